From an optimization exercise on the open Yosys and OpenROAD flow, aimed at small area, a short achievable clock period and few clock cycles per item; shortcuts taken in it are not production practice.
Where RTL was checked, it was by simulation tests only, not by an equivalence proof against the original.
Order is by start time. A run may have started before the one above it ended, and the first run may already hold edits.
The series may have gaps, and a smaller design here may also do less where the tests do not look.
For runs 1 to 5, 7 and 9, only the layout was checked, not whether the RTL still works.
Power is estimated from default activity; no workload was simulated.

## design.v

```verilog
`default_nettype none
package mnps_pkg;
  localparam int DEF_STACK_DEPTH = 16;
  localparam logic FUNC_NOTE_ON  = 1'b0;
  localparam logic FUNC_NOTE_OFF = 1'b1;
  localparam logic [1:0] ACT_NONE    = 2'd0;
  localparam logic [1:0] ACT_START   = 2'd1;
  localparam logic [1:0] ACT_SLIDE   = 2'd2;
  localparam logic [1:0] ACT_RELEASE = 2'd3;
  typedef struct packed {
    logic               func;
    logic        [15:0] note_id;
    logic signed [15:0] note_pitch;
    logic        [15:0] note_velocity;
  } evt_t;
  typedef struct packed {
    logic        [1:0]  action;
    logic        [15:0] voice_id;
    logic signed [15:0] voice_pitch;
    logic        [15:0] voice_velocity;
    logic               overflow;
    logic        [4:0]  held_count;
  } res_t;
  typedef struct packed {
    logic        [15:0] id;
    logic signed [15:0] pitch;
    logic        [15:0] velocity;
  } entry_t;
endpackage
`default_nettype wire
`default_nettype none
module mnps_stack #(
  parameter int STACK_DEPTH = mnps_pkg::DEF_STACK_DEPTH
) (
  input  wire logic                   clk,
  input  wire logic                   rst,
  input  wire logic                   up,
  input  wire logic [STACK_DEPTH-1:0] dn,
  input  wire logic [47:0]            wentry,
  input  wire logic [15:0]            key,
  output logic [STACK_DEPTH-1:0]      match,
  output logic [STACK_DEPTH-1:0]      valid,
  output logic [47:0]                 ent0,
  output logic [47:0]                 ent1
);
  logic [47:0] mem [0:STACK_DEPTH-1];
  for (genvar i = 0; i < STACK_DEPTH; i++) begin : g_ent
    logic [47:0] below;
    logic [47:0] above;
    logic        vbelow;
    logic        vabove;
    if (i == 0) begin : g_first
      assign below  = wentry;
      assign vbelow = 1'b1;
    end else begin : g_mid
      assign below  = mem[i-1];
      assign vbelow = valid[i-1];
    end
    if (i == STACK_DEPTH - 1) begin : g_last
      assign above  = mem[i];
      assign vabove = 1'b0;
    end else begin : g_inner
      assign above  = mem[i+1];
      assign vabove = valid[i+1];
    end
    always_ff @(posedge clk) begin
      if (up) begin
        mem[i] <= below;
      end else if (dn[i]) begin
        mem[i] <= above;
      end
    end
    always_ff @(posedge clk) begin
      if (rst) begin
        valid[i] <= 1'b0;
      end else if (up) begin
        valid[i] <= vbelow;
      end else if (dn[i]) begin
        valid[i] <= vabove;
      end
    end
    assign match[i] = valid[i] && (mem[i][47:32] == key);
  end
  assign ent0 = mem[0];
  assign ent1 = mem[1];
endmodule
`default_nettype wire
`default_nettype none
module mono_note_priority_stack_unit #(
  parameter int STACK_DEPTH = mnps_pkg::DEF_STACK_DEPTH
) (
  input  wire logic           clk,
  input  wire logic           rst,
  input  wire logic           evt_valid,
  output logic                evt_ready,
  input  wire mnps_pkg::evt_t evt,
  output logic                res_valid,
  input  wire logic           res_ready,
  output mnps_pkg::res_t      res
);
  localparam int D = STACK_DEPTH;
  localparam logic [4:0] C_ONE = 5'd1;
  logic        e_v;
  logic        e_func;
  logic [15:0] e_id;
  logic [15:0] e_p;
  logic [15:0] e_vel;
  logic [1:0]     oc;
  mnps_pkg::res_t s_res;
  mnps_pkg::res_t n_res;
  logic [4:0]  cnt;
  logic [15:0] sid;
  logic        svld;
  logic          go;
  logic          on;
  logic          full;
  logic          push;
  logic          found;
  logic          rem;
  logic          snd;
  logic          one;
  logic          sel1;
  logic [D-1:0]  match;
  logic [D-1:0]  valid;
  logic [D-1:0]  hi;
  logic [D-1:0]  dn;
  logic [47:0]   ent0;
  logic [47:0]   ent1;
  logic [47:0]   top;
  logic [4:0]    cnt_n;
  assign go        = e_v && !oc[1];
  assign evt_ready = !(e_v && oc[1]);
  assign res_valid = (oc != 2'd0);
  assign on    = (e_func == mnps_pkg::FUNC_NOTE_ON);
  assign full  = valid[D-1];
  assign push  = go && on && !full;
  assign found = |match;
  assign rem   = go && !on && found;
  always_comb begin
    hi[D-1] = 1'b0;
    for (int i = D - 2; i >= 0; i--) begin
      hi[i] = hi[i+1] | match[i+1];
    end
  end
  assign dn = rem ? ~hi : '0;
  mnps_stack #(
    .STACK_DEPTH (D)
  ) u_stack (
    .clk    (clk),
    .rst    (rst),
    .up     (push),
    .dn     (dn),
    .wentry ({e_id, e_p, e_vel}),
    .key    (e_id),
    .match  (match),
    .valid  (valid),
    .ent0   (ent0),
    .ent1   (ent1)
  );
  assign snd   = svld && (sid == e_id);
  assign one   = !valid[1];
  assign sel1  = !hi[0] && valid[1];
  assign top   = sel1 ? ent1 : ent0;
  assign cnt_n = push ? cnt + C_ONE : rem ? cnt - C_ONE : cnt;
  always_comb begin
    if (on) begin
      n_res = {mnps_pkg::ACT_START, e_id, e_p, e_vel, full, cnt_n};
    end else if (found && snd) begin
      n_res = {(one ? mnps_pkg::ACT_RELEASE : mnps_pkg::ACT_SLIDE), top, 1'b0, cnt_n};
    end else begin
      n_res = {mnps_pkg::ACT_NONE, 48'd0, 1'b0, cnt_n};
    end
  end
  always_ff @(posedge clk) begin
    if (rst) begin
      e_v  <= 1'b0;
      oc   <= 2'd0;
      cnt  <= 5'd0;
      svld <= 1'b0;
    end else begin
      if (evt_ready) begin
        e_v <= evt_valid;
      end
      oc  <= oc + {1'b0, go} - {1'b0, res_valid && res_ready};
      cnt <= cnt_n;
      if (go && on) begin
        svld <= 1'b1;
      end else if (rem && snd && one) begin
        svld <= 1'b0;
      end
    end
  end
  always_ff @(posedge clk) begin
    if (evt_ready) begin
      e_func <= evt.func;
      e_id   <= evt.note_id;
      e_p    <= evt.note_pitch;
      e_vel  <= evt.note_velocity;
    end
    if (go && on) begin
      sid <= e_id;
    end else if (rem && snd) begin
      sid <= top[47:32];
    end
    if (!oc[1]) begin
      s_res <= n_res;
    end
    if (!res_valid || res_ready) begin
      res <= oc[1] ? s_res : n_res;
    end
  end
endmodule
`default_nettype wire
`default_nettype none
module mnps_top (
  input  wire logic        clk,
  input  wire logic        rst,
  input  wire logic        evt_valid,
  output logic             evt_ready,
  input  wire logic        evt_func,
  input  wire logic [15:0] evt_note_id,
  input  wire logic [15:0] evt_note_pitch,
  input  wire logic [15:0] evt_note_velocity,
  output logic             res_valid,
  input  wire logic        res_ready,
  output logic [1:0]       res_action,
  output logic [15:0]      res_voice_id,
  output logic [15:0]      res_voice_pitch,
  output logic [15:0]      res_voice_velocity,
  output logic             res_overflow,
  output logic [4:0]       res_held_count
);
  mnps_pkg::evt_t evt;
  mnps_pkg::res_t res;
  assign evt = {evt_func, evt_note_id, evt_note_pitch, evt_note_velocity};
  assign res_action         = res.action;
  assign res_voice_id       = res.voice_id;
  assign res_voice_pitch    = res.voice_pitch;
  assign res_voice_velocity = res.voice_velocity;
  assign res_overflow       = res.overflow;
  assign res_held_count     = res.held_count;
  mono_note_priority_stack_unit #(
    .STACK_DEPTH (mnps_pkg::DEF_STACK_DEPTH)
  ) u_unit (
    .clk       (clk),
    .rst       (rst),
    .evt_valid (evt_valid),
    .evt_ready (evt_ready),
    .evt       (evt),
    .res_valid (res_valid),
    .res_ready (res_ready),
    .res       (res)
  );
endmodule
`default_nettype wire
```

## run.sh

```bash
#!/bin/bash
# synth_recipe.tcl (not shown) runs the flow's synth.tcl, then flattens the netlist and writes it again
# the make line also repeats each setting of config.mk as NAME=value (left out here)
make -C /OpenROAD-flow-scripts/flow DESIGN_CONFIG=/design/flow/config.mk WORK_HOME=/design/flow/orfs CLKGATE_MAP_FILE= SYNTH_SCRIPT=/design/flow/synth_recipe.tcl finish
```

## config.mk

```make
export PLATFORM = sky130hd
export DESIGN_NAME = mnps_top
export DESIGN_NICKNAME = mnps_top
export VERILOG_FILES = /design/flow/design.v
export SDC_FILE = /design/flow/constraint.sdc
export NUM_CORES = 4
export LEC_CHECK = 0
export CAP_MARGIN = 20
export CORE_MARGIN = 2
export CORE_UTILIZATION = 40
export SLEW_MARGIN = 20
```

## constraint.sdc

```tcl
create_clock -name core_clock -period 5.0 [get_ports {clk}]
set_input_delay 1.0000 -clock core_clock [delete_from_list [all_inputs] [get_ports {clk}]]
set_output_delay 1.0000 -clock core_clock [all_outputs]
set_load 0.01 [all_outputs]
```

==> flow_metrics.py, run 1 <==
metrics = {
    "outcome": {
        "outcome": "no timing/DRC/antenna violations",
    },
    "synth": {
        "async_flop_share_pct": 0,
        "synth-seq-cells": 970,
        "ys_seq_area_share_pct": 64.4,
        "synth_warnings": 3,
        "synthCells": 4284,
        "synth_top_cell_area_share_pct": 60.7,
        "syn_area_um2": 44000,
        "ys.flop_type": "edfxtp_1",
        "synth.distinct_cells": 74,
        "syn_nets": 4341,
        "synth_edf_count": 889,
        "yosysTopAreaCell": "edfxtp_1",
        "synthTopCellsByArea": "edfxtp_1 61%, nand2_1 19%, dfxtp_1 3.7%",
        "synth_area_per_cell_um2": 10.3,
    },
    "worst_setup_path": {
        "cp-startpoint": "u_unit.e_id[13]",
        "critPathMaxStageDelay_ps": 850,
        "worstPathRequired_ps": 5400,
        "path_cells": "xor2_1 -> or4_1 -> or4_1 -> o22ai_1 -> nor3_1 -> a41oi_1 -> buf_4 -> a21oi_1 -> inv_2 -> buf_4",
        "cp_max_fo": 13,
        "timing.reg2reg.setup_slack_ps": 610,
        "end_kind": "register",
        "start_kind": "register",
        "r2r_start": "u_unit.e_id[13]",
        "crit_type": "reg -> reg",
        "crit_path_top_delay_cell": "edfxtp_1",
        "rr_endpoint": "u_unit.u_stack.mem[11][40]",
        "r2r_cells": 10,
        "cp.arrival_ps": 4780,
    },
    "floorplanning": {
        "dieHeight_um": 336,
        "fp-row-count": 121,
        "start_util_pct": 40.4,
        "dieWidth_um": 336,
        "dieArea_um2": 113000,
        "coreArea_um2": 109000,
        "io_pins": 111,
    },
    "clocking": {
        "clock_latency_ps": 690,
        "hold_buffers": 0,
        "cts_buffer_depth": 3,
        "tritoncts": "built",
        "numCtsBuffers": 102,
        "cts_sinks": 970,
        "post_cts_buffers": 0,
        "root_buffer": "clkbuf_16",
        "cts_resized": 0,
        "cts_max_level": 3,
        "clk_pin_slew_ps": 60,
    },
    "placed_design": {
        "port-buffer-count": 110,
        "postPlaceCellArea_um2": 47000,
        "dp_hpwl_um": 77800,
        "place.gp.congestion": 0.929,
        "dpl.cell_count": 5668,
    },
    "min_path": {
        "hold_class": "reg -> reg",
        "min-delay-start": "u_unit.u_stack.mem[14][2]",
        "hold_end": "u_unit.u_stack.mem[15][2]",
        "hold_depth": 0,
    },
    "pwr": {
        "p_switching_mw": 5.62,
        "clkPwrFrac_pct": 36.3,
        "pwr-share-comb_pct": 14.1,
        "netSwitchingFraction_pct": 26.6,
        "powerDensity_nw_per_um2": 420,
        "leakage_nw": 20.1,
        "p_int_mw": 15.5,
        "seq_power_share_pct": 49.6,
        "peakVddDrop_uv": 272,
    },
    "timing": {
        "hold_viol": 0,
        "fin_crit_sh_pct": 87.7,
        "setup_viol": 0,
        "tightest_slew_ps": 1110,
        "clock_skew_ps": 30.6,
        "finalMaxSlewViolations": 0,
        "max_freq_mhz": 228,
        "setup_tns_ps": 0,
        "relSlewSlack_pct": 26.1,
        "rsz0062_at_grt": "no",
        "timing.hold.ws_ps": 447,
        "fin_crit_ps": 4390,
    },
    "final_layout": {
        "drive_gt1_share_pct": 6.82,
        "antenna_cells": 0,
        "final_area_um2": 50400,
        "mostFrequentLayoutCells": "2214 x nand2_1, 889 x edfxtp_1, 181 x xnor2_1",
        "final_common_cell": "nand2_1",
        "fillCellCount": 10200,
        "fin_util_pct": 46.2,
        "instances_no_fill": 5854,
        "nNetsFinal": 4415,
        "synthToLayoutAreaGrowth_pct": 14.5,
    },
    "drt": {
        "ant_nets": 0,
        "drtPass1Iterations": 6,
        "highest_layer": "met4",
        "avgViaCountPerCell": 5.16,
        "route.met2.wl_um": 49900,
        "wl_met1_um": 55500,
        "wl_per_cell_um": 19.7,
        "drt-total-wl_um": 116000,
        "drt_iter0_markers": 3098,
        "wl_met3_um": 6610,
        "route.detailed.drc": 0,
        "vias": 30200,
    },
    "global_route": {
        "grt_pass1_vias": 28800,
        "grt_max_degree": 230,
        "grt_pass1_wl_um": 177000,
        "grt_overflow": 0,
        "antenna_found_initial": 1,
        "grt_use_total_pct": 20.3,
    },
    "run": {
        "max_cap_violations": 0,
    },
}
[final cells by class]
class | count | area (um2) | share of cell area, %
clock buffer | 134 | 2780 | 5.53
sequential | 970 | 28300 | 56.2
timing repair buffer | 201 | 2120 | 4.21
inverter | 17 | 71.3 | 0.142
clock inverter | 52 | 606 | 1.20
multi-input combinational | 3066 | 14700 | 29.2
tap | 1414 | 1770 | 3.51
[critical path: cells and delay by family (launching register included)]
| family | cells | cell delay [ps] |
|---|---|---|
| buffers and inverters | 3 | 950 |
| AND/OR/NAND/NOR | 3 | 1260 |
| XOR/XNOR | 1 | 180 |
| AO/OA/AOI/OAI | 3 | 870 |
| flip-flops | 1 | 850 |
[logic make-up after synthesis]
group	synth area share, %
simple gates	23.3
xor+xnor	5.57
flops	64.4
compound gates	2.94
mux	1.34
buf+inv	2.37
fa+ha+maj	0.114
[layer usage]
metal	GRT usage, %	vias up
li1	-	14600
met1	30.6	14500
met2	29.9	959
met3	2.62	203
met4	6.85	0
met5	0	-
[worst max path at each step]
stage / endpoint / depth (start not counted)
2_1_floorplan: u_unit.u_stack.mem[12][0] / 8
3_3_place_gp: u_unit.u_stack.mem[11][41] / 10
4_1_cts: u_unit.u_stack.mem[11][40] / 10
5_1_grt: u_unit.res[28] / 9
3_5_place_dp: u_unit.res[19] / 8
6_report: u_unit.u_stack.mem[11][40] / 10
[synthesized netlist by cell type, types with 28 or more instances]
cell type / count
nor4_1: 28
o21ai_0: 35
xnor2_1: 181
a21oi_1: 31
dfxtp_1: 81
mux2i_1: 52
clkbuf_1: 187
nor2_1: 58
nand3_1: 30
a22oi_1: 55
xor2_1: 99
nand4_1: 56
nand2_1: 2223
edfxtp_1: 889
[sequential cells by signal, indices dropped and copies added, names as in the netlist, 16 cells and up]
register              cells
u_unit.e_vel             16
u_unit.u_stack.mem      768
u_unit.e_p               16
u_unit.s_res             56
u_unit.e_id              16
u_unit.res               56
u_unit.u_stack.valid     16
u_unit.sid               16
[power by group through the flow]
| stage | registers [mW] | logic (mW) | clock network [mW] |
|---|---|---|---|
| final | 10.5 | 2.98 | 7.66 |
| after global routing | 10.6 | 3.33 | 8.11 |
| after CTS | 10.5 | 3.01 | 7.81 |
| after detailed placement | 10.7 | 3.00 | 0 |
| after global placement | 10.6 | 2.96 | 0 |
| after floorplan | 10.5 | 1.87 | 0 |
[stage by stage]
stage | power [mW] | worst slack [ps]
after floorplan | 12.3 | 26.9
after global placement | 13.6 | 745
after detailed placement | 13.7 | 761
after CTS | 21.3 | 728
after global routing | 22.0 | 503
final | 21.1 | 613
==> inputs of run 2 (changes only) <==
--- a/design.v
+++ b/design.v
@@ -39,5 +39,5 @@
   input  wire logic [47:0]            wentry,
   input  wire logic [15:0]            key,
-  output logic [STACK_DEPTH-1:0]      match,
+  output logic [STACK_DEPTH-1:0]      eq,
   output logic [STACK_DEPTH-1:0]      valid,
   output logic [47:0]                 ent0,
@@ -50,4 +50,6 @@
     logic        vbelow;
     logic        vabove;
+    logic        sdn;
+    logic        hold;
     if (i == 0) begin : g_first
       assign below  = wentry;
@@ -64,10 +66,8 @@
       assign vabove = valid[i+1];
     end
+    assign sdn  = dn[i] && !up;
+    assign hold = !up && !dn[i];
     always_ff @(posedge clk) begin
-      if (up) begin
-        mem[i] <= below;
-      end else if (dn[i]) begin
-        mem[i] <= above;
-      end
+      mem[i] <= ({48{up}} & below) | ({48{sdn}} & above) | ({48{hold}} & mem[i]);
     end
     always_ff @(posedge clk) begin
@@ -80,5 +80,5 @@
       end
     end
-    assign match[i] = valid[i] && (mem[i][47:32] == key);
+    assign eq[i] = (mem[i][47:32] == key);
   end
   assign ent0 = mem[0];
@@ -106,4 +106,10 @@
   logic [15:0] e_p;
   logic [15:0] e_vel;
+  logic         f_v;
+  logic         f_func;
+  logic [15:0]  f_id;
+  logic [15:0]  f_p;
+  logic [15:0]  f_vel;
+  logic [D-1:0] f_eq;
   logic [1:0]     oc;
   mnps_pkg::res_t s_res;
@@ -113,4 +119,5 @@
   logic        svld;
   logic          go;
+  logic          e_go;
   logic          on;
   logic          full;
@@ -121,4 +128,6 @@
   logic          one;
   logic          sel1;
+  logic [D-1:0]  eq;
+  logic [D-1:0]  eq_n;
   logic [D-1:0]  match;
   logic [D-1:0]  valid;
@@ -129,10 +138,12 @@
   logic [47:0]   top;
   logic [4:0]    cnt_n;
-  assign go        = e_v && !oc[1];
-  assign evt_ready = !(e_v && oc[1]);
+  assign go        = f_v && !oc[1];
+  assign e_go      = e_v && (!f_v || !oc[1]);
+  assign evt_ready = !e_v || !f_v || !oc[1];
   assign res_valid = (oc != 2'd0);
-  assign on    = (e_func == mnps_pkg::FUNC_NOTE_ON);
+  assign on    = (f_func == mnps_pkg::FUNC_NOTE_ON);
   assign full  = valid[D-1];
   assign push  = go && on && !full;
+  assign match = f_eq & valid;
   assign found = |match;
   assign rem   = go && !on && found;
@@ -151,12 +162,21 @@
     .up     (push),
     .dn     (dn),
-    .wentry ({e_id, e_p, e_vel}),
+    .wentry ({f_id, f_p, f_vel}),
     .key    (e_id),
-    .match  (match),
+    .eq     (eq),
     .valid  (valid),
     .ent0   (ent0),
     .ent1   (ent1)
   );
-  assign snd   = svld && (sid == e_id);
+  always_comb begin
+    if (push) begin
+      eq_n = {eq[D-2:0], (f_id == e_id)};
+    end else begin
+      for (int i = 0; i < D; i++) begin
+        eq_n[i] = dn[i] ? ((i == D - 1) ? 1'b0 : eq[(i == D - 1) ? i : i + 1]) : eq[i];
+      end
+    end
+  end
+  assign snd   = svld && (sid == f_id);
   assign one   = !valid[1];
   assign sel1  = !hi[0] && valid[1];
@@ -165,5 +185,5 @@
   always_comb begin
     if (on) begin
-      n_res = {mnps_pkg::ACT_START, e_id, e_p, e_vel, full, cnt_n};
+      n_res = {mnps_pkg::ACT_START, f_id, f_p, f_vel, full, cnt_n};
     end else if (found && snd) begin
       n_res = {(one ? mnps_pkg::ACT_RELEASE : mnps_pkg::ACT_SLIDE), top, 1'b0, cnt_n};
@@ -175,4 +195,5 @@
     if (rst) begin
       e_v  <= 1'b0;
+      f_v  <= 1'b0;
       oc   <= 2'd0;
       cnt  <= 5'd0;
@@ -182,4 +203,7 @@
         e_v <= evt_valid;
       end
+      if (!f_v || !oc[1]) begin
+        f_v <= e_v;
+      end
       oc  <= oc + {1'b0, go} - {1'b0, res_valid && res_ready};
       cnt <= cnt_n;
@@ -198,6 +222,13 @@
       e_vel  <= evt.note_velocity;
     end
+    if (!f_v || !oc[1]) begin
+      f_func <= e_func;
+      f_id   <= e_id;
+      f_p    <= e_p;
+      f_vel  <= e_vel;
+      f_eq   <= eq_n;
+    end
     if (go && on) begin
-      sid <= e_id;
+      sid <= f_id;
     end else if (rem && snd) begin
       sid <= top[47:32];
--- a/config.mk
+++ b/config.mk
@@ -6,6 +6,8 @@
 export NUM_CORES = 4
 export LEC_CHECK = 0
+export ABC_CLOCK_PERIOD_IN_PS = 2000
 export CAP_MARGIN = 20
 export CORE_MARGIN = 2
 export CORE_UTILIZATION = 40
+export SETUP_SLACK_MARGIN = 3.0
 export SLEW_MARGIN = 20
==> run 2 against run 1 <==
Effect of this change:
- still clean
- largest power group unchanged
- critical endpoint is now u_unit.u_stack.mem[6][1]
- wire length up 38%
- critical path depth increased by 4
- register-to-register slack improved by 1600 ps
==> flow_metrics.py, run 2 <==
metrics = {
    "synth": {
        "synth_common_cells": "850 x dfxtp_1, 514 x nand2_1, 338 x a21o_1",
        "synth_area_per_cell_um2": 10.5,
        "syn_nets": 4058,
        "synthTopCellsByArea": "dfxtp_1 41%, edfxtp_1 13%, a22o_1 7.0%",
        "synth.distinct_cells": 50,
        "synth_edf_count": 186,
        "synth_warnings": 3,
        "synth_top_cell_area_share_pct": 40.6,
        "async_flop_share_pct": 0,
        "yosysTopAreaCell": "dfxtp_1",
        "synth-seq-cells": 1036,
        "ys_seq_area_share_pct": 53.9,
        "syn_area_um2": 41900,
        "synthCells": 4001,
        "yosysMostFrequentCell": "dfxtp_1",
        "ys.flop_type": "dfxtp_1",
    },
    "global_route": {
        "grt_overflow": 0,
        "grt_pass1_wl_um": 222000,
        "grt_use_total_pct": 26.8,
        "grt_max_degree": 66,
        "antenna_found_initial": 1,
        "grt_pass1_vias": 33700,
    },
    "drt": {
        "wl_met3_um": 10700,
        "drt-total-wl_um": 160000,
        "drt_iter0_markers": 3812,
        "vias": 36100,
        "avgViaCountPerCell": 6.08,
        "wl_met1_um": 61000,
        "wl_per_cell_um": 26.9,
        "ant_nets": 0,
        "highest_layer": "met4",
        "route.met2.wl_um": 75100,
        "drtPass1Iterations": 6,
        "route.detailed.drc": 0,
    },
    "final_layout": {
        "top_register": "u_unit.u_stack.mem",
        "drive_gt1_share_pct": 31.6,
        "instances_no_fill": 5935,
        "final_common_cell": "dfxtp_1",
        "synthToLayoutAreaGrowth_pct": 43.8,
        "nNetsFinal": 4526,
        "mostFrequentLayoutCells": "843 x dfxtp_1, 400 x nand2_1, 338 x a21o_1",
        "largest_reg_flops": 768,
        "top_regs": "u_unit.u_stack.mem x768, u_unit.res x56, u_unit.s_res x56",
    },
    "timing": {
        "setup_tns_ps": 0,
        "finalMaxSlewViolations": 0,
        "hold_viol": 0,
        "setup_viol": 0,
        "fin_crit_ps": 2760,
        "tightest_slew_ps": 1030,
        "rsz0062_at_grt": "yes",
        "fin_crit_sh_pct": 55.1,
        "clock_skew_ps": 39.8,
        "relSlewSlack_pct": 31.2,
        "max_freq_mhz": 363,
    },
    "worst_setup_path": {
        "timing.reg2reg.setup_slack_ps": 2240,
        "rr_endpoint": "u_unit.u_stack.mem[6][1]",
        "crit_type": "reg -> reg",
        "cp_max_fo": 6,
        "worstPathRequired_ps": 5610,
        "r2r_start": "u_unit.f_eq[2]",
        "start_kind": "register",
        "cp.arrival_ps": 3360,
        "r2r_cells": 14,
        "end_kind": "register",
    },
    "clocking": {
        "hold_buffers": 0,
        "cts_max_level": 3,
        "tritoncts": "built",
        "clk_pin_slew_ps": 70,
        "clock_latency_ps": 710,
        "root_buffer": "clkbuf_16",
        "numCtsBuffers": 104,
        "cts_sinks": 1036,
        "cts_buffer_depth": 3,
    },
    "floorplanning": {
        "dieArea_um2": 107000,
        "fp-row-count": 118,
        "coreArea_um2": 104000,
        "dieWidth_um": 328,
        "dieHeight_um": 328,
        "start_util_pct": 40.4,
        "io_pins": 111,
    },
    "pwr": {
        "powerDensity_nw_per_um2": 404,
        "peakVddDrop_uv": 328,
        "leakage_nw": 26.7,
    },
    "placed_design": {
        "port-buffer-count": 110,
        "place.gp.congestion": 0.812,
        "dpl.cell_count": 5225,
        "dp_hpwl_um": 68300,
    },
    "outcome": {
        "outcome": "no timing/DRC/antenna violations",
    },
    "min_path": {
        "min-delay-start": "u_unit.e_p[6]",
        "hold_class": "reg -> reg",
        "hold_depth": 0,
        "hold_end": "u_unit.f_p[6]",
    },
    "run": {
        "max_cap_violations": 0,
    },
}
==> run 2: how the worst max path moves through the flow <==
stage	startpoint	to
6_report	u_unit.f_eq[2]	u_unit.u_stack.mem[6][1]
5_1_grt	u_unit.f_eq[2]	u_unit.res[18]
4_1_cts	u_unit.oc[1]	evt_ready
3_5_place_dp	u_unit.f_eq[7]	u_unit.res[14]
3_3_place_gp	u_unit.f_eq[3]	u_unit.res[19]
2_1_floorplan	u_unit.f_eq[13]	u_unit.f_eq[5]
==> run 2: per-stage QoR <==
step	setup slack (ps)	area, um2	total power [mW]	hold slack [ps]	utilization [%]
6_report	2240	60300	24.4	416	58.1
5_1_grt	2220	60300	25.3	421	58.1
4_1_cts	2490	56700	23.4	418	54.7
3_5_place_dp	1470	44600	15.2	405	43.0
3_3_place_gp	1120	44500	15.1	404	42.9
2_1_floorplan	2600	42800	13.8	400	-
==> run 2: routing by layer <==
metal	GRT usage (%)	vias to the layer above
met5	0	-
met4	16.5	0
met3	3.42	565
met2	44.3	1825
met1	33.2	17700
li1	-	16000
==> run 2: logic make-up after synthesis <==
family / share of synthesized area (%)
fa+ha+maj: 0.119
simple gates: 10.5
xor+xnor: 6.06
compound gates: 24.8
buf+inv: 3.33
mux: 1.17
flops: 53.9
==> run 2: repair_timing <==
action	in CTS	in global routing
pin swaps	223	298
resized for setup	991	466
setup endpoints to repair	1166	1007
cloned	153	28
setup buffers	251	86
==> run 2: layout make-up <==
type | count | area [um2]
Fill cell | 7852 | 43500
Sequential cell | 1036 | 22600
Multi-Input combinational cell | 2634 | 22000
Timing Repair Buffer | 676 | 10500
Clock buffer | 159 | 3130
Tap cell | 1380 | 1730
Clock inverter | 32 | 200
Inverter | 17 | 76.3
Antenna cell | 1 | 2.50
==> run 2: critical path: stages (launching register included) <==
cell,delay [ps]
edfxtp_1,400
a222oi_1,420
buf_4,220
buf_6,110
and3_4,190
buf_12,140
buf_6,100
buf_6,100
a211oi_4,60
buf_6,140
buf_12,140
buf_12,130
buf_16,130
a22o_1,220
a21o_1,150
==> run 2: report_power, final <==
group          leakage (nW)  internal (mW)  switching (mW)
Sequential             8.96           10.3            2.06
Clock                  1.66           4.31            3.39
Combinational          16.1           2.22            2.08
Total                  26.7           16.8            7.53
==> inputs of run 3 (changes only) <==
--- a/design.v
+++ b/design.v
@@ -101,9 +101,4 @@
   localparam int D = STACK_DEPTH;
   localparam logic [4:0] C_ONE = 5'd1;
-  logic        e_v;
-  logic        e_func;
-  logic [15:0] e_id;
-  logic [15:0] e_p;
-  logic [15:0] e_vel;
   logic         f_v;
   logic         f_func;
@@ -119,5 +114,7 @@
   logic        svld;
   logic          go;
-  logic          e_go;
+  logic          pop;
+  logic          f_v_n;
+  logic [1:0]    oc_n;
   logic          on;
   logic          full;
@@ -138,8 +135,8 @@
   logic [47:0]   top;
   logic [4:0]    cnt_n;
-  assign go        = f_v && !oc[1];
-  assign e_go      = e_v && (!f_v || !oc[1]);
-  assign evt_ready = !e_v || !f_v || !oc[1];
-  assign res_valid = (oc != 2'd0);
+  assign go    = f_v && !oc[1];
+  assign pop   = res_valid && res_ready;
+  assign f_v_n = evt_ready ? evt_valid : f_v;
+  assign oc_n  = oc + {1'b0, go} - {1'b0, pop};
   assign on    = (f_func == mnps_pkg::FUNC_NOTE_ON);
   assign full  = valid[D-1];
@@ -163,5 +160,5 @@
     .dn     (dn),
     .wentry ({f_id, f_p, f_vel}),
-    .key    (e_id),
+    .key    (evt.note_id),
     .eq     (eq),
     .valid  (valid),
@@ -171,5 +168,5 @@
   always_comb begin
     if (push) begin
-      eq_n = {eq[D-2:0], (f_id == e_id)};
+      eq_n = {eq[D-2:0], (f_id == evt.note_id)};
     end else begin
       for (int i = 0; i < D; i++) begin
@@ -194,18 +191,16 @@
   always_ff @(posedge clk) begin
     if (rst) begin
-      e_v  <= 1'b0;
-      f_v  <= 1'b0;
-      oc   <= 2'd0;
-      cnt  <= 5'd0;
-      svld <= 1'b0;
+      f_v       <= 1'b0;
+      oc        <= 2'd0;
+      evt_ready <= 1'b1;
+      res_valid <= 1'b0;
+      cnt       <= 5'd0;
+      svld      <= 1'b0;
     end else begin
-      if (evt_ready) begin
-        e_v <= evt_valid;
-      end
-      if (!f_v || !oc[1]) begin
-        f_v <= e_v;
-      end
-      oc  <= oc + {1'b0, go} - {1'b0, res_valid && res_ready};
-      cnt <= cnt_n;
+      f_v       <= f_v_n;
+      oc        <= oc_n;
+      evt_ready <= !f_v_n || !oc_n[1];
+      res_valid <= (oc_n != 2'd0);
+      cnt       <= cnt_n;
       if (go && on) begin
         svld <= 1'b1;
@@ -217,14 +212,8 @@
   always_ff @(posedge clk) begin
     if (evt_ready) begin
-      e_func <= evt.func;
-      e_id   <= evt.note_id;
-      e_p    <= evt.note_pitch;
-      e_vel  <= evt.note_velocity;
-    end
-    if (!f_v || !oc[1]) begin
-      f_func <= e_func;
-      f_id   <= e_id;
-      f_p    <= e_p;
-      f_vel  <= e_vel;
+      f_func <= evt.func;
+      f_id   <= evt.note_id;
+      f_p    <= evt.note_pitch;
+      f_vel  <= evt.note_velocity;
       f_eq   <= eq_n;
     end
==> run 3 against run 2 <==
Effect of this change:
- final cell count down 1.9%
- still clean on timing, DRC and antenna
- synthesized area down 4.0%
- combinational power up 51%
- worst hold slack better by 20 ps
- largest power group unchanged
- critical endpoint is now u_unit.u_stack.mem[9][2]
- non-clock buffer count down 55
- critical path depth down 2
- fmax up 5.0%
- design area down 6.3%
- wire length down 4.3%
- first-iteration DRC count down 6.7%
- total power up 11%
- flip-flop and latch count down 48
==> flow_metrics.py, run 3 <==
metrics = {
    "synth": {
        "synth_top_cell_area_share_pct": 42.3,
        "yosysTopAreaCell": "dfxtp_1",
        "synthCells": 3991,
        "synth_edf_count": 137,
        "synth_area_per_cell_um2": 10.1,
        "synthSimpleGateAreaFrac_pct": 10.7,
        "synth.distinct_cells": 58,
        "synthAdderAreaFrac_pct": 0.124,
        "synth-seq-cells": 988,
        "yosysMostFrequentCell": "dfxtp_1",
        "syn_nets": 4048,
        "synthMuxAreaShare_pct": 1.30,
        "ys.flop_type": "dfxtp_1",
        "syn_area_um2": 40200,
        "synth_common_cells": "851 x dfxtp_1, 762 x nand2_1, 392 x a22o_1",
        "ys_seq_area_share_pct": 52.6,
        "synth_warnings": 3,
        "async_flop_share_pct": 0,
        "synthTopCellsByArea": "dfxtp_1 42%, edfxtp_1 10%, a22o_1 8.5%",
        "synth_compound_area_share_pct": 25.6,
        "synthXorXnorAreaFrac_pct": 6.31,
        "synth_comb_area_leader": "compound AO/OA/AOI/OAI gates",
    },
    "global_route": {
        "grt_pass1_wl_um": 205000,
        "grt_max_degree": 103,
        "grt_use_total_pct": 25.6,
        "grt_overflow": 0,
        "grt_pass1_vias": 31500,
        "antenna_found_initial": 2,
    },
    "floorplanning": {
        "fp-row-count": 116,
        "io_pins": 111,
        "dieHeight_um": 321,
        "start_util_pct": 40.3,
        "dieArea_um2": 103000,
        "coreArea_um2": 99900,
        "dieWidth_um": 321,
    },
    "clocking": {
        "hold_buffers": 0,
        "cts_sinks": 988,
        "root_buffer": "clkbuf_16",
        "cts_buffer_depth": 3,
        "tritoncts": "built",
        "clk_pin_slew_ps": 70,
        "cts_max_level": 3,
        "clock_latency_ps": 690,
        "numCtsBuffers": 101,
    },
    "final_layout": {
        "nNetsFinal": 4496,
        "synthToLayoutAreaGrowth_pct": 40.5,
        "largest_reg_flops": 768,
        "mostFrequentLayoutCells": "842 x dfxtp_1, 589 x nand2_1, 392 x a22o_1",
        "drive_gt1_share_pct": 29.3,
        "multi_input_area_um2": 21200,
        "instances_no_fill": 5821,
        "top_regs": "u_unit.u_stack.mem x768, u_unit.res x56, u_unit.s_res x56",
        "fillCellCount": 8064,
        "final_common_cell": "dfxtp_1",
        "top_register": "u_unit.u_stack.mem",
        "seq_area_um2": 21200,
    },
    "timing": {
        "tightest_slew_ps": 1340,
        "max_freq_mhz": 381,
        "finalMaxSlewViolations": 0,
        "setup_tns_ps": 0,
        "hold_viol": 0,
        "setup_viol": 0,
        "fin_crit_sh_pct": 52.5,
        "rsz0062_at_grt": "yes",
        "fin_crit_ps": 2630,
        "clock_skew_ps": 20.6,
        "relSlewSlack_pct": 10.3,
        "fin_ws_ps": 2370,
    },
    "worst_setup_path": {
        "cp_max_fo": 6,
        "cp_common_cell": "buf_6",
        "cp_top_family": "buffers and inverters",
        "crit_path_top_delay_cell": "edfxtp_1",
        "start_kind": "register",
        "r2r_start": "u_unit.f_eq[14]",
        "r2r_cells": 12,
        "crit_type": "reg -> reg",
        "path_buf_inv": 7,
        "crit_cells": 12,
        "end_kind": "register",
        "cp-startpoint": "u_unit.f_eq[14]",
        "critPathMaxStageDelay_ps": 450,
        "worstPathRequired_ps": 5570,
        "cp.arrival_ps": 3200,
        "path_cells": "a222oi_1 -> buf_4 -> buf_6 -> and3_4 -> buf_12 -> a21oi_4 -> buf_6 -> buf_12 -> buf_6 -> buf_16 -> a22o_1 -> a21o_1",
    },
    "pwr": {
        "p_int_mw": 17.8,
        "p_switching_mw": 9.15,
        "powerDensity_nw_per_um2": 478,
        "pwr-share-comb_pct": 24.1,
        "netSwitchingFraction_pct": 33.9,
        "peakVddDrop_uv": 309,
        "leakage_nw": 25.7,
        "seq_power_share_pct": 47.9,
        "clkPwrFrac_pct": 28.1,
    },
    "drt": {
        "ant_nets": 0,
        "vias": 34700,
        "avgViaCountPerCell": 5.97,
        "drt_iter0_markers": 3557,
        "drtPass1Iterations": 6,
        "drt-total-wl_um": 153000,
        "wl_per_cell_um": 26.3,
        "route.detailed.drc": 0,
    },
    "min_path": {
        "min-delay-start": "u_unit.u_stack.mem[15][28]",
        "hold_depth": 2,
        "hold_class": "reg -> reg",
    },
    "placed_design": {
        "place.gp.congestion": 0.843,
        "dp_hpwl_um": 69000,
        "port-buffer-count": 110,
        "dpl.cell_count": 5149,
        "place_ws_ps": 1360,
    },
    "outcome": {
        "outcome": "no timing/DRC/antenna violations",
    },
    "run": {
        "max_cap_violations": 0,
    },
}
## run 3: cell types whose count changed after synthesis, moves of 41 or more
| cell | change |
|---|---|
| nand2_1 | +248 |
| a221o_1 | -149 |
| a22o_1 | +56 |
| clkbuf_1 | -41 |
| edfxtp_1 | -49 |
| a21oi_1 | -100 |
| a21o_1 | +50 |
| a22oi_1 | +144 |
| and3_1 | -141 |
## run 3: kinds of logic after synthesis
group,count (synthesis)
flip-flops,988
adder cells (fa/ha/maj),4
AND/OR/NAND/NOR,1008
multiplexers,52
AO/OA/AOI/OAI,1316
XOR/XNOR,290
buffers and inverters,333
## run 3: what timing repair did
item / in CTS / in global routing
pin swaps: 133 / 324
setup buffers: 205 / 98
cloned: 127 / 55
resized for setup: 724 / 575
endpoints found under the setup margin: 1010 / 1003
endpoints found under the hold margin: 0 / 0
## run 3: layout make-up
type / instances / share of cell area, %
Antenna cell: 1 / 0.00443
Clock buffer: 151 / 5.34
Clock inverter: 35 / 0.476
Inverter: 13 / 0.0930
Multi-Input combinational cell: 2714 / 37.4
Sequential cell: 988 / 37.4
Tap cell: 1298 / 2.87
Timing Repair Buffer: 621 / 16.3
## run 3: path summary, 6_finish.rpt
| path | endpoint | slack (ps) |
|---|---|---|
| worst max register to register | u_unit.u_stack.mem[9][2] | 2370 |
| worst max-delay path | u_unit.u_stack.mem[9][2] | 2370 |
| worst min-delay path | u_unit.u_stack.mem[14][28] | 440 |
| worst min register to register | u_unit.u_stack.mem[14][28] | 440 |
## run 3: per-layer routing
layer  track usage (%)  part of all wire (%)  up-vias
li1                  -                     -    15600
met1              32.6                    39    16900
met2              42.9                    47     1625
met3              3.25                   6.0      560
met4              12.6                   7.8        2
met5                 0                 0.060        -
## run 3: power by group through the flow
stage	Combinational [mW]	Clock (mW)	Sequential, mW
floorplan	3.25	0	11.9
global placement	4.43	0	12.6
detailed placement	4.52	0	12.6
CTS	5.48	7.63	12.5
global route	6.93	7.98	13.1
finish	6.49	7.57	12.9
## run 3: through the flow
| step | total power, mW | hold WS, ps | utilization, % | instance area [um2] |
|---|---|---|---|---|
| after floorplan | 15.2 | 415 | - | 41800 |
| after global placement | 17.0 | 420 | 42.9 | 42900 |
| after detailed placement | 17.1 | 425 | 42.9 | 42900 |
| after CTS | 25.6 | 434 | 52.5 | 52400 |
| after global routing | 28.0 | 452 | 56.6 | 56500 |
| final | 27.0 | 436 | 56.6 | 56500 |
## run 3: worst min-delay path, delay by kind of cell, from the launching register on
family | cells | cell delay [ps]
and+or+nand+nor | 2 | 90
DFF | 1 | 310
==> inputs of run 4 (changes only) <==
--- a/design.v
+++ b/design.v
@@ -41,4 +41,5 @@
   output logic [STACK_DEPTH-1:0]      eq,
   output logic [STACK_DEPTH-1:0]      valid,
+  output logic [STACK_DEPTH-1:0]      valid_n,
   output logic [47:0]                 ent0,
   output logic [47:0]                 ent1
@@ -50,5 +51,4 @@
     logic        vbelow;
     logic        vabove;
-    logic        sdn;
     logic        hold;
     if (i == 0) begin : g_first
@@ -66,19 +66,17 @@
       assign vabove = valid[i+1];
     end
-    assign sdn  = dn[i] && !up;
     assign hold = !up && !dn[i];
     always_ff @(posedge clk) begin
-      mem[i] <= ({48{up}} & below) | ({48{sdn}} & above) | ({48{hold}} & mem[i]);
-    end
+      mem[i] <= ({48{up}} & below) | ({48{dn[i]}} & above) | ({48{hold}} & mem[i]);
+    end
+    assign valid_n[i] = (up && vbelow) || (dn[i] && vabove) || (hold && valid[i]);
     always_ff @(posedge clk) begin
       if (rst) begin
         valid[i] <= 1'b0;
-      end else if (up) begin
-        valid[i] <= vbelow;
-      end else if (dn[i]) begin
-        valid[i] <= vabove;
+      end else begin
+        valid[i] <= valid_n[i];
       end
     end
-    assign eq[i] = (mem[i][47:32] == key);
+    assign eq[i] = valid[i] && (mem[i][47:32] == key);
   end
   assign ent0 = mem[0];
@@ -106,5 +104,10 @@
   logic [15:0]  f_p;
   logic [15:0]  f_vel;
-  logic [D-1:0] f_eq;
+  logic [D-1:0] f_eq;      
+  logic         f_found;   
+  logic         f_deep;    
+  logic         f_up;      
+  logic [D-1:0] f_dn;      
+  logic         f_rem;     
   logic [1:0]     oc;
   mnps_pkg::res_t s_res;
@@ -117,71 +120,69 @@
   logic          f_v_n;
   logic [1:0]    oc_n;
+  logic          go_n;
+  logic          on_n;
+  logic [D-1:0]  eq;
+  logic [D-1:0]  eq_c;
+  logic [D-1:0]  eq_n;
+  logic [D-1:0]  hi_n;
+  logic          found_n;
+  logic [D-1:0]  valid;
+  logic [D-1:0]  valid_n;
   logic          on;
-  logic          full;
-  logic          push;
-  logic          found;
-  logic          rem;
   logic          snd;
   logic          one;
   logic          sel1;
-  logic [D-1:0]  eq;
-  logic [D-1:0]  eq_n;
-  logic [D-1:0]  match;
-  logic [D-1:0]  valid;
-  logic [D-1:0]  hi;
-  logic [D-1:0]  dn;
   logic [47:0]   ent0;
   logic [47:0]   ent1;
   logic [47:0]   top;
   logic [4:0]    cnt_n;
+  mnps_stack #(
+    .STACK_DEPTH (D)
+  ) u_stack (
+    .clk     (clk),
+    .rst     (rst),
+    .up      (f_up),
+    .dn      (f_dn),
+    .wentry  ({f_id, f_p, f_vel}),
+    .key     (evt.note_id),
+    .eq      (eq),
+    .valid   (valid),
+    .valid_n (valid_n),
+    .ent0    (ent0),
+    .ent1    (ent1)
+  );
   assign go    = f_v && !oc[1];
   assign pop   = res_valid && res_ready;
   assign f_v_n = evt_ready ? evt_valid : f_v;
   assign oc_n  = oc + {1'b0, go} - {1'b0, pop};
-  assign on    = (f_func == mnps_pkg::FUNC_NOTE_ON);
-  assign full  = valid[D-1];
-  assign push  = go && on && !full;
-  assign match = f_eq & valid;
-  assign found = |match;
-  assign rem   = go && !on && found;
+  assign go_n  = f_v_n && !oc_n[1];
+  assign on_n  = evt_ready ? (evt.func == mnps_pkg::FUNC_NOTE_ON) : (f_func == mnps_pkg::FUNC_NOTE_ON);
   always_comb begin
-    hi[D-1] = 1'b0;
-    for (int i = D - 2; i >= 0; i--) begin
-      hi[i] = hi[i+1] | match[i+1];
-    end
-  end
-  assign dn = rem ? ~hi : '0;
-  mnps_stack #(
-    .STACK_DEPTH (D)
-  ) u_stack (
-    .clk    (clk),
-    .rst    (rst),
-    .up     (push),
-    .dn     (dn),
-    .wentry ({f_id, f_p, f_vel}),
-    .key    (evt.note_id),
-    .eq     (eq),
-    .valid  (valid),
-    .ent0   (ent0),
-    .ent1   (ent1)
-  );
-  always_comb begin
-    if (push) begin
-      eq_n = {eq[D-2:0], (f_id == evt.note_id)};
+    if (f_up) begin
+      eq_c = {eq[D-2:0], (f_id == evt.note_id)};
     end else begin
       for (int i = 0; i < D; i++) begin
-        eq_n[i] = dn[i] ? ((i == D - 1) ? 1'b0 : eq[(i == D - 1) ? i : i + 1]) : eq[i];
+        eq_c[i] = f_dn[i] ? ((i == D - 1) ? 1'b0 : eq[(i == D - 1) ? i : i + 1]) : eq[i];
       end
     end
   end
+  assign eq_n = evt_ready ? eq_c : f_eq;
+  always_comb begin
+    hi_n[D-1] = 1'b0;
+    for (int i = D - 2; i >= 0; i--) begin
+      hi_n[i] = hi_n[i+1] | eq_n[i+1];
+    end
+  end
+  assign found_n = hi_n[0] | eq_n[0];
+  assign on    = (f_func == mnps_pkg::FUNC_NOTE_ON);
   assign snd   = svld && (sid == f_id);
   assign one   = !valid[1];
-  assign sel1  = !hi[0] && valid[1];
+  assign sel1  = !f_deep && valid[1];
   assign top   = sel1 ? ent1 : ent0;
-  assign cnt_n = push ? cnt + C_ONE : rem ? cnt - C_ONE : cnt;
+  assign cnt_n = f_up ? cnt + C_ONE : f_rem ? cnt - C_ONE : cnt;
   always_comb begin
     if (on) begin
-      n_res = {mnps_pkg::ACT_START, f_id, f_p, f_vel, full, cnt_n};
-    end else if (found && snd) begin
+      n_res = {mnps_pkg::ACT_START, f_id, f_p, f_vel, valid[D-1], cnt_n};
+    end else if (f_found && snd) begin
       n_res = {(one ? mnps_pkg::ACT_RELEASE : mnps_pkg::ACT_SLIDE), top, 1'b0, cnt_n};
     end else begin
@@ -192,4 +193,7 @@
     if (rst) begin
       f_v       <= 1'b0;
+      f_up      <= 1'b0;
+      f_dn      <= '0;
+      f_rem     <= 1'b0;
       oc        <= 2'd0;
       evt_ready <= 1'b1;
@@ -199,4 +203,7 @@
     end else begin
       f_v       <= f_v_n;
+      f_up      <= go_n && on_n && !valid_n[D-1];
+      f_dn      <= (go_n && !on_n) ? ~hi_n & {D{found_n}} : '0;
+      f_rem     <= go_n && !on_n && found_n;
       oc        <= oc_n;
       evt_ready <= !f_v_n || !oc_n[1];
@@ -205,5 +212,5 @@
       if (go && on) begin
         svld <= 1'b1;
-      end else if (rem && snd && one) begin
+      end else if (f_rem && snd && one) begin
         svld <= 1'b0;
       end
@@ -216,9 +223,11 @@
       f_p    <= evt.note_pitch;
       f_vel  <= evt.note_velocity;
-      f_eq   <= eq_n;
-    end
+    end
+    f_eq    <= eq_n;
+    f_found <= found_n;
+    f_deep  <= hi_n[0];
     if (go && on) begin
       sid <= f_id;
-    end else if (rem && snd) begin
+    end else if (f_rem && snd) begin
       sid <= top[47:32];
     end
--- a/config.mk
+++ b/config.mk
@@ -6,8 +6,7 @@
 export NUM_CORES = 4
 export LEC_CHECK = 0
-export ABC_CLOCK_PERIOD_IN_PS = 2000
 export CAP_MARGIN = 20
 export CORE_MARGIN = 2
 export CORE_UTILIZATION = 40
-export SETUP_SLACK_MARGIN = 3.0
+export SETUP_SLACK_MARGIN = 2.5
 export SLEW_MARGIN = 20
==> run 4 against run 3 <==
Effect of this change:
- core utilization is 7.6 points lower
- critical endpoint is now u_unit.f_dn[9]
- combinational power is 4.8% lower
- largest cell class unchanged
- critical path type is now in -> reg
- global-route usage is 2.8 points lower
- sequential power hardly changed
- highest routed layer is now met4
- still clean
- design area is 12% lower
- clock skew is 12 ps higher
- fmax is 0.68% lower
==> flow_metrics.py, run 4 <==
metrics = {
    "pwr": {
        "netSwitchingFraction_pct": 34.3,
        "peakVddDrop_uv": 414,
        "pwr-share-comb_pct": 23.2,
        "clkPwrFrac_pct": 29.0,
        "leakage_nw": 20.8,
        "p_switching_mw": 9.15,
        "seq_power_share_pct": 47.8,
        "powerDensity_nw_per_um2": 535,
        "p_int_mw": 17.5,
        "power.total_mw": 26.6,
    },
    "clocking": {
        "clock_latency_ps": 680,
        "cts_max_level": 3,
        "tritoncts": "built",
        "cts_sinks": 1008,
        "numCtsBuffers": 102,
        "clk_pin_slew_ps": 60,
        "cts_buffer_depth": 3,
        "root_buffer": "clkbuf_16",
    },
    "synth": {
        "synthMuxAreaShare_pct": 1.89,
        "synth_edf_count": 121,
        "synth_top_cell_area_share_pct": 43.4,
        "async_flop_share_pct": 0,
        "synth_compound_area_share_pct": 17.5,
        "synthTopCellsByArea": "dfxtp_1 43%, nand2_1 14%, a22oi_1 13%",
        "synth-seq-cells": 1008,
        "synth_warnings": 3,
        "synthXorXnorAreaFrac_pct": 6.21,
        "synth_comb_area_leader": "simple AND/OR/NAND/NOR gates",
        "syn_area_um2": 40900,
        "synth_area_per_cell_um2": 9.09,
        "yosysTopAreaCell": "dfxtp_1",
        "synthSimpleGateAreaFrac_pct": 17.9,
        "ys_seq_area_share_pct": 52.3,
        "ys.flop_type": "dfxtp_1",
        "synth_common_cells": "1506 x nand2_1, 887 x dfxtp_1, 734 x a22oi_1",
        "synthCells": 4500,
        "synthAdderAreaFrac_pct": 0.122,
        "yosysMostFrequentCell": "nand2_1",
        "synth.distinct_cells": 69,
        "syn_nets": 4557,
    },
    "timing": {
        "relSlewSlack_pct": 32.0,
        "fin_crit_sh_pct": 52.9,
        "fin_ws_ps": 2360,
        "setup_tns_ps": 0,
        "hold_viol": 0,
        "tightest_slew_ps": 1020,
        "finalMaxSlewViolations": 0,
        "fin_crit_ps": 2640,
        "max_freq_mhz": 378,
        "rsz0062_at_grt": "yes",
        "clock_skew_ps": 32.2,
        "setup_viol": 0,
    },
    "global_route": {
        "busiest_layer": "met2",
        "gr-usage-met2_pct": 34.1,
        "grt_pass1_vias": 30700,
        "met3_usage_pct": 3.14,
        "met1_usage_pct": 33.2,
        "grt_use_total_pct": 22.8,
        "grt_max_degree": 176,
        "antenna_found_initial": 2,
        "grt_pass1_wl_um": 189000,
        "grt_overflow": 0,
    },
    "floorplanning": {
        "dieWidth_um": 324,
        "dieArea_um2": 105000,
        "start_util_pct": 40.3,
        "io_pins": 111,
        "fp-row-count": 117,
        "dieHeight_um": 324,
        "coreArea_um2": 102000,
    },
    "worst_setup_path": {
        "worstPathRequired_ps": 5570,
        "cp_max_fo": 7,
        "end_kind": "register",
        "crit_type": "in -> reg",
        "start_kind": "input pin",
        "timing.reg2reg.setup_slack_ps": 2390,
        "cp.arrival_ps": 3220,
    },
    "final_layout": {
        "fillCellCount": 9351,
        "antenna_cells": 0,
        "top_regs": "u_unit.u_stack.mem x768, u_unit.res x56, u_unit.s_res x56",
        "mostFrequentLayoutCells": "1503 x nand2_1, 869 x dfxtp_1, 733 x a22oi_1",
        "synthToLayoutAreaGrowth_pct": 21.8,
        "final_common_cell": "nand2_1",
        "largest_reg_flops": 768,
        "final_area_um2": 49800,
        "nNetsFinal": 4641,
        "drive_gt1_share_pct": 15.1,
        "top_register": "u_unit.u_stack.mem",
    },
    "drt": {
        "drtPass1Iterations": 6,
        "wl_per_cell_um": 20.3,
        "route.detailed.drc": 0,
        "vias": 33000,
        "drt_iter0_markers": 3440,
        "avgViaCountPerCell": 5.46,
        "drt-total-wl_um": 123000,
        "ant_nets": 0,
    },
    "placed_design": {
        "place_ws_ps": 576,
        "postPlaceCellArea_um2": 43200,
        "place.gp.congestion": 0.908,
        "port-buffer-count": 110,
        "dp_hpwl_um": 73900,
    },
    "outcome": {
        "outcome": "no timing/DRC/antenna violations",
    },
    "min_path": {
        "hold_class": "reg -> reg",
    },
    "run": {
        "max_cap_violations": 0,
    },
}
-- run 4: area by class of cell --
type	count	area (um2)	share of cell area (%)
Sequential cell	1008	21400	43.0
Multi-Input combinational cell	3111	19500	39.2
Timing Repair Buffer	314	3600	7.22
Clock buffer	151	3040	6.10
Tap cell	1368	1710	3.44
Clock inverter	39	357	0.716
Inverter	47	183	0.367
-- run 4: power groups by stage --
stage	sequential, mW	clock [mW]	combinational [mW]
after detailed placement	12.8	0	5.26
after global placement	12.8	0	5.13
after floorplan	12.0	0	3.68
after CTS	12.6	7.85	5.83
final	12.7	7.72	6.18
after global routing	13.0	8.19	6.82
-- run 4: layer usage --
layer | vias to the layer above | share of wire (%) | routed length (um)
met5 | - | 0 | 0
met4 | 0 | 3.5 | 4260
met3 | 227 | 6.1 | 7430
met2 | 1094 | 44 | 53500
met1 | 15800 | 47 | 57600
li1 | 15900 | - | -
-- run 4: path summary, 6_finish.rpt --
| kind | startpoint | to | depth (start not counted) |
|---|---|---|---|
| max | evt_note_id[4] | u_unit.f_dn[9] | 12 |
| min | u_unit.s_res[42] | u_unit.s_res[42] | 2 |
| max reg2reg | u_unit.f_func | u_unit.res[22] | 5 |
| min reg2reg | u_unit.s_res[42] | u_unit.s_res[42] | 2 |
-- run 4: worst max-delay path: stages --
cell and delay, ps:
buf_6 100, buf_12 140, buf_12 140, buf_4 140
xnor2_1 150, nand4_1 150, nor4_1 440, a32oi_1 210
o21ai_4 150, nor3_4 100, buf_12 160, a2111oi_4 330
-- run 4: cells by family (layout without fill, tap and decap cells) --
| group | after synthesis | in the layout |
|---|---|---|
| AND/OR/NAND/NOR | 1785 | 1788 |
| flip-flops | 1008 | 1008 |
| AO/OA/AOI/OAI | 960 | 960 |
| buffers and inverters | 384 | 551 |
| XOR/XNOR | 290 | 290 |
| multiplexers | 69 | 69 |
| adder cells (fa/ha/maj) | 4 | 4 |
-- run 4: through the flow --
step	hold WS, ps	std cells	util (%)
after floorplan	430	4500	-
after global placement	439	5718	42.4
after detailed placement	446	5722	42.5
after CTS	450	6015	48.0
after global routing	462	6038	49.0
final	447	6038	49.0
-- run 4: what timing repair did --
action / CTS / global route
hold buffers: 0 / 0
endpoints found under the setup margin: 520 / 166
gates resized for setup: 355 / 154
cloned: 17 / 1
pin swaps: 61 / 69
setup buffers: 86 / 21
==> inputs of run 5 (changes only) <==
--- a/config.mk
+++ b/config.mk
@@ -9,4 +9,4 @@
 export CORE_MARGIN = 2
 export CORE_UTILIZATION = 40
-export SETUP_SLACK_MARGIN = 2.5
+export SETUP_SLACK_MARGIN = 1.0
 export SLEW_MARGIN = 20
==> run 5 against run 4 <==
Effect of this change:
- non-clock buffer count decreased by 124
- still clean
- count of clock-buffer cells in the layout increased by 9
- sequential share of layout area increased by 2.9 points
- combinational power decreased by 14%
- critical endpoint is now u_unit.f_dn[7]
- via count decreased by 3.2%
- flip-flop and latch count unchanged
- register-to-register slack got worse by 690 ps
- largest cell class unchanged
==> flow_metrics.py, run 5 <==
metrics = {
    "timing": {
        "max_freq_mhz": 274,
        "timing.hold.ws_ps": 452,
        "tightest_slew_ps": 1040,
        "clock_skew_ps": 16.5,
        "finalMaxSlewViolations": 0,
        "hold_viol": 0,
        "setup_tns_ps": 0,
        "fin_crit_sh_pct": 72.9,
        "rsz0062_at_grt": "no",
        "fin_crit_ps": 3640,
        "relSlewSlack_pct": 30.6,
        "setup_viol": 0,
    },
    "drt": {
        "drtPass1Iterations": 6,
        "drt-total-wl_um": 111000,
        "vias": 31900,
        "ant_nets": 0,
        "route.detailed.drc": 0,
        "avgViaCountPerCell": 5.40,
        "wl_per_cell_um": 18.8,
        "drt_iter0_markers": 3123,
    },
    "synth": {
        "ys_seq_area_share_pct": 52.3,
        "synthCells": 4500,
        "synth_top_cell_area_share_pct": 43.4,
        "ys.flop_type": "dfxtp_1",
        "syn_nets": 4557,
        "synth_edf_count": 121,
        "synth_area_per_cell_um2": 9.09,
        "yosysTopAreaCell": "dfxtp_1",
        "synth_warnings": 3,
        "async_flop_share_pct": 0,
        "synthTopCellsByArea": "dfxtp_1 43%, nand2_1 14%, a22oi_1 13%",
        "synth.distinct_cells": 69,
        "synth-seq-cells": 1008,
        "yosysMostFrequentCell": "nand2_1",
        "syn_area_um2": 40900,
        "synth_common_cells": "1506 x nand2_1, 887 x dfxtp_1, 734 x a22oi_1",
    },
    "global_route": {
        "grt_max_degree": 177,
        "grt_pass1_wl_um": 176000,
        "grt_overflow": 0,
        "antenna_found_initial": 0,
        "grt_pass1_vias": 29500,
        "grt_use_total_pct": 20.7,
    },
    "clocking": {
        "cts_buffer_depth": 3,
        "root_buffer": "clkbuf_16",
        "cts_max_level": 3,
        "cts_resized": 0,
        "clock_latency_ps": 660,
        "post_cts_buffers": 0,
        "hold_buffers": 0,
        "cts_sinks": 1008,
        "numCtsBuffers": 102,
        "tritoncts": "built",
        "clk_pin_slew_ps": 60,
    },
    "worst_setup_path": {
        "cp.arrival_ps": 4150,
        "rr_endpoint": "u_unit.res[18]",
        "end_kind": "register",
        "start_kind": "input pin",
        "worstPathRequired_ps": 5500,
        "timing.reg2reg.setup_slack_ps": 1700,
        "crit_path_top_delay_cell": "clkdlybuf4s50_1",
        "path_cells": "clkdlybuf4s50_1 -> buf_4 -> xor2_1 -> nor4_1 -> and2_1 -> a32o_1 -> a21oi_1 -> nand4_2 -> nor3_2 -> a2111oi_0",
        "r2r_cells": 8,
        "cp_top_family": "buffers and inverters",
        "crit_type": "in -> reg",
        "cp_max_fo": 11,
        "path_buf_inv": 2,
        "r2r_start": "u_unit.f_id[3]",
        "critPathMaxStageDelay_ps": 920,
    },
    "floorplanning": {
        "dieHeight_um": 324,
        "dieArea_um2": 105000,
        "coreArea_um2": 102000,
        "dieWidth_um": 324,
        "start_util_pct": 40.3,
        "io_pins": 111,
        "fp-row-count": 117,
    },
    "final_layout": {
        "mostFrequentLayoutCells": "1506 x nand2_1, 869 x dfxtp_1, 734 x a22oi_1",
        "fillCellCount": 9689,
        "largest_reg_flops": 768,
        "nNetsFinal": 4514,
        "top_regs": "u_unit.u_stack.mem x768, u_unit.res x56, u_unit.s_res x56",
        "final_common_cell": "nand2_1",
        "final_area_um2": 46700,
        "instances_no_fill": 5912,
        "drive_gt1_share_pct": 8.01,
        "synthToLayoutAreaGrowth_pct": 14.2,
        "top_register": "u_unit.u_stack.mem",
    },
    "pwr": {
        "peakVddDrop_uv": 477,
        "leakage_nw": 19.4,
        "powerDensity_nw_per_um2": 558,
    },
    "min_path": {
        "min-delay-start": "u_unit.s_res[27]",
        "hold_end": "u_unit.s_res[27]",
        "hold_class": "reg -> reg",
        "hold_depth": 2,
    },
    "placed_design": {
        "dp_hpwl_um": 73400,
        "postPlaceCellArea_um2": 43100,
        "port-buffer-count": 110,
        "place.gp.congestion": 0.896,
        "dpl.cell_count": 5721,
    },
    "outcome": {
        "outcome": "no timing/DRC/antenna violations",
    },
    "run": {
        "max_cap_violations": 0,
    },
}
[run 5: final cells by class]
type | instances | area [um2] | share of cell area [%]
diodes | 1 | 2.50 | 0.00536
clock buffers | 160 | 3200 | 6.85
clock inverters | 30 | 407 | 0.871
inverters | 47 | 176 | 0.378
multi-input cells | 3108 | 18000 | 38.5
flip-flops and latches | 1008 | 21400 | 45.9
well taps | 1368 | 1710 | 3.67
repair buffers | 190 | 1820 | 3.90
[run 5: kinds of logic after synthesis]
kind of cell | synth area share, %
DFF | 52.3
AOI/OAI and AO/OA | 17.5
buffers and inverters | 4.10
muxes | 1.89
xor gates and xnor gates | 6.21
adders and majority gates | 0.122
and+or+nand+nor | 17.9
[run 5: how the worst max path moves through the flow]
stage / slack [ps] / from / depth (start not counted) / endpoint
2_1_floorplan: 1810 / u_unit.evt_ready / 9 / u_unit.f_dn[10]
4_1_cts: 1450 / evt_note_id[15] / 10 / u_unit.f_dn[7]
3_5_place_dp: 760 / evt_note_id[15] / 10 / u_unit.f_dn[7]
5_1_grt: 1190 / evt_note_id[15] / 10 / u_unit.f_dn[7]
6_report: 1360 / evt_note_id[15] / 10 / u_unit.f_dn[7]
3_3_place_gp: 790 / evt_note_id[15] / 10 / u_unit.f_dn[7]
[run 5: stage by stage]
step	worst slack [ps]	utilization, %	power (mW)
3_5_place_dp	759	42.4	18.0
6_report	1360	46.0	26.0
5_1_grt	1190	46.0	27.4
2_1_floorplan	1810	-	15.7
3_3_place_gp	790	42.3	17.9
4_1_cts	1450	46.0	26.2
[run 5: metal layers]
| metal | routed length, um | part of all wire [%] | vias up | global-route usage, % |
|---|---|---|---|---|
| met5 | 0 | 0 | - | 0 |
| met1 | 54300 | 49 | 15200 | 30.6 |
| met2 | 48000 | 43 | 910 | 31.0 |
| met4 | 3050 | 2.7 | 0 | 6.91 |
| met3 | 5620 | 5.1 | 177 | 2.58 |
| li1 | - | - | 15600 | - |
[run 5: worst reg2reg max path, stage by stage (launching register included)]
cell and delay [ps]:
edfxtp_1 500, xor2_1 230, nor4_1 270, nand4_1 190
nor4_1 340, and2_2 880, buf_4 360, a311oi_1 150
a21oi_1 210
[run 5: power by group]
| group | leakage (nW) | switching, mW | internal, mW |
|---|---|---|---|
| combinational | 9.09 | 3.15 | 2.14 |
| clock | 1.79 | 3.22 | 4.86 |
| sequential | 8.52 | 2.18 | 10.5 |
| total | 19.4 | 8.55 | 17.5 |
==> inputs of run 6 (changes only) <==
--- a/design.v
+++ b/design.v
@@ -105,8 +105,9 @@
   logic [15:0]  f_vel;
   logic [D-1:0] f_eq;      
+  logic         f_go;      
+  logic         f_up;      
+  logic [D-1:0] f_hi;      
+  logic [D-1:0] f_dn;      
   logic         f_found;   
-  logic         f_deep;    
-  logic         f_up;      
-  logic [D-1:0] f_dn;      
   logic         f_rem;     
   logic [1:0]     oc;
@@ -125,6 +126,4 @@
   logic [D-1:0]  eq_c;
   logic [D-1:0]  eq_n;
-  logic [D-1:0]  hi_n;
-  logic          found_n;
   logic [D-1:0]  valid;
   logic [D-1:0]  valid_n;
@@ -152,5 +151,5 @@
     .ent1    (ent1)
   );
-  assign go    = f_v && !oc[1];
+  assign go    = f_go;
   assign pop   = res_valid && res_ready;
   assign f_v_n = evt_ready ? evt_valid : f_v;
@@ -169,14 +168,16 @@
   assign eq_n = evt_ready ? eq_c : f_eq;
   always_comb begin
-    hi_n[D-1] = 1'b0;
+    f_hi[D-1] = 1'b0;
     for (int i = D - 2; i >= 0; i--) begin
-      hi_n[i] = hi_n[i+1] | eq_n[i+1];
-    end
-  end
-  assign found_n = hi_n[0] | eq_n[0];
+      f_hi[i] = f_hi[i+1] | f_eq[i+1];
+    end
+  end
+  assign f_found = f_hi[0] | f_eq[0];
+  assign f_rem   = f_go && !on && f_found;
+  assign f_dn    = f_rem ? ~f_hi : '0;
   assign on    = (f_func == mnps_pkg::FUNC_NOTE_ON);
   assign snd   = svld && (sid == f_id);
   assign one   = !valid[1];
-  assign sel1  = !f_deep && valid[1];
+  assign sel1  = !f_hi[0] && valid[1];
   assign top   = sel1 ? ent1 : ent0;
   assign cnt_n = f_up ? cnt + C_ONE : f_rem ? cnt - C_ONE : cnt;
@@ -193,7 +194,6 @@
     if (rst) begin
       f_v       <= 1'b0;
+      f_go      <= 1'b0;
       f_up      <= 1'b0;
-      f_dn      <= '0;
-      f_rem     <= 1'b0;
       oc        <= 2'd0;
       evt_ready <= 1'b1;
@@ -203,7 +203,6 @@
     end else begin
       f_v       <= f_v_n;
+      f_go      <= go_n;
       f_up      <= go_n && on_n && !valid_n[D-1];
-      f_dn      <= (go_n && !on_n) ? ~hi_n & {D{found_n}} : '0;
-      f_rem     <= go_n && !on_n && found_n;
       oc        <= oc_n;
       evt_ready <= !f_v_n || !oc_n[1];
@@ -224,7 +223,5 @@
       f_vel  <= evt.note_velocity;
     end
-    f_eq    <= eq_n;
-    f_found <= found_n;
-    f_deep  <= hi_n[0];
+    f_eq <= eq_n;
     if (go && on) begin
       sid <= f_id;
--- a/config.mk
+++ b/config.mk
@@ -9,4 +9,4 @@
 export CORE_MARGIN = 2
 export CORE_UTILIZATION = 40
-export SETUP_SLACK_MARGIN = 1.0
+export SETUP_SLACK_MARGIN = 2.5
 export SLEW_MARGIN = 20
==> run 6 against run 5 <==
Effect of this change:
- still clean
- synthesized area decreased by 3.2%
- wire length grew 9.5%
- register-to-register slack better by 670 ps
- worst hold slack better by 7.2 ps
- critical path depth decreased by 1
- clock skew is 6.1 ps higher
- design area is 4.0% higher
- count of clock-buffer cells in the layout is 20 lower
- sequential share of layout area shrank 2.2 points
- non-clock buffer count is 158 higher
- clock power decreased by 7.5%
- largest power group unchanged
==> flow_metrics.py, run 6 <==
metrics = {
    "worst_setup_path": {
        "crit_type": "reg -> reg",
        "worstPathRequired_ps": 5410,
        "cp_max_fo": 8,
        "start_kind": "register",
        "crit_path_top_delay_cell": "or4_4",
        "critPathMaxStageDelay_ps": 590,
        "cp_top_family": "simple AND/OR/NAND/NOR gates",
        "end_kind": "register",
        "path_cells": "or4_4 -> nor4_4 -> buf_4 -> and3_4 -> buf_12 -> buf_6 -> buf_16 -> mux2i_4 -> o21ai_4",
        "cp.arrival_ps": 3030,
        "path_buf_inv": 4,
    },
    "pwr": {
        "leakage_nw": 20.2,
        "power.total_mw": 26.3,
        "peakVddDrop_uv": 305,
        "powerDensity_nw_per_um2": 541,
    },
    "drt": {
        "vias": 31800,
        "drtPass1Iterations": 8,
        "ant_nets": 0,
        "avgViaCountPerCell": 5.46,
        "wl_per_cell_um": 20.8,
        "route.detailed.drc": 0,
        "drt_iter0_markers": 3266,
        "drt-total-wl_um": 121000,
    },
    "synth": {
        "synth.distinct_cells": 52,
        "synthTopCellsByArea": "dfxtp_1 43%, a22oi_1 15%, nand2_1 14%",
        "syn_area_um2": 39600,
        "async_flop_share_pct": 0,
        "yosysMostFrequentCell": "nand2_1",
        "ys_seq_area_share_pct": 53.5,
        "synthCells": 4316,
        "synth_top_cell_area_share_pct": 43.1,
        "synth_edf_count": 137,
        "synth_area_per_cell_um2": 9.18,
        "syn_nets": 4373,
        "yosysTopAreaCell": "dfxtp_1",
        "ys.flop_type": "dfxtp_1",
        "synth-seq-cells": 990,
        "synth_common_cells": "1492 x nand2_1, 853 x dfxtp_1, 768 x a22oi_1",
        "synth_warnings": 3,
    },
    "clocking": {
        "numCtsBuffers": 98,
        "root_buffer": "clkbuf_16",
        "clk_pin_slew_ps": 70,
        "cts_buffer_depth": 3,
        "cts_max_level": 3,
        "clock_latency_ps": 680,
        "cts_sinks": 990,
        "tritoncts": "built",
    },
    "global_route": {
        "grt_max_degree": 176,
        "antenna_found_initial": 2,
        "grt_overflow": 0,
        "grt_pass1_wl_um": 177000,
        "grt_pass1_vias": 28700,
        "grt_use_total_pct": 21.5,
    },
    "timing": {
        "finalMaxSlewViolations": 0,
        "rsz0062_at_grt": "yes",
        "tightest_slew_ps": 1050,
        "hold_viol": 0,
        "max_freq_mhz": 381,
        "clock_skew_ps": 22.5,
        "relSlewSlack_pct": 29.9,
        "setup_tns_ps": 0,
        "fin_crit_sh_pct": 52.5,
        "setup_viol": 0,
        "fin_crit_ps": 2630,
    },
    "floorplanning": {
        "coreArea_um2": 98300,
        "dieWidth_um": 319,
        "start_util_pct": 40.3,
        "dieHeight_um": 319,
        "io_pins": 111,
        "fp-row-count": 115,
        "dieArea_um2": 102000,
    },
    "final_layout": {
        "final_area_um2": 48600,
        "instances_no_fill": 5827,
        "top_register": "u_unit.u_stack.mem",
        "multi_input_area_um2": 18400,
        "synthToLayoutAreaGrowth_pct": 22.6,
        "largest_reg_flops": 768,
        "mostFrequentLayoutCells": "1491 x nand2_1, 850 x dfxtp_1, 750 x a22oi_1",
        "top_regs": "u_unit.u_stack.mem x768, u_unit.res x56, u_unit.s_res x56",
        "final_common_cell": "nand2_1",
        "nNetsFinal": 4519,
        "seq_area_um2": 21200,
        "drive_gt1_share_pct": 13.4,
        "fillCellCount": 8890,
    },
    "placed_design": {
        "postPlaceCellArea_um2": 41900,
        "port-buffer-count": 110,
        "dpl.cell_count": 5468,
        "place.gp.congestion": 0.883,
        "dp_hpwl_um": 71000,
    },
    "run": {
        "max_cap_violations": 0,
    },
    "min_path": {
        "hold_class": "reg -> reg",
    },
    "outcome": {
        "outcome": "no timing/DRC/antenna violations",
    },
}
[run 6: cell types whose count changed in the layout (fill, tap and decap cells not counted), moves of 32 or more]
cell / delta
dlygate4sd2_1: +60
buf_4: +51
inv_1: -40
mux2_2: -65
o21ai_2: +39
clkdlybuf4s50_1: -74
a311oi_1: -32
nor2b_1: -58
buf_6: +40
[run 6: cells by family after synthesis]
family                   Yosys count  synth area share, %
multiplexers                      66                 1.67
AND/OR/NAND/NOR                 1688                 17.4
XOR/XNOR                         294                 6.50
AO/OA/AOI/OAI                    951                 17.5
adder cells (fa/ha/maj)            4                0.126
flip-flops                       990                 53.5
buffers and inverters            323                 3.33
[run 6: repair_timing]
item,4_1_cts,5_1_grt
pin swaps,43,48
gates resized for setup,256,192
cloned,20,34
setup endpoints to repair,1007,694
setup buffers,77,50
hold buffers,0,0
[run 6: metrics by stage]
step                      hold WS (ps)  utilization (%)  setup slack, ps
after CTS                          460             47.5             2400
after global placement             431             42.5             1210
after global routing               472             49.4             2310
after floorplan                    418                -             2500
final                              459             49.4             2370
after detailed placement           449             42.6             1190
[run 6: worst register-to-register path: cells and delay by family, from the launching register on]
kind / cells / cell delay (ps)
simple gates: 3 / 1020
buf+inv: 4 / 610
compound gates: 1 / 70
mux: 1 / 270
flops: 1 / 410
[run 6: cell type report]
class / instances / share of cell area [%]
tap: 1287 / 3.32
multi-input combinational: 3017 / 38.0
timing repair buffer: 348 / 8.35
antenna: 1 / 0.00515
inverter: 7 / 0.0541
clock buffer: 140 / 5.75
clock inverter: 37 / 0.886
sequential: 990 / 43.7
[run 6: path summary, 6_finish.rpt]
path	startpoint	endpoint	slack [ps]	depth (start not counted)
setup / recovery	u_unit.f_eq[9]	u_unit.res[29]	2370	9
hold / removal	u_unit.u_stack.mem[12][24]	u_unit.u_stack.mem[12][24]	460	2
setup reg to reg	u_unit.f_eq[9]	u_unit.res[29]	2370	9
hold reg to reg	u_unit.u_stack.mem[12][24]	u_unit.u_stack.mem[12][24]	460	2
[run 6: report_power, final]
part | switching, mW | internal [mW]
clock network | 3.17 | 4.31
registers | 1.97 | 10.0
logic | 4.02 | 2.82
[run 6: routing by layer]
metal	wire, um	up-vias	track usage [%]
li1	-	15500	-
met1	54100	15100	30.5
met2	56800	1034	34.0
met3	6020	247	2.69
met4	4550	0	7.29
met5	0	-	0
Testbench counts for the RTL of run 6, summed over its fixed seeds: cycles 16,016, events 16,000.
==> inputs of run 7 (changes only) <==
--- a/design.v
+++ b/design.v
@@ -118,4 +118,6 @@
   logic        svld;
   logic          go;
+  logic          ld;
+  logic          r_v;
   logic          pop;
   logic          f_v_n;
@@ -152,9 +154,11 @@
   );
   assign go    = f_go;
-  assign pop   = res_valid && res_ready;
-  assign f_v_n = evt_ready ? evt_valid : f_v;
+  assign ld    = !f_v || f_go;
+  assign r_v   = (oc != 2'd0);
+  assign pop   = r_v && res_ready;
+  assign f_v_n = ld ? evt_valid : f_v;
   assign oc_n  = oc + {1'b0, go} - {1'b0, pop};
   assign go_n  = f_v_n && !oc_n[1];
-  assign on_n  = evt_ready ? (evt.func == mnps_pkg::FUNC_NOTE_ON) : (f_func == mnps_pkg::FUNC_NOTE_ON);
+  assign on_n  = ld ? (evt.func == mnps_pkg::FUNC_NOTE_ON) : (f_func == mnps_pkg::FUNC_NOTE_ON);
   always_comb begin
     if (f_up) begin
@@ -166,5 +170,5 @@
     end
   end
-  assign eq_n = evt_ready ? eq_c : f_eq;
+  assign eq_n = ld ? eq_c : f_eq;
   always_comb begin
     f_hi[D-1] = 1'b0;
@@ -217,5 +221,5 @@
   end
   always_ff @(posedge clk) begin
-    if (evt_ready) begin
+    if (ld) begin
       f_func <= evt.func;
       f_id   <= evt.note_id;
@@ -232,5 +236,5 @@
       s_res <= n_res;
     end
-    if (!res_valid || res_ready) begin
+    if (!r_v || res_ready) begin
       res <= oc[1] ? s_res : n_res;
     end
==> run 7 against run 6 <==
Effect of this change:
- still clean on timing, DRC and antenna
- critical path depth unchanged
- sequential power up 8%
- non-clock buffer count up 71
- fmax down 2.6%
- largest cell class unchanged
- largest power group unchanged
- highest routed layer unchanged
==> flow_metrics.py, run 7 <==
metrics = {
    "drt": {
        "ant_nets": 0,
        "avgViaCountPerCell": 5.53,
        "wl_per_cell_um": 22.4,
        "drt-total-wl_um": 133000,
        "vias": 32700,
        "route.detailed.drc": 0,
        "drt_iter0_markers": 3190,
        "drtPass1Iterations": 6,
    },
    "floorplanning": {
        "coreArea_um2": 98100,
        "dieHeight_um": 318,
        "fp-row-count": 115,
        "io_pins": 111,
        "dieWidth_um": 318,
        "dieArea_um2": 101000,
        "start_util_pct": 40.3,
    },
    "worst_setup_path": {
        "worstPathRequired_ps": 5570,
        "path_cells": "or4_4 -> nor4b_4 -> buf_6 -> and2_4 -> or2_4 -> nand2_8 -> buf_12 -> buf_16 -> a22o_1",
        "crit_type": "reg -> reg",
        "cp.arrival_ps": 3260,
        "end_kind": "register",
        "crit_path_top_delay_cell": "or4_4",
        "cp_max_fo": 6,
        "critPathMaxStageDelay_ps": 630,
        "start_kind": "register",
    },
    "timing": {
        "max_freq_mhz": 371,
        "setup_tns_ps": 0,
        "finalMaxSlewViolations": 0,
        "rsz0062_at_grt": "yes",
        "timing.hold.ws_ps": 459,
        "clock_skew_ps": 21.1,
        "hold_viol": 0,
        "tightest_slew_ps": 920,
        "fin_crit_ps": 2690,
        "fin_crit_sh_pct": 53.9,
        "fin_ws_ps": 2310,
        "relSlewSlack_pct": 38.7,
        "setup_viol": 0,
    },
    "synth": {
        "syn_nets": 4382,
        "synth_edf_count": 137,
        "ys.flop_type": "dfxtp_1",
        "synth_top_cell_area_share_pct": 43.2,
        "synth_area_per_cell_um2": 9.14,
        "synth_common_cells": "1500 x nand2_1, 853 x dfxtp_1, 765 x a22oi_1",
        "yosysTopAreaCell": "dfxtp_1",
        "ys_seq_area_share_pct": 53.6,
        "async_flop_share_pct": 0,
        "synth.distinct_cells": 52,
        "synthCells": 4325,
        "synth-seq-cells": 990,
        "syn_area_um2": 39500,
        "synth_warnings": 3,
        "synthTopCellsByArea": "dfxtp_1 43%, a22oi_1 15%, nand2_1 14%",
        "yosysMostFrequentCell": "nand2_1",
    },
    "final_layout": {
        "drive_gt1_share_pct": 19.0,
        "synthToLayoutAreaGrowth_pct": 28.9,
        "seq_area_um2": 21200,
        "multi_input_area_um2": 19000,
        "fillCellCount": 8584,
        "final_common_cell": "nand2_1",
        "nNetsFinal": 4602,
        "final_area_um2": 51000,
        "top_register": "u_unit.u_stack.mem",
        "top_regs": "u_unit.u_stack.mem x768, u_unit.res x56, u_unit.s_res x56",
        "largest_reg_flops": 768,
        "mostFrequentLayoutCells": "1365 x nand2_1, 851 x dfxtp_1, 670 x a22oi_1",
    },
    "clocking": {
        "numCtsBuffers": 99,
        "tritoncts": "built",
        "clock_latency_ps": 690,
        "cts_max_level": 3,
        "cts_buffer_depth": 3,
        "root_buffer": "clkbuf_16",
        "cts_sinks": 990,
        "clk_pin_slew_ps": 60,
    },
    "placed_design": {
        "place_ws_ps": 1170,
        "dp_hpwl_um": 72600,
        "postPlaceCellArea_um2": 41900,
        "place.gp.congestion": 0.914,
        "port-buffer-count": 110,
    },
    "pwr": {
        "powerDensity_nw_per_um2": 562,
        "leakage_nw": 21.1,
        "power.total_mw": 28.6,
        "peakVddDrop_uv": 242,
    },
    "min_path": {
        "hold_class": "reg -> reg",
    },
    "global_route": {
        "antenna_found_initial": 2,
        "grt_pass1_vias": 29100,
        "grt_overflow": 0,
        "grt_max_degree": 143,
        "grt_use_total_pct": 22.7,
        "grt_pass1_wl_um": 183000,
    },
    "run": {
        "max_cap_violations": 0,
    },
    "outcome": {
        "outcome": "no timing/DRC/antenna violations",
    },
}
## run 7: cell types whose count changed after synthesis, moves of 3 or more
| cell | delta |
|---|---|
| nor3_2 | +3 |
| o21ai_2 | -8 |
| nor2_1 | +6 |
| buf_2 | -6 |
| nand2_1 | +8 |
| o21ai_1 | +8 |
| a22oi_1 | -3 |
| xor2_1 | -9 |
| xnor2_1 | +9 |
| a31oi_1 | +3 |
| or4_1 | +3 |
## run 7: per-layer routing
metal | GRT usage (%) | up-vias | part of all wire [%]
met1 | 30.8 | 15600 | 42
met4 | 10.5 | 0 | 5.5
met3 | 2.82 | 320 | 5.1
met2 | 36.0 | 1183 | 48
met5 | 0 | - | 0
li1 | - | 15700 | -
## run 7: worst max-delay path: cells and delay by family, from the launching register on
kind	cells	cell delay, ps
buf+inv	3	550
compound gates	1	180
flops	1	430
simple gates	5	1400
## run 7: timing repair
action / 4_1_cts / 5_1_grt
cloned: 33 / 58
setup buffers: 88 / 60
hold buffers: 0 / 0
resized for setup: 268 / 454
endpoints found under the setup margin: 1006 / 823
pin swaps: 44 / 182
## run 7: cell type report
class                   count  share of cell area, %
flip-flops and latches    990                   41.6
multi-input cells        3026                   37.3
repair buffers            419                   11.0
clock buffers             132                   5.56
well taps                1287                   3.16
clock inverters            54                   1.26
inverters                   9                 0.0712
diodes                      2                0.00982
## run 7: path summary, 6_finish.rpt
path / cells after the start / to / slack, ps / from
worst max register to register: 9 / u_unit.u_stack.mem[15][7] / 2310 / u_unit.f_eq[4]
worst max-delay path: 9 / u_unit.u_stack.mem[15][7] / 2310 / u_unit.f_eq[4]
worst min register to register: 2 / u_unit.u_stack.mem[12][12] / 460 / u_unit.u_stack.mem[12][12]
worst min-delay path: 2 / u_unit.u_stack.mem[12][12] / 460 / u_unit.u_stack.mem[12][12]
## run 7: cell families (layout without fill, tap and decap cells)
logic type / after synthesis / count (layout) / synth area share, %
compound gates: 951 / 951 / 17.5
xor+xnor: 294 / 294 / 6.51
fa+ha+maj: 4 / 4 / 0.127
buf+inv: 324 / 614 / 3.39
flops: 990 / 990 / 53.6
mux: 63 / 63 / 1.59
other cells: 0 / 2 / 0
simple gates: 1699 / 1714 / 17.3
## run 7: where the power goes
group          internal (mW)  total, mW  switching, mW
sequential              10.4       13.0           2.61
clock                   4.58       7.86           3.29
combinational           3.34       7.75           4.41
total                   18.3       28.6           10.3
## run 7: per-stage QoR
stage / std cells / util [%]
final: 5919 / 51.9
after global routing: 5917 / 51.9
after CTS: 5799 / 48.4
after detailed placement: 5492 / 42.7
after global placement: 5492 / 42.7
after floorplan: 4325 / -
==> inputs of run 8 (changes only) <==
--- a/design.v
+++ b/design.v
@@ -118,6 +118,4 @@
   logic        svld;
   logic          go;
-  logic          ld;
-  logic          r_v;
   logic          pop;
   logic          f_v_n;
@@ -154,11 +152,9 @@
   );
   assign go    = f_go;
-  assign ld    = !f_v || f_go;
-  assign r_v   = (oc != 2'd0);
-  assign pop   = r_v && res_ready;
-  assign f_v_n = ld ? evt_valid : f_v;
+  assign pop   = res_valid && res_ready;
+  assign f_v_n = evt_ready ? evt_valid : f_v;
   assign oc_n  = oc + {1'b0, go} - {1'b0, pop};
   assign go_n  = f_v_n && !oc_n[1];
-  assign on_n  = ld ? (evt.func == mnps_pkg::FUNC_NOTE_ON) : (f_func == mnps_pkg::FUNC_NOTE_ON);
+  assign on_n  = evt_ready ? (evt.func == mnps_pkg::FUNC_NOTE_ON) : (f_func == mnps_pkg::FUNC_NOTE_ON);
   always_comb begin
     if (f_up) begin
@@ -170,5 +166,5 @@
     end
   end
-  assign eq_n = ld ? eq_c : f_eq;
+  assign eq_n = evt_ready ? eq_c : f_eq;
   always_comb begin
     f_hi[D-1] = 1'b0;
@@ -221,5 +217,5 @@
   end
   always_ff @(posedge clk) begin
-    if (ld) begin
+    if (evt_ready) begin
       f_func <= evt.func;
       f_id   <= evt.note_id;
@@ -236,5 +232,5 @@
       s_res <= n_res;
     end
-    if (!r_v || res_ready) begin
+    if (!res_valid || res_ready) begin
       res <= oc[1] ? s_res : n_res;
     end
--- a/config.mk
+++ b/config.mk
@@ -9,4 +9,4 @@
 export CORE_MARGIN = 2
 export CORE_UTILIZATION = 40
-export SETUP_SLACK_MARGIN = 2.5
+export SETUP_SLACK_MARGIN = 3.0
 export SLEW_MARGIN = 20
==> run 8 against run 7 <==
Effect of this change:
- synthesized cell count fell by 0.21%
- combinational power increased by 48%
- design area increased by 16%
- non-clock buffer count grew 221
- sequential power shrank 4%
- still clean on timing, DRC and antenna
- die area grew 0.17%
- core utilization rose by 8.2 points
- sequential share of layout area shrank 5.7 points
==> flow_metrics.py, run 8 <==
metrics = {
    "outcome": {
        "outcome": "no timing/DRC/antenna violations",
    },
    "floorplanning": {
        "dieArea_um2": 102000,
        "coreArea_um2": 98300,
        "dieHeight_um": 319,
        "start_util_pct": 40.3,
        "io_pins": 111,
        "fp-row-count": 115,
        "dieWidth_um": 319,
    },
    "clocking": {
        "hold_buffers": 0,
        "clk_pin_slew_ps": 70,
        "root_buffer": "clkbuf_16",
        "clock_latency_ps": 710,
        "tritoncts": "built",
        "cts_sinks": 990,
        "cts_max_level": 3,
        "numCtsBuffers": 100,
        "cts_buffer_depth": 3,
    },
    "timing": {
        "fin_crit_sh_pct": 54.8,
        "setup_tns_ps": 0,
        "relSlewSlack_pct": 37.3,
        "max_freq_mhz": 365,
        "rsz0062_at_grt": "yes",
        "finalMaxSlewViolations": 0,
        "hold_viol": 0,
        "clock_skew_ps": 45.6,
        "tightest_slew_ps": 940,
        "fin_crit_ps": 2740,
        "setup_viol": 0,
    },
    "final_layout": {
        "top_regs": "u_unit.u_stack.mem x768, u_unit.res x56, u_unit.s_res x56",
        "multi_input_area_um2": 22600,
        "final_area_um2": 59100,
        "synthToLayoutAreaGrowth_pct": 49.1,
        "final_common_cell": "nand2_1",
        "top_register": "u_unit.u_stack.mem",
        "largest_reg_flops": 768,
        "mostFrequentLayoutCells": "904 x nand2_1, 849 x dfxtp_1, 446 x nand2_2",
        "antenna_cells": 0,
        "nNetsFinal": 4814,
        "seq_area_um2": 21200,
        "fillCellCount": 7320,
        "drive_gt1_share_pct": 40.1,
    },
    "synth": {
        "ys.flop_type": "dfxtp_1",
        "syn_nets": 4373,
        "synth-seq-cells": 990,
        "synthTopCellsByArea": "dfxtp_1 43%, a22oi_1 15%, nand2_1 14%",
        "yosysTopAreaCell": "dfxtp_1",
        "synth_edf_count": 137,
        "synth_top_cell_area_share_pct": 43.1,
        "ys_seq_area_share_pct": 53.5,
        "synth_area_per_cell_um2": 9.18,
        "async_flop_share_pct": 0,
        "yosysMostFrequentCell": "nand2_1",
        "synth_common_cells": "1492 x nand2_1, 853 x dfxtp_1, 768 x a22oi_1",
        "synthCells": 4316,
        "synth_warnings": 3,
        "synth.distinct_cells": 52,
        "syn_area_um2": 39600,
    },
    "run": {
        "max_cap_violations": 0,
    },
    "placed_design": {
        "postPlaceCellArea_um2": 42400,
        "dp_hpwl_um": 73000,
        "place.gp.congestion": 0.922,
        "port-buffer-count": 110,
    },
    "drt": {
        "ant_nets": 0,
        "drtPass1Iterations": 6,
        "vias": 36300,
        "drt-total-wl_um": 157000,
        "drt_iter0_markers": 3705,
        "route.detailed.drc": 0,
        "wl_per_cell_um": 25.6,
        "avgViaCountPerCell": 5.93,
    },
    "worst_setup_path": {
        "crit_path_top_delay_cell": "or4_4",
        "start_kind": "register",
        "r2r_cells": 11,
        "cp_top_family": "simple AND/OR/NAND/NOR gates",
        "r2r_start": "u_unit.f_eq[10]",
        "path_cells": "buf_6 -> or3_4 -> or4_4 -> buf_12 -> nor3_4 -> buf_12 -> buf_12 -> buf_12 -> buf_16 -> a22oi_1 -> nand2_1",
        "worstPathRequired_ps": 5630,
        "cp.arrival_ps": 3370,
        "critPathMaxStageDelay_ps": 570,
        "end_kind": "register",
        "cp_max_fo": 8,
        "cp-endpoint": "u_unit.u_stack.mem[0][20]",
        "rr_endpoint": "u_unit.u_stack.mem[0][20]",
        "crit_type": "reg -> reg",
        "path_buf_inv": 6,
        "crit_cells": 11,
        "timing.reg2reg.setup_slack_ps": 2260,
        "cp-startpoint": "u_unit.f_eq[10]",
        "cp_common_cell": "buf_12",
    },
    "min_path": {
        "hold_class": "reg -> reg",
        "min-delay-start": "u_unit.u_stack.mem[15][4]",
    },
    "pwr": {
        "leakage_nw": 23.9,
        "peakVddDrop_uv": 300,
        "power.total_mw": 32.0,
        "powerDensity_nw_per_um2": 541,
    },
    "global_route": {
        "antenna_found_initial": 1,
        "grt_max_degree": 159,
        "grt_pass1_wl_um": 219000,
        "grt_overflow": 0,
        "grt_use_total_pct": 27.7,
        "grt_pass1_vias": 33600,
    },
}
[run 8: layer usage]
layer,part of all wire [%],vias to the layer above,track usage [%]
met5,0.0089,-,0
met4,9.1,2,16.9
met3,6.6,725,4.17
met2,47,1812,46.9
met1,37,17600,33.1
li1,-,16200,-
[run 8: timing repair]
| item | CTS | global route |
|---|---|---|
| gates cloned | 142 | 22 |
| resized for setup | 1234 | 774 |
| setup buffers | 250 | 56 |
| setup endpoints to repair | 1010 | 1013 |
| pin swaps | 389 | 356 |
[run 8: how the worst min path moves through the flow]
stage,to,depth (start not counted)
2_1_floorplan,u_unit.s_res[55],2
3_3_place_gp,u_unit.s_res[55],2
3_5_place_dp,u_unit.s_res[55],2
4_1_cts,u_unit.s_res[55],2
5_1_grt,u_unit.u_stack.mem[15][28],1
6_report,u_unit.u_stack.mem[14][4],2
[run 8: area by class of cell]
| cell class | instances | area share (%) |
|---|---|---|
| timing repair buffer | 640 | 17.1 |
| clock buffer | 143 | 5.01 |
| sequential | 990 | 35.9 |
| inverter | 7 | 0.0487 |
| clock inverter | 44 | 0.902 |
| tap | 1287 | 2.73 |
| multi-input combinational | 3018 | 38.3 |
[run 8: cell families after synthesis]
group	count (synthesis)	synth area share, %
AO/OA/AOI/OAI	951	17.5
XOR/XNOR	294	6.50
adder cells (fa/ha/maj)	4	0.126
buffers and inverters	323	3.33
flip-flops	990	53.5
multiplexers	66	1.67
AND/OR/NAND/NOR	1688	17.4
[run 8: power breakdown]
part           leakage (nW)  switching, mW  internal [mW]  total (mW)
sequential             8.43           2.47           10.0        12.5
combinational          13.8           5.96           5.55        11.5
clock                  1.72           3.38           4.60        7.98
[run 8: worst reg2reg max path, delay by kind of cell (launching register included)]
family                 cells  cell delay [ps]
DFF                        1              420
and+or+nand+nor            4             1310
buffers and inverters      6              890
AOI/OAI and AO/OA          1               80
[run 8: through the flow]
stage                     hold WS (ps)  cells  utilization [%]  setup WS, ps
after floorplan                    418   4316                -          2680
after global placement             437   5468             43.0          1420
after CTS                          460   6051             56.1          2380
after global routing               484   6129             60.1          2240
final                              457   6129             60.1          2260
after detailed placement           440   5472             43.1          1420
Testbench counts for the RTL of run 8, summed over its fixed seeds: cycles 16,016, events 16,000.
==> inputs of run 9 (changes only) <==
--- a/design.v
+++ b/design.v
@@ -47,11 +47,13 @@
   logic [47:0] mem [0:STACK_DEPTH-1];
   for (genvar i = 0; i < STACK_DEPTH; i++) begin : g_ent
-    logic [47:0] below;
-    logic [47:0] above;
+    localparam logic [47:0] POL = (i % 2 == 1) ? '1 : '0;
+    logic [47:0] below;    
+    logic [47:0] above;    
     logic        vbelow;
     logic        vabove;
+    logic        sdn;
     logic        hold;
     if (i == 0) begin : g_first
-      assign below  = wentry;
+      assign below  = ~wentry;
       assign vbelow = 1'b1;
     end else begin : g_mid
@@ -60,15 +62,18 @@
     end
     if (i == STACK_DEPTH - 1) begin : g_last
-      assign above  = mem[i];
+      assign above  = '0;
       assign vabove = 1'b0;
+      assign sdn    = 1'b0;
+      assign hold   = !up;
     end else begin : g_inner
       assign above  = mem[i+1];
       assign vabove = valid[i+1];
-    end
-    assign hold = !up && !dn[i];
+      assign sdn    = dn[i];
+      assign hold   = !up && !dn[i];
+    end
     always_ff @(posedge clk) begin
-      mem[i] <= ({48{up}} & below) | ({48{dn[i]}} & above) | ({48{hold}} & mem[i]);
-    end
-    assign valid_n[i] = (up && vbelow) || (dn[i] && vabove) || (hold && valid[i]);
+      mem[i] <= ~(({48{up}} & below) | ({48{sdn}} & above) | ({48{hold}} & ~mem[i]));
+    end
+    assign valid_n[i] = (up && vbelow) || (dn[i] && vabove) || (!up && !dn[i] && valid[i]);
     always_ff @(posedge clk) begin
       if (rst) begin
@@ -78,8 +83,8 @@
       end
     end
-    assign eq[i] = valid[i] && (mem[i][47:32] == key);
+    assign eq[i] = valid[i] && ((mem[i][47:32] ^ POL[47:32]) == key);
   end
   assign ent0 = mem[0];
-  assign ent1 = mem[1];
+  assign ent1 = ~mem[1];
 endmodule
 `default_nettype wire
@@ -118,4 +123,6 @@
   logic        svld;
   logic          go;
+  logic          ld;
+  logic          r_v;
   logic          pop;
   logic          f_v_n;
@@ -152,9 +159,11 @@
   );
   assign go    = f_go;
-  assign pop   = res_valid && res_ready;
-  assign f_v_n = evt_ready ? evt_valid : f_v;
+  assign ld    = !f_v || f_go;
+  assign r_v   = (oc != 2'd0);
+  assign pop   = r_v && res_ready;
+  assign f_v_n = ld ? evt_valid : f_v;
   assign oc_n  = oc + {1'b0, go} - {1'b0, pop};
   assign go_n  = f_v_n && !oc_n[1];
-  assign on_n  = evt_ready ? (evt.func == mnps_pkg::FUNC_NOTE_ON) : (f_func == mnps_pkg::FUNC_NOTE_ON);
+  assign on_n  = ld ? (evt.func == mnps_pkg::FUNC_NOTE_ON) : (f_func == mnps_pkg::FUNC_NOTE_ON);
   always_comb begin
     if (f_up) begin
@@ -166,5 +175,5 @@
     end
   end
-  assign eq_n = evt_ready ? eq_c : f_eq;
+  assign eq_n = ld ? eq_c : f_eq;
   always_comb begin
     f_hi[D-1] = 1'b0;
@@ -217,5 +226,5 @@
   end
   always_ff @(posedge clk) begin
-    if (evt_ready) begin
+    if (ld) begin
       f_func <= evt.func;
       f_id   <= evt.note_id;
@@ -232,5 +241,5 @@
       s_res <= n_res;
     end
-    if (!res_valid || res_ready) begin
+    if (!r_v || res_ready) begin
       res <= oc[1] ? s_res : n_res;
     end
--- a/config.mk
+++ b/config.mk
@@ -9,4 +9,4 @@
 export CORE_MARGIN = 2
 export CORE_UTILIZATION = 40
-export SETUP_SLACK_MARGIN = 3.0
+export SETUP_SLACK_MARGIN = 2.5
 export SLEW_MARGIN = 20
==> run 9 against run 8 <==
Effect of this change:
- still clean
- wire length shrank 0.54%
- sequential share of layout area rose by 2.6 points
- sequential power increased by 39%
- highest routed layer is now met4
==> flow_metrics.py, run 9 <==
metrics = {
    "worst_setup_path": {
        "r2r_start": "u_unit.f_eq[8]",
        "timing.reg2reg.setup_slack_ps": 1890,
        "crit_type": "reg -> reg",
        "rr_endpoint": "u_unit.res[44]",
        "cp_max_fo": 8,
        "r2r_cells": 7,
        "start_kind": "register",
        "critPathMaxStageDelay_ps": 660,
        "crit_path_top_delay_cell": "or4b_4",
        "path_cells": "or3_4 -> or4_4 -> or4b_4 -> clkbuf_16 -> nor2_2 -> a21oi_4 -> o21ai_2",
        "cp.arrival_ps": 3610,
        "worstPathRequired_ps": 5510,
        "end_kind": "register",
    },
    "timing": {
        "setup_tns_ps": 0,
        "hold_viol": 0,
        "fin_crit_sh_pct": 62.2,
        "setup_viol": 0,
        "finalMaxSlewViolations": 0,
        "rsz0062_at_grt": "yes",
        "tightest_slew_ps": 918,
        "clock_skew_ps": 28.9,
        "fin_crit_ps": 3110,
        "fin_ws_ps": 1890,
        "relSlewSlack_pct": 38.8,
        "max_freq_mhz": 322,
    },
    "final_layout": {
        "drive_gt1_share_pct": 37.6,
        "mostFrequentLayoutCells": "803 x dfxtp_1, 289 x nor2_4, 289 x o21a_1",
        "final_common_cell": "dfxtp_1",
        "top_regs": "u_unit.u_stack.mem x720, u_unit.res x56, u_unit.s_res x56",
        "fin_util_pct": 58.4,
        "synthToLayoutAreaGrowth_pct": 44.9,
        "top_register": "u_unit.u_stack.mem",
        "fillCellCount": 7453,
        "antenna_cells": 0,
        "nNetsFinal": 4127,
        "largest_reg_flops": 720,
        "instances_no_fill": 5429,
    },
    "clocking": {
        "root_buffer": "clkbuf_16",
        "hold_buffers": 0,
        "numCtsBuffers": 98,
        "cts_sinks": 990,
        "tritoncts": "built",
        "cts_buffer_depth": 3,
        "clock_latency_ps": 690,
        "cts_max_level": 3,
        "clk_pin_slew_ps": 70,
    },
    "global_route": {
        "grt_pass1_vias": 29300,
        "grt_max_degree": 206,
        "antenna_found_initial": 0,
        "grt_use_total_pct": 25.1,
        "grt_pass1_wl_um": 193000,
        "grt_overflow": 0,
    },
    "pwr": {
        "seq_power_share_pct": 45.2,
        "leakage_nw": 20.2,
        "peakVddDrop_uv": 356,
        "netSwitchingFraction_pct": 38.9,
        "pwr-share-comb_pct": 34.5,
        "p_switching_mw": 15.0,
        "powerDensity_nw_per_um2": 685,
        "clkPwrFrac_pct": 20.3,
        "power.total_mw": 38.6,
        "p_int_mw": 23.6,
    },
    "synth": {
        "yosysMostFrequentCell": "dfxtp_1",
        "synthAdderAreaFrac_pct": 0.129,
        "synth_edf_count": 185,
        "synth_area_per_cell_um2": 10.5,
        "synthSimpleGateAreaFrac_pct": 9.29,
        "synthMuxAreaShare_pct": 0.412,
        "synthCells": 3703,
        "synthXorXnorAreaFrac_pct": 6.63,
        "synth_warnings": 3,
        "ys_seq_area_share_pct": 55.8,
        "synthTopCellsByArea": "dfxtp_1 41%, edfxtp_1 14%, a221oi_1 8.7%",
        "synth_common_cells": "805 x dfxtp_1, 493 x nor2_1, 384 x a221oi_1",
        "synth.distinct_cells": 48,
        "synth-seq-cells": 990,
        "syn_nets": 3760,
        "synth_compound_area_share_pct": 24.1,
        "async_flop_share_pct": 0,
        "yosysTopAreaCell": "dfxtp_1",
        "syn_area_um2": 38900,
        "synth_comb_area_leader": "compound AO/OA/AOI/OAI gates",
        "synth_top_cell_area_share_pct": 41.5,
        "ys.flop_type": "dfxtp_1",
    },
    "outcome": {
        "outcome": "no timing/DRC/antenna violations",
    },
    "floorplanning": {
        "start_util_pct": 40.3,
        "io_pins": 111,
        "dieArea_um2": 99600,
        "coreArea_um2": 96400,
        "dieWidth_um": 316,
        "dieHeight_um": 316,
        "fp-row-count": 114,
    },
    "placed_design": {
        "place.gp.congestion": 0.905,
        "dp_hpwl_um": 67300,
        "dpl.cell_count": 4845,
        "place_ws_ps": 1200,
        "port-buffer-count": 110,
    },
    "drt": {
        "wl_met1_um": 56300,
        "drtPass1Iterations": 6,
        "drt-total-wl_um": 156000,
        "wl_met3_um": 10400,
        "wl_per_cell_um": 28.8,
        "route.detailed.drc": 0,
        "vias": 33900,
        "highest_layer": "met4",
        "route.met2.wl_um": 74600,
        "drt_iter0_markers": 3542,
        "ant_nets": 0,
        "avgViaCountPerCell": 6.24,
    },
    "min_path": {
        "hold_end": "u_unit.u_stack.mem[14][9]",
        "hold_depth": 1,
        "hold_class": "reg -> reg",
    },
    "run": {
        "max_cap_violations": 0,
    },
}
[run 9: worst max path at each step]
| stage | from | to | slack (ps) | cells past startpoint |
|---|---|---|---|---|
| CTS | u_unit.f_eq[5] | u_unit.res[44] | 2120 | 6 |
| floorplan | u_unit.f_eq[5] | u_unit.res[44] | 2250 | 8 |
| global placement | evt_note_id[14] | u_unit.f_eq[1] | 1210 | 7 |
| detailed placement | evt_note_id[14] | u_unit.f_eq[1] | 1200 | 7 |
| global route | u_unit.f_eq[8] | u_unit.res[23] | 1910 | 10 |
| finish | u_unit.f_eq[8] | u_unit.res[44] | 1890 | 7 |
[run 9: cell families (layout without fill, tap and decap cells)]
family / Yosys count / after routing
flops: 990 / 990
compound gates: 1235 / 1236
xor+xnor: 294 / 294
fa+ha+maj: 4 / 4
mux: 16 / 16
simple gates: 799 / 865
buf+inv: 365 / 748
[run 9: power groups by stage]
| stage | Clock, mW | Combinational (mW) | Sequential, mW |
|---|---|---|---|
| floorplan | 0 | 6.34 | 14.6 |
| global placement | 0 | 7.90 | 15.9 |
| detailed placement | 0 | 8.11 | 16.0 |
| CTS | 7.86 | 9.74 | 16.0 |
| global route | 8.19 | 14.1 | 17.7 |
| finish | 7.84 | 13.3 | 17.4 |
[run 9: timing repair]
item / CTS / global route
cloned: 98 / 76
resized for setup: 652 / 1151
setup buffers: 128 / 98
endpoints found under the hold margin: 0 / 0
setup endpoints to repair: 958 / 890
pin swaps: 104 / 173
[run 9: per-stage QoR]
step	hold slack, ps	cell area, um2
2_1_floorplan	413	39100
3_3_place_gp	414	41100
3_5_place_dp	422	41100
4_1_cts	420	49500
5_1_grt	437	56300
6_report	427	56300
[run 9: worst max-delay path, delay by kind of cell, from the launching register on]
kind            cells  cell delay [ps]
simple gates        4             1870
buf+inv             1              230
flops               1              580
compound gates      2              250
[run 9: routing by layer]
layer  GRT usage (%)  vias to the layer above
met1            31.1                    16700
met3            2.69                      659
li1                -                    14800
met2            43.2                     1761
met5               0                        -
met4            13.2                        0
[run 9: final cells by class]
cell class | instances | area (um2) | area share [%]
repair buffers | 510 | 7490 | 13.3
inverters | 55 | 211 | 0.376
flip-flops and latches | 990 | 21700 | 38.5
well taps | 1276 | 1600 | 2.84
multi-input cells | 2415 | 21900 | 39.0
clock buffers | 144 | 2820 | 5.00
clock inverters | 39 | 568 | 1.01
==> inputs of run 10 (changes only) <==
==> design.v: back to that of run 6 <==
--- a/config.mk
+++ b/config.mk
@@ -9,4 +9,7 @@
 export CORE_MARGIN = 2
 export CORE_UTILIZATION = 40
+export CTS_BUF_LIST = sky130_fd_sc_hd__clkbuf_8
+export CTS_CLUSTER_DIAMETER = 45
+export CTS_CLUSTER_SIZE = 20
 export SETUP_SLACK_MARGIN = 2.5
 export SLEW_MARGIN = 20
==> run 10 against run 9 <==
Effect of this change:
- still clean
- combinational power is 45% lower
- final cell count rose by 8.4%
- critical path depth increased by 2
- flip-flop and latch count stayed put
- count of clock-buffer cells in the layout fell by 33
- design area decreased by 13%
- non-clock buffer count decreased by 129
- synthesized area grew 1.9%
- setup slack improved by 410 ps
- sequential share of layout area is 4.7 points higher
==> flow_metrics.py, run 10 <==
metrics = {
    "floorplanning": {
        "dieWidth_um": 319,
        "fp-row-count": 115,
        "io_pins": 111,
        "coreArea_um2": 98300,
        "dieHeight_um": 319,
        "dieArea_um2": 102000,
        "start_util_pct": 40.3,
    },
    "global_route": {
        "grt_max_degree": 176,
        "grt_pass1_vias": 28700,
        "antenna_found_initial": 1,
        "grt_overflow": 0,
        "grt_pass1_wl_um": 176000,
        "grt_use_total_pct": 21.3,
    },
    "pwr": {
        "leakage_nw": 20.2,
        "pwr-share-comb_pct": 28.6,
        "p_switching_mw": 9.86,
        "peakVddDrop_uv": 264,
        "seq_power_share_pct": 47.2,
        "p_int_mw": 15.8,
        "powerDensity_nw_per_um2": 523,
        "netSwitchingFraction_pct": 38.4,
        "power.total_mw": 25.7,
        "clkPwrFrac_pct": 24.2,
    },
    "synth": {
        "synth_common_cells": "1492 x nand2_1, 853 x dfxtp_1, 768 x a22oi_1",
        "async_flop_share_pct": 0,
        "yosysTopAreaCell": "dfxtp_1",
        "syn_nets": 4373,
        "synth_warnings": 3,
        "ys.flop_type": "dfxtp_1",
        "synth_top_cell_area_share_pct": 43.1,
        "synth_edf_count": 137,
        "synth.distinct_cells": 52,
        "synthTopCellsByArea": "dfxtp_1 43%, a22oi_1 15%, nand2_1 14%",
        "synthCells": 4316,
        "synth-seq-cells": 990,
        "syn_area_um2": 39600,
        "synth_area_per_cell_um2": 9.18,
        "yosysMostFrequentCell": "nand2_1",
        "ys_seq_area_share_pct": 53.5,
    },
    "worst_setup_path": {
        "start_kind": "register",
        "end_kind": "register",
        "cp-startpoint": "u_unit.f_eq[9]",
        "cp_max_fo": 8,
        "cp.arrival_ps": 3210,
        "critPathMaxStageDelay_ps": 590,
        "path_cells": "or4_4 -> nor4_4 -> buf_4 -> and3_4 -> buf_12 -> buf_8 -> buf_16 -> mux2i_1 -> o21ai_2",
        "r2r_start": "u_unit.f_eq[9]",
        "crit_type": "reg -> reg",
        "crit_path_top_delay_cell": "or4_4",
        "worstPathRequired_ps": 5510,
    },
    "timing": {
        "timing.hold.ws_ps": 462,
        "fin_ws_ps": 2300,
        "hold_viol": 0,
        "relSlewSlack_pct": 30.0,
        "fin_crit_ps": 2700,
        "setup_viol": 0,
        "clock_skew_ps": 45.7,
        "max_freq_mhz": 370,
        "fin_crit_sh_pct": 54.0,
        "finalMaxSlewViolations": 0,
        "rsz0062_at_grt": "yes",
        "tightest_slew_ps": 1050,
        "setup_tns_ps": 0,
    },
    "drt": {
        "ant_nets": 0,
        "drt_iter0_markers": 3335,
        "drtPass1Iterations": 6,
        "wl_per_cell_um": 21.3,
        "drt-total-wl_um": 125000,
        "vias": 32400,
        "avgViaCountPerCell": 5.50,
        "route.detailed.drc": 0,
    },
    "clocking": {
        "tritoncts": "built",
        "cts_sinks": 990,
        "root_buffer": "clkbuf_8",
        "hold_buffers": 0,
        "cts_max_level": 3,
        "numCtsBuffers": 106,
        "cts_buffer_depth": 3,
        "clock_latency_ps": 770,
        "clk_pin_slew_ps": 110,
    },
    "run": {
        "max_cap_violations": 0,
    },
    "final_layout": {
        "nNetsFinal": 4562,
        "final_common_cell": "nand2_1",
        "drive_gt1_share_pct": 18.1,
        "mostFrequentLayoutCells": "1369 x nand2_1, 850 x dfxtp_1, 722 x a22oi_1",
        "largest_reg_flops": 768,
        "final_area_um2": 49100,
        "fin_util_pct": 50.0,
        "top_register": "u_unit.u_stack.mem",
        "instances_no_fill": 5887,
        "synthToLayoutAreaGrowth_pct": 23.9,
        "top_regs": "u_unit.u_stack.mem x768, u_unit.res x56, u_unit.s_res x56",
    },
    "placed_design": {
        "port-buffer-count": 110,
        "place.gp.congestion": 0.883,
        "place_ws_ps": 1190,
        "dp_hpwl_um": 71000,
        "postPlaceCellArea_um2": 41900,
        "dpl.cell_count": 5468,
    },
    "outcome": {
        "outcome": "no timing/DRC/antenna violations",
    },
    "min_path": {
        "min-delay-start": "u_unit.u_stack.mem[14][24]",
        "hold_class": "reg -> reg",
    },
}
## run 10: changes by cell type after synthesis, sizes merged, moves of 49 or more
cell and change:
xor2 -52, a22o +49, mux2i +49, xnor2 +52
nand2 +1402, a22oi +426, nor2 -447, a221oi -383
nor2b -51, o21a -289
## run 10: per-layer routing
| metal | vias to the layer above | share of wire (%) | wire length [um] | GRT usage [%] |
|---|---|---|---|---|
| met5 | - | 0 | 0 | 0 |
| met4 | 0 | 4.3 | 5400 | 7.20 |
| met3 | 277 | 4.8 | 6070 | 2.51 |
| met2 | 1132 | 47 | 59300 | 33.3 |
| met1 | 15400 | 44 | 54500 | 30.4 |
| li1 | 15500 | - | - | - |
## run 10: what timing repair did
action / 4_1_cts / 5_1_grt
pin swaps: 41 / 152
setup buffers: 68 / 73
resized for setup: 290 / 362
gates cloned: 18 / 57
endpoints found under the hold margin: 0 / 0
endpoints found under the setup margin: 1007 / 612
## run 10: final cells by class
cell class / count / area (um2)
Clock buffer: 111 / 1530
Sequential cell: 990 / 21200
Timing Repair Buffer: 381 / 4730
Fill cell: 8864 / 49200
Inverter: 7 / 28.8
Antenna cell: 1 / 2.50
Tap cell: 1287 / 1610
Multi-Input combinational cell: 3019 / 18900
Clock inverter: 91 / 1050
## run 10: worst max-delay path, delay by kind of cell, from the launching register on
family | cells | cell delay (ps)
simple gates | 3 | 1040
buf+inv | 4 | 610
flops | 1 | 430
mux | 1 | 250
compound gates | 1 | 100
## run 10: cells by family after synthesis
| group | after synthesis | synth area share [%] |
|---|---|---|
| XOR/XNOR | 294 | 6.50 |
| AND/OR/NAND/NOR | 1688 | 17.4 |
| flip-flops | 990 | 53.5 |
| AO/OA/AOI/OAI | 951 | 17.5 |
| multiplexers | 66 | 1.67 |
| buffers and inverters | 323 | 3.33 |
| adder cells (fa/ha/maj) | 4 | 0.126 |
## run 10: power by group through the flow
stage               Clock, mW  Sequential, mW  Combinational (mW)
global placement            0            11.9                5.14
floorplan                   0            11.4                3.51
detailed placement          0            12.0                5.30
CTS                      6.31            11.8                5.90
global route             6.64            12.3                7.92
finish                   6.20            12.1                7.35
## run 10: path summary, 6_finish.rpt
kind / slack (ps) / endpoint / cells after the start
setup / recovery: 2300 / u_unit.res[31] / 9
hold / removal: 460 / u_unit.u_stack.mem[14][24] / 2
setup reg to reg: 2300 / u_unit.res[31] / 9
hold reg to reg: 460 / u_unit.u_stack.mem[14][24] / 2
Testbench counts for the RTL of run 10, summed over its fixed seeds: cycles 16,016, events 16,000.
==> inputs of run 11 (changes only) <==
--- a/config.mk
+++ b/config.mk
@@ -9,7 +9,4 @@
 export CORE_MARGIN = 2
 export CORE_UTILIZATION = 40
-export CTS_BUF_LIST = sky130_fd_sc_hd__clkbuf_8
-export CTS_CLUSTER_DIAMETER = 45
-export CTS_CLUSTER_SIZE = 20
-export SETUP_SLACK_MARGIN = 2.5
+export SETUP_SLACK_MARGIN = 2.0
 export SLEW_MARGIN = 20
==> run 11 against run 10 <==
Effect of this change:
- critical path depth is 1 lower
- global-route usage is 0.44 points lower
- still clean on timing, DRC and antenna
- register-to-register slack worse by 260 ps
- synthesized area stayed put
- fmax is 8.6% lower
==> flow_metrics.py, run 11 <==
metrics = {
    "synth": {
        "synthXorXnorAreaFrac_pct": 6.50,
        "synth.distinct_cells": 52,
        "synth_edf_count": 137,
        "synth-seq-cells": 990,
        "synthMuxAreaShare_pct": 1.67,
        "syn_nets": 4373,
        "synth_common_cells": "1492 x nand2_1, 853 x dfxtp_1, 768 x a22oi_1",
        "syn_area_um2": 39600,
        "ys_seq_area_share_pct": 53.5,
        "synth_warnings": 3,
        "synthAdderAreaFrac_pct": 0.126,
        "yosysTopAreaCell": "dfxtp_1",
        "synthTopCellsByArea": "dfxtp_1 43%, a22oi_1 15%, nand2_1 14%",
        "synth_compound_area_share_pct": 17.5,
        "synth_top_cell_area_share_pct": 43.1,
        "yosysMostFrequentCell": "nand2_1",
        "synth_area_per_cell_um2": 9.18,
        "ys.flop_type": "dfxtp_1",
        "synthSimpleGateAreaFrac_pct": 17.4,
        "synthCells": 4316,
        "synth_comb_area_leader": "compound AO/OA/AOI/OAI gates",
        "async_flop_share_pct": 0,
    },
    "clocking": {
        "hold_buffers": 0,
        "root_buffer": "clkbuf_16",
        "cts_sinks": 990,
        "cts_max_level": 3,
        "tritoncts": "built",
        "cts_buffer_depth": 3,
        "numCtsBuffers": 98,
        "clk_pin_slew_ps": 60,
        "clock_latency_ps": 680,
    },
    "timing": {
        "fin_crit_sh_pct": 59.1,
        "rsz0062_at_grt": "yes",
        "relSlewSlack_pct": 30.9,
        "tightest_slew_ps": 1030,
        "setup_tns_ps": 0,
        "hold_viol": 0,
        "timing.hold.ws_ps": 455,
        "max_freq_mhz": 338,
        "fin_crit_ps": 2960,
        "clock_skew_ps": 21.4,
        "setup_viol": 0,
        "finalMaxSlewViolations": 0,
    },
    "global_route": {
        "grt_pass1_wl_um": 173000,
        "antenna_found_initial": 0,
        "grt_max_degree": 185,
        "grt_pass1_vias": 28200,
        "grt_use_total_pct": 20.8,
        "grt_overflow": 0,
    },
    "drt": {
        "drt-total-wl_um": 110000,
        "ant_nets": 0,
        "wl_per_cell_um": 19.3,
        "avgViaCountPerCell": 5.35,
        "route.detailed.drc": 0,
        "vias": 30400,
        "drtPass1Iterations": 8,
        "drt_iter0_markers": 3094,
    },
    "placed_design": {
        "dp_hpwl_um": 70400,
        "place.gp.congestion": 0.888,
        "port-buffer-count": 110,
    },
    "outcome": {
        "outcome": "no timing/DRC/antenna violations",
    },
    "worst_setup_path": {
        "worstPathRequired_ps": 5610,
        "crit_type": "reg -> reg",
        "cp_max_fo": 12,
        "timing.reg2reg.setup_slack_ps": 2040,
        "start_kind": "register",
        "end_kind": "register",
        "cp.arrival_ps": 3570,
    },
    "floorplanning": {
        "io_pins": 111,
        "dieWidth_um": 319,
        "dieHeight_um": 319,
        "fp-row-count": 115,
        "start_util_pct": 40.3,
        "dieArea_um2": 102000,
        "coreArea_um2": 98300,
    },
    "final_layout": {
        "mostFrequentLayoutCells": "1492 x nand2_1, 850 x dfxtp_1, 768 x a22oi_1",
        "final_common_cell": "nand2_1",
        "fillCellCount": 9102,
        "top_register": "u_unit.u_stack.mem",
        "top_regs": "u_unit.u_stack.mem x768, u_unit.res x56, u_unit.s_res x56",
        "drive_gt1_share_pct": 7.55,
        "largest_reg_flops": 768,
        "nNetsFinal": 4372,
        "synthToLayoutAreaGrowth_pct": 15.4,
    },
    "pwr": {
        "peakVddDrop_uv": 327,
        "powerDensity_nw_per_um2": 552,
        "leakage_nw": 18.9,
    },
    "min_path": {
        "hold_class": "reg -> reg",
    },
    "run": {
        "max_cap_violations": 0,
    },
}
## run 11: cell count changes in the layout (fill, tap and decap cells not counted), sizes merged, moves of 6 or more
| cell | before | now |
|---|---|---|
| bufinv | 6 | 12 |
| clkinvlp | 7 | 0 |
| clkdlybuf4s15 | 27 | 0 |
| clkdlybuf4s50 | 36 | 97 |
| inv | 59 | 10 |
| dlygate4sd2 | 40 | 3 |
| buf | 239 | 96 |
## run 11: critical path: stages (launching register included)
cell	delay (ps)
edfxtp_1	550
or4_4	670
nor2_4	270
buf_4	250
nor4b_4	70
buf_4	180
nor2_2	680
nand2_1	120
nand2_1	100
## run 11: cells by family after synthesis
group / Yosys count
AND/OR/NAND/NOR: 1688
multiplexers: 66
adder cells (fa/ha/maj): 4
flip-flops: 990
XOR/XNOR: 294
buffers and inverters: 323
AO/OA/AOI/OAI: 951
## run 11: repair_timing
action / in CTS / in global routing
pin swaps: 13 / 6
gates resized for setup: 16 / 25
gates cloned: 7 / 3
endpoints found under the setup margin: 700 / 221
setup buffers: 10 / 10
## run 11: cell type report
type / count / area, um2 / area share [%]
Antenna cell: 1 / 2.50 / 0.00548
Multi-Input combinational cell: 3013 / 17500 / 38.2
Clock buffer: 142 / 2890 / 6.33
Inverter: 7 / 26.3 / 0.0575
Sequential cell: 990 / 21200 / 46.4
Clock inverter: 39 / 541 / 1.18
Tap cell: 1287 / 1610 / 3.52
Timing Repair Buffer: 205 / 1980 / 4.33
## run 11: final timing paths
check	startpoint	end	cells after the start
worst max-delay path	u_unit.f_eq[4]	u_unit.u_stack.mem[5][36]	8
worst min-delay path	u_unit.s_res[55]	u_unit.s_res[55]	2
worst max register to register	u_unit.f_eq[4]	u_unit.u_stack.mem[5][36]	8
worst min register to register	u_unit.s_res[55]	u_unit.s_res[55]	2
## run 11: power by group
group | switching (mW) | internal (mW) | leakage (nW)
combinational | 3.53 | 2.03 | 8.73
sequential | 1.80 | 10.0 | 8.43
clock | 3.20 | 4.65 | 1.70
total | 8.53 | 16.7 | 18.9
## run 11: layer usage
layer	wire, um	track usage, %	vias to the layer above
met5	0	0	-
met4	2840	6.67	0
met3	4730	2.33	166
met2	49000	32.6	789
met1	53000	29.9	14300
li1	-	-	15100
## run 11: per-stage QoR
stage | instances | power (mW) | area (um2) | util [%] | setup slack (ps)
2_1_floorplan | 4316 | 14.9 | 39600 | - | 2140
3_3_place_gp | 5471 | 17.1 | 41900 | 42.7 | 1240
3_5_place_dp | 5472 | 17.2 | 41900 | 42.7 | 1200
4_1_cts | 5670 | 25.2 | 45500 | 46.3 | 1930
5_1_grt | 5683 | 26.5 | 45700 | 46.5 | 1980
6_report | 5684 | 25.2 | 45700 | 46.5 | 2040
==> inputs of run 12 (changes only) <==
--- a/design.v
+++ b/design.v
@@ -99,16 +99,22 @@
   localparam int D = STACK_DEPTH;
   localparam logic [4:0] C_ONE = 5'd1;
-  logic         f_v;
-  logic         f_func;
-  logic [15:0]  f_id;
-  logic [15:0]  f_p;
-  logic [15:0]  f_vel;
-  logic [D-1:0] f_eq;      
-  logic         f_go;      
-  logic         f_up;      
-  logic [D-1:0] f_hi;      
-  logic [D-1:0] f_dn;      
-  logic         f_found;   
-  logic         f_rem;     
+  logic         a_v;
+  logic         a_func;
+  logic [15:0]  a_id;
+  logic [15:0]  a_p;
+  logic [15:0]  a_vel;
+  logic [D-1:0] a_eq;      
+  logic         b_v;
+  logic         b_func;
+  logic [15:0]  b_id;
+  logic [15:0]  b_p;
+  logic [15:0]  b_vel;
+  logic [D-1:0] b_eq;      
+  logic         b_go;      
+  logic         b_up;      
+  logic [D-1:0] b_dn;      
+  logic         b_rem;     
+  logic         b_deep;    
+  logic         b_snd;     
   logic [1:0]     oc;
   mnps_pkg::res_t s_res;
@@ -118,16 +124,25 @@
   logic        svld;
   logic          go;
+  logic          r_v;
   logic          pop;
-  logic          f_v_n;
   logic [1:0]    oc_n;
+  logic          b_free;
+  logic          a_free;
+  logic          a_v_n;
+  logic          b_v_n;
   logic          go_n;
-  logic          on_n;
   logic [D-1:0]  eq;
   logic [D-1:0]  eq_c;
-  logic [D-1:0]  eq_n;
+  logic [D-1:0]  a_eq_c;
+  logic [D-1:0]  src_eq;
+  logic [D-1:0]  hi_n;
+  logic          found_n;
+  logic          on_n;
+  logic [15:0]   id_n;
+  logic [15:0]   sid_n;
+  logic          svld_n;
   logic [D-1:0]  valid;
   logic [D-1:0]  valid_n;
   logic          on;
-  logic          snd;
   logic          one;
   logic          sel1;
@@ -141,7 +156,7 @@
     .clk     (clk),
     .rst     (rst),
-    .up      (f_up),
-    .dn      (f_dn),
-    .wentry  ({f_id, f_p, f_vel}),
+    .up      (b_up),
+    .dn      (b_dn),
+    .wentry  ({b_id, b_p, b_vel}),
     .key     (evt.note_id),
     .eq      (eq),
@@ -151,39 +166,61 @@
     .ent1    (ent1)
   );
-  assign go    = f_go;
-  assign pop   = res_valid && res_ready;
-  assign f_v_n = evt_ready ? evt_valid : f_v;
-  assign oc_n  = oc + {1'b0, go} - {1'b0, pop};
-  assign go_n  = f_v_n && !oc_n[1];
-  assign on_n  = evt_ready ? (evt.func == mnps_pkg::FUNC_NOTE_ON) : (f_func == mnps_pkg::FUNC_NOTE_ON);
-  always_comb begin
-    if (f_up) begin
-      eq_c = {eq[D-2:0], (f_id == evt.note_id)};
+  function automatic logic [D-1:0] corr(input logic [D-1:0] v, input logic top_eq,
+                                        input logic up, input logic [D-1:0] dn);
+    logic [D-1:0] r;
+    if (up) begin
+      r = {v[D-2:0], top_eq};
     end else begin
-      for (int i = 0; i < D; i++) begin
-        eq_c[i] = f_dn[i] ? ((i == D - 1) ? 1'b0 : eq[(i == D - 1) ? i : i + 1]) : eq[i];
+      for (int i = 0; i < D - 1; i++) begin
+        r[i] = dn[i] ? v[i+1] : v[i];
       end
+      r[D-1] = dn[D-1] ? 1'b0 : v[D-1];
     end
-  end
-  assign eq_n = evt_ready ? eq_c : f_eq;
+    corr = r;
+  endfunction
+  assign go     = b_go;
+  assign r_v    = (oc != 2'd0);
+  assign pop    = r_v && res_ready;
+  assign oc_n   = oc + {1'b0, go} - {1'b0, pop};
+  assign b_free = !b_v || go;
+  assign a_free = !a_v || b_free;
+  assign a_v_n  = a_free ? evt_valid : a_v;
+  assign b_v_n  = b_free ? a_v : b_v;
+  assign go_n   = b_v_n && !oc_n[1];
+  assign eq_c = corr(eq, (b_id == evt.note_id), b_up, b_dn);
+  assign a_eq_c  = corr(a_eq, (b_id == a_id), b_up, b_dn);
+  assign src_eq  = b_free ? a_eq_c : b_eq;
+  assign on_n    = b_free ? (a_func == mnps_pkg::FUNC_NOTE_ON) : (b_func == mnps_pkg::FUNC_NOTE_ON);
+  assign id_n    = b_free ? a_id : b_id;
   always_comb begin
-    f_hi[D-1] = 1'b0;
+    hi_n[D-1] = 1'b0;
     for (int i = D - 2; i >= 0; i--) begin
-      f_hi[i] = f_hi[i+1] | f_eq[i+1];
+      hi_n[i] = hi_n[i+1] | src_eq[i+1];
     end
   end
-  assign f_found = f_hi[0] | f_eq[0];
-  assign f_rem   = f_go && !on && f_found;
-  assign f_dn    = f_rem ? ~f_hi : '0;
-  assign on    = (f_func == mnps_pkg::FUNC_NOTE_ON);
-  assign snd   = svld && (sid == f_id);
+  assign found_n = hi_n[0] | src_eq[0];
+  assign on    = (b_func == mnps_pkg::FUNC_NOTE_ON);
   assign one   = !valid[1];
-  assign sel1  = !f_hi[0] && valid[1];
+  assign sel1  = !b_deep && valid[1];
   assign top   = sel1 ? ent1 : ent0;
-  assign cnt_n = f_up ? cnt + C_ONE : f_rem ? cnt - C_ONE : cnt;
+  assign cnt_n = b_up ? cnt + C_ONE : b_rem ? cnt - C_ONE : cnt;
+  always_comb begin
+    sid_n  = sid;
+    svld_n = svld;
+    if (go && on) begin
+      sid_n  = b_id;
+      svld_n = 1'b1;
+    end else if (b_rem && b_snd) begin
+      if (one) begin
+        svld_n = 1'b0;
+      end else begin
+        sid_n = top[47:32];
+      end
+    end
+  end
   always_comb begin
     if (on) begin
-      n_res = {mnps_pkg::ACT_START, f_id, f_p, f_vel, valid[D-1], cnt_n};
-    end else if (f_found && snd) begin
+      n_res = {mnps_pkg::ACT_START, b_id, b_p, b_vel, valid[D-1], cnt_n};
+    end else if (b_rem && b_snd) begin
       n_res = {(one ? mnps_pkg::ACT_RELEASE : mnps_pkg::ACT_SLIDE), top, 1'b0, cnt_n};
     end else begin
@@ -193,7 +230,10 @@
   always_ff @(posedge clk) begin
     if (rst) begin
-      f_v       <= 1'b0;
-      f_go      <= 1'b0;
-      f_up      <= 1'b0;
+      a_v       <= 1'b0;
+      b_v       <= 1'b0;
+      b_go      <= 1'b0;
+      b_up      <= 1'b0;
+      b_dn      <= '0;
+      b_rem     <= 1'b0;
       oc        <= 2'd0;
       evt_ready <= 1'b1;
@@ -202,35 +242,39 @@
       svld      <= 1'b0;
     end else begin
-      f_v       <= f_v_n;
-      f_go      <= go_n;
-      f_up      <= go_n && on_n && !valid_n[D-1];
+      a_v       <= a_v_n;
+      b_v       <= b_v_n;
+      b_go      <= go_n;
+      b_up      <= go_n && on_n && !valid_n[D-1];
+      b_dn      <= (go_n && !on_n && found_n) ? ~hi_n : '0;
+      b_rem     <= go_n && !on_n && found_n;
       oc        <= oc_n;
-      evt_ready <= !f_v_n || !oc_n[1];
+      evt_ready <= !a_v_n || !b_v_n || go_n;
       res_valid <= (oc_n != 2'd0);
       cnt       <= cnt_n;
-      if (go && on) begin
-        svld <= 1'b1;
-      end else if (f_rem && snd && one) begin
-        svld <= 1'b0;
-      end
+      svld      <= svld_n;
     end
   end
   always_ff @(posedge clk) begin
-    if (evt_ready) begin
-      f_func <= evt.func;
-      f_id   <= evt.note_id;
-      f_p    <= evt.note_pitch;
-      f_vel  <= evt.note_velocity;
-    end
-    f_eq <= eq_n;
-    if (go && on) begin
-      sid <= f_id;
-    end else if (f_rem && snd) begin
-      sid <= top[47:32];
-    end
+    if (a_free) begin
+      a_func <= evt.func;
+      a_id   <= evt.note_id;
+      a_p    <= evt.note_pitch;
+      a_vel  <= evt.note_velocity;
+      a_eq   <= eq_c;
+    end
+    if (b_free) begin
+      b_func <= a_func;
+      b_id   <= a_id;
+      b_p    <= a_p;
+      b_vel  <= a_vel;
+    end
+    b_eq   <= src_eq;
+    b_deep <= hi_n[0];
+    b_snd  <= svld_n && (sid_n == id_n);
+    sid    <= sid_n;
     if (!oc[1]) begin
       s_res <= n_res;
     end
-    if (!res_valid || res_ready) begin
+    if (!r_v || res_ready) begin
       res <= oc[1] ? s_res : n_res;
     end
--- a/config.mk
+++ b/config.mk
@@ -9,4 +9,4 @@
 export CORE_MARGIN = 2
 export CORE_UTILIZATION = 40
-export SETUP_SLACK_MARGIN = 2.0
+export SETUP_SLACK_MARGIN = 2.5
 export SLEW_MARGIN = 20
==> run 12 against run 11 <==
Effect of this change:
- fmax grew 21%
- highest routed layer unchanged
- synthesized area grew 8.0%
- setup slack gained 520 ps
- combinational power shrank 28%
- sequential power grew 3%
- clock skew shrank 9.0 ps
- largest power group unchanged
- global-route usage grew 0.43 points
- die area grew 7.9%
- final cell count grew 6.9%
- total power shrank 2.9%
==> flow_metrics.py, run 12 <==
metrics = {
    "clocking": {
        "cts_buffer_depth": 3,
        "root_buffer": "clkbuf_16",
        "cts_max_level": 3,
        "clk_pin_slew_ps": 60,
        "clock_latency_ps": 690,
        "tritoncts": "built",
        "numCtsBuffers": 106,
        "cts_sinks": 1075,
    },
    "worst_setup_path": {
        "cp_max_fo": 39,
        "crit_type": "reg -> reg",
        "crit_path_top_delay_cell": "dfxtp_1",
        "critPathMaxStageDelay_ps": 600,
        "timing.reg2reg.setup_slack_ps": 2560,
        "start_kind": "register",
        "path_cells": "nand3_1 -> or2_4 -> o21ai_0",
        "cp.arrival_ps": 2840,
        "path_buf_inv": 0,
        "worstPathRequired_ps": 5410,
        "cp_top_family": "simple AND/OR/NAND/NOR gates",
        "end_kind": "register",
    },
    "synth": {
        "synthTopCellsByArea": "dfxtp_1 43%, nand2_1 14%, a22oi_1 13%",
        "synthCells": 4644,
        "ys.flop_type": "dfxtp_1",
        "yosysTopAreaCell": "dfxtp_1",
        "ys_seq_area_share_pct": 53.9,
        "yosysMostFrequentCell": "nand2_1",
        "synth_top_cell_area_share_pct": 43.1,
        "synth.distinct_cells": 57,
        "synth_common_cells": "1588 x nand2_1, 921 x dfxtp_1, 766 x a22oi_1",
        "syn_nets": 4701,
        "synth-seq-cells": 1075,
        "async_flop_share_pct": 0,
        "synth_area_per_cell_um2": 9.21,
        "synth_warnings": 3,
        "synth_edf_count": 154,
        "syn_area_um2": 42800,
    },
    "pwr": {
        "power.total_mw": 24.5,
        "peakVddDrop_uv": 316,
        "powerDensity_nw_per_um2": 501,
        "leakage_nw": 20.5,
    },
    "placed_design": {
        "dp_hpwl_um": 77600,
        "postPlaceCellArea_um2": 44900,
        "port-buffer-count": 110,
        "place.gp.congestion": 0.911,
    },
    "timing": {
        "timing.hold.ws_ps": 413,
        "fin_crit_ps": 2440,
        "rsz0062_at_grt": "yes",
        "clock_skew_ps": 12.4,
        "max_freq_mhz": 410,
        "fin_crit_sh_pct": 48.7,
        "tightest_slew_ps": 1050,
        "setup_viol": 0,
        "finalMaxSlewViolations": 0,
        "setup_tns_ps": 0,
        "relSlewSlack_pct": 30.1,
        "hold_viol": 0,
    },
    "global_route": {
        "grt_pass1_vias": 32400,
        "grt_overflow": 0,
        "grt_max_degree": 151,
        "antenna_found_initial": 1,
        "grt_pass1_wl_um": 186000,
        "grt_use_total_pct": 21.3,
    },
    "outcome": {
        "outcome": "no timing/DRC/antenna violations",
    },
    "drt": {
        "vias": 33500,
        "highest_layer": "met4",
        "drtPass1Iterations": 6,
        "avgViaCountPerCell": 5.51,
        "wl_met3_um": 6810,
        "drt_iter0_markers": 2540,
        "wl_met1_um": 52400,
        "route.met2.wl_um": 57000,
        "drt-total-wl_um": 119000,
        "route.detailed.drc": 0,
        "ant_nets": 0,
        "wl_per_cell_um": 19.6,
    },
    "floorplanning": {
        "start_util_pct": 40.5,
        "coreArea_um2": 106000,
        "dieArea_um2": 110000,
        "dieHeight_um": 331,
        "fp-row-count": 119,
        "dieWidth_um": 331,
        "io_pins": 111,
    },
    "final_layout": {
        "fillCellCount": 10000,
        "final_area_um2": 48900,
        "largest_reg_flops": 768,
        "top_register": "u_unit.u_stack.mem",
        "mostFrequentLayoutCells": "1587 x nand2_1, 902 x dfxtp_1, 766 x a22oi_1",
        "nNetsFinal": 4652,
        "top_regs": "u_unit.u_stack.mem x768, u_unit.res x56, u_unit.s_res x56",
        "synthToLayoutAreaGrowth_pct": 14.4,
        "final_common_cell": "nand2_1",
        "drive_gt1_share_pct": 7.81,
    },
    "run": {
        "max_cap_violations": 0,
    },
    "min_path": {
        "hold_class": "reg -> reg",
    },
}
run 12: cell count changes after synthesis, moves of 9 or more:
cell and delta:
buf_2 +61, clkbuf_1 -19, nand3_1 +15, o211ai_1 +16, nand2_1 +96, a21oi_1 -10
dfxtp_1 +68, a31oi_1 +9, o21ai_0 +21, edfxtp_1 +17, mux2_2 +13, xnor2_1 +10
mux2i_1 +14, nor3b_1 -9
run 12: cell families (layout without fill, tap and decap cells):
logic type               Yosys count  after routing  share of synthesized area (%)
flip-flops                      1075           1075                           53.9
XOR/XNOR                         306            306                           6.27
adder cells (fa/ha/maj)            4              4                          0.117
AO/OA/AOI/OAI                    985            985                           16.7
AND/OR/NAND/NOR                 1808           1808                           16.9
other                              0              1                              0
buffers and inverters            369            410                           3.70
multiplexers                      97             97                           2.32
run 12: metal layers:
layer,global-route usage [%],vias to the layer above
li1,-,16100
met1,28.3,16300
met2,35.6,912
met3,3.60,194
met4,5.97,0
met5,0,-
run 12: worst register-to-register path: cells and delay by family (launching register included):
kind | cells | cell delay, ps
AO/OA/AOI/OAI | 1 | 560
AND/OR/NAND/NOR | 2 | 1000
flip-flops | 1 | 600
run 12: final timing paths:
check | from | to | depth (start not counted)
max | u_unit.b_snd | u_unit.res[28] | 3
max reg2reg | u_unit.b_snd | u_unit.res[28] | 3
min reg2reg | u_unit.a_p[8] | u_unit.b_p[8] | 0
min | u_unit.a_p[8] | u_unit.b_p[8] | 0
run 12: what timing repair did:
action / CTS / global route
setup buffers: 9 / 8
resized for setup: 118 / 39
hold buffers: 0 / 0
setup endpoints to repair: 239 / 28
pin swaps: 3 / 7
run 12: metrics by stage:
step	setup slack (ps)	instances	utilization [%]
2_1_floorplan	2220	4644	-
3_3_place_gp	1140	5861	42.4
3_5_place_dp	1130	5861	42.4
4_1_cts	2520	6068	46.1
5_1_grt	2440	6076	46.3
6_report	2560	6077	46.3
run 12: power breakdown:
group          switching (mW)  leakage, nW  total, mW  internal, mW
clock                    3.43         1.83       8.32          4.89
combinational            2.46         9.44       4.01          1.55
sequential               1.66         9.19       12.2          10.5
run 12: cell type report:
type | count | area [um2] | share of cell area, %
timing repair buffer | 198 | 1830 | 3.74
sequential | 1075 | 23100 | 47.2
clock inverter | 38 | 463 | 0.946
inverter | 14 | 65.1 | 0.133
tap | 1391 | 1740 | 3.56
clock buffer | 160 | 3200 | 6.55
multi-input combinational | 3200 | 18500 | 37.9
antenna | 1 | 2.50 | 0.00512
Testbench counts for the RTL of run 12, summed over its fixed seeds: cycles 16,024, events 16,000.
==> inputs of run 13 (changes only) <==
--- a/config.mk
+++ b/config.mk
@@ -9,4 +9,4 @@
 export CORE_MARGIN = 2
 export CORE_UTILIZATION = 40
-export SETUP_SLACK_MARGIN = 2.5
+export SETUP_SLACK_MARGIN = 3.3
 export SLEW_MARGIN = 20
==> run 13 against run 12 <==
Effect of this change:
- largest cell class unchanged
- still clean
- count of clock-buffer cells in the layout fell by 14
- clock skew rose by 5.3 ps
- global-route usage rose by 1.8 points
- critical endpoint is now u_unit.b_dn[3]
- final cell count rose by 4.9%
- design area rose by 14%
==> flow_metrics.py, run 13 <==
metrics = {
    "synth": {
        "async_flop_share_pct": 0,
        "syn_area_um2": 42800,
        "synth_common_cells": "1588 x nand2_1, 921 x dfxtp_1, 766 x a22oi_1",
        "ys.flop_type": "dfxtp_1",
        "synth_edf_count": 154,
        "synth_area_per_cell_um2": 9.21,
        "yosysTopAreaCell": "dfxtp_1",
        "yosysMostFrequentCell": "nand2_1",
        "synthTopCellsByArea": "dfxtp_1 43%, nand2_1 14%, a22oi_1 13%",
        "synth-seq-cells": 1075,
        "synthCells": 4644,
        "syn_nets": 4701,
        "synth.distinct_cells": 57,
        "synth_top_cell_area_share_pct": 43.1,
        "synth_warnings": 3,
        "ys_seq_area_share_pct": 53.9,
    },
    "min_path": {
        "hold_depth": 0,
        "hold_class": "reg -> reg",
    },
    "global_route": {
        "grt_pass1_vias": 33200,
        "grt_use_total_pct": 23.1,
        "grt_pass1_wl_um": 198000,
        "antenna_found_initial": 1,
        "grt_max_degree": 109,
        "grt_overflow": 0,
    },
    "worst_setup_path": {
        "r2r_cells": 11,
        "start_kind": "input pin",
        "r2r_start": "u_unit.oc[1]",
        "crit_type": "in -> reg",
        "end_kind": "register",
        "cp.arrival_ps": 2860,
        "timing.reg2reg.setup_slack_ps": 2760,
        "cp-startpoint": "res_ready",
        "cp-endpoint": "u_unit.b_dn[3]",
        "rr_endpoint": "u_unit.b_dn[3]",
        "worstPathRequired_ps": 5600,
        "cp_max_fo": 5,
    },
    "drt": {
        "avgViaCountPerCell": 5.89,
        "route.met2.wl_um": 71600,
        "drt-total-wl_um": 160000,
        "drtPass1Iterations": 6,
        "wl_met1_um": 68200,
        "wl_met3_um": 14700,
        "vias": 37500,
        "route.detailed.drc": 0,
        "wl_per_cell_um": 25.1,
        "highest_layer": "met4",
        "ant_nets": 0,
        "drt_iter0_markers": 4386,
    },
    "pwr": {
        "clkPwrFrac_pct": 30.1,
        "p_int_mw": 17.9,
        "netSwitchingFraction_pct": 33.5,
        "peakVddDrop_uv": 303,
        "p_switching_mw": 9.03,
        "leakage_nw": 23.5,
        "pwr-share-comb_pct": 24.0,
        "powerDensity_nw_per_um2": 482,
        "seq_power_share_pct": 45.9,
    },
    "clocking": {
        "clock_latency_ps": 700,
        "root_buffer": "clkbuf_16",
        "cts_sinks": 1075,
        "cts_max_level": 3,
        "tritoncts": "built",
        "numCtsBuffers": 106,
        "cts_buffer_depth": 3,
        "clk_pin_slew_ps": 60,
        "hold_buffers": 0,
    },
    "timing": {
        "fin_crit_sh_pct": 45.2,
        "finalMaxSlewViolations": 0,
        "timing.hold.ws_ps": 419,
        "fin_crit_ps": 2260,
        "clock_skew_ps": 17.7,
        "setup_tns_ps": 0,
        "rsz0062_at_grt": "yes",
        "relSlewSlack_pct": 38.8,
        "tightest_slew_ps": 919,
        "hold_viol": 0,
        "setup_viol": 0,
        "max_freq_mhz": 443,
    },
    "floorplanning": {
        "dieArea_um2": 110000,
        "coreArea_um2": 106000,
        "dieHeight_um": 331,
        "io_pins": 111,
        "dieWidth_um": 331,
        "fp-row-count": 119,
        "start_util_pct": 40.5,
    },
    "final_layout": {
        "synthToLayoutAreaGrowth_pct": 30.9,
        "fin_util_pct": 52.9,
        "largest_reg_flops": 768,
        "mostFrequentLayoutCells": "1357 x nand2_1, 894 x dfxtp_1, 714 x a22oi_1",
        "instances_no_fill": 6374,
        "top_regs": "u_unit.u_stack.mem x768, u_unit.res x56, u_unit.s_res x56",
        "final_area_um2": 56000,
        "final_common_cell": "nand2_1",
        "antenna_cells": 0,
        "top_register": "u_unit.u_stack.mem",
        "drive_gt1_share_pct": 22.3,
        "nNetsFinal": 4949,
        "fillCellCount": 9134,
    },
    "placed_design": {
        "place.gp.congestion": 0.924,
        "dp_hpwl_um": 77600,
        "dpl.cell_count": 5864,
        "port-buffer-count": 110,
        "postPlaceCellArea_um2": 45000,
    },
    "run": {
        "max_cap_violations": 0,
    },
    "outcome": {
        "outcome": "no timing/DRC/antenna violations",
    },
}
run 13: kinds of logic after synthesis:
logic type	synth area share, %
AND/OR/NAND/NOR	16.9
flip-flops	53.9
AO/OA/AOI/OAI	16.7
buffers and inverters	3.70
XOR/XNOR	6.27
multiplexers	2.32
adder cells (fa/ha/maj)	0.117
run 13: how the worst min path moves through the flow:
| stage | startpoint | endpoint |
|---|---|---|
| 3_3_place_gp | u_unit.a_vel[15] | u_unit.b_vel[15] |
| 2_1_floorplan | u_unit.a_p[0] | u_unit.b_p[0] |
| 4_1_cts | u_unit.a_vel[2] | u_unit.b_vel[2] |
| 5_1_grt | u_unit.a_vel[15] | u_unit.b_vel[15] |
| 3_5_place_dp | u_unit.a_p[1] | u_unit.b_p[1] |
| 6_report | u_unit.a_p[4] | u_unit.b_p[4] |
run 13: area by class of cell:
class / instances / area, um2 / share of cell area (%)
sequential: 1075 / 23100 / 41.3
multi-input combinational: 3205 / 20600 / 36.8
timing repair buffer: 488 / 6930 / 12.4
clock buffer: 146 / 2980 / 5.32
tap: 1391 / 1740 / 3.11
clock inverter: 53 / 509 / 0.910
inverter: 14 / 78.8 / 0.141
timing repair inverter: 2 / 31.3 / 0.0559
run 13: layer usage:
layer / vias to the layer above / track usage [%]
li1: 16700 / -
met1: 18700 / 31.0
met2: 1801 / 38.4
met3: 347 / 3.48
met4: 0 / 7.10
met5: - / 0
run 13: critical path, cell delays in order:
cell	delay, ps
buf_2	110
o21a_1	100
ha_1	280
inv_2	40
ha_4	160
xnor2_4	210
xnor2_4	130
buf_6	150
buf_6	110
nor3_4	220
nand3_4	160
a211oi_2	180
run 13: repair_timing:
item,4_1_cts,5_1_grt
endpoints found under the setup margin,1137,522
pin swaps,59,255
resized for setup,590,626
setup buffers,62,125
cloned,22,102
run 13: power groups by stage:
stage | Sequential (mW) | Clock [mW] | Combinational [mW]
after floorplan | 11.7 | 0 | 2.92
after CTS | 12.2 | 8.14 | 4.46
final | 12.4 | 8.10 | 6.48
after detailed placement | 12.4 | 0 | 4.07
after global routing | 12.5 | 8.51 | 6.86
after global placement | 12.4 | 0 | 4.00
run 13: per-stage QoR:
| step | power (mW) | setup slack (ps) |
|---|---|---|
| floorplan | 14.6 | 2230 |
| finish | 27.0 | 2740 |
| global placement | 16.4 | 1290 |
| CTS | 24.8 | 2620 |
| detailed placement | 16.4 | 1330 |
| global route | 27.9 | 2710 |
==> inputs of run 14 (changes only) <==
--- a/config.mk
+++ b/config.mk
@@ -9,4 +9,4 @@
 export CORE_MARGIN = 2
 export CORE_UTILIZATION = 40
-export SETUP_SLACK_MARGIN = 3.3
+export SETUP_SLACK_MARGIN = 3.0
 export SLEW_MARGIN = 20
==> run 14 against run 13 <==
Effect of this change:
- still clean on timing, DRC and antenna
- synthesized area did not move
- non-clock buffer count decreased by 186
- flip-flop and latch count is the same
- fmax is 1.9% lower
- setup slack worse by 43 ps
- critical path depth decreased by 2
- sequential share of layout area up 4.2 points
- global-route usage shrank 0.35 points
- combinational power decreased by about 30%
==> flow_metrics.py, run 14 <==
metrics = {
    "outcome": {
        "outcome": "no timing/DRC/antenna violations",
    },
    "drt": {
        "ant_nets": 0,
        "drt-total-wl_um": 131000,
        "route.detailed.drc": 0,
        "avgViaCountPerCell": 5.59,
        "wl_per_cell_um": 21.2,
        "drtPass1Iterations": 7,
        "drt_iter0_markers": 3095,
        "vias": 34600,
    },
    "timing": {
        "setup_tns_ps": 0,
        "finalMaxSlewViolations": 0,
        "rsz0062_at_grt": "yes",
        "fin_crit_ps": 2300,
        "relSlewSlack_pct": 45.1,
        "max_freq_mhz": 434,
        "clock_skew_ps": 26.4,
        "fin_crit_sh_pct": 46.0,
        "tightest_slew_ps": 824,
        "setup_viol": 0,
        "hold_viol": 0,
    },
    "final_layout": {
        "fillCellCount": 9732,
        "antenna_cells": 0,
        "synthToLayoutAreaGrowth_pct": 18.8,
        "final_common_cell": "nand2_1",
        "top_regs": "u_unit.u_stack.mem x768, u_unit.res x56, u_unit.s_res x56",
        "nNetsFinal": 4758,
        "instances_no_fill": 6182,
        "mostFrequentLayoutCells": "1585 x nand2_1, 892 x dfxtp_1, 766 x a22oi_1",
        "top_register": "u_unit.u_stack.mem",
        "drive_gt1_share_pct": 12.6,
        "largest_reg_flops": 768,
    },
    "synth": {
        "ys_seq_area_share_pct": 53.9,
        "synth_warnings": 3,
        "synth.distinct_cells": 57,
        "synth_common_cells": "1588 x nand2_1, 921 x dfxtp_1, 766 x a22oi_1",
        "syn_nets": 4701,
        "synth_area_per_cell_um2": 9.21,
        "synthTopCellsByArea": "dfxtp_1 43%, nand2_1 14%, a22oi_1 13%",
        "yosysMostFrequentCell": "nand2_1",
        "synth-seq-cells": 1075,
        "yosysTopAreaCell": "dfxtp_1",
        "async_flop_share_pct": 0,
        "syn_area_um2": 42800,
        "ys.flop_type": "dfxtp_1",
        "synthCells": 4644,
        "synth_top_cell_area_share_pct": 43.1,
        "synth_edf_count": 154,
    },
    "global_route": {
        "busiest_layer": "met2",
        "met3_usage_pct": 3.24,
        "grt_use_total_pct": 22.7,
        "antenna_found_initial": 2,
        "grt_pass1_vias": 33100,
        "met1_usage_pct": 30.5,
        "gr-usage-met2_pct": 37.8,
        "grt_pass1_wl_um": 196000,
        "grt_max_degree": 112,
        "grt_overflow": 0,
    },
    "placed_design": {
        "place.gp.congestion": 0.905,
        "dp_hpwl_um": 77500,
        "port-buffer-count": 110,
        "dpl.cell_count": 5861,
    },
    "run": {
        "max_cap_violations": 0,
    },
    "clocking": {
        "cts_buffer_depth": 3,
        "root_buffer": "clkbuf_16",
        "clk_pin_slew_ps": 60,
        "clock_latency_ps": 690,
        "cts_sinks": 1075,
        "cts_max_level": 3,
        "numCtsBuffers": 105,
        "tritoncts": "built",
    },
    "pwr": {
        "power.total_mw": 24.8,
        "peakVddDrop_uv": 343,
        "powerDensity_nw_per_um2": 489,
        "leakage_nw": 21.3,
    },
    "floorplanning": {
        "io_pins": 111,
        "dieHeight_um": 331,
        "dieArea_um2": 110000,
        "coreArea_um2": 106000,
        "dieWidth_um": 331,
        "start_util_pct": 40.5,
        "fp-row-count": 119,
    },
    "worst_setup_path": {
        "r2r_cells": 9,
        "worstPathRequired_ps": 5610,
        "crit_type": "in -> reg",
        "crit_path_top_delay_cell": "or3_4",
        "path_cells": "buf_2 -> o21a_1 -> ha_1 -> inv_2 -> ha_4 -> xnor2_4 -> xnor2_4 -> or3_4 -> or3_4 -> nor3_4",
        "cp.arrival_ps": 2910,
        "cp_max_fo": 3,
        "start_kind": "input pin",
        "critPathMaxStageDelay_ps": 380,
        "end_kind": "register",
    },
    "min_path": {
        "hold_class": "reg -> reg",
        "hold_depth": 0,
    },
}
## run 14: cell counts after synthesis
No cell type changed its count.
## run 14: kinds of logic (layout without fill, tap and decap cells)
family,Yosys count,count (layout),synth area share [%]
flip-flops,1075,1075,53.9
buffers and inverters,369,515,3.70
AND/OR/NAND/NOR,1808,1809,16.9
multiplexers,97,97,2.32
adder cells (fa/ha/maj),4,4,0.117
AO/OA/AOI/OAI,985,985,16.7
XOR/XNOR,306,306,6.27
## run 14: layout make-up
cell class	instances	area (um2)	share of cell area, %
multi-input cells	3201	19000	37.4
clock buffers	169	3280	6.45
repair inverters	2	17.5	0.0345
well taps	1391	1740	3.42
inverters	14	68.8	0.135
repair buffers	302	3260	6.41
flip-flops and latches	1075	23100	45.5
clock inverters	28	308	0.606
## run 14: worst paths after layout
check                     to  slack [ps]     startpoint
max          u_unit.b_dn[11]        2700      res_ready
min            u_unit.b_p[8]         420  u_unit.a_p[8]
min reg2reg    u_unit.b_p[8]         420  u_unit.a_p[8]
max reg2reg  u_unit.b_dn[11]        2710   u_unit.oc[1]
## run 14: power by group
part / internal, mW / switching (mW) / total (mW)
sequential: 10.5 / 1.71 / 12.2
combinational: 1.80 / 2.71 / 4.51
clock: 4.70 / 3.43 / 8.13
total: 17.0 / 7.84 / 24.8
## run 14: critical path, delay by kind of cell
family	cells	cell delay, ps
xor gates and xnor gates	2	350
adders and majority gates	2	450
buffers and inverters	2	160
AOI/OAI and AO/OA	1	110
and+or+nand+nor	3	840
## run 14: what timing repair did
| action | CTS | global route |
|---|---|---|
| setup endpoints to repair | 974 | 139 |
| setup buffers | 55 | 46 |
| gates cloned | 16 | 7 |
| pin swaps | 37 | 54 |
| resized for setup | 448 | 112 |
| hold buffers | 0 | 0 |
| hold endpoints to repair | 0 | 0 |
## run 14: routing by layer
layer,up-vias,share of wire [%]
met2,1069,48
met3,250,6.2
met1,17000,43
met4,2,3.0
met5,-,0.015
li1,16300,-
## run 14: per-stage QoR
step / setup slack, ps / util, % / hold WS [ps] / instance area, um2
5_1_grt: 2680 / 48.1 / 425 / 50800
6_report: 2700 / 48.1 / 418 / 50800
3_3_place_gp: 1350 / 42.6 / 402 / 45000
2_1_floorplan: 2230 / - / 400 / 43300
4_1_cts: 2710 / 47.1 / 419 / 49800
3_5_place_dp: 1370 / 42.6 / 405 / 45000
==> inputs of run 15 (changes only) <==
--- a/config.mk
+++ b/config.mk
@@ -9,4 +9,4 @@
 export CORE_MARGIN = 2
 export CORE_UTILIZATION = 40
-export SETUP_SLACK_MARGIN = 3.0
+export SETUP_SLACK_MARGIN = 2.7
 export SLEW_MARGIN = 20
==> run 15 against run 14 <==
Effect of this change:
- flip-flop and latch count unchanged
- sequential share of layout area up 1.6 points
- wire length down 7.2%
- final cell count down 1.1%
- first-iteration DRC count down 9.3%
- synthesized cell count unchanged
- largest power group unchanged
- highest routed layer is now met4
==> flow_metrics.py, run 15 <==
metrics = {
    "outcome": {
        "outcome": "no timing/DRC/antenna violations",
    },
    "final_layout": {
        "final_common_cell": "nand2_1",
        "fin_util_pct": 46.4,
        "top_regs": "u_unit.u_stack.mem x768, u_unit.res x56, u_unit.s_res x56",
        "top_register": "u_unit.u_stack.mem",
        "instances_no_fill": 6112,
        "seq_area_um2": 23100,
        "fillCellCount": 10100,
        "drive_gt1_share_pct": 9.81,
        "antenna_cells": 0,
        "nNetsFinal": 4687,
        "synthToLayoutAreaGrowth_pct": 14.7,
        "largest_reg_flops": 768,
        "multi_input_area_um2": 18600,
        "mostFrequentLayoutCells": "1587 x nand2_1, 900 x dfxtp_1, 766 x a22oi_1",
    },
    "timing": {
        "max_freq_mhz": 435,
        "finalMaxSlewViolations": 0,
        "clock_skew_ps": 16.2,
        "hold_viol": 0,
        "fin_crit_sh_pct": 45.9,
        "rsz0062_at_grt": "yes",
        "tightest_slew_ps": 1090,
        "relSlewSlack_pct": 27.3,
        "fin_crit_ps": 2300,
        "setup_viol": 0,
        "setup_tns_ps": 0,
    },
    "global_route": {
        "antenna_found_initial": 0,
        "grt_overflow": 0,
        "grt_max_degree": 152,
        "grt_use_total_pct": 21.4,
        "grt_pass1_wl_um": 187000,
        "grt_pass1_vias": 32400,
    },
    "synth": {
        "syn_area_um2": 42800,
        "synth_common_cells": "1588 x nand2_1, 921 x dfxtp_1, 766 x a22oi_1",
        "yosysMostFrequentCell": "nand2_1",
        "async_flop_share_pct": 0,
        "ys.flop_type": "dfxtp_1",
        "synth.distinct_cells": 57,
        "synth_top_cell_area_share_pct": 43.1,
        "yosysTopAreaCell": "dfxtp_1",
        "ys_seq_area_share_pct": 53.9,
        "syn_nets": 4701,
        "synthTopCellsByArea": "dfxtp_1 43%, nand2_1 14%, a22oi_1 13%",
        "synth_warnings": 3,
        "synth_area_per_cell_um2": 9.21,
        "synth-seq-cells": 1075,
        "synth_edf_count": 154,
        "synthCells": 4644,
    },
    "worst_setup_path": {
        "cp_max_fo": 3,
        "r2r_cells": 9,
        "r2r_start": "u_unit.oc[1]",
        "start_kind": "input pin",
        "cp.arrival_ps": 2900,
        "crit_type": "in -> reg",
        "timing.reg2reg.setup_slack_ps": 2710,
        "rr_endpoint": "u_unit.b_dn[11]",
        "end_kind": "register",
        "worstPathRequired_ps": 5600,
    },
    "placed_design": {
        "dpl.cell_count": 5862,
        "place.gp.congestion": 0.904,
        "port-buffer-count": 110,
        "dp_hpwl_um": 77000,
    },
    "floorplanning": {
        "io_pins": 111,
        "dieArea_um2": 110000,
        "fp-row-count": 119,
        "start_util_pct": 40.5,
        "dieHeight_um": 331,
        "coreArea_um2": 106000,
        "dieWidth_um": 331,
    },
    "pwr": {
        "leakage_nw": 20.5,
        "peakVddDrop_uv": 336,
        "powerDensity_nw_per_um2": 497,
    },
    "drt": {
        "drtPass1Iterations": 5,
        "highest_layer": "met4",
        "wl_per_cell_um": 19.9,
        "wl_met3_um": 5730,
        "route.detailed.drc": 0,
        "drt-total-wl_um": 121000,
        "vias": 33700,
        "ant_nets": 0,
        "route.met2.wl_um": 58700,
        "drt_iter0_markers": 2808,
        "avgViaCountPerCell": 5.51,
        "wl_met1_um": 53800,
    },
    "clocking": {
        "clk_pin_slew_ps": 60,
        "clock_latency_ps": 680,
        "root_buffer": "clkbuf_16",
        "cts_sinks": 1075,
        "numCtsBuffers": 107,
        "cts_buffer_depth": 3,
        "cts_max_level": 3,
        "tritoncts": "built",
    },
    "min_path": {
        "hold_end": "u_unit.b_vel[1]",
        "min-delay-start": "u_unit.a_vel[1]",
        "hold_class": "reg -> reg",
        "hold_depth": 0,
    },
    "run": {
        "max_cap_violations": 0,
    },
}
-- run 15: metrics by stage --
stage	hold slack [ps]	worst slack, ps	power [mW]	cell area (um2)
floorplan	400	2220	14.6	43100
global placement	401	892	16.3	45000
detailed placement	405	933	16.4	45000
CTS	417	2560	24.4	48600
global route	427	2620	25.5	49000
finish	413	2700	24.4	49000
-- run 15: cell families after synthesis --
group | synth area share [%]
fa+ha+maj | 0.117
xor+xnor | 6.27
buf+inv | 3.70
mux | 2.32
simple gates | 16.9
compound gates | 16.7
flops | 53.9
-- run 15: critical path: stages --
cell     delay, ps
buf_2          110
o21a_1         130
ha_4           270
inv_2           40
ha_4           160
xnor2_4        200
xnor2_4        140
or3_4          370
or3_4          350
nor3_4         120
-- run 15: routing by layer --
layer | vias up | global-route usage (%)
li1 | 16200 | -
met1 | 16500 | 28.5
met2 | 885 | 36.5
met3 | 183 | 2.48
met4 | 0 | 6.17
met5 | - | 0
-- run 15: what timing repair did --
item	in CTS	in global routing
gates cloned	2	4
endpoints found under the setup margin	368	125
endpoints found under the hold margin	0	0
setup buffers	11	33
hold buffers	0	0
gates resized for setup	311	55
pin swaps	9	21
-- run 15: worst max path at each step --
stage,from,to,slack (ps),cells after the start
after floorplan,res_ready,u_unit.b_dn[11],2220,10
after global placement,evt_note_id[6],u_unit.a_eq[14],890,8
after detailed placement,evt_note_id[14],u_unit.a_eq[14],930,8
after CTS,u_unit.oc[0],u_unit.b_dn[11],2560,9
after global routing,u_unit.oc[1],u_unit.b_dn[11],2620,9
final,res_ready,u_unit.b_dn[11],2700,10
-- run 15: report_power, final --
| part | switching (mW) | internal, mW | leakage, nW |
|---|---|---|---|
| registers | 1.69 | 10.5 | 9.19 |
| clock network | 3.41 | 4.67 | 1.76 |
| logic | 2.52 | 1.59 | 9.59 |
| total | 7.62 | 16.8 | 20.5 |
-- run 15: area by class of cell --
class / instances / area share, %
clock inverter: 29 / 0.592
clock buffer: 171 / 6.64
sequential: 1075 / 47.1
timing repair buffer: 229 / 4.02
tap: 1391 / 3.55
inverter: 14 / 0.140
timing repair inverter: 2 / 0.0357
multi-input combinational: 3201 / 37.9
==> inputs of run 16 (changes only) <==
--- a/config.mk
+++ b/config.mk
@@ -9,4 +9,7 @@
 export CORE_MARGIN = 2
 export CORE_UTILIZATION = 40
+export CTS_BUF_LIST = sky130_fd_sc_hd__clkbuf_8
+export CTS_CLUSTER_DIAMETER = 40
+export CTS_CLUSTER_SIZE = 16
 export SETUP_SLACK_MARGIN = 2.7
 export SLEW_MARGIN = 20
==> run 16 against run 15 <==
Effect of this change:
- still clean on timing, DRC and antenna
- sequential share of layout area up 0.39 points
- register-to-register slack hardly changed
- total power down 3.9%
- sequential power is essentially flat
- die area unchanged
- non-clock buffer count up 5
- fmax fell by 4.3%
- clock skew increased by 30 ps
- flip-flop and latch count unchanged
- highest routed layer unchanged
==> flow_metrics.py, run 16 <==
metrics = {
    "outcome": {
        "outcome": "no timing/DRC/antenna violations",
    },
    "final_layout": {
        "mostFrequentLayoutCells": "1587 x nand2_1, 898 x dfxtp_1, 766 x a22oi_1",
        "largest_reg_flops": 768,
        "top_register": "u_unit.u_stack.mem",
        "drive_gt1_share_pct": 11.3,
        "top_regs": "u_unit.u_stack.mem x768, u_unit.res x56, u_unit.s_res x56",
        "final_common_cell": "nand2_1",
        "synthToLayoutAreaGrowth_pct": 13.8,
        "nNetsFinal": 4720,
        "seq_area_um2": 23100,
        "fillCellCount": 10200,
        "instances_no_fill": 6169,
        "multi_input_area_um2": 18600,
    },
    "timing": {
        "fin_crit_sh_pct": 48.0,
        "relSlewSlack_pct": 27.0,
        "clock_skew_ps": 46.4,
        "setup_viol": 0,
        "setup_tns_ps": 0,
        "fin_ws_ps": 2600,
        "hold_viol": 0,
        "rsz0062_at_grt": "yes",
        "fin_crit_ps": 2400,
        "finalMaxSlewViolations": 0,
        "max_freq_mhz": 417,
        "tightest_slew_ps": 1090,
    },
    "global_route": {
        "grt_pass1_wl_um": 187000,
        "grt_pass1_vias": 32500,
        "busiest_layer": "met2",
        "gr-usage-met2_pct": 36.6,
        "met1_usage_pct": 28.4,
        "grt_overflow": 0,
        "grt_use_total_pct": 21.5,
        "met3_usage_pct": 3.02,
        "antenna_found_initial": 1,
        "grt_max_degree": 152,
    },
    "pwr": {
        "peakVddDrop_uv": 311,
        "powerDensity_nw_per_um2": 481,
        "power.total_mw": 23.4,
        "leakage_nw": 20.3,
    },
    "synth": {
        "synth_warnings": 3,
        "syn_area_um2": 42800,
        "yosysTopAreaCell": "dfxtp_1",
        "synth_edf_count": 154,
        "async_flop_share_pct": 0,
        "synth_area_per_cell_um2": 9.21,
        "synth_top_cell_area_share_pct": 43.1,
        "synth_common_cells": "1588 x nand2_1, 921 x dfxtp_1, 766 x a22oi_1",
        "synthCells": 4644,
        "synth.distinct_cells": 57,
        "yosysMostFrequentCell": "nand2_1",
        "ys_seq_area_share_pct": 53.9,
        "syn_nets": 4701,
        "synth-seq-cells": 1075,
        "ys.flop_type": "dfxtp_1",
        "synthTopCellsByArea": "dfxtp_1 43%, nand2_1 14%, a22oi_1 13%",
    },
    "worst_setup_path": {
        "cp_max_fo": 1,
        "r2r_cells": 7,
        "cp.arrival_ps": 1400,
        "path_buf_inv": 1,
        "critPathMaxStageDelay_ps": 420,
        "end_kind": "output pin",
        "cp-startpoint": "u_unit.res[27]",
        "r2r_start": "u_unit.b_up",
        "crit_type": "reg -> out",
        "timing.reg2reg.setup_slack_ps": 2700,
        "cp-endpoint": "res_voice_pitch[5]",
        "crit_cells": 1,
        "rr_endpoint": "u_unit.u_stack.valid[13]",
        "worstPathRequired_ps": 4000,
        "start_kind": "register",
        "path_cells": "buf_2",
        "cp_top_family": "flip-flops",
        "crit_path_top_delay_cell": "edfxtp_1",
    },
    "min_path": {
        "hold_class": "reg -> reg",
    },
    "floorplanning": {
        "start_util_pct": 40.5,
        "fp-row-count": 119,
        "coreArea_um2": 106000,
        "dieWidth_um": 331,
        "dieHeight_um": 331,
        "io_pins": 111,
        "dieArea_um2": 110000,
    },
    "drt": {
        "vias": 34000,
        "drt_iter0_markers": 3191,
        "route.detailed.drc": 0,
        "avgViaCountPerCell": 5.51,
        "ant_nets": 0,
        "drtPass1Iterations": 6,
        "wl_per_cell_um": 20.0,
        "drt-total-wl_um": 123000,
    },
    "placed_design": {
        "dpl.cell_count": 5862,
        "place.gp.congestion": 0.904,
        "place_ws_ps": 933,
        "dp_hpwl_um": 77000,
        "port-buffer-count": 110,
    },
    "clocking": {
        "cts_buffer_depth": 3,
        "hold_buffers": 0,
        "root_buffer": "clkbuf_8",
        "numCtsBuffers": 135,
        "clock_latency_ps": 830,
        "cts_max_level": 4,
        "cts_sinks": 1075,
        "clk_pin_slew_ps": 90,
        "tritoncts": "built",
    },
    "run": {
        "max_cap_violations": 0,
    },
}
## run 16: cell counts after synthesis
Identical to the previous run, type by type.
## run 16: metal layers
| layer | routed length (um) | share of wire (%) |
|---|---|---|
| met5 | 0 | 0 |
| met2 | 59300 | 48 |
| met3 | 6640 | 5.4 |
| met1 | 54400 | 44 |
| met4 | 2830 | 2.3 |
## run 16: cells by family after synthesis
kind of cell	synth area share, %
adder cells (fa/ha/maj)	0.117
AND/OR/NAND/NOR	16.9
AO/OA/AOI/OAI	16.7
buffers and inverters	3.70
flip-flops	53.9
XOR/XNOR	6.27
multiplexers	2.32
## run 16: final cells by class
| cell class | count | share of cell area, % |
|---|---|---|
| clock inverter | 95 | 1.85 |
| inverter | 14 | 0.141 |
| timing repair inverter | 2 | 0.0360 |
| clock buffer | 155 | 4.38 |
| antenna | 2 | 0.0103 |
| timing repair buffer | 234 | 4.27 |
| sequential | 1075 | 47.5 |
| tap | 1391 | 3.58 |
| multi-input combinational | 3201 | 38.3 |
## run 16: where the power goes
part | total (mW) | leakage, nW | internal (mW) | switching [mW]
Combinational | 4.14 | 9.56 | 1.60 | 2.54
Sequential | 12.2 | 9.20 | 10.5 | 1.70
Clock | 7.10 | 1.59 | 3.55 | 3.55
## run 16: per-stage QoR
step / hold slack, ps / instance area [um2] / utilization, %
global route: 420 / 48700 / 46.0
global placement: 401 / 45000 / 42.5
floorplan: 400 / 43100 / -
detailed placement: 405 / 45000 / 42.5
CTS: 412 / 48000 / 45.4
finish: 412 / 48700 / 46.0
## run 16: what timing repair did
item | 4_1_cts | 5_1_grt
endpoints found under the setup margin | 369 | 178
pin swaps | 4 | 12
gates resized for setup | 295 | 58
setup buffers | 10 | 37
cloned | 2 | 6
## run 16: worst min-delay path by stage
| stage | endpoint | cells after the start | from | slack, ps |
|---|---|---|---|---|
| final | u_unit.b_vel[1] | 0 | u_unit.a_vel[1] | 410 |
| after global routing | u_unit.b_p[14] | 0 | u_unit.a_p[14] | 420 |
| after CTS | u_unit.b_vel[1] | 0 | u_unit.a_vel[1] | 410 |
| after detailed placement | u_unit.b_p[2] | 0 | u_unit.a_p[2] | 400 |
| after global placement | u_unit.b_p[2] | 0 | u_unit.a_p[2] | 400 |
| after floorplan | u_unit.b_p[0] | 0 | u_unit.a_p[0] | 400 |
==> inputs of run 17 (changes only) <==
--- a/design.v
+++ b/design.v
@@ -35,6 +35,7 @@
   input  wire logic                   clk,
   input  wire logic                   rst,
-  input  wire logic                   up,
+  input  wire logic [STACK_DEPTH-1:0] up,
   input  wire logic [STACK_DEPTH-1:0] dn,
+  input  wire logic [STACK_DEPTH-1:0] hold,
   input  wire logic [47:0]            wentry,
   input  wire logic [15:0]            key,
@@ -51,5 +52,4 @@
     logic        vbelow;
     logic        vabove;
-    logic        hold;
     if (i == 0) begin : g_first
       assign below  = wentry;
@@ -66,9 +66,8 @@
       assign vabove = valid[i+1];
     end
-    assign hold = !up && !dn[i];
     always_ff @(posedge clk) begin
-      mem[i] <= ({48{up}} & below) | ({48{dn[i]}} & above) | ({48{hold}} & mem[i]);
+      mem[i] <= ({48{up[i]}} & below) | ({48{dn[i]}} & above) | ({48{hold[i]}} & mem[i]);
     end
-    assign valid_n[i] = (up && vbelow) || (dn[i] && vabove) || (hold && valid[i]);
+    assign valid_n[i] = (up[i] && vbelow) || (dn[i] && vabove) || (hold[i] && valid[i]);
     always_ff @(posedge clk) begin
       if (rst) begin
@@ -112,10 +111,11 @@
   logic [D-1:0] b_eq;      
   logic         b_go;      
-  logic         b_up;      
+  logic [D-1:0] b_up;      
   logic [D-1:0] b_dn;      
+  logic [D-1:0] b_hold;    
   logic         b_rem;     
   logic         b_deep;    
   logic         b_snd;     
-  logic [1:0]     oc;
+  logic           s_v;
   mnps_pkg::res_t s_res;
   mnps_pkg::res_t n_res;
@@ -125,6 +125,10 @@
   logic          go;
   logic          r_v;
-  logic          pop;
-  logic [1:0]    oc_n;
+  logic          r_v_n;
+  logic          s_v_n;
+  logic          push_n;
+  logic          rem_n;
+  logic [D-1:0]  up_n;
+  logic [D-1:0]  dn_n;
   logic          b_free;
   logic          a_free;
@@ -158,4 +162,5 @@
     .up      (b_up),
     .dn      (b_dn),
+    .hold    (b_hold),
     .wentry  ({b_id, b_p, b_vel}),
     .key     (evt.note_id),
@@ -180,14 +185,13 @@
   endfunction
   assign go     = b_go;
-  assign r_v    = (oc != 2'd0);
-  assign pop    = r_v && res_ready;
-  assign oc_n   = oc + {1'b0, go} - {1'b0, pop};
+  assign r_v_n  = s_v || go || (r_v && !res_ready);
+  assign s_v_n  = !res_ready && (s_v || (r_v && go));
   assign b_free = !b_v || go;
   assign a_free = !a_v || b_free;
   assign a_v_n  = a_free ? evt_valid : a_v;
   assign b_v_n  = b_free ? a_v : b_v;
-  assign go_n   = b_v_n && !oc_n[1];
-  assign eq_c = corr(eq, (b_id == evt.note_id), b_up, b_dn);
-  assign a_eq_c  = corr(a_eq, (b_id == a_id), b_up, b_dn);
+  assign go_n   = b_v_n && !s_v_n;
+  assign eq_c = corr(eq, (b_id == evt.note_id), b_up[0], b_dn);
+  assign a_eq_c  = corr(a_eq, (b_id == a_id), b_up[0], b_dn);
   assign src_eq  = b_free ? a_eq_c : b_eq;
   assign on_n    = b_free ? (a_func == mnps_pkg::FUNC_NOTE_ON) : (b_func == mnps_pkg::FUNC_NOTE_ON);
@@ -200,9 +204,13 @@
   end
   assign found_n = hi_n[0] | src_eq[0];
+  assign push_n  = go_n && on_n && !valid_n[D-1];
+  assign rem_n   = go_n && !on_n && found_n;
+  assign up_n    = {valid_n[D-2:0], 1'b1} & {D{push_n}};
+  assign dn_n    = rem_n ? ~hi_n : '0;
   assign on    = (b_func == mnps_pkg::FUNC_NOTE_ON);
   assign one   = !valid[1];
   assign sel1  = !b_deep && valid[1];
   assign top   = sel1 ? ent1 : ent0;
-  assign cnt_n = b_up ? cnt + C_ONE : b_rem ? cnt - C_ONE : cnt;
+  assign cnt_n = b_up[0] ? cnt + C_ONE : b_rem ? cnt - C_ONE : cnt;
   always_comb begin
     sid_n  = sid;
@@ -233,8 +241,10 @@
       b_v       <= 1'b0;
       b_go      <= 1'b0;
-      b_up      <= 1'b0;
+      b_up      <= '0;
       b_dn      <= '0;
+      b_hold    <= '1;
       b_rem     <= 1'b0;
-      oc        <= 2'd0;
+      r_v       <= 1'b0;
+      s_v       <= 1'b0;
       evt_ready <= 1'b1;
       res_valid <= 1'b0;
@@ -245,10 +255,12 @@
       b_v       <= b_v_n;
       b_go      <= go_n;
-      b_up      <= go_n && on_n && !valid_n[D-1];
-      b_dn      <= (go_n && !on_n && found_n) ? ~hi_n : '0;
-      b_rem     <= go_n && !on_n && found_n;
-      oc        <= oc_n;
+      b_up      <= up_n;
+      b_dn      <= dn_n;
+      b_hold    <= ~(up_n | dn_n);
+      b_rem     <= rem_n;
+      r_v       <= r_v_n;
+      s_v       <= s_v_n;
       evt_ready <= !a_v_n || !b_v_n || go_n;
-      res_valid <= (oc_n != 2'd0);
+      res_valid <= r_v_n;
       cnt       <= cnt_n;
       svld      <= svld_n;
@@ -273,9 +285,9 @@
     b_snd  <= svld_n && (sid_n == id_n);
     sid    <= sid_n;
-    if (!oc[1]) begin
+    if (!s_v) begin
       s_res <= n_res;
     end
     if (!r_v || res_ready) begin
-      res <= oc[1] ? s_res : n_res;
+      res <= s_v ? s_res : n_res;
     end
   end
--- a/config.mk
+++ b/config.mk
@@ -9,7 +9,4 @@
 export CORE_MARGIN = 2
 export CORE_UTILIZATION = 40
-export CTS_BUF_LIST = sky130_fd_sc_hd__clkbuf_8
-export CTS_CLUSTER_DIAMETER = 40
-export CTS_CLUSTER_SIZE = 16
 export SETUP_SLACK_MARGIN = 2.7
 export SLEW_MARGIN = 20
==> run 17 against run 16 <==
Effect of this change:
- still clean
- core utilization is 0.69 points higher
- synthesized cell count down 15%
- clock power rose by about 20%
- setup slack improved by 100 ps
- count of clock-buffer cells in the layout is 1 lower
- final cell count shrank 12%
- via count shrank 5.8%
- critical path depth increased by 5
- sequential power is 17% lower
- combinational power fell by 61%
==> flow_metrics.py, run 17 <==
metrics = {
    "worst_setup_path": {
        "start_kind": "register",
        "crit_type": "reg -> reg",
        "end_kind": "register",
        "cp_max_fo": 6,
        "cp.arrival_ps": 2930,
        "worstPathRequired_ps": 5630,
    },
    "drt": {
        "highest_layer": "met4",
        "drtPass1Iterations": 13,
        "ant_nets": 0,
        "vias": 32000,
        "drt-total-wl_um": 118000,
        "route.met2.wl_um": 54600,
        "wl_per_cell_um": 21.8,
        "route.detailed.drc": 0,
        "wl_met3_um": 8150,
        "drt_iter0_markers": 5721,
        "wl_met1_um": 52000,
        "avgViaCountPerCell": 5.90,
    },
    "synth": {
        "syn_area_um2": 42200,
        "async_flop_share_pct": 0,
        "synth_common_cells": "950 x dfxtp_1, 734 x a222oi_1, 730 x inv_1",
        "yosysTopAreaCell": "dfxtp_1",
        "synth-seq-cells": 1104,
        "synth_warnings": 3,
        "ys.flop_type": "dfxtp_1",
        "synthTopCellsByArea": "dfxtp_1 45%, a222oi_1 17%, edfxtp_1 11%",
        "ys_seq_area_share_pct": 56.0,
        "synth.distinct_cells": 58,
        "synth_top_cell_area_share_pct": 45.0,
        "yosysMostFrequentCell": "dfxtp_1",
        "synthCells": 3928,
        "synth_edf_count": 154,
        "syn_nets": 3983,
        "synth_area_per_cell_um2": 10.8,
    },
    "timing": {
        "max_freq_mhz": 436,
        "relSlewSlack_pct": 32.8,
        "setup_viol": 0,
        "rsz0062_at_grt": "yes",
        "setup_tns_ps": 0,
        "timing.hold.ws_ps": 413,
        "fin_crit_sh_pct": 45.9,
        "finalMaxSlewViolations": 0,
        "fin_crit_ps": 2290,
        "tightest_slew_ps": 1010,
        "hold_viol": 0,
        "clock_skew_ps": 24.2,
    },
    "clocking": {
        "cts_sinks": 1104,
        "hold_buffers": 0,
        "numCtsBuffers": 107,
        "root_buffer": "clkbuf_16",
        "tritoncts": "built",
        "clk_pin_slew_ps": 60,
        "clock_latency_ps": 690,
        "cts_max_level": 3,
        "cts_buffer_depth": 3,
    },
    "outcome": {
        "outcome": "no timing/DRC/antenna violations",
    },
    "final_layout": {
        "synthToLayoutAreaGrowth_pct": 16.1,
        "mostFrequentLayoutCells": "935 x dfxtp_1, 734 x a222oi_1, 729 x inv_1",
        "top_regs": "u_unit.u_stack.mem x768, u_unit.res x56, u_unit.s_res x56",
        "largest_reg_flops": 768,
        "antenna_cells": 0,
        "final_common_cell": "dfxtp_1",
        "fin_util_pct": 46.7,
        "top_register": "u_unit.u_stack.mem",
        "fillCellCount": 9665,
        "final_area_um2": 49000,
        "drive_gt1_share_pct": 11.8,
        "seq_area_um2": 23700,
        "multi_input_area_um2": 15000,
        "nNetsFinal": 4000,
    },
    "pwr": {
        "powerDensity_nw_per_um2": 412,
        "power.total_mw": 20.2,
        "leakage_nw": 22.9,
        "peakVddDrop_uv": 313,
    },
    "floorplanning": {
        "dieHeight_um": 329,
        "dieArea_um2": 108000,
        "coreArea_um2": 105000,
        "io_pins": 111,
        "fp-row-count": 119,
        "start_util_pct": 40.2,
        "dieWidth_um": 329,
    },
    "global_route": {
        "grt_use_total_pct": 21.0,
        "grt_max_degree": 66,
        "grt_pass1_vias": 30500,
        "grt_pass1_wl_um": 183000,
        "grt_overflow": 0,
        "antenna_found_initial": 0,
    },
    "placed_design": {
        "place.gp.congestion": 0.908,
        "dp_hpwl_um": 76800,
        "port-buffer-count": 110,
        "postPlaceCellArea_um2": 44500,
    },
    "run": {
        "max_cap_violations": 0,
    },
    "min_path": {
        "hold_class": "reg -> reg",
    },
}
-- run 17: routing by layer --
metal  global-route usage, %  up-vias
met5                       0        -
met4                    7.55        0
met3                    2.65      193
met2                    34.0     1268
met1                    28.8    15800
li1                        -    14800
-- run 17: metrics by stage --
step,cells,setup slack [ps]
2_1_floorplan,3928,2690
3_3_place_gp,5177,1300
3_5_place_dp,5177,1280
4_1_cts,5405,2640
5_1_grt,5426,2630
6_report,5426,2710
-- run 17: report_power, final --
part	leakage (nW)	total, mW	internal [mW]	switching, mW
combinational	11.6	1.62	0.739	0.883
clock	1.86	8.51	4.98	3.53
sequential	9.40	10.1	9.53	0.569
-- run 17: final cells by class --
class	count	share of cell area, %
clock buffer	154	6.53
timing repair buffer	244	4.15
clock inverter	45	1.16
inverter	731	5.66
sequential	1104	48.3
multi-input combinational	1757	30.7
tap	1391	3.55
-- run 17: worst paths after layout --
| kind | startpoint | end | slack (ps) | cells after the start |
|---|---|---|---|---|
| worst max-delay path | u_unit.a_eq[12] | u_unit.b_hold[14] | 2710 | 6 |
| worst max register to register | u_unit.a_eq[12] | u_unit.b_hold[14] | 2710 | 6 |
| worst min-delay path | u_unit.a_vel[6] | u_unit.b_vel[6] | 410 | 0 |
| worst min register to register | u_unit.a_vel[6] | u_unit.b_vel[6] | 410 | 0 |
-- run 17: worst max-delay path, cell delays in order, from the launching register on --
cell,delay [ps]
edfxtp_1,500
nor2b_1,180
a211oi_1,290
o21ai_1,290
or3_4,500
o21ai_4,280
o22a_1,190
-- run 17: cells by family (layout without fill, tap and decap cells) --
kind of cell	Yosys count	count (layout)	share of synthesized area, %
buffers and inverters	1068	1174	9.65
adders and majority gates	2	2	0.0592
DFF	1104	1104	56.0
AOI/OAI and AO/OA	987	987	21.4
and+or+nand+nor	372	373	4.46
muxes	87	87	2.08
xor gates and xnor gates	308	308	6.39
-- run 17: timing repair --
| action | in CTS | in global routing |
|---|---|---|
| pin swaps | 8 | 16 |
| setup buffers | 25 | 19 |
| cloned | 4 | 2 |
| setup endpoints to repair | 303 | 60 |
| gates resized for setup | 341 | 100 |
Testbench counts for the RTL of run 17, summed over its fixed seeds: cycles 16,024, events 16,000.
==> inputs of run 18 (changes only) <==
--- a/config.mk
+++ b/config.mk
@@ -9,4 +9,4 @@
 export CORE_MARGIN = 2
 export CORE_UTILIZATION = 40
-export SETUP_SLACK_MARGIN = 2.7
+export SETUP_SLACK_MARGIN = 2.9
 export SLEW_MARGIN = 20
==> run 18 against run 17 <==
Effect of this change:
- synthesized area stayed put
- die area stayed put
- non-clock buffer count is 37 higher
- first-iteration DRC count is 0.98% higher
- total power is 0.20% higher
- design area is 2.4% higher
- synthesized cell count stayed put
- clock power is 1% lower
- sequential share of layout area is 1.1 points lower
- sequential power hardly changed
- core utilization is 1.1 points higher
- largest power group unchanged
- count of clock-buffer cells in the layout stayed put
==> flow_metrics.py, run 18 <==
metrics = {
    "final_layout": {
        "instances_no_fill": 5464,
        "antenna_cells": 0,
        "final_area_um2": 50200,
        "mostFrequentLayoutCells": "929 x dfxtp_1, 734 x a222oi_1, 728 x inv_1",
        "largest_reg_flops": 768,
        "synthToLayoutAreaGrowth_pct": 18.9,
        "nNetsFinal": 4039,
        "drive_gt1_share_pct": 14.4,
        "top_register": "u_unit.u_stack.mem",
        "fin_util_pct": 47.8,
        "final_common_cell": "dfxtp_1",
        "top_regs": "u_unit.u_stack.mem x768, u_unit.res x56, u_unit.s_res x56",
    },
    "synth": {
        "synth.distinct_cells": 58,
        "syn_area_um2": 42200,
        "ys_seq_area_share_pct": 56.0,
        "yosysTopAreaCell": "dfxtp_1",
        "synth_edf_count": 154,
        "synth_top_cell_area_share_pct": 45.0,
        "synth_warnings": 3,
        "synth_area_per_cell_um2": 10.8,
        "synthCells": 3928,
        "syn_nets": 3983,
        "async_flop_share_pct": 0,
        "synth-seq-cells": 1104,
        "synth_common_cells": "950 x dfxtp_1, 734 x a222oi_1, 730 x inv_1",
        "synthTopCellsByArea": "dfxtp_1 45%, a222oi_1 17%, edfxtp_1 11%",
        "ys.flop_type": "dfxtp_1",
        "yosysMostFrequentCell": "dfxtp_1",
    },
    "min_path": {
        "hold_class": "reg -> reg",
        "min-delay-start": "u_unit.a_vel[7]",
    },
    "worst_setup_path": {
        "cp-startpoint": "u_unit.res[28]",
        "path_cells": "buf_6",
        "start_kind": "register",
        "crit_type": "reg -> out",
        "cp.arrival_ps": 1300,
        "r2r_start": "u_unit.b_go",
        "path_buf_inv": 1,
        "cp_top_family": "flip-flops",
        "cp_max_fo": 1,
        "end_kind": "output pin",
        "crit_path_top_delay_cell": "edfxtp_1",
        "worstPathRequired_ps": 4000,
        "critPathMaxStageDelay_ps": 450,
    },
    "drt": {
        "drt-total-wl_um": 121000,
        "vias": 32200,
        "drt_iter0_markers": 5777,
        "drtPass1Iterations": 12,
        "wl_per_cell_um": 22.2,
        "ant_nets": 0,
        "route.detailed.drc": 0,
        "avgViaCountPerCell": 5.90,
    },
    "pwr": {
        "seq_power_share_pct": 49.8,
        "pwr-share-comb_pct": 8.8,
        "power.total_mw": 20.3,
        "p_int_mw": 15.3,
        "clkPwrFrac_pct": 41.4,
        "netSwitchingFraction_pct": 24.7,
        "powerDensity_nw_per_um2": 404,
        "leakage_nw": 23.5,
        "p_switching_mw": 5.00,
        "peakVddDrop_uv": 351,
    },
    "global_route": {
        "grt_use_total_pct": 21.5,
        "grt_max_degree": 66,
        "grt_pass1_wl_um": 185000,
        "antenna_found_initial": 0,
        "grt_overflow": 0,
        "grt_pass1_vias": 30400,
    },
    "timing": {
        "setup_tns_ps": 0,
        "setup_viol": 0,
        "max_freq_mhz": 436,
        "relSlewSlack_pct": 42.1,
        "rsz0062_at_grt": "yes",
        "timing.hold.ws_ps": 415,
        "clock_skew_ps": 27.4,
        "fin_crit_sh_pct": 45.9,
        "fin_crit_ps": 2300,
        "finalMaxSlewViolations": 0,
        "hold_viol": 0,
        "fin_ws_ps": 2700,
        "tightest_slew_ps": 868,
    },
    "clocking": {
        "cts_buffer_depth": 3,
        "numCtsBuffers": 107,
        "root_buffer": "clkbuf_16",
        "cts_max_level": 3,
        "clk_pin_slew_ps": 70,
        "hold_buffers": 0,
        "clock_latency_ps": 690,
        "tritoncts": "built",
        "cts_sinks": 1104,
    },
    "floorplanning": {
        "io_pins": 111,
        "dieArea_um2": 108000,
        "dieHeight_um": 329,
        "dieWidth_um": 329,
        "coreArea_um2": 105000,
        "start_util_pct": 40.2,
        "fp-row-count": 119,
    },
    "placed_design": {
        "dpl.cell_count": 5176,
        "postPlaceCellArea_um2": 44700,
        "port-buffer-count": 110,
        "place.gp.congestion": 0.904,
        "dp_hpwl_um": 77500,
        "place_ws_ps": 1330,
    },
    "run": {
        "max_cap_violations": 0,
    },
    "outcome": {
        "outcome": "no timing/DRC/antenna violations",
    },
}
==> run 18: cell counts after synthesis <==
No cell type changed its count.
==> run 18: routing by layer <==
| metal | vias up | part of all wire (%) | track usage, % |
|---|---|---|---|
| li1 | 14900 | - | - |
| met1 | 15800 | 44 | 28.9 |
| met2 | 1263 | 47 | 35.5 |
| met3 | 200 | 6.9 | 2.97 |
| met4 | 0 | 2.8 | 7.55 |
| met5 | - | 0 | 0 |
==> run 18: worst paths after layout <==
kind	endpoint	slack [ps]	cells after the start
worst max-delay path	res_voice_pitch[6]	2700	1
worst min-delay path	u_unit.b_vel[7]	420	0
worst max register to register	u_unit.b_hold[8]	2730	9
worst min register to register	u_unit.b_vel[7]	420	0
==> run 18: final cells by class <==
cell class / count / area (um2)
timing repair buffer: 281 / 2710
tap: 1391 / 1740
sequential: 1104 / 23700
clock buffer: 154 / 3150
fill: 9560 / 54700
inverter: 731 / 2760
timing repair inverter: 1 / 11.3
clock inverter: 44 / 536
multi-input combinational: 1758 / 15600
==> run 18: cells by family (layout without fill, tap and decap cells) <==
logic type	Yosys count	in the layout	share of synthesized area [%]
flip-flops	1104	1104	56.0
buffers and inverters	1068	1211	9.65
multiplexers	87	87	2.08
XOR/XNOR	308	308	6.39
AND/OR/NAND/NOR	372	374	4.46
AO/OA/AOI/OAI	987	987	21.4
adder cells (fa/ha/maj)	2	2	0.0592
==> run 18: power groups by stage <==
stage	Clock (mW)	Combinational, mW	Sequential, mW
after detailed placement	0	1.54	10.2
final	8.39	1.79	10.1
after floorplan	0	1.13	10.0
after CTS	8.53	1.66	10.1
after global placement	0	1.52	10.2
after global routing	8.89	1.94	10.1
==> run 18: what timing repair did <==
item                       CTS  global route
pin swaps                   34            51
setup buffers               50            27
cloned                      12             1
gates resized for setup    452           125
setup endpoints to repair  322           126
==> inputs of run 19 (changes only) <==
--- a/config.mk
+++ b/config.mk
@@ -9,4 +9,5 @@
 export CORE_MARGIN = 2
 export CORE_UTILIZATION = 40
-export SETUP_SLACK_MARGIN = 2.9
+export GPL_ROUTABILITY_DRIVEN = 0
+export SETUP_SLACK_MARGIN = 2.7
 export SLEW_MARGIN = 20
==> run 19 against run 18 <==
Effect of this change:
- wire length shrank 2.7%
- count of clock-buffer cells in the layout increased by 3
- sequential power about the same
- synthesized cell count unchanged
- core utilization fell by 1.0 points
- still clean
- register-to-register slack lost 40 ps
- global-route usage shrank 0.67 points
- largest power group unchanged
==> flow_metrics.py, run 19 <==
metrics = {
    "clocking": {
        "clk_pin_slew_ps": 60,
        "cts_sinks": 1104,
        "tritoncts": "built",
        "clock_latency_ps": 690,
        "root_buffer": "clkbuf_16",
        "cts_buffer_depth": 3,
        "hold_buffers": 0,
        "numCtsBuffers": 107,
        "cts_max_level": 3,
    },
    "synth": {
        "synth_common_cells": "950 x dfxtp_1, 734 x a222oi_1, 730 x inv_1",
        "synth_comb_area_leader": "compound AO/OA/AOI/OAI gates",
        "yosysTopAreaCell": "dfxtp_1",
        "syn_nets": 3983,
        "synth-seq-cells": 1104,
        "synth_top_cell_area_share_pct": 45.0,
        "synthMuxAreaShare_pct": 2.08,
        "synthSimpleGateAreaFrac_pct": 4.46,
        "synth_warnings": 3,
        "syn_area_um2": 42200,
        "synthCells": 3928,
        "ys_seq_area_share_pct": 56.0,
        "synthAdderAreaFrac_pct": 0.0593,
        "synth_compound_area_share_pct": 21.4,
        "synth_area_per_cell_um2": 10.8,
        "ys.flop_type": "dfxtp_1",
        "synthXorXnorAreaFrac_pct": 6.39,
        "synth.distinct_cells": 58,
        "yosysMostFrequentCell": "dfxtp_1",
        "synth_edf_count": 154,
        "async_flop_share_pct": 0,
        "synthTopCellsByArea": "dfxtp_1 45%, a222oi_1 17%, edfxtp_1 11%",
    },
    "timing": {
        "max_freq_mhz": 432,
        "hold_viol": 0,
        "setup_tns_ps": 0,
        "clock_skew_ps": 26.2,
        "tightest_slew_ps": 1020,
        "relSlewSlack_pct": 32.2,
        "finalMaxSlewViolations": 0,
        "fin_crit_sh_pct": 46.3,
        "fin_crit_ps": 2310,
        "rsz0062_at_grt": "yes",
        "timing.hold.ws_ps": 418,
        "setup_viol": 0,
    },
    "global_route": {
        "grt_use_total_pct": 20.9,
        "grt_pass1_vias": 30100,
        "antenna_found_initial": 0,
        "grt_pass1_wl_um": 182000,
        "grt_max_degree": 78,
        "grt_overflow": 0,
    },
    "drt": {
        "route.detailed.drc": 0,
        "vias": 31900,
        "wl_met1_um": 52400,
        "avgViaCountPerCell": 5.86,
        "wl_per_cell_um": 21.7,
        "highest_layer": "met4",
        "wl_met3_um": 8230,
        "drtPass1Iterations": 13,
        "route.met2.wl_um": 53900,
        "drt_iter0_markers": 5223,
        "ant_nets": 0,
        "drt-total-wl_um": 118000,
    },
    "min_path": {
        "min-delay-start": "u_unit.a_vel[10]",
        "hold_class": "reg -> reg",
    },
    "floorplanning": {
        "io_pins": 111,
        "fp-row-count": 119,
        "start_util_pct": 40.2,
        "dieHeight_um": 329,
        "dieArea_um2": 108000,
        "coreArea_um2": 105000,
        "dieWidth_um": 329,
    },
    "final_layout": {
        "nNetsFinal": 4017,
        "final_common_cell": "dfxtp_1",
        "final_area_um2": 49100,
        "top_register": "u_unit.u_stack.mem",
        "instances_no_fill": 5444,
        "drive_gt1_share_pct": 12.3,
        "mostFrequentLayoutCells": "934 x dfxtp_1, 734 x a222oi_1, 729 x inv_1",
        "largest_reg_flops": 768,
        "antenna_cells": 0,
        "synthToLayoutAreaGrowth_pct": 16.3,
        "top_regs": "u_unit.u_stack.mem x768, u_unit.res x56, u_unit.s_res x56",
    },
    "placed_design": {
        "dpl.cell_count": 5178,
        "postPlaceCellArea_um2": 44500,
        "port-buffer-count": 110,
        "dp_hpwl_um": 77000,
    },
    "run": {
        "max_cap_violations": 0,
    },
    "worst_setup_path": {
        "cp_max_fo": 5,
        "start_kind": "register",
        "cp-startpoint": "u_unit.b_dn[15]",
        "end_kind": "register",
        "crit_type": "reg -> reg",
        "timing.reg2reg.setup_slack_ps": 2690,
        "r2r_start": "u_unit.b_dn[15]",
        "cp.arrival_ps": 2900,
        "worstPathRequired_ps": 5580,
    },
    "pwr": {
        "leakage_nw": 23.0,
        "powerDensity_nw_per_um2": 407,
        "peakVddDrop_uv": 292,
    },
    "outcome": {
        "outcome": "no timing/DRC/antenna violations",
    },
}
## run 19: logic make-up (layout without fill, tap and decap cells)
family,count (synthesis),after routing
fa+ha+maj,2,2
simple gates,372,374
buf+inv,1068,1191
compound gates,987,987
flops,1104,1104
xor+xnor,308,308
mux,87,87
## run 19: area by class of cell
class	count	area (um2)
inverter	731	2760
clock buffer	157	3180
clock inverter	43	459
timing repair buffer	259	2250
sequential	1104	23700
fill	9621	55800
tap	1391	1740
timing repair inverter	1	6.26
multi-input combinational	1758	15100
## run 19: final timing paths
check,end,cells after the start
setup reg to reg,u_unit.b_snd,8
hold / removal,u_unit.b_vel[10],0
setup / recovery,u_unit.b_snd,8
hold reg to reg,u_unit.b_vel[10],0
## run 19: where the power goes
group / internal, mW / switching (mW)
sequential: 9.53 / 0.552
combinational: 0.762 / 0.900
clock: 4.81 / 3.46
## run 19: repair_timing
item | CTS | global route
setup buffers | 21 | 35
pin swaps | 10 | 23
endpoints found under the setup margin | 194 | 55
gates resized for setup | 353 | 83
gates cloned | 7 | 3
## run 19: critical path, stage by stage (launching register included)
cell and delay (ps):
dfxtp_4 420, buf_12 140, and3_4 260, nor2_4 50, o31ai_4 270, xor2_1 120
nor4_2 320, nand4_1 290, nor4_2 320
## run 19: per-layer routing
metal	GRT usage [%]	vias to the layer above
met3	3.00	209
li1	-	14800
met4	7.61	0
met1	28.5	15600
met5	0	-
met2	33.5	1259
## run 19: through the flow
stage                     power (mW)  util [%]  setup WS (ps)
final                           20.0      46.8           2690
after global routing            20.7      46.8           2640
after CTS                       20.0      46.3           2630
after detailed placement        11.8      42.4           1370
after global placement          11.8      42.4           1350
after floorplan                 11.2         -           2690

re-timing with driven ports:
The results above use ideal ports. As a check the final layouts listed here were re-extracted and re-timed, cells and wires unchanged. Step 1: set_driving_cell puts a clkbuf_16 on clk and a buf_2 on each other input, an assumption about the parent block. Step 2, shift: input delay + t, output delay - t, t = (earliest + latest rising clock arrival at the registers) / 2. This alone moves slack from input paths to output paths. Slacks: ideal ports / drivers / drivers and shift; pairs: ideal ports / drivers.
run | t, ns | setup slack, ns | hold WS [ns]
run 1 | 0.738 | 0.613 / 0.613 / 0.613 | 0.447 / 0.447 / 0.447
run 2 | 0.750 | 2.243 / 2.243 / 2.243 | 0.416 / 0.416 / 0.416
run 3 | 0.758 | 2.374 / 2.374 / 1.951 | 0.436 / 0.436 / 0.436
run 4 | 0.736 | 2.356 / 2.385 / 1.650 | 0.447 / 0.447 / 0.447
run 5 | 0.724 | 1.356 / 1.397 / 0.673 | 0.452 / 0.452 / 0.452
run 6 | 0.744 | 2.375 / 2.375 / 1.878 | 0.459 / 0.459 / 0.459
run 7 | 0.746 | 2.305 / 2.305 / 1.831 | 0.459 / 0.459 / 0.459
run 8 | 0.754 | 2.260 / 2.260 / 1.776 | 0.457 / 0.457 / 0.457
run 9 | 0.747 | 1.892 / 1.892 / 1.741 | 0.427 / 0.427 / 0.427
run 10 | 0.812 | 2.299 / 2.299 / 1.781 | 0.462 / 0.462 / 0.462
run 11 | 0.726 | 2.044 / 2.044 / 1.402 | 0.455 / 0.455 / 0.455
run 12 | 0.745 | 2.563 / 2.503 / 1.884 | 0.413 / 0.413 / 0.413
run 13 | 0.758 | 2.741 / 2.671 / 2.035 | 0.419 / 0.419 / 0.419
run 14 | 0.744 | 2.698 / 2.682 / 2.003 | 0.418 / 0.418 / 0.418
run 15 | 0.748 | 2.703 / 2.678 / 2.005 | 0.413 / 0.413 / 0.413
run 16 | 0.871 | 2.601 / 2.534 / 1.846 | 0.412 / 0.412 / 0.412
run 17 | 0.747 | 2.705 / 2.643 / 2.094 | 0.413 / 0.413 / 0.413
run 18 | 0.744 | 2.704 / 2.633 / 2.124 | 0.415 / 0.415 / 0.415
run 19 | 0.740 | 2.686 / 2.649 / 2.032 | 0.418 / 0.418 / 0.418
After both steps setup and hold are still met in every run listed. The setup slack of run 16, which loses most, moves by -0.067 ns with the drivers and by -0.755 ns with both steps.
